Source: an optimization exercise on an open RTL-to-GDS flow (aim: small area, a short achievable clock period and few clock cycles). Production flows keep margins and buffers that such runs may drop.
Where RTL was checked, it was by simulation tests only, not by an equivalence proof against the original.
The runs stand in the order in which they began. Some may have run side by side, so a run need not build on the results above it, and the first need not be the original design.
Not every run is shown, and edits may drop behaviour that the tests do not exercise.
Only the layout flow was run in runs 2 and 4; the RTL was not checked for function there.

### flow/config.mk
export PLATFORM = sky130hd
export DESIGN_NAME = hdlc_rx_deframer
export DESIGN_NICKNAME = hdlc_rx_deframer
export VERILOG_FILES = /design/flow/design.v
export SDC_FILE = /design/flow/constraint.sdc
export NUM_CORES = 4
export LEC_CHECK = 0
export CAP_MARGIN = 20
export CORE_MARGIN = 2
export CORE_UTILIZATION = 40
export SLEW_MARGIN = 20
### flow/constraint.sdc
create_clock -name core_clock -period 23.0 [get_ports {clock}]
set_input_delay 4.6000 -clock core_clock [delete_from_list [all_inputs] [get_ports {clock}]]
set_output_delay 4.6000 -clock core_clock [all_outputs]
set_load 0.01 [all_outputs]
### flow/design.v
package hdlcrx_pkg;
   localparam int LEN_W = 13;
   localparam int CNT_W = 32;
   localparam int CSR_IDX_W = 1;
   localparam logic [CSR_IDX_W-1:0] CSR_SEVEN_BIT_MODE = 1'b0;
   localparam logic [CSR_IDX_W-1:0] CSR_MAX_FRAME_LEN  = 1'b1;
   localparam logic [15:0] FCS_POLY = 16'h8408;
   localparam logic [15:0] FCS_INIT = 16'hFFFF;
   localparam logic [15:0] FCS_GOOD = 16'hF0B8;
   localparam logic [LEN_W-1:0] MIN_FRAME_LEN = 13'd3;
   typedef enum logic [2:0] {
      PH_HUNT  = 3'b001,
      PH_OPEN  = 3'b010,
      PH_FRAME = 3'b100
   } phase_type;
   typedef enum logic [2:0] {
      ST_GOOD     = 3'd0,
      ST_CRC_ERR  = 3'd1,
      ST_SHORT    = 3'd2,
      ST_OVERFLOW = 3'd3,
      ST_ABORT    = 3'd4
   } status_type;
   typedef enum logic {
      KIND_BYTE = 1'b0,
      KIND_END  = 1'b1
   } kind_type;
   typedef struct packed {
      phase_type        phase;
      logic [2:0]       ones;
      logic [2:0]       pos;
      logic [7:0]       shift;
      logic [LEN_W-1:0] fbytes;
   } walk_type;
   typedef struct packed {
      logic             byte_v;
      logic [7:0]       byte_val;
      logic             end_v;
      status_type       end_st;
      logic             crc_chk;
      logic [LEN_W-1:0] end_len;
      logic             clr;
   } ev_type;
   typedef struct packed {
      walk_type w;
      ev_type   e;
   } step_type;
   typedef struct packed {
      kind_type         kind;
      logic [7:0]       data_byte;
      status_type       frame_status;
      logic [LEN_W-1:0] frame_length;
      logic [CNT_W-1:0] good_frames;
      logic [CNT_W-1:0] error_frames;
      logic             last_of_input;
   } result_type;
   typedef struct packed {
      logic [1:0] cnt;
      result_type r0;
      result_type r1;
   } pair_type;
   function automatic logic [15:0] fcs_update(input logic [15:0] fcs, input logic [7:0] b);
      logic [15:0] c;
      c = fcs ^ {8'h00, b};
      for (int k = 0; k < 8; k++) begin
         c = c[0] ? ((c >> 1) ^ FCS_POLY) : (c >> 1);
      end
      fcs_update = c;
   endfunction
   function automatic step_type clear_frame(input step_type s);
      step_type r;
      r = s;
      r.w.pos = 3'd0;
      r.w.shift = 8'd0;
      r.w.fbytes = '0;
      r.e.clr = 1'b1;
      clear_frame = r;
   endfunction
   function automatic step_type walk_bit(input step_type cur, input logic b,
                                         input logic [LEN_W-1:0] lim);
      step_type   nx;
      logic       data_v;
      logic [2:0] ones_n;
      logic [7:0] shift_n;
      nx = cur;
      data_v = 1'b0;
      if (b) begin
         ones_n = (cur.w.ones == 3'd7) ? 3'd7 : cur.w.ones + 3'd1;
         nx.w.ones = ones_n;
         if (ones_n == 3'd7) begin
            if (cur.w.phase != PH_HUNT) begin
               if (cur.w.phase == PH_FRAME) begin
                  nx.e.end_v = 1'b1;
                  nx.e.end_st = ST_ABORT;
                  nx.e.crc_chk = 1'b0;
                  nx.e.end_len = cur.w.fbytes;
               end
               nx.w.phase = PH_HUNT;
               nx = clear_frame(nx);
            end
         end else if (cur.w.phase != PH_HUNT) begin
            data_v = 1'b1;
         end
      end else begin
         nx.w.ones = 3'd0;
         if (cur.w.ones == 3'd6) begin
            if (cur.w.phase == PH_FRAME) begin
               nx.e.end_v = 1'b1;
               nx.e.end_len = cur.w.fbytes;
               if (cur.w.fbytes < MIN_FRAME_LEN) begin
                  nx.e.end_st = ST_SHORT;
                  nx.e.crc_chk = 1'b0;
               end else begin
                  nx.e.end_st = ST_GOOD;
                  nx.e.crc_chk = 1'b1;
               end
            end
            nx.w.phase = PH_OPEN;
            nx = clear_frame(nx);
         end else if (cur.w.ones != 3'd5 && cur.w.phase != PH_HUNT) begin
            data_v = 1'b1;
         end
      end
      if (data_v) begin
         shift_n = cur.w.shift | (8'(b) << cur.w.pos);
         if (cur.w.pos == 3'd7) begin
            if (cur.w.fbytes >= lim) begin
               nx.e.end_v = 1'b1;
               nx.e.end_st = ST_OVERFLOW;
               nx.e.crc_chk = 1'b0;
               nx.e.end_len = lim + 13'd1;
               nx.w.phase = PH_HUNT;
               nx = clear_frame(nx);
            end else begin
               nx.e.byte_v = 1'b1;
               nx.e.byte_val = shift_n;
               nx.w.fbytes = cur.w.fbytes + 13'd1;
               nx.w.phase = PH_FRAME;
               nx.w.pos = 3'd0;
               nx.w.shift = 8'd0;
            end
         end else begin
            nx.w.pos = cur.w.pos + 3'd1;
            nx.w.shift = shift_n;
         end
      end
      walk_bit = nx;
   endfunction
endpackage
module hdlcrx_walk_step (
   input  logic [2:0]                    phase_i,
   input  logic [2:0]                    ones_i,
   input  logic [2:0]                    pos_i,
   input  logic [7:0]                    shift_i,
   input  logic [hdlcrx_pkg::LEN_W-1:0]  fbytes_i,
   input  logic                          byte_v_i,
   input  logic [7:0]                    byte_val_i,
   input  logic                          end_v_i,
   input  logic [2:0]                    end_st_i,
   input  logic                          crc_chk_i,
   input  logic [hdlcrx_pkg::LEN_W-1:0]  end_len_i,
   input  logic                          clr_i,
   input  logic                          b,
   input  logic [hdlcrx_pkg::LEN_W-1:0]  lim,
   output logic [2:0]                    phase_o,
   output logic [2:0]                    ones_o,
   output logic [2:0]                    pos_o,
   output logic [7:0]                    shift_o,
   output logic [hdlcrx_pkg::LEN_W-1:0]  fbytes_o,
   output logic                          byte_v_o,
   output logic [7:0]                    byte_val_o,
   output logic                          end_v_o,
   output logic [2:0]                    end_st_o,
   output logic                          crc_chk_o,
   output logic [hdlcrx_pkg::LEN_W-1:0]  end_len_o,
   output logic                          clr_o
);
   logic       data_v;
   logic [2:0] ones_n;
   logic [7:0] shift_n;
   logic       clear;
   always_comb begin
      phase_o = phase_i;
      ones_o = ones_i;
      pos_o = pos_i;
      shift_o = shift_i;
      fbytes_o = fbytes_i;
      byte_v_o = byte_v_i;
      byte_val_o = byte_val_i;
      end_v_o = end_v_i;
      end_st_o = end_st_i;
      crc_chk_o = crc_chk_i;
      end_len_o = end_len_i;
      data_v = 1'b0;
      clear = 1'b0;
      ones_n = 3'd0;
      shift_n = 8'd0;
      if (b) begin
         ones_n = (ones_i == 3'd7) ? 3'd7 : ones_i + 3'd1;
         ones_o = ones_n;
         if (ones_n == 3'd7) begin
            if (phase_i != hdlcrx_pkg::PH_HUNT) begin
               if (phase_i == hdlcrx_pkg::PH_FRAME) begin
                  end_v_o = 1'b1;
                  end_st_o = hdlcrx_pkg::ST_ABORT;
                  crc_chk_o = 1'b0;
                  end_len_o = fbytes_i;
               end
               phase_o = hdlcrx_pkg::PH_HUNT;
               clear = 1'b1;
            end
         end else if (phase_i != hdlcrx_pkg::PH_HUNT) begin
            data_v = 1'b1;
         end
      end else begin
         ones_o = 3'd0;
         if (ones_i == 3'd6) begin
            if (phase_i == hdlcrx_pkg::PH_FRAME) begin
               end_v_o = 1'b1;
               end_len_o = fbytes_i;
               if (fbytes_i < hdlcrx_pkg::MIN_FRAME_LEN) begin
                  end_st_o = hdlcrx_pkg::ST_SHORT;
                  crc_chk_o = 1'b0;
               end else begin
                  end_st_o = hdlcrx_pkg::ST_GOOD;
                  crc_chk_o = 1'b1;
               end
            end
            phase_o = hdlcrx_pkg::PH_OPEN;
            clear = 1'b1;
         end else if (ones_i != 3'd5 && phase_i != hdlcrx_pkg::PH_HUNT) begin
            data_v = 1'b1;
         end
      end
      if (data_v) begin
         shift_n = shift_i | (8'(b) << pos_i);
         if (pos_i == 3'd7) begin
            if (fbytes_i >= lim) begin
               end_v_o = 1'b1;
               end_st_o = hdlcrx_pkg::ST_OVERFLOW;
               crc_chk_o = 1'b0;
               end_len_o = lim + 13'd1;
               phase_o = hdlcrx_pkg::PH_HUNT;
               clear = 1'b1;
            end else begin
               byte_v_o = 1'b1;
               byte_val_o = shift_n;
               fbytes_o = fbytes_i + 13'd1;
               phase_o = hdlcrx_pkg::PH_FRAME;
               pos_o = 3'd0;
               shift_o = 8'd0;
            end
         end else begin
            pos_o = pos_i + 3'd1;
            shift_o = shift_n;
         end
      end
      clr_o = clr_i;
      if (clear) begin
         pos_o = 3'd0;
         shift_o = 8'd0;
         fbytes_o = '0;
         clr_o = 1'b1;
      end
   end
endmodule
module hdlcrx_bit_walker (
   input  logic                          clock,
   input  logic                          reset,
   input  logic                          in_valid,
   input  logic [7:0]                    in_byte,
   output logic                          in_ready,
   input  logic                          seven_bit_mode,
   input  logic [hdlcrx_pkg::LEN_W-1:0]  frame_limit,
   input  logic                          chk_go,
   output logic                          ev_valid,
   output hdlcrx_pkg::ev_type            ev
);
   logic                   raw_v_ff;
   logic [7:0]             raw_ff;
   logic                   ev_v_ff;
   hdlcrx_pkg::ev_type     ev_ff;
   hdlcrx_pkg::walk_type   walk_ff;
   logic [8:0][2:0]                   s_phase;
   logic [8:0][2:0]                   s_ones;
   logic [8:0][2:0]                   s_pos;
   logic [8:0][7:0]                   s_shift;
   logic [8:0][hdlcrx_pkg::LEN_W-1:0] s_fbytes;
   logic [8:0]                        s_byte_v;
   logic [8:0][7:0]                   s_byte_val;
   logic [8:0]                        s_end_v;
   logic [8:0][2:0]                   s_end_st;
   logic [8:0]                        s_crc_chk;
   logic [8:0][hdlcrx_pkg::LEN_W-1:0] s_end_len;
   logic [8:0]                        s_clr;
   logic [2:0]                        x_phase;
   logic [2:0]                        x_ones;
   logic [2:0]                        x_pos;
   logic [7:0]                        x_shift;
   logic [hdlcrx_pkg::LEN_W-1:0]      x_fbytes;
   logic                              x_byte_v;
   logic [7:0]                        x_byte_val;
   logic                              x_end_v;
   logic [2:0]                        x_end_st;
   logic                              x_crc_chk;
   logic [hdlcrx_pkg::LEN_W-1:0]      x_end_len;
   logic                              x_clr;
   hdlcrx_pkg::walk_type              walk_nx;
   hdlcrx_pkg::ev_type                ev_nx;
   logic                   walk_go;
   logic                   ev_free;
   assign ev_free  = !ev_v_ff || chk_go;
   assign walk_go  = raw_v_ff && ev_free;
   assign in_ready = !raw_v_ff || walk_go;
   assign ev_valid = ev_v_ff;
   assign ev       = ev_ff;
   assign s_phase[0]    = walk_ff.phase;
   assign s_ones[0]     = walk_ff.ones;
   assign s_pos[0]      = walk_ff.pos;
   assign s_shift[0]    = walk_ff.shift;
   assign s_fbytes[0]   = walk_ff.fbytes;
   assign s_byte_v[0]   = 1'b0;
   assign s_byte_val[0] = 8'd0;
   assign s_end_v[0]    = 1'b0;
   assign s_end_st[0]   = 3'd0;
   assign s_crc_chk[0]  = 1'b0;
   assign s_end_len[0]  = '0;
   assign s_clr[0]      = 1'b0;
   for (genvar i = 0; i < 8; i++) begin : g_bit
      if (i < 7) begin : g_step
         hdlcrx_walk_step u_step (
            .phase_i (s_phase[i]), .ones_i (s_ones[i]), .pos_i (s_pos[i]),
            .shift_i (s_shift[i]), .fbytes_i (s_fbytes[i]), .byte_v_i (s_byte_v[i]),
            .byte_val_i (s_byte_val[i]), .end_v_i (s_end_v[i]), .end_st_i (s_end_st[i]),
            .crc_chk_i (s_crc_chk[i]), .end_len_i (s_end_len[i]), .clr_i (s_clr[i]),
            .b (raw_ff[i]), .lim (frame_limit),
            .phase_o (s_phase[i+1]), .ones_o (s_ones[i+1]), .pos_o (s_pos[i+1]),
            .shift_o (s_shift[i+1]), .fbytes_o (s_fbytes[i+1]), .byte_v_o (s_byte_v[i+1]),
            .byte_val_o (s_byte_val[i+1]), .end_v_o (s_end_v[i+1]), .end_st_o (s_end_st[i+1]),
            .crc_chk_o (s_crc_chk[i+1]), .end_len_o (s_end_len[i+1]), .clr_o (s_clr[i+1])
         );
      end else begin : g_last
         hdlcrx_walk_step u_step (
            .phase_i (s_phase[i]), .ones_i (s_ones[i]), .pos_i (s_pos[i]),
            .shift_i (s_shift[i]), .fbytes_i (s_fbytes[i]), .byte_v_i (s_byte_v[i]),
            .byte_val_i (s_byte_val[i]), .end_v_i (s_end_v[i]), .end_st_i (s_end_st[i]),
            .crc_chk_i (s_crc_chk[i]), .end_len_i (s_end_len[i]), .clr_i (s_clr[i]),
            .b (raw_ff[i]), .lim (frame_limit),
            .phase_o (x_phase), .ones_o (x_ones), .pos_o (x_pos),
            .shift_o (x_shift), .fbytes_o (x_fbytes), .byte_v_o (x_byte_v),
            .byte_val_o (x_byte_val), .end_v_o (x_end_v), .end_st_o (x_end_st),
            .crc_chk_o (x_crc_chk), .end_len_o (x_end_len), .clr_o (x_clr)
         );
         assign s_phase[8]    = seven_bit_mode ? s_phase[7]    : x_phase;
         assign s_ones[8]     = seven_bit_mode ? s_ones[7]     : x_ones;
         assign s_pos[8]      = seven_bit_mode ? s_pos[7]      : x_pos;
         assign s_shift[8]    = seven_bit_mode ? s_shift[7]    : x_shift;
         assign s_fbytes[8]   = seven_bit_mode ? s_fbytes[7]   : x_fbytes;
         assign s_byte_v[8]   = seven_bit_mode ? s_byte_v[7]   : x_byte_v;
         assign s_byte_val[8] = seven_bit_mode ? s_byte_val[7] : x_byte_val;
         assign s_end_v[8]    = seven_bit_mode ? s_end_v[7]    : x_end_v;
         assign s_end_st[8]   = seven_bit_mode ? s_end_st[7]   : x_end_st;
         assign s_crc_chk[8]  = seven_bit_mode ? s_crc_chk[7]  : x_crc_chk;
         assign s_end_len[8]  = seven_bit_mode ? s_end_len[7]  : x_end_len;
         assign s_clr[8]      = seven_bit_mode ? s_clr[7]      : x_clr;
      end
   end
   always_comb begin
      walk_nx.phase = hdlcrx_pkg::phase_type'(s_phase[8]);
      walk_nx.ones = s_ones[8];
      walk_nx.pos = s_pos[8];
      walk_nx.shift = s_shift[8];
      walk_nx.fbytes = s_fbytes[8];
      ev_nx.byte_v = s_byte_v[8];
      ev_nx.byte_val = s_byte_val[8];
      ev_nx.end_v = s_end_v[8];
      ev_nx.end_st = hdlcrx_pkg::status_type'(s_end_st[8]);
      ev_nx.crc_chk = s_crc_chk[8];
      ev_nx.end_len = s_end_len[8];
      ev_nx.clr = s_clr[8];
   end
   always_ff @(posedge clock) begin
      if (reset) begin
         raw_v_ff <= 1'b0;
         ev_v_ff <= 1'b0;
         walk_ff.phase <= hdlcrx_pkg::PH_HUNT;
         walk_ff.ones <= 3'd0;
         walk_ff.pos <= 3'd0;
         walk_ff.shift <= 8'd0;
         walk_ff.fbytes <= '0;
      end else begin
         if (in_valid && in_ready) begin
            raw_v_ff <= 1'b1;
         end else if (walk_go) begin
            raw_v_ff <= 1'b0;
         end
         if (walk_go) begin
            ev_v_ff <= 1'b1;
            walk_ff <= walk_nx;
         end else if (chk_go) begin
            ev_v_ff <= 1'b0;
         end
      end
   end
   always_ff @(posedge clock) begin
      if (in_valid && in_ready) begin
         raw_ff <= in_byte;
      end
      if (walk_go) begin
         ev_ff <= ev_nx;
      end
   end
endmodule
module hdlcrx_frame_check (
   input  logic                  clock,
   input  logic                  reset,
   input  logic                  ev_valid,
   input  hdlcrx_pkg::ev_type    ev,
   input  logic                  out_free,
   output logic                  chk_go,
   output hdlcrx_pkg::pair_type  pair
);
   logic [15:0]                         fcs_ff;
   logic [15:0]                         fcs_in;
   logic [15:0]                         fcs_b;
   logic [hdlcrx_pkg::CNT_W-1:0]        good_ff;
   logic [hdlcrx_pkg::CNT_W-1:0]        good_in;
   logic [hdlcrx_pkg::CNT_W-1:0]        err_ff;
   logic [hdlcrx_pkg::CNT_W-1:0]        err_in;
   hdlcrx_pkg::status_type              end_st;
   logic                                end_ok;
   hdlcrx_pkg::result_type              byte_res;
   hdlcrx_pkg::result_type              end_res;
   assign chk_go = ev_valid && out_free;
   always_comb begin
      fcs_b = ev.byte_v ? hdlcrx_pkg::fcs_update(fcs_ff, ev.byte_val) : fcs_ff;
      if (ev.crc_chk) begin
         end_st = (fcs_b == hdlcrx_pkg::FCS_GOOD) ? hdlcrx_pkg::ST_GOOD
                                                  : hdlcrx_pkg::ST_CRC_ERR;
      end else begin
         end_st = ev.end_st;
      end
      end_ok = ev.end_v && (end_st == hdlcrx_pkg::ST_GOOD);
      good_in = good_ff + 32'(end_ok);
      err_in = err_ff + 32'(ev.end_v && !end_ok);
      fcs_in = ev.clr ? hdlcrx_pkg::FCS_INIT : fcs_b;
      byte_res.kind = hdlcrx_pkg::KIND_BYTE;
      byte_res.data_byte = ev.byte_val;
      byte_res.frame_status = hdlcrx_pkg::ST_GOOD;
      byte_res.frame_length = '0;
      byte_res.good_frames = good_ff;
      byte_res.error_frames = err_ff;
      byte_res.last_of_input = !ev.end_v;
      end_res.kind = hdlcrx_pkg::KIND_END;
      end_res.data_byte = 8'd0;
      end_res.frame_status = end_st;
      end_res.frame_length = ev.end_len;
      end_res.good_frames = good_in;
      end_res.error_frames = err_in;
      end_res.last_of_input = 1'b1;
      pair.cnt = 2'(ev.byte_v) + 2'(ev.end_v);
      pair.r0 = ev.byte_v ? byte_res : end_res;
      pair.r1 = end_res;
   end
   always_ff @(posedge clock) begin
      if (reset) begin
         fcs_ff <= hdlcrx_pkg::FCS_INIT;
         good_ff <= '0;
         err_ff <= '0;
      end else if (chk_go) begin
         fcs_ff <= fcs_in;
         good_ff <= good_in;
         err_ff <= err_in;
      end
   end
endmodule
module hdlcrx_out_buf (
   input  logic                    clock,
   input  logic                    reset,
   input  logic                    load,
   input  hdlcrx_pkg::pair_type    pair,
   output logic                    out_free,
   output logic                    rsp_valid,
   input  logic                    rsp_ready,
   output hdlcrx_pkg::result_type  head
);
   logic [1:0]               n_ff;
   hdlcrx_pkg::result_type   slot0_ff;
   hdlcrx_pkg::result_type   slot1_ff;
   logic                     pop;
   assign rsp_valid = (n_ff != 2'd0);
   assign pop       = rsp_valid && rsp_ready;
   assign out_free  = (n_ff == 2'd0) || (n_ff == 2'd1 && pop);
   assign head      = slot0_ff;
   always_ff @(posedge clock) begin
      if (reset) begin
         n_ff <= 2'd0;
      end else if (load) begin
         n_ff <= pair.cnt;
      end else if (pop) begin
         n_ff <= n_ff - 2'd1;
      end
   end
   always_ff @(posedge clock) begin
      if (load) begin
         slot0_ff <= pair.r0;
         slot1_ff <= pair.r1;
      end else if (pop) begin
         slot0_ff <= slot1_ff;
      end
   end
endmodule
module hdlc_rx_deframer #(
   parameter int MAX_FRAME_BYTES = 4096
) (
   input  logic                                 clock,
   input  logic                                 reset,
   input  logic                                 in_valid,
   output logic                                 in_ready,
   input  logic [7:0]                           in_byte,
   output logic                                 rsp_valid,
   input  logic                                 rsp_ready,
   output logic                                 rsp_kind,
   output logic [7:0]                           rsp_data_byte,
   output logic [2:0]                           rsp_frame_status,
   output logic [12:0]                          rsp_frame_length,
   output logic [31:0]                          rsp_good_frames,
   output logic [31:0]                          rsp_error_frames,
   output logic                                 rsp_last_of_input,
   input  logic                                 csr_we,
   input  logic [hdlcrx_pkg::CSR_IDX_W-1:0]     csr_index,
   input  logic [hdlcrx_pkg::LEN_W-1:0]         csr_wdata
);
   localparam logic [hdlcrx_pkg::LEN_W-1:0] LIM_MAX =
      13'((MAX_FRAME_BYTES > 8191) ? 8191 : MAX_FRAME_BYTES);
   localparam logic [hdlcrx_pkg::LEN_W-1:0] LIM_RST =
      13'((MAX_FRAME_BYTES < 4096) ? MAX_FRAME_BYTES : 4096);
   logic                              seven_ff;
   logic [hdlcrx_pkg::LEN_W-1:0]      lim_ff;
   logic [hdlcrx_pkg::LEN_W-1:0]      lim_in;
   logic                              chk_go;
   logic                              ev_valid;
   hdlcrx_pkg::ev_type                ev;
   logic                              out_free;
   hdlcrx_pkg::pair_type              pair;
   hdlcrx_pkg::result_type            head;
   always_comb begin
      if (csr_wdata < hdlcrx_pkg::MIN_FRAME_LEN) begin
         lim_in = hdlcrx_pkg::MIN_FRAME_LEN;
      end else if (32'(csr_wdata) > MAX_FRAME_BYTES) begin
         lim_in = LIM_MAX;
      end else begin
         lim_in = csr_wdata;
      end
   end
   always_ff @(posedge clock) begin
      if (reset) begin
         seven_ff <= 1'b0;
         lim_ff <= LIM_RST;
      end else if (csr_we) begin
         unique case (csr_index)
            hdlcrx_pkg::CSR_SEVEN_BIT_MODE: seven_ff <= csr_wdata[0];
            hdlcrx_pkg::CSR_MAX_FRAME_LEN:  lim_ff <= lim_in;
            default: begin
            end
         endcase
      end
   end
   hdlcrx_bit_walker u_walker (
      .clock          (clock),
      .reset          (reset),
      .in_valid       (in_valid),
      .in_byte        (in_byte),
      .in_ready       (in_ready),
      .seven_bit_mode (seven_ff),
      .frame_limit    (lim_ff),
      .chk_go         (chk_go),
      .ev_valid       (ev_valid),
      .ev             (ev)
   );
   hdlcrx_frame_check u_check (
      .clock    (clock),
      .reset    (reset),
      .ev_valid (ev_valid),
      .ev       (ev),
      .out_free (out_free),
      .chk_go   (chk_go),
      .pair     (pair)
   );
   hdlcrx_out_buf u_out (
      .clock     (clock),
      .reset     (reset),
      .load      (chk_go),
      .pair      (pair),
      .out_free  (out_free),
      .rsp_valid (rsp_valid),
      .rsp_ready (rsp_ready),
      .head      (head)
   );
   assign rsp_kind = head.kind;
   assign rsp_data_byte = head.data_byte;
   assign rsp_frame_status = head.frame_status;
   assign rsp_frame_length = head.frame_length;
   assign rsp_good_frames = head.good_frames;
   assign rsp_error_frames = head.error_frames;
   assign rsp_last_of_input = head.last_of_input;
endmodule
### flow/run.sh
#!/bin/bash
# synth_recipe.tcl (not shown) runs the flow's synth.tcl, then flattens the netlist and writes it again
# the make line also repeats each setting of config.mk as NAME=value (left out here)
make -C /OpenROAD-flow-scripts/flow DESIGN_CONFIG=/design/flow/config.mk WORK_HOME=/design/flow/orfs CLKGATE_MAP_FILE= SYNTH_SCRIPT=/design/flow/synth_recipe.tcl finish
==> results by group, run 1 <==
Outcome
  – Outcome: timing/DRC/antenna clean

STA
  – Skew final: 48.2 ps
  – Max Slew Vio Count: 0
  – Period utilization: a little over nine tenths
  – Tmin final: between 20000 and 25000 ps
  – Setup violators final: 0
  – Worst-Margin Slew: approximately 1100 ps
  – Hold_ws: between 400 and 500 ps
  – Final hold vios: 0
  – Max Fclk: between 40 and 50 MHz
  – Slew margin rel.: between 20% and 30%

GRT
  – Largest net degree at the start of global routing: between 90 and 100
  – Total track usage: between 20% and 30%
  – First-pass GRT wire length: 148 mm
  – Congestion Overflow GR: 0
  – Vias in the first global route: around 25000
  – Initial antenna violation count: 0

Finish
  – Nets: 3786
  – N_diodes: 0
  – Fillcell total: between 6000 and 7000
  – Area Overhead vs Synth: 17.3%
  – Share of cells above drive strength 1: 11.3%

Setup path
  – Startpoint Class: register
  – Crit-path most repeated cell: o21a_1
  – Crit path from: lim_ff[2]
  – CP max FO: 23
  – Critical Path RT: between 20000 and 25000 ps
  – CP delay by family, top: compound AO/OA/AOI/OAI gates
  – Max incr delay on CP: between 500 and 600 ps
  – Critical-path top delay cell: or3b_2
  – CP Buf/Inv Count: 10
  – Critical setup path kind: reg -> reg
  – Arrival time at the worst endpoint: about 22000 ps
  – Nature of the critical path endpoint: register
  – RR Startpoint: lim_ff[2]

Synthesis
  – Synth warnings: 5
  – Asr flop ratio synth: 0%
  – FF+latch count, synth: around 330
  – Sequential share of the synthesized area: 31.6%
  – EDFF count, synth: a little over 200
  – Post-synthesis instance area: roughly 28000 um2
  – Main flop type after synthesis: edfxtp_1
  – Synth unique cells: around 110
  – Synth Net Count: around 3600
  – Mapped Cells: about 3400
  – Syn Area/Cell: about 8 um2

Routing
  – DR vias: between 20000 and 30000
  – Drt via density: roughly 6
  – Routed wire length: between 90 and 100 mm
  – DRC viols: 0
  – Routed WL per cell: roughly 22 um
  – ANT nets after route: 0
  – 1st-iter DRT viols: between 2000 and 2500
  – DR pass1 iterations: 6

Clocking
  – Clock Sinks: ~330
  – Clk latency of the worst-skew pair: roughly 600 ps
  – TritonCTS clock tree: built
  – Total CTS buffers: just over 40
  – Clk root buf: clkbuf_16
  – Post-CTS Hold Buffers: 0
  – Htree depth: 2
  – Clock Pin Slew Worst Setup and Hold Paths: approximately 60 ps
  – Clk buf depth: 3

Place
  – DP HPWL: 74.5 mm
  – Routability Congestion: 1.02
  – Port Buf Inserts: about 120

Floorplan
  – Die area: about 71000 um2
  – Core area: ~68000 um2
  – FP Rows: 96
  – Width of the die: approximately 270 um
  – Die height: between 200 and 300 um
  – IO Count: approximately 120
  – Starting Density: between 40% and 50%

Min path
  – Hold Path Class: reg -> reg
  – Hold path start: u_walker.ev_ff[6]

Flow run
  – Max-Cap Viols: 0
Yosys cell counts (12+ instances only):
master / n / area share, %
nand3_1: 114 / 2.1
o21a_1: 41 / 1.1
nand2_1: 419 / 5.7
o21ai_1: 12 / 0.22
o21ai_0: 276 / 5.0
mux2i_1: 30 / 1.1
a221oi_1: 18 / 0.57
a31oi_1: 38 / 0.86
a211oi_1: 41 / 1.1
nor2_1: 314 / 4.3
a21o_1: 24 / 0.65
nand2b_1: 51 / 1.2
nand3b_1: 23 / 0.62
nor4_1: 33 / 0.75
o211ai_1: 39 / 1.1
or4_1: 18 / 0.49
nor2b_1: 41 / 0.93
or3_1: 54 / 1.2
dfxtp_1: 128 / 9.3
or2_2: 25 / 0.57
inv_1: 116 / 1.6
xnor2_1: 167 / 5.3
nor3_1: 95 / 1.7
ha_1: 160 / 7.2
nand4_1: 38 / 0.86
and2_1: 33 / 0.75
clkbuf_1: 152 / 2.1
o22ai_1: 39 / 0.88
a22oi_1: 39 / 1.1
buf_1: 14 / 0.19
edfxtp_1: 206 / 22
and3_1: 54 / 1.2
a211o_1: 14 / 0.44
a21oi_1: 235 / 4.3
o31ai_1: 19 / 0.52
xor2_1: 73 / 2.3
worst reg2reg max path: cells and delay by family (launching register included):
family | cells | cell delay (ps)
multiplexers | 1 | 260
buffers and inverters | 10 | 1180
AND/OR/NAND/NOR | 34 | 6480
XOR/XNOR | 3 | 350
flip-flops | 1 | 420
AO/OA/AOI/OAI | 54 | 10780
adder cells (fa/ha/maj) | 8 | 2380
layer usage:
layer	vias up	track usage [%]	routed length, um
li1	12991	-	-
met1	12625	36.8	43700
met2	1089	40.9	42000
met3	269	4.83	7360
met4	0	11.6	4740
met5	-	0	0
per-stage QoR:
step           setup TNS [ps]  instances  worst slack [ps]  instance area, um2  utilization (%)
2_1_floorplan               0       3439               372               27700                -
3_3_place_gp                0       4417              60.0               30400             44.4
3_5_place_dp             -998       4417              -311               30400             44.5
4_1_cts                     0       4493              13.7               31800             46.4
5_1_grt                 -90.7       4514             -90.7               32400             47.4
6_report                    0       4514              1060               32400             47.4
cells by family (layout without fill, tap and decap cells):
group,count (synthesis),after routing,synth area share (%)
XOR/XNOR,241,241,7.66
buffers and inverters,294,487,4.12
multiplexers,39,39,1.50
AO/OA/AOI/OAI,995,995,23.3
AND/OR/NAND/NOR,1375,1375,24.6
adder cells (fa/ha/maj),161,161,7.28
flip-flops,334,334,31.6
worst paths after layout:
kind | to | slack [ps] | depth (start not counted)
max | u_walker.walk_ff[12] | 1060 | 110
max reg2reg | u_walker.walk_ff[12] | 1060 | 110
min reg2reg | u_out.slot1_ff[70] | 450 | 0
min | u_out.slot1_ff[70] | 450 | 0
flip-flops by register name, summed over array words and instances, names as in the netlist, 13 cells and up:
name and cells:
u_out.slot0_ff 90, u_out.slot1_ff 80, u_check.err_ff 32, u_check.good_ff 32
u_walker.walk_ff 30, u_walker.ev_ff 28, u_check.fcs_ff 16, lim_ff 13
repair_timing:
action | in CTS | in global routing
cloned | 0 | 0
gates resized for setup | 9 | 114
setup buffers | 0 | 21
pin swaps | 0 | 26
setup endpoints to repair | 15 | 52
cell usage in the layout, fill, tap and decap left out, drive strengths merged, types with 117 or more instances in the layout:
cell type,count
xnor2,168
a21oi,238
edfxtp,206
nand2,419
clkdlybuf4s50,117
dfxtp,128
inv,120
o21ai,288
nor2,315
buf,176
ha,160
cell type report:
cell class | instances | area, um2 | area share (%)
Clock buffer | 61 | 1180 | 3.64
Tap cell | 882 | 1100 | 3.40
Inverter | 118 | 450 | 1.39
Multi-Input combinational cell | 2811 | 18300 | 56.4
Sequential cell | 334 | 8750 | 27.0
Timing Repair Buffer | 293 | 2520 | 7.78
Clock inverter | 15 | 139 | 0.428
Testbench counts, summed over its fixed seeds: cycles 24,339.
Power of run 1 is not shown: the default activity estimate is doubtful for this run.
==> run 2: changes to the inputs <==
==> flow/design.v (replaced) <==
package hdlcrx_pkg;
   localparam int LEN_W = 13;
   localparam int CNT_W = 32;
   localparam int CSR_IDX_W = 1;
   localparam logic [15:0] FCS_POLY = 16'h8408;
   localparam logic [15:0] FCS_INIT = 16'hFFFF;
   localparam logic [15:0] FCS_GOOD = 16'hF0B8;
   localparam logic [2:0] ST_GOOD     = 3'd0;
   localparam logic [2:0] ST_CRC_ERR  = 3'd1;
   localparam logic [2:0] ST_SHORT    = 3'd2;
   localparam logic [2:0] ST_OVERFLOW = 3'd3;
   localparam logic [2:0] ST_ABORT    = 3'd4;
   function automatic logic [15:0] fcs_update(input logic [15:0] fcs, input logic [7:0] b);
      logic [15:0] c;
      c = fcs ^ {8'h00, b};
      for (int k = 0; k < 8; k++) begin
         c = c[0] ? ((c >> 1) ^ FCS_POLY) : (c >> 1);
      end
      fcs_update = c;
   endfunction
endpackage
module hdlc_rx_deframer (
   input  logic                                 clock,
   input  logic                                 reset,
   input  logic                                 in_valid,
   output logic                                 in_ready,
   input  logic [7:0]                           in_byte,
   output logic                                 rsp_valid,
   input  logic                                 rsp_ready,
   output logic                                 rsp_kind,
   output logic [7:0]                           rsp_data_byte,
   output logic [2:0]                           rsp_frame_status,
   output logic [12:0]                          rsp_frame_length,
   output logic [31:0]                          rsp_good_frames,
   output logic [31:0]                          rsp_error_frames,
   output logic                                 rsp_last_of_input,
   input  logic                                 csr_we,
   input  logic [hdlcrx_pkg::CSR_IDX_W-1:0]     csr_index,
   input  logic [hdlcrx_pkg::LEN_W-1:0]         csr_wdata
);
   logic        seven_ff;
   logic [12:0] lim_ff;
   logic [12:0] lim_in;
   logic        r0_v, r1_v;
   logic [7:0]  r0, r1;
   logic        acc;
   logic        hunt_ff, frame_ff;
   logic [2:0]  ones_ff;
   logic [2:0]  pos_ff;
   logic [6:0]  shift_ff;
   logic [12:0] fbytes_ff;
   logic        done_ff;
   logic        o_v, o_kind, o_last;
   logic [7:0]  o_data;
   logic [2:0]  o_st;
   logic        fold_ff, first_ff;
   logic [15:0] fcs_ff;
   logic [15:0] fcs_cur;
   logic [31:0] good_ff, err_ff;
   logic        w_hunt, w_frame;
   logic [2:0]  w_ones, w_pos;
   logic [7:0]  w_sh;
   logic [7:0]  w_bval;
   logic        w_fb_we;
   logic [12:0] w_fb;
   logic        w_byte_v;
   logic        w_end_v;
   logic [2:0]  w_end_st;
   logic        w_chk;
   logic [12:0] cnt;
   logic [12:0] fb_eff;
   logic        at_lim;
   logic        b, data_v;
   logic [2:0]  ones_n;
   logic        o_free, step, go, emit_byte, emit_end, end_good;
   always_comb begin
      if (csr_wdata < 13'd3) begin
         lim_in = 13'd3;
      end else if (csr_wdata > 13'd4096) begin
         lim_in = 13'd4096;
      end else begin
         lim_in = csr_wdata;
      end
   end
   assign fb_eff = frame_ff ? fbytes_ff : 13'd0;
   assign at_lim = fb_eff >= lim_ff;
   always_comb begin
      w_hunt = hunt_ff;
      w_frame = frame_ff;
      w_ones = ones_ff;
      w_pos = pos_ff;
      w_sh = {1'b0, shift_ff};
      w_fb_we = 1'b0;
      w_fb = fb_eff + 13'd1;
      w_byte_v = 1'b0;
      w_bval = 8'd0;
      w_end_v = 1'b0;
      w_end_st = hdlcrx_pkg::ST_ABORT;
      w_chk = 1'b0;
      cnt = fbytes_ff;
      b = 1'b0;
      data_v = 1'b0;
      ones_n = 3'd0;
      for (int i = 0; i < 8; i++) begin
         if (i < 7 || !seven_ff) begin
            b = r0[i];
            data_v = 1'b0;
            if (b) begin
               ones_n = (w_ones == 3'd7) ? 3'd7 : w_ones + 3'd1;
               if (ones_n == 3'd7) begin
                  if (w_frame) begin
                     w_end_v = 1'b1;
                     w_end_st = hdlcrx_pkg::ST_ABORT;
                     w_chk = 1'b0;
                  end
                  w_hunt = 1'b1;
                  w_frame = 1'b0;
               end else if (!w_hunt) begin
                  data_v = 1'b1;
               end
               w_ones = ones_n;
            end else begin
               if (w_ones == 3'd6) begin
                  if (w_frame) begin
                     w_end_v = 1'b1;
                     if (cnt < 13'd3) begin
                        w_end_st = hdlcrx_pkg::ST_SHORT;
                        w_chk = 1'b0;
                     end else begin
                        w_end_st = hdlcrx_pkg::ST_GOOD;
                        w_chk = 1'b1;
                     end
                  end
                  w_hunt = 1'b0;
                  w_frame = 1'b0;
                  w_pos = 3'd0;
               end else if (w_ones != 3'd5 && !w_hunt) begin
                  data_v = 1'b1;
               end
               w_ones = 3'd0;
            end
            if (data_v) begin
               w_sh[w_pos] = b;
               if (w_pos == 3'd7) begin
                  if (at_lim) begin
                     w_end_v = 1'b1;
                     w_end_st = hdlcrx_pkg::ST_OVERFLOW;
                     w_chk = 1'b0;
                     w_fb_we = 1'b1;
                     w_fb = lim_ff + 13'd1;
                     w_hunt = 1'b1;
                     w_frame = 1'b0;
                  end else begin
                     w_byte_v = 1'b1;
                     w_bval = w_sh;
                     w_fb_we = 1'b1;
                     cnt = fb_eff + 13'd1;
                     w_frame = 1'b1;
                  end
               end
               w_pos = w_pos + 3'd1;
            end
         end
      end
   end
   assign fcs_cur  = fold_ff ? hdlcrx_pkg::fcs_update(first_ff ? hdlcrx_pkg::FCS_INIT : fcs_ff, o_data)
                             : fcs_ff;
   assign end_good = w_chk && (fcs_cur == hdlcrx_pkg::FCS_GOOD);
   assign o_free    = !o_v || rsp_ready;
   assign step      = r0_v && o_free;
   assign emit_byte = w_byte_v && !done_ff;
   assign emit_end  = w_end_v && !emit_byte;
   assign go        = step && !(emit_byte && w_end_v);
   assign in_ready  = !r1_v;
   assign acc       = in_valid && !r1_v;
   always_ff @(posedge clock) begin
      if (reset) begin
         seven_ff <= 1'b0;
         lim_ff <= 13'd4096;
      end else if (csr_we) begin
         if (csr_index == 1'b0) begin
            seven_ff <= csr_wdata[0];
         end else begin
            lim_ff <= lim_in;
         end
      end
   end
   always_ff @(posedge clock) begin
      if (reset) begin
         r0_v <= 1'b0;
         r1_v <= 1'b0;
      end else if (!r0_v || go) begin
         r0_v <= r1_v || acc;
         r1_v <= 1'b0;
      end else if (acc) begin
         r1_v <= 1'b1;
      end
   end
   always_ff @(posedge clock) begin
      if (!r0_v || go) begin
         r0 <= r1_v ? r1 : in_byte;
      end
      if (acc) begin
         r1 <= in_byte;
      end
   end
   always_ff @(posedge clock) begin
      if (reset) begin
         hunt_ff <= 1'b1;
         frame_ff <= 1'b0;
         ones_ff <= 3'd0;
         done_ff <= 1'b0;
      end else if (step) begin
         if (go) begin
            hunt_ff <= w_hunt;
            frame_ff <= w_frame;
            ones_ff <= w_ones;
            done_ff <= 1'b0;
         end else begin
            done_ff <= 1'b1;
         end
      end
   end
   always_ff @(posedge clock) begin
      if (go) begin
         pos_ff <= w_pos;
         shift_ff <= w_sh[6:0];
         if (w_fb_we) begin
            fbytes_ff <= w_fb;
         end
      end
   end
   always_ff @(posedge clock) begin
      if (reset) begin
         o_v <= 1'b0;
      end else if (o_free) begin
         o_v <= step && (emit_byte || w_end_v);
      end
   end
   always_ff @(posedge clock) begin
      if (step) begin
         o_kind <= !emit_byte;
         o_last <= !(emit_byte && w_end_v);
         if (emit_byte) begin
            o_data <= w_bval;
         end
         o_st <= w_chk ? (end_good ? hdlcrx_pkg::ST_GOOD : hdlcrx_pkg::ST_CRC_ERR) : w_end_st;
      end
   end
   always_ff @(posedge clock) begin
      if (reset) begin
         fold_ff <= 1'b0;
      end else begin
         fold_ff <= step && emit_byte;
      end
   end
   always_ff @(posedge clock) begin
      if (step && emit_byte) begin
         first_ff <= !frame_ff;
      end
      if (fold_ff) begin
         fcs_ff <= fcs_cur;
      end
   end
   always_ff @(posedge clock) begin
      if (reset) begin
         good_ff <= 32'd0;
         err_ff <= 32'd0;
      end else if (step && emit_end) begin
         if (end_good) begin
            good_ff <= good_ff + 32'd1;
         end else begin
            err_ff <= err_ff + 32'd1;
         end
      end
   end
   assign rsp_valid = o_v;
   assign rsp_kind = o_kind;
   assign rsp_data_byte = o_data;
   assign rsp_frame_status = o_st;
   assign rsp_frame_length = fbytes_ff;
   assign rsp_good_frames = good_ff;
   assign rsp_error_frames = err_ff;
   assign rsp_last_of_input = o_last;
endmodule
==> run 2 against run 1 <==
Against the previous run:
- first-iteration DRC count is 27% lower
- utilization is 0.95 points lower
- global-route usage is 1.7 points lower
- wire length is 47% lower
- synthesized cell count is 43% lower
- count of clock-buffer cells in the layout is 41 lower
- worst hold slack better by 34 ps
==> results by group, run 2 <==
Outcome
  – Outcome: timing/DRC/antenna clean

Synthesis
  – FF+latch count, synth: 157 (-53%)
  – Synth warnings: 1 (-4)
  – Synth top area share: 13.4% (-8.9 points)
  – Mapped Cells: 1949 (-43%)
  – Post-synth top cells: nor2_1 (194), nand2_1 (148), a21oi_1 (119)
  – Synth Net Count: 2040 (-44%)
  – Asr flop ratio synth: 0% (unchanged)
  – Post-synthesis instance area: 15400 um2 (-44%)
  – Syn Area/Cell: 7.91 um2 (-1.6%)
  – Sequential share of the synthesized area: 24.9% (-6.8 points)
  – Post-synth top area cell: edfxtp_1
  – Most frequent cell after synthesis: nor2_1
  – EDFF count, synth: 69 (-67%)
  – Main flop type after synthesis: dfxtp_1
  – Synth top area cells: edfxtp_1 (13%), dfxtp_1 (11%), ha_1 (5.2%), nor2_1 (4.7%), mux2_2 (4.5%)
  – Synth unique cells: 115 (+3.6%)

Finish
  – N_diodes: 0 (unchanged)
  – Fin area: 17600 um2 (-46%)
  – Nets: 2090 (-45%)
  – Area Overhead vs Synth: 14.0%
  – Largest regs: err_ff (32), good_ff (32), fcs_ff (16)
  – Share of cells above drive strength 1: 9.69% (-1.6 points)
  – Commonest non-fill, non-tap cell in the layout: nor2_1
  – Most frequent cells in the layout: nor2_1 (192), nand2_1 (148), a21oi_1 (119)

Setup path
  – Max incr delay on CP: 980 ps (+460 ps)
  – Critical-path top delay cell: o41ai_1
  – Crit-path most repeated cell: ha_1
  – Nature of the critical path endpoint: register
  – RR Startpoint: ones_ff[0]
  – CP delay by family, top: compound AO/OA/AOI/OAI gates
  – CP Buf/Inv Count: 6 (-4)
  – Critical Path RT: 23320 ps (-170 ps)
  – CP max FO: 44 (+91%)
  – Startpoint Class: register
  – Critical setup path kind: reg -> reg
  – Arrival time at the worst endpoint: 13060 ps (-9370 ps)
  – Crit path from: ones_ff[0]

Floorplan
  – Starting Density: 40.7% (+0.36 points)
  – Die area: 40100 um2 (-44%)
  – Width of the die: 200 um (-25%)
  – FP Rows: 71 (-26%)
  – Die height: 200 um (-25%)
  – Core area: 37800 um2 (-45%)
  – IO Count: 119 (unchanged)

GRT
  – First-pass GRT wire length: 82.2 mm (-45%)
  – Largest net degree at the start of global routing: 84 (-7.7%)
  – Congestion Overflow GR: 0 (unchanged)
  – Total track usage: 25.0% (-1.7 points)
  – Initial antenna violation count: 0 (unchanged)
  – Vias in the first global route: 14533 (-42%)

Clocking
  – Post-CTS Hold Buffers: 0 (unchanged)
  – TritonCTS clock tree: built
  – Number of post-CTS setup repair buffers: 0 (unchanged)
  – Post-cts resize count: 0 (-9)
  – Clk latency of the worst-skew pair: 440 ps (-160 ps)
  – Htree depth: 4 (+2)
  – Total CTS buffers: 17 (-59%)
  – Clk root buf: clkbuf_16
  – Clock Sinks: 157 (-53%)
  – Clock Pin Slew Worst Setup and Hold Paths: 70 ps (about the same)
  – Clk buf depth: 2 (-1)

Place
  – Area after DPL: 17000 um2 (-44%)
  – DP HPWL: 39.6 mm (-47%)
  – Port Buf Inserts: 118 (unchanged)
  – Routability Congestion: 0.945 (-7.3%)

STA
  – Worst-Margin Slew: 1080 ps (-1.10 ps)
  – RSZ-0062 raised after global routing: false
  – Setup TNS: 0 ps (unchanged)
  – Skew final: 13.0 ps (-35.2 ps)
  – Slew margin rel.: 26.2% (-1.4 points)
  – Period utilization: 55.4% (-40 points)
  – Final hold vios: 0 (unchanged)
  – Max Fclk: 78.5 MHz (+72%)
  – Setup violators final: 0 (unchanged)
  – Tmin final: 12740 ps (-9200 ps)
  – Max Slew Vio Count: 0 (unchanged)

Min path
  – Hold Path Class: reg -> reg
  – Hold path start: r0_v

Flow run
  – Max-Cap Viols: 0 (unchanged)

Routing
  – DR vias: 15809 (-41%)
  – Routed WL per cell: 20.7 um (-4.3%)
  – Routed wire length: 52.3 mm (-47%)
  – Drt via density: 6.27 (+4.9%)
  – ANT nets after route: 0 (unchanged)
  – 1st-iter DRT viols: 1705 (-27%)
  – DRC viols: 0 (unchanged)
  – DR pass1 iterations: 6 (unchanged)
## run 2: final cells by class
type                       instances  area [um2]
fill                            3793       20300
multi-input combinational       1612       10900
sequential                       157        3830
timing repair buffer             140        1340
tap                              511         639
clock buffer                      20         500
inverter                          71         267
clock inverter                    12         113
## run 2: logic make-up after synthesis
group | synth area share [%]
fa+ha+maj | 5.19
compound gates | 26.7
simple gates | 27.8
mux | 6.73
flops | 24.9
buf+inv | 4.84
xor+xnor | 3.92
## run 2: final timing paths
kind	to	slack (ps)	cells after the start
setup / recovery	good_ff[5]	10260	42
hold / removal	o_v	490	2
setup reg to reg	good_ff[5]	10260	42
hold reg to reg	o_v	490	2
## run 2: per-layer routing
layer	GRT usage (%)	routed length, um	vias to the layer above
li1	-	-	7511
met1	35.5	24100	7510
met4	9.39	1760	0
met5	0	0	-
met2	38.9	23100	697
met3	3.11	3320	91
## run 2: worst reg2reg max path, delay by kind of cell (launching register included)
family	cells	cell delay, ps
compound gates	13	5200
simple gates	11	2910
fa+ha+maj	9	2020
buf+inv	6	1060
xor+xnor	2	660
flops	1	490
mux	1	320
## run 2: stage by stage
step	hold WS [ps]	worst slack, ps	instances	util, %
final	487	10260	2523	46.4
after global routing	502	9180	2523	46.4
after CTS	487	10490	2523	46.4
after detailed placement	471	10600	2491	44.8
after global placement	477	10900	2491	44.8
after floorplan	446	13280	1949	-
Power of run 2 is not shown: the default activity estimate is doubtful for this run.
==> run 3: changes to the inputs <==
--- a/flow/design.v
+++ b/flow/design.v
@@ -21,2 +21,125 @@
 endpackage
+module hdlcrx_bit_walker (
+   input  logic [7:0] raw,
+   input  logic       seven,
+   input  logic       hunt_i,
+   input  logic       frame_i,
+   input  logic [2:0] ones_i,
+   input  logic [2:0] pos_i,
+   input  logic [6:0] shift_i,
+   input  logic       at_lim,
+   output logic       hunt_o,
+   output logic       frame_o,
+   output logic [2:0] ones_o,
+   output logic [2:0] pos_o,
+   output logic [6:0] shift_o,
+   output logic [7:0] bval,
+   output logic       cmp,
+   output logic       ovf,
+   output logic       end_v,
+   output logic       abort,
+   output logic       cmp_at_end
+);
+   logic [8:0][7:1] t;       
+   logic [7:0]      act, st, ev_f, ev_a, ev_e;
+   logic [8:0]      pre;     
+   logic [8:0]      post;    
+   logic [8:0]      sa, sb;  
+   logic [8:0]      ta, tb;  
+   logic [7:0]      pos1h;
+   logic [7:0]      cpl;
+   logic            any_e, first_a, last_a;
+   logic [8:0]      r9;
+   logic [8:0]      y;
+   logic [7:0]      q;
+   logic [14:0]     z;
+   logic [2:0]      tail, base, nsub;
+   always_comb begin
+      for (int k = 1; k < 8; k++) begin
+         t[0][k] = (ones_i >= 3'(k));
+      end
+      for (int i = 0; i < 8; i++) begin
+         act[i] = (i < 7) || !seven;
+         st[i]   = act[i] && !raw[i] && t[i][5] && !t[i][6];
+         ev_f[i] = act[i] && !raw[i] && t[i][6] && !t[i][7];
+         ev_a[i] = act[i] && raw[i] && t[i][6];
+         ev_e[i] = ev_f[i] || ev_a[i];
+         if (act[i]) begin
+            t[i+1][1] = raw[i];
+            for (int k = 2; k < 8; k++) begin
+               t[i+1][k] = raw[i] && t[i][k-1];
+            end
+         end else begin
+            t[i+1] = t[i];
+         end
+      end
+      ones_o[2] = t[8][4];
+      ones_o[1] = (t[8][2] && !t[8][4]) || t[8][6];
+      ones_o[0] = (t[8][1] && !t[8][2]) || (t[8][3] && !t[8][4]) || (t[8][5] && !t[8][6]) || t[8][7];
+      pre[0] = 1'b1;
+      sa[0] = 1'b0;
+      sb[0] = 1'b0;
+      for (int i = 0; i < 8; i++) begin
+         pre[i+1] = pre[i] && !ev_e[i];
+         sa[i+1] = sa[i] || st[i];
+         sb[i+1] = sb[i] || (sa[i] && st[i]);
+      end
+      post[8] = 1'b1;
+      ta[8] = 1'b0;
+      tb[8] = 1'b0;
+      for (int i = 7; i >= 0; i--) begin
+         post[i] = post[i+1] && !ev_e[i];
+         ta[i] = ta[i+1] || (post[i] && st[i]);
+         tb[i] = tb[i+1] || (ta[i+1] && post[i] && st[i]);
+      end
+      any_e = !pre[8];
+      for (int k = 0; k < 8; k++) begin
+         pos1h[k] = (pos_i == 3'(k));
+      end
+      for (int i = 0; i < 8; i++) begin
+         cpl[i] = act[i] && pre[i] && !ev_e[i] && !st[i] && !hunt_i &&
+                  ((!sa[i] && pos1h[7-i]) ||
+                   (sa[i] && !sb[i] && (i >= 1) && pos1h[(8-i) & 7]) ||
+                   (sb[i] && (i >= 2) && pos1h[(9-i) & 7]));
+      end
+      cmp = |cpl;
+      ovf = cmp && at_lim;
+      cmp_at_end = cmp;
+      first_a = 1'b0;
+      last_a = 1'b0;
+      tail = 3'd0;
+      for (int i = 0; i < 8; i++) begin
+         if (pre[i] && ev_a[i]) first_a = 1'b1;
+         if (ev_e[i] && post[i+1]) begin
+            last_a = ev_a[i];
+            tail = 3'((seven ? 6 : 7) - i);
+         end
+      end
+      abort = first_a;
+      end_v = any_e && !ovf && (frame_i || cmp);
+      hunt_o = any_e ? last_a : (hunt_i || ovf);
+      frame_o = !any_e && !ovf && (frame_i || cmp);
+      base = any_e ? tail : (seven ? pos_i + 3'd7 : pos_i);
+      nsub = tb[0] ? 3'd2 : (ta[0] ? 3'd1 : 3'd0);
+      pos_o = base - nsub;
+      r9 = {1'b0, raw};
+      for (int k = 0; k < 8; k++) begin
+         y[k] = sa[k+1] ? r9[k+1] : r9[k];
+      end
+      y[8] = 1'b0;
+      for (int k = 0; k < 8; k++) begin
+         q[k] = sb[k+2 > 8 ? 8 : k+2] ? y[k+1] : y[k];
+      end
+      z = {q, shift_i};
+      case ({seven, sb[8], sa[8]})
+         3'b000:  shift_o = z[14:8];
+         3'b001:  shift_o = z[13:7];
+         3'b011:  shift_o = z[12:6];
+         3'b100:  shift_o = z[13:7];
+         3'b101:  shift_o = z[12:6];
+         default: shift_o = z[11:5];
+      endcase
+      bval = 8'(z >> (~pos_i));
+   end
+endmodule
 module hdlc_rx_deframer (
@@ -61,6 +184,6 @@
    logic [2:0]  w_ones, w_pos;
-   logic [7:0]  w_sh;
+   logic [6:0]  w_shift;
    logic [7:0]  w_bval;
-   logic        w_fb_we;
    logic [12:0] w_fb;
+   logic        w_cmp, w_ovf, w_abort, w_cmp_at_end, w_short, w_any_end;
    logic        w_byte_v;
@@ -69,7 +192,4 @@
    logic        w_chk;
-   logic [12:0] cnt;
    logic [12:0] fb_eff;
    logic        at_lim;
-   logic        b, data_v;
-   logic [2:0]  ones_n;
    logic        o_free, step, go, emit_byte, emit_end, end_good;
@@ -86,79 +206,21 @@
    assign at_lim = fb_eff >= lim_ff;
+   hdlcrx_bit_walker u_walk (
+      .raw (r0), .seven (seven_ff), .hunt_i (hunt_ff), .frame_i (frame_ff),
+      .ones_i (ones_ff), .pos_i (pos_ff), .shift_i (shift_ff), .at_lim (at_lim),
+      .hunt_o (w_hunt), .frame_o (w_frame), .ones_o (w_ones), .pos_o (w_pos),
+      .shift_o (w_shift), .bval (w_bval), .cmp (w_cmp), .ovf (w_ovf), .end_v (w_end_v),
+      .abort (w_abort), .cmp_at_end (w_cmp_at_end)
+   );
+   assign w_byte_v = w_cmp && !w_ovf;
+   assign w_fb     = (at_lim ? lim_ff : fb_eff) + 13'd1;
+   assign w_short  = w_cmp_at_end ? (fb_eff < 13'd2) : (fbytes_ff < 13'd3);
+   assign w_any_end = w_end_v || w_ovf;
+   assign w_chk    = w_end_v && !w_abort && !w_short;
    always_comb begin
-      w_hunt = hunt_ff;
-      w_frame = frame_ff;
-      w_ones = ones_ff;
-      w_pos = pos_ff;
-      w_sh = {1'b0, shift_ff};
-      w_fb_we = 1'b0;
-      w_fb = fb_eff + 13'd1;
-      w_byte_v = 1'b0;
-      w_bval = 8'd0;
-      w_end_v = 1'b0;
-      w_end_st = hdlcrx_pkg::ST_ABORT;
-      w_chk = 1'b0;
-      cnt = fbytes_ff;
-      b = 1'b0;
-      data_v = 1'b0;
-      ones_n = 3'd0;
-      for (int i = 0; i < 8; i++) begin
-         if (i < 7 || !seven_ff) begin
-            b = r0[i];
-            data_v = 1'b0;
-            if (b) begin
-               ones_n = (w_ones == 3'd7) ? 3'd7 : w_ones + 3'd1;
-               if (ones_n == 3'd7) begin
-                  if (w_frame) begin
-                     w_end_v = 1'b1;
-                     w_end_st = hdlcrx_pkg::ST_ABORT;
-                     w_chk = 1'b0;
-                  end
-                  w_hunt = 1'b1;
-                  w_frame = 1'b0;
-               end else if (!w_hunt) begin
-                  data_v = 1'b1;
-               end
-               w_ones = ones_n;
-            end else begin
-               if (w_ones == 3'd6) begin
-                  if (w_frame) begin
-                     w_end_v = 1'b1;
-                     if (cnt < 13'd3) begin
-                        w_end_st = hdlcrx_pkg::ST_SHORT;
-                        w_chk = 1'b0;
-                     end else begin
-                        w_end_st = hdlcrx_pkg::ST_GOOD;
-                        w_chk = 1'b1;
-                     end
-                  end
-                  w_hunt = 1'b0;
-                  w_frame = 1'b0;
-                  w_pos = 3'd0;
-               end else if (w_ones != 3'd5 && !w_hunt) begin
-                  data_v = 1'b1;
-               end
-               w_ones = 3'd0;
-            end
-            if (data_v) begin
-               w_sh[w_pos] = b;
-               if (w_pos == 3'd7) begin
-                  if (at_lim) begin
-                     w_end_v = 1'b1;
-                     w_end_st = hdlcrx_pkg::ST_OVERFLOW;
-                     w_chk = 1'b0;
-                     w_fb_we = 1'b1;
-                     w_fb = lim_ff + 13'd1;
-                     w_hunt = 1'b1;
-                     w_frame = 1'b0;
-                  end else begin
-                     w_byte_v = 1'b1;
-                     w_bval = w_sh;
-                     w_fb_we = 1'b1;
-                     cnt = fb_eff + 13'd1;
-                     w_frame = 1'b1;
-                  end
-               end
-               w_pos = w_pos + 3'd1;
-            end
-         end
+      if (w_ovf) begin
+         w_end_st = hdlcrx_pkg::ST_OVERFLOW;
+      end else if (w_abort) begin
+         w_end_st = hdlcrx_pkg::ST_ABORT;
+      end else begin
+         w_end_st = hdlcrx_pkg::ST_SHORT;
       end
@@ -171,4 +233,4 @@
    assign emit_byte = w_byte_v && !done_ff;
-   assign emit_end  = w_end_v && !emit_byte;
-   assign go        = step && !(emit_byte && w_end_v);
+   assign emit_end  = w_any_end && !emit_byte;
+   assign go        = step && !(emit_byte && w_any_end);
    assign in_ready  = !r1_v;
@@ -226,4 +288,4 @@
          pos_ff <= w_pos;
-         shift_ff <= w_sh[6:0];
-         if (w_fb_we) begin
+         shift_ff <= w_shift;
+         if (w_cmp) begin
             fbytes_ff <= w_fb;
@@ -236,3 +298,3 @@
       end else if (o_free) begin
-         o_v <= step && (emit_byte || w_end_v);
+         o_v <= step && (emit_byte || w_any_end);
       end
@@ -242,3 +304,3 @@
          o_kind <= !emit_byte;
-         o_last <= !(emit_byte && w_end_v);
+         o_last <= !(emit_byte && w_any_end);
          if (emit_byte) begin
==> run 3 against run 2 <==
Against the previous run:
- still clean on timing, DRC and antenna
- die area is 32% lower
- setup slack improved by 5600 ps
- count of clock-buffer cells in the layout shrank 2
- global-route usage decreased by 5.2 points
- clock skew increased by 0.80 ps
- wire length down 47%
- register-to-register slack better by 6900 ps
- final area shrank 30%
- critical path depth is 34 lower
- area after synthesis is 32% lower
- via count fell by 41%
- critical path type is now in -> reg
- critical endpoint is now good_ff[8]
- largest cell class unchanged
==> results by group, run 3 <==
Finish
  – Area of the multi-input gates: 6020 um2 (-45%)
  – Nets: 1343 (-36%)
  – Area Overhead vs Synth: 17.5%
  – Largest regs: err_ff (32), good_ff (32), fcs_ff (16)
  – Fillcell total: 2482 (-35%)
  – Most frequent cells in the layout: nand2_1 (117), clkdlybuf4s50_1 (117), nor2_1 (104)
  – Util after Layout: 47.6% (+1.1 points)
  – Fin area: 12300 um2 (-30%)
  – Sequential Area: 3830 um2 (unchanged)
  – Share of cells above drive strength 1: 7.52% (-2.2 points)

STA
  – Slew margin rel.: 24.9% (-1.2 points)
  – Max Fclk: 140 MHz (+79%)
  – Period utilization: 31.0% (-24 points)
  – Worst-Margin Slew: 1110 ps (+31.9 ps)
  – Final hold vios: 0 (unchanged)
  – Skew final: 13.8 ps (+0.803 ps)
  – RSZ-0062 raised after global routing: false
  – Setup TNS: 0 ps (unchanged)
  – Max Slew Vio Count: 0 (unchanged)
  – Tmin final: 7130 ps (-5610 ps)
  – Setup violators final: 0 (unchanged)

Setup path
  – CP max FO: 21 (-52%)
  – Max incr delay on CP: 880 ps (-100 ps)
  – Nature of the critical path endpoint: register
  – CP endpoint: good_ff[8]
  – RR Endpoint: fbytes_ff[10]
  – R2r setup slk: 17180 ps (+6920 ps)
  – Crit-path most repeated cell: nand2_1
  – RR Startpoint: ones_ff[0]
  – Cells on worst reg2reg path: 15 (-64%)
  – Startpoint Class: primary input
  – Critical-path top delay cell: or4b_1
  – Crit path from: rsp_ready
  – Critical Path RT: 23310 ps (about the same)
  – Critical setup path kind: in -> reg
  – Crit-path cells: clkdlybuf4s50_1 -> nand2b_1 -> nand2_1 -> inv_1 -> nand2_1 -> or4b_1 -> nor3_1 -> mux2_2
  – Arrival time at the worst endpoint: 7440 ps (-5620 ps)

Synthesis
  – Post-synthesis instance area: 10500 um2 (-32%)
  – Synth warnings: 2 (+1)
  – Synth top area cells: edfxtp_1 (20%), dfxtp_1 (17%), nand2_1 (4.2%), nor2_1 (3.7%), a21oi_1 (3.6%)
  – Most frequent cell after synthesis: nand2_1
  – FF+latch count, synth: 157 (unchanged)
  – Syn Area/Cell: 8.54 um2 (+7.9%)
  – Main flop type after synthesis: dfxtp_1
  – Post-synth top area cell: edfxtp_1
  – Asr flop ratio synth: 0% (unchanged)
  – EDFF count, synth: 69 (unchanged)
  – Synth unique cells: 83 (-28%)
  – Synth Net Count: 1277 (-37%)
  – Post-synth top cells: nand2_1 (118), nor2_1 (104), dfxtp_1 (88)
  – Synth top area share: 19.8% (+6.4 points)
  – Mapped Cells: 1225 (-37%)
  – Sequential share of the synthesized area: 36.7% (+12 points)

Clocking
  – Clock Pin Slew Worst Setup and Hold Paths: 70 ps (about the same)
  – Clk latency of the worst-skew pair: 420 ps (-20 ps)
  – Post-CTS Hold Buffers: 0 (unchanged)
  – Clk buf depth: 2 (unchanged)
  – Htree depth: 4 (unchanged)
  – Clock Sinks: 157 (unchanged)
  – Post-cts resize count: 0 (unchanged)
  – Total CTS buffers: 17 (unchanged)
  – TritonCTS clock tree: built
  – Number of post-CTS setup repair buffers: 0 (unchanged)
  – Clk root buf: clkbuf_16

Floorplan
  – Starting Density: 40.5% (-0.27 points)
  – Width of the die: 166 um (-17%)
  – Core area: 25800 um2 (-32%)
  – Die height: 166 um (-17%)
  – Die area: 27500 um2 (-32%)
  – FP Rows: 59 (-17%)
  – IO Count: 119 (unchanged)

GRT
  – Congestion Overflow GR: 0 (unchanged)
  – Initial antenna violation count: 3 (+3)
  – Total track usage: 19.9% (-5.2 points)
  – First-pass GRT wire length: 45.8 mm (-44%)
  – Vias in the first global route: 8858 (-39%)
  – Largest net degree at the start of global routing: 113 (+35%)

Routing
  – Routed wire length: 27.7 mm (-47%)
  – DR pass1 iterations: 5 (-1)
  – DRC viols: 0 (unchanged)
  – Drt via density: 5.73 (-8.6%)
  – Routed WL per cell: 16.9 um (-18%)
  – 1st-iter DRT viols: 766 (-55%)
  – ANT nets after route: 0 (unchanged)
  – DR vias: 9403 (-41%)

Place
  – Port Buf Inserts: 118 (unchanged)
  – Area after DPL: 11700 um2 (-31%)
  – DP HPWL: 19.7 mm (-50%)
  – Routability Congestion: 0.874 (-7.5%)

Min path
  – Hold Path Class: reg -> reg

Outcome
  – Outcome: timing/DRC/antenna clean

Flow run
  – Max-Cap Viols: 0 (unchanged)
-- run 3: final cells by class --
| type | instances | share of cell area (%) |
|---|---|---|
| repair buffers | 122 | 9.86 |
| clock buffers | 18 | 3.49 |
| multi-input cells | 924 | 49.0 |
| clock inverters | 14 | 0.896 |
| inverters | 69 | 2.11 |
| well taps | 335 | 3.41 |
| diodes | 2 | 0.0407 |
| flip-flops and latches | 157 | 31.2 |
-- run 3: layer usage --
layer	global-route usage, %	routed length (um)	up-vias
li1	-	-	4693
met5	0	23	-
met4	5.29	439	4
met1	27.1	13000	4446
met3	4.80	1610	26
met2	31.6	12600	234
-- run 3: kinds of logic (layout without fill, tap and decap cells) --
logic type,Yosys count,count (layout),synth area share (%)
simple gates,505,505,25.2
compound gates,295,295,19.2
flops,157,157,36.7
buf+inv,144,223,5.77
mux,56,56,5.93
xor+xnor,42,42,4.04
fa+ha+maj,26,26,3.16
other cells,0,2,0
-- run 3: stage by stage --
stage	setup WS [ps]	hold WS [ps]	std cells
global route	15670	504	1639
finish	15870	481	1641
detailed placement	15480	471	1607
CTS	15900	487	1639
global placement	15530	447	1607
floorplan	16460	435	1225
-- run 3: how the worst min path moves through the flow --
stage	cells past startpoint	startpoint	slack [ps]	end
2_1_floorplan	1	lim_ff[12]	440	lim_ff[12]
3_3_place_gp	1	lim_ff[12]	450	lim_ff[12]
3_5_place_dp	1	lim_ff[12]	470	lim_ff[12]
4_1_cts	1	lim_ff[12]	490	lim_ff[12]
5_1_grt	1	lim_ff[12]	500	lim_ff[12]
6_report	1	lim_ff[12]	480	lim_ff[12]
-- run 3: worst max-delay path: cells and delay by family --
family / cells / cell delay (ps)
buffers and inverters: 2 / 740
and+or+nand+nor: 5 / 1720
muxes: 1 / 360
Testbench counts for the RTL of run 3, summed over its fixed seeds: cycles 24,333.
Power of run 3 is not shown: the default activity estimate is doubtful for this run.
==> run 4: changes to the inputs <==
--- a/flow/design.v
+++ b/flow/design.v
@@ -13,8 +13,6 @@
    function automatic logic [15:0] fcs_update(input logic [15:0] fcs, input logic [7:0] b);
-      logic [15:0] c;
-      c = fcs ^ {8'h00, b};
-      for (int k = 0; k < 8; k++) begin
-         c = c[0] ? ((c >> 1) ^ FCS_POLY) : (c >> 1);
-      end
-      fcs_update = c;
+      logic [7:0] x;
+      x = b ^ fcs[7:0];
+      x = x ^ {x[3:0], 4'd0};
+      fcs_update = {8'd0, fcs[15:8]} ^ {x, 8'd0} ^ {5'd0, x, 3'd0} ^ {12'd0, x[7:4]};
    endfunction
@@ -144,2 +142,23 @@
 endmodule
+module hdlcrx_frame_check (
+   input  logic [31:0] cnt,
+   output logic [31:0] cy
+);
+   always_comb begin
+      cy[0] = 1'b1;
+      for (int i = 1; i < 32; i++) begin
+         cy[i] = cy[i-1] && cnt[i-1];
+      end
+   end
+endmodule
+module hdlcrx_out_buf (
+   input  logic         o_v,
+   input  logic         rsp_ready,
+   input  logic [5:0] want,
+   output logic         o_free,
+   output logic [5:0] en
+);
+   assign o_free = !o_v || rsp_ready;
+   assign en = want & {6{o_free}};
+endmodule
 module hdlc_rx_deframer (
@@ -164,4 +183,4 @@
    logic        seven_ff;
-   logic [12:0] lim_ff;
-   logic [12:0] lim_in;
+   logic [12:0] limw_ff;    
+   logic [12:0] lim;
    logic        r0_v, r1_v;
@@ -178,5 +197,3 @@
    logic [2:0]  o_st;
-   logic        fold_ff, first_ff;
    logic [15:0] fcs_ff;
-   logic [15:0] fcs_cur;
    logic [31:0] good_ff, err_ff;
@@ -187,17 +204,19 @@
    logic [12:0] w_fb;
-   logic        w_cmp, w_ovf, w_abort, w_cmp_at_end, w_short, w_any_end;
-   logic        w_byte_v;
-   logic        w_end_v;
+   logic        w_cmp, w_ovf, w_end_v, w_abort, w_cmp_at_end;
+   logic        w_byte_v, w_any_end, w_short, w_chk;
    logic [2:0]  w_end_st;
-   logic        w_chk;
    logic [12:0] fb_eff;
    logic        at_lim;
-   logic        o_free, step, go, emit_byte, emit_end, end_good;
+   logic        fcs_ok;
+   logic        o_free, emit_byte, emit_end, end_good;
+   logic [5:0]  want, en;
+   logic        en_step, en_go, en_fb, en_fcs, en_good, en_err;
+   logic [31:0] good_cy, err_cy;
    always_comb begin
-      if (csr_wdata < 13'd3) begin
-         lim_in = 13'd3;
-      end else if (csr_wdata > 13'd4096) begin
-         lim_in = 13'd4096;
+      if (limw_ff < 13'd3) begin
+         lim = 13'd3;
+      end else if (limw_ff > 13'd4096) begin
+         lim = 13'd4096;
       end else begin
-         lim_in = csr_wdata;
+         lim = limw_ff;
       end
@@ -205,3 +224,3 @@
    assign fb_eff = frame_ff ? fbytes_ff : 13'd0;
-   assign at_lim = fb_eff >= lim_ff;
+   assign at_lim = fb_eff >= lim;
    hdlcrx_bit_walker u_walk (
@@ -213,7 +232,7 @@
    );
-   assign w_byte_v = w_cmp && !w_ovf;
-   assign w_fb     = (at_lim ? lim_ff : fb_eff) + 13'd1;
-   assign w_short  = w_cmp_at_end ? (fb_eff < 13'd2) : (fbytes_ff < 13'd3);
+   assign w_byte_v  = w_cmp && !w_ovf;
    assign w_any_end = w_end_v || w_ovf;
-   assign w_chk    = w_end_v && !w_abort && !w_short;
+   assign w_fb      = (at_lim ? lim : fb_eff) + 13'd1;
+   assign w_short   = w_cmp_at_end ? (fb_eff < 13'd2) : (fbytes_ff < 13'd3);
+   assign w_chk     = w_end_v && !w_abort && !w_short;
    always_comb begin
@@ -227,10 +246,18 @@
    end
-   assign fcs_cur  = fold_ff ? hdlcrx_pkg::fcs_update(first_ff ? hdlcrx_pkg::FCS_INIT : fcs_ff, o_data)
-                             : fcs_ff;
-   assign end_good = w_chk && (fcs_cur == hdlcrx_pkg::FCS_GOOD);
-   assign o_free    = !o_v || rsp_ready;
-   assign step      = r0_v && o_free;
+   assign fcs_ok    = (fcs_ff == hdlcrx_pkg::FCS_GOOD);
+   assign end_good  = w_chk && fcs_ok;
    assign emit_byte = w_byte_v && !done_ff;
    assign emit_end  = w_any_end && !emit_byte;
-   assign go        = step && !(emit_byte && w_any_end);
+   assign want[0] = r0_v;                                    
+   assign want[1] = r0_v && !(emit_byte && w_any_end);       
+   assign want[2] = want[1] && w_cmp;                        
+   assign want[3] = r0_v && emit_byte;                       
+   assign want[4] = r0_v && emit_end && end_good;            
+   assign want[5] = r0_v && emit_end && !end_good;           
+   hdlcrx_out_buf u_gate (
+      .o_v (o_v), .rsp_ready (rsp_ready), .want (want), .o_free (o_free), .en (en)
+   );
+   assign {en_err, en_good, en_fcs, en_fb, en_go, en_step} = en;
+   hdlcrx_frame_check u_good_cy (.cnt (good_ff), .cy (good_cy));
+   hdlcrx_frame_check u_err_cy (.cnt (err_ff), .cy (err_cy));
    assign in_ready  = !r1_v;
@@ -240,3 +267,3 @@
          seven_ff <= 1'b0;
-         lim_ff <= 13'd4096;
+         limw_ff <= 13'd4096;
       end else if (csr_we) begin
@@ -245,3 +272,3 @@
          end else begin
-            lim_ff <= lim_in;
+            limw_ff <= csr_wdata;
          end
@@ -253,3 +280,3 @@
          r1_v <= 1'b0;
-      end else if (!r0_v || go) begin
+      end else if (!r0_v || en_go) begin
          r0_v <= r1_v || acc;
@@ -261,3 +288,3 @@
    always_ff @(posedge clock) begin
-      if (!r0_v || go) begin
+      if (!r0_v || en_go) begin
          r0 <= r1_v ? r1 : in_byte;
@@ -274,4 +301,4 @@
          done_ff <= 1'b0;
-      end else if (step) begin
-         if (go) begin
+      end else begin
+         if (en_go) begin
             hunt_ff <= w_hunt;
@@ -279,5 +306,5 @@
             ones_ff <= w_ones;
-            done_ff <= 1'b0;
-         end else begin
-            done_ff <= 1'b1;
+         end
+         if (en_step) begin
+            done_ff <= !want[1];
          end
@@ -286,8 +313,8 @@
    always_ff @(posedge clock) begin
-      if (go) begin
+      if (en_go) begin
          pos_ff <= w_pos;
          shift_ff <= w_shift;
-         if (w_cmp) begin
-            fbytes_ff <= w_fb;
-         end
+      end
+      if (en_fb) begin
+         fbytes_ff <= w_fb;
       end
@@ -298,3 +325,3 @@
       end else if (o_free) begin
-         o_v <= step && (emit_byte || w_any_end);
+         o_v <= r0_v && (emit_byte || w_any_end);
       end
@@ -302,3 +329,3 @@
    always_ff @(posedge clock) begin
-      if (step) begin
+      if (en_step) begin
          o_kind <= !emit_byte;
@@ -308,10 +335,3 @@
          end
-         o_st <= w_chk ? (end_good ? hdlcrx_pkg::ST_GOOD : hdlcrx_pkg::ST_CRC_ERR) : w_end_st;
-      end
-   end
-   always_ff @(posedge clock) begin
-      if (reset) begin
-         fold_ff <= 1'b0;
-      end else begin
-         fold_ff <= step && emit_byte;
+         o_st <= w_chk ? (fcs_ok ? hdlcrx_pkg::ST_GOOD : hdlcrx_pkg::ST_CRC_ERR) : w_end_st;
       end
@@ -319,7 +339,4 @@
    always_ff @(posedge clock) begin
-      if (step && emit_byte) begin
-         first_ff <= !frame_ff;
-      end
-      if (fold_ff) begin
-         fcs_ff <= fcs_cur;
+      if (en_fcs) begin
+         fcs_ff <= hdlcrx_pkg::fcs_update(frame_ff ? fcs_ff : hdlcrx_pkg::FCS_INIT, w_bval);
       end
@@ -330,8 +347,5 @@
          err_ff <= 32'd0;
-      end else if (step && emit_end) begin
-         if (end_good) begin
-            good_ff <= good_ff + 32'd1;
-         end else begin
-            err_ff <= err_ff + 32'd1;
-         end
+      end else begin
+         good_ff <= good_ff ^ (good_cy & {32{en_good}});
+         err_ff <= err_ff ^ (err_cy & {32{en_err}});
       end
--- a/flow/config.mk
+++ b/flow/config.mk
@@ -11 +11,2 @@
 export SLEW_MARGIN = 20
+export SYNTH_HIERARCHICAL = 1
==> run 4 against run 3 <==
Against the previous run:
- clock skew is 2.4 ps higher
- area after synthesis fell by 2.7%
- count of clock-buffer cells in the layout up 3
- synthesized cell count fell by 2.8%
- non-clock buffer count is 1 lower
- die area decreased by 2.6%
- critical path depth is 4 lower
==> results by group, run 4 <==
Finish
  – Util after Layout: 48.2% (+0.63 points)
  – Share of cells above drive strength 1: 7.49% (-0.027 points)
  – Fillcell total: 2477 (-0.20%)
  – Commonest non-fill, non-tap cell in the layout: nand2_1
  – Area Overhead vs Synth: 18.9%
  – Fin area: 12100 um2 (-1.5%)
  – Most frequent cells in the layout: nand2_1 (171), nor2_1 (131), clkdlybuf4s50_1 (117)
  – Largest regs: err_ff (32), good_ff (32), fcs_ff (16)
  – Nets: 1319 (-1.8%)

Routing
  – DRC viols: 0 (unchanged)
  – DR pass1 iterations: 5 (unchanged)
  – ANT nets after route: 0 (unchanged)
  – 1st-iter DRT viols: 727 (-5.1%)
  – Routed WL per cell: 15.9 um (-5.9%)
  – DR vias: 8692 (-7.6%)
  – Routed wire length: 25.7 mm (-7.5%)
  – Drt via density: 5.39 (-6.0%)

Setup path
  – CP max FO: 17 (-19%)
  – CP Buf/Inv Count: 1 (-1)
  – Nature of the critical path endpoint: register
  – Arrival time at the worst endpoint: 6330 ps (-1110 ps)
  – Crit-path cells: clkdlybuf4s50_1 -> nand2b_4 -> and2_1 -> nand2b_1
  – RR Endpoint: good_ff[26]
  – Critical setup path kind: in -> reg
  – RR Startpoint: ones_ff[2]
  – Max incr delay on CP: 660 ps (-220 ps)
  – Cells on worst reg2reg path: 19 (+4)
  – CP delay by family, top: simple AND/OR/NAND/NOR gates
  – Critical-path top delay cell: and2_1
  – R2r setup slk: 16830 ps (-350 ps)
  – Startpoint Class: primary input
  – Critical Path RT: 23080 ps (-230 ps)

GRT
  – Largest net degree at the start of global routing: 88 (-22%)
  – Initial antenna violation count: 3 (unchanged)
  – Congestion Overflow GR: 0 (unchanged)
  – Vias in the first global route: 8321 (-6.1%)
  – Total track usage: 19.7% (-0.14 points)
  – First-pass GRT wire length: 42.8 mm (-6.5%)

Clocking
  – Clock Sinks: 155 (-1.3%)
  – Htree depth: 4 (unchanged)
  – Post-cts resize count: 0 (unchanged)
  – Clk latency of the worst-skew pair: 430 ps (about the same)
  – Post-CTS Hold Buffers: 0 (unchanged)
  – Clk buf depth: 2 (unchanged)
  – Clk root buf: clkbuf_16
  – Clock Pin Slew Worst Setup and Hold Paths: 60 ps (about the same)
  – TritonCTS clock tree: built
  – Total CTS buffers: 17 (unchanged)
  – Number of post-CTS setup repair buffers: 0 (unchanged)

Floorplan
  – Width of the die: 164 um (-1.3%)
  – IO Count: 119 (unchanged)
  – FP Rows: 58 (-1.7%)
  – Core area: 25100 um2 (-2.8%)
  – Die height: 164 um (-1.3%)
  – Starting Density: 40.5% (+0.053 points)
  – Die area: 26700 um2 (-2.6%)

STA
  – Max Slew Vio Count: 0 (unchanged)
  – Skew final: 16.2 ps (+2.38 ps)
  – Setup TNS: 0 ps (unchanged)
  – Slew margin rel.: 39.1% (+14 points)
  – Worst-Margin Slew: 914 ps (-198 ps)
  – Period utilization: 27.2% (-3.8 points)
  – Tmin final: 6240 ps (-885 ps)
  – Hold_ws: 469 ps (-12.6 ps)
  – Final hold vios: 0 (unchanged)
  – Max Fclk: 160 MHz (+14%)
  – RSZ-0062 raised after global routing: false
  – Setup violators final: 0 (unchanged)

Synthesis
  – Syn Area/Cell: 8.55 um2 (about the same)
  – EDFF count, synth: 68 (-1.4%)
  – FF+latch count, synth: 155 (-1.3%)
  – Synth warnings: 9 (+7)
  – Synth top area cells: edfxtp_1 (20%), dfxtp_1 (17%), xor2_1 (6.5%), nand2_1 (6.3%), nor2_1 (4.8%)
  – Post-synthesis instance area: 10200 um2 (-2.7%)
  – Synth top area share: 20.1% (+0.25 points)
  – Asr flop ratio synth: 0% (unchanged)
  – Post-synth top area cell: edfxtp_1
  – Synth unique cells: 92 (+11%)
  – Most frequent cell after synthesis: nand2_1
  – Sequential share of the synthesized area: 37.2% (+0.52 points)
  – Main flop type after synthesis: dfxtp_1
  – Synth Net Count: 1241 (-2.8%)
  – Mapped Cells: 1191 (-2.8%)
  – Post-synth top cells: nand2_1 (171), nor2_1 (131), dfxtp_1 (87)

Place
  – Area after DPL: 11500 um2 (-2.1%)
  – Routability Congestion: 0.919 (+5.2%)
  – Port Buf Inserts: 118 (unchanged)
  – DP HPWL: 18.3 mm (-7.1%)

Min path
  – Hold Path Class: reg -> reg
  – Worst Hold Endpoint: limw_ff[1]
  – Worst Hold Depth: 2 (+1)
  – Hold path start: limw_ff[1]

Flow run
  – Max-Cap Viols: 0 (unchanged)

Outcome
  – Outcome: timing/DRC/antenna clean
run 4: Yosys stat by module, one instance, submodules excluded:
module,cell area (um2),times used,cells,flops+latches
hdlc_rx_deframer,6830,1,662,155
hdlcrx_bit_walker,2510,1,380,0
hdlcrx_frame_check,394,2,71,0
hdlcrx_out_buf,53.8,1,7,0
run 4: how the worst max path moves through the flow:
stage | from | depth (start not counted) | slack (ps) | to
floorplan | rsp_ready | 4 | 16930 | r0[0]
global placement | rsp_ready | 4 | 16290 | r0[4]
detailed placement | rsp_ready | 4 | 16280 | r0[3]
CTS | ones_ff[0] | 19 | 16520 | good_ff[25]
global route | ones_ff[0] | 16 | 16240 | r0[7]
finish | rsp_ready | 4 | 16760 | r0[7]
run 4: final cells by class:
type                            instances  area (um2)  area share (%)
Clock inverter                         11        95.1           0.786
Inverter                               55         206            1.71
Timing Repair Buffer                  121        1200            9.90
Tap cell                              330         413            3.41
Sequential cell                       155        3780            31.3
Clock buffer                           21         504            4.17
Antenna cell                            1        2.50          0.0207
Multi-Input combinational cell        919        5900            48.7
run 4: cell families after synthesis:
logic type / synth area share, %
compound gates: 12.7
xor+xnor: 10.1
fa+ha+maj: 2.90
buf+inv: 4.86
flops: 37.2
mux: 4.82
other cells: 0.0738
simple gates: 27.4
run 4: per-layer routing:
metal | global-route usage (%) | vias to the layer above | share of wire (%)
met5 | 0 | - | 0
met4 | 5.42 | 0 | 1.4
met3 | 5.38 | 29 | 6.4
met2 | 30.3 | 254 | 45
met1 | 27.3 | 4072 | 47
li1 | - | 4337 | -
run 4: per-stage QoR:
stage               worst slack, ps  std cells
global placement              16290       1580
global route                  16240       1612
floorplan                     16930       1191
detailed placement            16280       1580
CTS                           16520       1612
finish                        16760       1613
run 4: worst reg2reg max path, stage by stage (launching register included):
cell	delay [ps]
dfxtp_1	670
nand2_1	240
or3_1	440
inv_1	90
ha_1	580
inv_1	330
nand4_1	150
a311oi_1	100
a211o_1	310
a22o_1	250
nor3_2	380
nor2_1	80
o31ai_1	520
nand4b_1	210
or4_1	650
nor2_1	110
and2_2	540
nand2_1	150
xor2_1	160
nor2_1	50
Power of run 4 is not shown: the default activity estimate is doubtful for this run.
==> run 5: changes to the inputs <==
--- a/flow/design.v
+++ b/flow/design.v
@@ -55,5 +55,9 @@
    always_comb begin
-      for (int k = 1; k < 8; k++) begin
-         t[0][k] = (ones_i >= 3'(k));
-      end
+      t[0][1] = ones_i[2] || ones_i[1] || ones_i[0];
+      t[0][2] = ones_i[2] || ones_i[1];
+      t[0][3] = ones_i[2] || (ones_i[1] && ones_i[0]);
+      t[0][4] = ones_i[2];
+      t[0][5] = ones_i[2] && (ones_i[1] || ones_i[0]);
+      t[0][6] = ones_i[2] && ones_i[1];
+      t[0][7] = ones_i[2] && ones_i[1] && ones_i[0];
       for (int i = 0; i < 8; i++) begin
@@ -186,2 +190,3 @@
    logic        r0_v, r1_v;
+   logic        rdy_ff;      
    logic [7:0]  r0, r1;
@@ -195,4 +200,4 @@
    logic        o_v, o_kind, o_last;
-   logic [7:0]  o_data;
-   logic [2:0]  o_st;
+   logic [7:0]  o_data;      
+   logic [2:0]  w_st;
    logic [15:0] fcs_ff;
@@ -247,2 +252,3 @@
    assign fcs_ok    = (fcs_ff == hdlcrx_pkg::FCS_GOOD);
+   assign w_st      = w_chk ? (fcs_ok ? hdlcrx_pkg::ST_GOOD : hdlcrx_pkg::ST_CRC_ERR) : w_end_st;
    assign end_good  = w_chk && fcs_ok;
@@ -262,3 +268,3 @@
    hdlcrx_frame_check u_err_cy (.cnt (err_ff), .cy (err_cy));
-   assign in_ready  = !r1_v;
+   assign in_ready  = rdy_ff;
    assign acc       = in_valid && !r1_v;
@@ -280,2 +286,3 @@
          r1_v <= 1'b0;
+         rdy_ff <= 1'b1;
       end else if (!r0_v || en_go) begin
@@ -283,4 +290,6 @@
          r1_v <= 1'b0;
+         rdy_ff <= 1'b1;
       end else if (acc) begin
          r1_v <= 1'b1;
+         rdy_ff <= 1'b0;
       end
@@ -332,6 +341,3 @@
          o_last <= !(emit_byte && w_any_end);
-         if (emit_byte) begin
-            o_data <= w_bval;
-         end
-         o_st <= w_chk ? (fcs_ok ? hdlcrx_pkg::ST_GOOD : hdlcrx_pkg::ST_CRC_ERR) : w_end_st;
+         o_data <= emit_byte ? w_bval : {w_bval[7:3], w_st};
       end
@@ -355,3 +361,3 @@
    assign rsp_data_byte = o_data;
-   assign rsp_frame_status = o_st;
+   assign rsp_frame_status = o_data[2:0];
    assign rsp_frame_length = fbytes_ff;
==> flow/flow/run.sh (new file) <==
#!/bin/bash
# The standard layout, with timing repair aiming for extra setup slack (the design is
# signed off at the design's period as usual); the tools' output is kept in standard.log
bash standard.sh SETUP_SLACK_MARGIN=17 finish > standard.log 2>&1
==> flow/standard.sh (new file) <==
#!/bin/bash
# synth_recipe.tcl (not shown) runs the flow's synth.tcl, then flattens the netlist and writes it again
# the make line also repeats each setting of config.mk as NAME=value (left out here)
make -C /OpenROAD-flow-scripts/flow DESIGN_CONFIG=/design/flow/config.mk WORK_HOME=/design/flow/orfs CLKGATE_MAP_FILE= SYNTH_SCRIPT=/design/flow/synth_recipe.tcl "${@:-finish}"
removed: flow/run.sh
==> run 5 against run 4 <==
Against the previous run:
- count of clock-buffer cells in the layout shrank 2
- utilization grew 0.74 points
- critical path depth shrank 3
- area after synthesis shrank 1.1%
- non-clock buffer count grew 21
- flip-flop and latch count shrank 2
- maximum frequency grew 4.7%
- wire length shrank 0.99%
- highest routed layer is now met5
- critical path type is now reg -> out
- critical endpoint is now rsp_error_frames[23]
- worst hold slack gained 6.5 ps
- first-iteration DRC count shrank 24%
==> results by group, run 5 <==
Outcome
  – Outcome: timing/DRC/antenna clean

STA
  – Skew final: 17.0 ps (+0.795 ps)
  – Setup violators final: 0 (unchanged)
  – Setup TNS: 0 ps (unchanged)
  – Worst-Margin Slew: 1100 ps (+190 ps)
  – Slew margin rel.: 25.6% (-13 points)
  – Final hold vios: 0 (unchanged)
  – RSZ-0062 raised after global routing: true
  – Tmin final: 5960 ps (-281 ps)
  – Period utilization: 25.9% (-1.2 points)
  – Max Slew Vio Count: 0 (unchanged)
  – Max Fclk: 168 MHz (+4.7%)

GRT
  – Initial antenna violation count: 2 (-1)
  – Total track usage: 19.2% (-0.50 points)
  – Vias in the first global route: 7974 (-4.2%)
  – Congestion Overflow GR: 0 (unchanged)
  – First-pass GRT wire length: 41.1 mm (-4.0%)
  – Largest net degree at the start of global routing: 89 (+1.1%)

Synthesis
  – Sequential share of the synthesized area: 36.9% (-0.28 points)
  – FF+latch count, synth: 153 (-1.3%)
  – Asr flop ratio synth: 0% (unchanged)
  – Main flop type after synthesis: dfxtp_1
  – Syn Area/Cell: 8.42 um2 (-1.4%)
  – Synth unique cells: 95 (+3.3%)
  – Post-synthesis instance area: 10100 um2 (-1.1%)
  – Synth Net Count: 1245 (+0.32%)
  – Post-synth top cells: nand2_1 (170), nor2_1 (130), dfxtp_1 (88)
  – Synth top area cells: edfxtp_1 (19%), dfxtp_1 (18%), xor2_1 (6.8%), nand2_1 (6.3%), nor2_1 (4.8%)
  – EDFF count, synth: 65 (-4.4%)
  – Mapped Cells: 1195 (+0.34%)
  – Synth top area share: 19.4% (-0.67 points)
  – Synth warnings: 9 (unchanged)
  – Post-synth top area cell: edfxtp_1
  – Most frequent cell after synthesis: nand2_1

Routing
  – Routed WL per cell: 15.6 um (-1.8%)
  – ANT nets after route: 0 (unchanged)
  – WL met1: 11.9 mm (-2.3%)
  – Routed wire length: 25.4 mm (-0.99%)
  – Met3 WL: 1.61 mm (-1.7%)
  – Routed wl met2: 11.6 mm (+0.72%)
  – Drt via density: 5.29 (-1.8%)
  – Max Used Layer: met5
  – 1st-iter DRT viols: 552 (-24%)
  – DR pass1 iterations: 6 (+1)
  – DRC viols: 0 (unchanged)
  – DR vias: 8613 (-0.91%)

Setup path
  – Cells on worst reg2reg path: 19 (unchanged)
  – RR Endpoint: err_ff[4]
  – CP delay by family, top: buffers and inverters
  – CP Buf/Inv Count: 1 (unchanged)
  – Critical setup path kind: reg -> out
  – Critical-path top delay cell: clkdlybuf4s50_1
  – R2r setup slk: 17370 ps (+540 ps)
  – Nature of the critical path endpoint: output port
  – RR Startpoint: r0[1]
  – Critical Path RT: 18400 ps (-4680 ps)
  – Arrival time at the worst endpoint: 1360 ps (-4970 ps)
  – CP max FO: 5 (-12)
  – Max incr delay on CP: 550 ps (-110 ps)
  – Crit-path cells: clkdlybuf4s50_1
  – Startpoint Class: register

Min path
  – Hold path start: limw_ff[2]
  – Hold Path Class: reg -> reg
  – Worst Hold Endpoint: limw_ff[2]
  – Worst Hold Depth: 2 (unchanged)

Clocking
  – Clk latency of the worst-skew pair: 430 ps (about the same)
  – Clock Sinks: 153 (-1.3%)
  – Clock Pin Slew Worst Setup and Hold Paths: 70 ps (about the same)
  – Htree depth: 4 (unchanged)
  – TritonCTS clock tree: built
  – Clk buf depth: 2 (unchanged)
  – Clk root buf: clkbuf_16
  – Post-CTS Hold Buffers: 0 (unchanged)
  – Total CTS buffers: 17 (unchanged)

Finish
  – Fin area: 12200 um2 (+0.95%)
  – Share of cells above drive strength 1: 11.8% (+4.3 points)
  – Sequential Area: 3760 um2 (-0.69%)
  – Area Overhead vs Synth: 21.4%
  – Area of the multi-input gates: 5830 um2 (-1.2%)
  – Largest regs: err_ff (32), good_ff (32), fcs_ff (16)
  – Fillcell total: 2433 (-1.8%)
  – Nets: 1333 (+1.1%)
  – Util after Layout: 48.9% (+0.74 points)
  – Most frequent cells in the layout: nand2_1 (170), nor2_1 (130), xor2_1 (78)
  – Commonest non-fill, non-tap cell in the layout: nand2_1

Place
  – Routability Congestion: 0.908 (-1.2%)
  – Port Buf Inserts: 118 (unchanged)
  – Area after DPL: 11300 um2 (-1.5%)
  – DP HPWL: 18.0 mm (-1.9%)

Floorplan
  – IO Count: 119 (unchanged)
  – Die area: 26400 um2 (-1.1%)
  – Starting Density: 40.3% (-0.22 points)
  – Die height: 163 um (-0.55%)
  – FP Rows: 58 (unchanged)
  – Width of the die: 163 um (-0.55%)
  – Core area: 25000 um2 (-0.58%)

Flow run
  – Max-Cap Viols: 0 (unchanged)
run 5: final cells by class:
cell class	count	share of cell area (%)
clock buffer	19	3.80
sequential	153	30.7
inverter	54	1.66
multi-input combinational	915	47.7
antenna	1	0.0205
clock inverter	13	1.21
timing repair buffer	142	11.5
tap	330	3.38
run 5: kinds of logic (layout without fill, tap and decap cells):
kind of cell               after synthesis  after routing  synth area share, %
AOI/OAI and AO/OA                      186            186                 12.4
DFF                                    153            153                 36.9
and+or+nand+nor                        544            544                 27.3
muxes                                   41             41                 4.44
adders and majority gates               24             24                 3.03
xor gates and xnor gates               118            118                 10.3
buffers and inverters                  127            228                 5.56
other                                    2              3               0.0746
run 5: routing by layer:
| layer | global-route usage [%] | vias to the layer above |
|---|---|---|
| met1 | 26.2 | 3991 |
| met4 | 5.55 | 2 |
| li1 | - | 4342 |
| met3 | 4.74 | 32 |
| met5 | 0 | - |
| met2 | 30.4 | 246 |
run 5: Yosys stat by module, one instance, submodules excluded:
module              area (um2)  flip-flops and latches  cells inside
hdlc_rx_deframer          6860                     153           674
hdlcrx_bit_walker         2360                       0           372
hdlcrx_frame_check         394                       0            71
hdlcrx_out_buf            53.8                       0             7
run 5: worst max-delay path by stage:
stage                  startpoint  depth (start not counted)                    to  slack [ps]
floorplan               rsp_ready                          4                 r0[0]       17020
global placement        rsp_ready                          6           good_ff[20]       16230
detailed placement      rsp_ready                          4                 r0[1]       16300
CTS                 fbytes_ff[11]                          1  rsp_frame_length[11]       17000
global route                r0[1]                         19             err_ff[4]       16970
finish                 err_ff[23]                          1  rsp_error_frames[23]       17040
run 5: through the flow:
stage | hold slack (ps) | std cells | setup slack, ps
floorplan | 440 | 1195 | 17020
global placement | 463 | 1574 | 16230
detailed placement | 470 | 1574 | 16300
CTS | 479 | 1614 | 17000
global route | 497 | 1626 | 16970
finish | 475 | 1627 | 17040
run 5: repair_timing:
action,CTS,global route
setup buffers,8,11
setup endpoints to repair,132,106
gates cloned,0,0
gates resized for setup,57,38
Testbench counts for the RTL of run 5, summed over its fixed seeds: cycles 24,333.
Power of run 5 is not shown: the default activity estimate is doubtful for this run.
==> run 6: changes to the inputs <==
==> flow/flow/run.sh (replaced) <==
#!/bin/bash
# The standard layout with small port buffers (buf_2) and timing repair aiming for
# extra setup slack (the design is signed off at the design's period as usual); the
# tools' output is kept in standard.log
bash standard.sh SETUP_SLACK_MARGIN=17.6 "BUFFER_PORTS_ARGS=-buffer_cell sky130_fd_sc_hd__buf_2" finish > standard.log 2>&1
==> run 6 against run 5 <==
Against the previous run:
- still clean on timing, DRC and antenna
- via count increased by 7.3%
- worst hold slack got worse by 10 ps
- wire length increased by 10%
- register-to-register slack improved by 510 ps
- critical endpoint is now rsp_frame_length[0]
- largest cell class unchanged
==> results by group, run 6 <==
Routing
  – Routed wire length: 28.0 mm (+10%)
  – DRC viols: 0 (unchanged)
  – Drt via density: 5.34 (+0.84%)
  – 1st-iter DRT viols: 743 (+35%)
  – DR pass1 iterations: 6 (unchanged)
  – ANT nets after route: 0 (unchanged)
  – DR vias: 9246 (+7.3%)
  – Routed WL per cell: 16.2 um (+3.6%)

STA
  – RSZ-0062 raised after global routing: true
  – Final hold vios: 0 (unchanged)
  – Tmin final: 5640 ps (-322 ps)
  – Worst-Margin Slew: 1060 ps (-44.3 ps)
  – Setup violators final: 0 (unchanged)
  – Max Slew Vio Count: 0 (unchanged)
  – Setup ws final: 17360 ps (+322 ps)
  – Setup TNS: 0 ps (unchanged)
  – Slew margin rel.: 29.4% (+3.7 points)
  – Skew final: 23.0 ps (+5.95 ps)
  – Max Fclk: 177 MHz (+5.7%)
  – Period utilization: 24.5% (-1.4 points)

Synthesis
  – Sequential share of the synthesized area: 36.9% (unchanged)
  – Synth Net Count: 1245 (unchanged)
  – Post-synth top area cell: edfxtp_1
  – Syn Area/Cell: 8.42 um2 (unchanged)
  – Post-synthesis instance area: 10100 um2 (unchanged)
  – Synth warnings: 9 (unchanged)
  – Asr flop ratio synth: 0% (unchanged)
  – Most frequent cell after synthesis: nand2_1
  – Main flop type after synthesis: dfxtp_1
  – Synth top area share: 19.4% (unchanged)
  – Synth top area cells: edfxtp_1 (19%), dfxtp_1 (18%), xor2_1 (6.8%), nand2_1 (6.3%), nor2_1 (4.8%)
  – Post-synth top cells: nand2_1 (170), nor2_1 (130), dfxtp_1 (88)
  – Synth unique cells: 95 (unchanged)
  – FF+latch count, synth: 153 (unchanged)
  – Mapped Cells: 1195 (unchanged)
  – EDFF count, synth: 65 (unchanged)

Place
  – Port Buf Inserts: 118 (unchanged)
  – Pre-CTS setup slack: 16980 ps (+680 ps)
  – Area after DPL: 10900 um2 (-3.7%)
  – Dpl cells: 1576 (+0.13%)
  – DP HPWL: 17.8 mm (-0.85%)
  – Routability Congestion: 0.883 (-2.7%)

Setup path
  – Arrival time at the worst endpoint: 1040 ps (-320 ps)
  – Critical-path top delay cell: edfxtp_1
  – WP depth: 1 (unchanged)
  – Crit-path cells: buf_2
  – Cells on worst reg2reg path: 15 (-4)
  – RR Startpoint: r0[0]
  – Critical Path RT: 18400 ps (about the same)
  – Crit path from: fbytes_ff[0]
  – Nature of the critical path endpoint: output port
  – Critical setup path kind: reg -> out
  – Startpoint Class: register
  – CP max FO: 2 (-3)
  – CP delay by family, top: flip-flops
  – CP Buf/Inv Count: 1 (unchanged)
  – Max incr delay on CP: 450 ps (-100 ps)

Clocking
  – Clk buf depth: 2 (unchanged)
  – Clock Pin Slew Worst Setup and Hold Paths: 60 ps (about the same)
  – Htree depth: 4 (unchanged)
  – Clock Sinks: 153 (unchanged)
  – TritonCTS clock tree: built
  – Clk latency of the worst-skew pair: 440 ps (about the same)
  – Total CTS buffers: 17 (unchanged)
  – Post-CTS Hold Buffers: 0 (unchanged)
  – Clk root buf: clkbuf_16

Floorplan
  – Width of the die: 163 um (unchanged)
  – Die height: 163 um (unchanged)
  – IO Count: 119 (unchanged)
  – Die area: 26400 um2 (unchanged)
  – Starting Density: 40.3% (unchanged)
  – Core area: 25000 um2 (unchanged)
  – FP Rows: 58 (unchanged)

Min path
  – Hold Path Class: reg -> reg
  – Hold path start: rdy_ff
  – Worst Hold Depth: 2 (unchanged)

GRT
  – Largest net degree at the start of global routing: 89 (unchanged)
  – Total track usage: 21.0% (+1.8 points)
  – Congestion Overflow GR: 0 (unchanged)
  – Vias in the first global route: 8613 (+8.0%)
  – Initial antenna violation count: 3 (+1)
  – First-pass GRT wire length: 44.6 mm (+8.5%)

Finish
  – Commonest non-fill, non-tap cell in the layout: nand2_1
  – Finished Layout Cells: 1732 (+6.5%)
  – Most frequent cells in the layout: nand2_1 (140), nor2_1 (129), buf_4 (121)
  – Fillcell total: 2317 (-4.8%)
  – Fin area: 13100 um2 (+7.6%)
  – Nets: 1436 (+7.7%)
  – Area Overhead vs Synth: 30.6%
  – Share of cells above drive strength 1: 31.8% (+20 points)
  – Largest regs: err_ff (32), good_ff (32), fcs_ff (16)

Flow run
  – Max-Cap Viols: 0 (unchanged)

Outcome
  – Outcome: timing/DRC/antenna clean
-- run 6: cell types whose count changed in the layout (fill, tap and decap cells not counted), sizes merged, moves of 2 or more --
cell,previous run,this run
inv,61,59
buf,24,243
dlygate4sd2,21,0
dlymetal6s2s,30,0
diode,1,3
clkdlybuf4s50,66,0
-- run 6: worst paths after layout --
kind / slack [ps] / end
max: 17360 / rsp_frame_length[0]
min: 470 / rdy_ff
max reg2reg: 17880 / fcs_ff[10]
min reg2reg: 470 / rdy_ff
-- run 6: modules after synthesis, one instance, submodules excluded --
module / copies in the design / cells / flip-flops and latches
hdlcrx_frame_check: 2 / 71 / 0
hdlcrx_bit_walker: 1 / 372 / 0
hdlc_rx_deframer: 1 / 674 / 153
hdlcrx_out_buf: 1 / 7 / 0
-- run 6: worst min-delay path, stage by stage, from the launching register on --
cell,delay [ps]
dfxtp_2,320
inv_1,40
o21ai_1,60
-- run 6: area by class of cell --
cell class,instances,area [um2],area share (%)
clock inverter,12,116,0.885
clock buffer,20,489,3.72
sequential,153,3890,29.6
antenna,3,7.51,0.0571
timing repair buffer,243,2010,15.3
inverter,54,206,1.57
tap,330,413,3.14
multi-input combinational,917,6010,45.7
-- run 6: per-stage QoR --
step                util (%)  hold WS [ps]
finish                  52.7           465
global route            52.6           506
CTS                     50.8           468
detailed placement      43.7           451
global placement        43.6           444
floorplan                  -           440
-- run 6: kinds of logic (layout without fill, tap and decap cells) --
group,Yosys count,after routing,share of synthesized area [%]
simple gates,544,545,27.3
compound gates,186,187,12.4
flops,153,153,36.9
buf+inv,127,329,5.56
xor+xnor,118,118,10.3
mux,41,41,4.44
fa+ha+maj,24,24,3.03
other cells,2,5,0.0746
-- run 6: per-layer routing --
metal	GRT usage (%)	vias to the layer above	routed length (um)
met1	28.6	4341	12900
met5	0	-	0
li1	-	4560	-
met3	5.42	35	1840
met4	5.91	0	448
met2	33.0	310	12800
-- run 6: repair_timing --
action | CTS | global route
setup buffers | 72 | 47
gates cloned | 2 | 0
pin swaps | 1 | 5
setup endpoints to repair | 167 | 197
resized for setup | 178 | 16
Power of run 6 is not shown: the default activity estimate is doubtful for this run.
==> run 7: changes to the inputs <==
==> flow/flow/run.sh (replaced) <==
#!/bin/bash
# The standard layout, with timing repair aiming for extra setup slack (the design is
# signed off at the design's period as usual); the tools' output is kept in standard.log
bash standard.sh SETUP_SLACK_MARGIN=17.6 finish > standard.log 2>&1
==> run 7 against run 6 <==
Against the previous run:
- wire length up 0.56%
- synthesized cell count unchanged
- register-to-register slack worse by 50 ps
- die area unchanged
- sequential share of layout area hardly changed
- final area is 0.15% higher
- count of clock-buffer cells in the layout is 1 lower
- first-iteration DRC count fell by 6.7%
- still clean on timing, DRC and antenna
==> results by group, run 7 <==
Outcome
  – Outcome: timing/DRC/antenna clean

Finish
  – Finished Layout Cells: 1718 (-0.81%)
  – Fin area: 13200 um2 (+0.15%)
  – Area Overhead vs Synth: 30.8%
  – Share of cells above drive strength 1: 30.0% (-1.8 points)
  – Most frequent cells in the layout: nand2_1 (139), nor2_1 (128), buf_4 (103)
  – Commonest non-fill, non-tap cell in the layout: nand2_1
  – Nets: 1423 (-0.91%)
  – Largest regs: err_ff (32), good_ff (32), fcs_ff (16)

Synthesis
  – Post-synthesis mux area share: 4.44% (unchanged)
  – Post-synth top cells: nand2_1 (170), nor2_1 (130), dfxtp_1 (88)
  – Simple-Gate Fraction of Synth Area: 27.3% (unchanged)
  – Synth unique cells: 95 (unchanged)
  – EDFF count, synth: 65 (unchanged)
  – Largest family of logic cells by synthesized area: simple AND/OR/NAND/NOR gates
  – Most frequent cell after synthesis: nand2_1
  – Asr flop ratio synth: 0% (unchanged)
  – Area share of fa/ha/maj cells after synthesis: 3.03% (unchanged)
  – Synth top area cells: edfxtp_1 (19%), dfxtp_1 (18%), xor2_1 (6.8%), nand2_1 (6.3%), nor2_1 (4.8%)
  – Main flop type after synthesis: dfxtp_1
  – Synth top area share: 19.4% (unchanged)
  – Post-synth top area cell: edfxtp_1
  – Synth warnings: 9 (unchanged)
  – XOR/XNOR Fraction of Synth Area: 10.3% (unchanged)
  – Compound-cell area share of the yosys netlist: 12.4% (unchanged)
  – Sequential share of the synthesized area: 36.9% (unchanged)
  – FF+latch count, synth: 153 (unchanged)
  – Syn Area/Cell: 8.42 um2 (unchanged)
  – Post-synthesis instance area: 10100 um2 (unchanged)
  – Synth Net Count: 1245 (unchanged)
  – Mapped Cells: 1195 (unchanged)

Setup path
  – CP Buf/Inv Count: 1 (unchanged)
  – RR Startpoint: ones_ff[1]
  – Arrival time at the worst endpoint: 1020 ps (-20 ps)
  – Nature of the critical path endpoint: output port
  – Cells on worst reg2reg path: 16 (+1)
  – RR Endpoint: err_ff[25]
  – Critical Path RT: 18400 ps (about the same)
  – R2r setup slk: 17830 ps (-50 ps)
  – Startpoint Class: register
  – Critical setup path kind: reg -> out
  – Crit-path cells: buf_2
  – Max incr delay on CP: 430 ps (-20 ps)
  – Critical-path top delay cell: edfxtp_1
  – CP max FO: 2 (unchanged)
  – CP delay by family, top: flip-flops

Routing
  – Drt via density: 5.36 (+0.49%)
  – Routed wire length: 28.2 mm (+0.56%)
  – ANT nets after route: 0 (unchanged)
  – 1st-iter DRT viols: 693 (-6.7%)
  – DR vias: 9216 (-0.32%)
  – Routed WL per cell: 16.4 um (+1.4%)
  – DR pass1 iterations: 5 (-1)
  – DRC viols: 0 (unchanged)

Place
  – Area after DPL: 11500 um2 (+5.1%)
  – Port Buf Inserts: 118 (unchanged)
  – DP HPWL: 18.1 mm (+1.4%)
  – Dpl cells: 1575 (-0.063%)
  – Routability Congestion: 0.917 (+3.8%)
  – Pre-CTS setup slack: 16230 ps (-750 ps)

Floorplan
  – Core area: 25000 um2 (unchanged)
  – FP Rows: 58 (unchanged)
  – Die area: 26400 um2 (unchanged)
  – Starting Density: 40.3% (unchanged)
  – IO Count: 119 (unchanged)
  – Die height: 163 um (unchanged)
  – Width of the die: 163 um (unchanged)

STA
  – Max Slew Vio Count: 0 (unchanged)
  – RSZ-0062 raised after global routing: true
  – Setup ws final: 17380 ps (+23.5 ps)
  – Tmin final: 5620 ps (-23.5 ps)
  – Setup violators final: 0 (unchanged)
  – Final hold vios: 0 (unchanged)
  – Setup TNS: 0 ps (unchanged)
  – Slew margin rel.: 32.1% (+2.7 points)
  – Max Fclk: 178 MHz (+0.42%)
  – Period utilization: 24.4% (-0.10 points)
  – Skew final: 21.3 ps (-1.70 ps)
  – Worst-Margin Slew: 1020 ps (-40.8 ps)

Clocking
  – Clk buf depth: 2 (unchanged)
  – Clk latency of the worst-skew pair: 430 ps (about the same)
  – Post-CTS Hold Buffers: 0 (unchanged)
  – Clk root buf: clkbuf_16
  – TritonCTS clock tree: built
  – Clock Pin Slew Worst Setup and Hold Paths: 70 ps (about the same)
  – Htree depth: 4 (unchanged)
  – Total CTS buffers: 17 (unchanged)
  – Clock Sinks: 153 (unchanged)

Min path
  – Worst Hold Depth: 2 (unchanged)
  – Hold Path Class: reg -> reg
  – Hold path start: rdy_ff
  – Worst Hold Endpoint: rdy_ff

GRT
  – Total track usage: 21.4% (+0.44 points)
  – Largest net degree at the start of global routing: 89 (unchanged)
  – First-pass GRT wire length: 45.5 mm (+2.1%)
  – Vias in the first global route: 8731 (+1.4%)
  – Initial antenna violation count: 2 (-1)
  – Congestion Overflow GR: 0 (unchanged)

Flow run
  – Max-Cap Viols: 0 (unchanged)
==> run 7: cell counts after synthesis <==
No cell type changed its count.
==> run 7: area by class of cell <==
type | instances | area (um2)
Antenna cell | 2 | 5.00
Clock buffer | 19 | 464
Clock inverter | 13 | 146
Fill cell | 2357 | 11800
Inverter | 54 | 203
Multi-Input combinational cell | 923 | 6090
Sequential cell | 153 | 3900
Tap cell | 330 | 413
Timing Repair Buffer | 224 | 1950
==> run 7: modules after synthesis, one instance, submodules excluded <==
module	copies in the design	flops+latches
hdlcrx_bit_walker	1	0
hdlcrx_frame_check	2	0
hdlcrx_out_buf	1	0
hdlc_rx_deframer	1	153
==> run 7: worst max path at each step <==
| stage | start | to | slack (ps) | depth (start not counted) |
|---|---|---|---|---|
| final | fbytes_ff[1] | rsp_frame_length[1] | 17380 | 1 |
| after global routing | fbytes_ff[5] | rsp_frame_length[5] | 17340 | 1 |
| after CTS | fbytes_ff[4] | rsp_frame_length[4] | 17360 | 1 |
| after detailed placement | rsp_ready | good_ff[23] | 16230 | 6 |
| after global placement | rsp_ready | good_ff[15] | 16240 | 6 |
| after floorplan | rsp_ready | r0[0] | 17420 | 4 |
==> run 7: repair_timing <==
item                                    CTS  global route
endpoints found under the setup margin  240           183
gates cloned                              7             1
setup buffers                            86            15
pin swaps                                 5             2
resized for setup                       567            17
endpoints found under the hold margin     0             0
==> run 7: kinds of logic (layout without fill, tap and decap cells) <==
kind of cell | count (synthesis) | count (layout)
AO/OA/AOI/OAI | 186 | 187
XOR/XNOR | 118 | 118
adder cells (fa/ha/maj) | 24 | 24
buffers and inverters | 127 | 310
flip-flops | 153 | 153
multiplexers | 41 | 41
other | 2 | 4
AND/OR/NAND/NOR | 544 | 551
==> run 7: worst reg2reg max path, stage by stage, from the launching register on <==
cell and delay [ps]:
dfxtp_2 540, or4b_4 560, o22ai_4 320, mux2_2 380, a2111oi_0 510, nor3_1 80, or4b_4 540, a21boi_0 200
o21a_1 230, nand4b_1 210, or4_4 640, nor2b_2 220, and2_4 190, buf_12 150, nand2_4 60, xor2_2 140
nor2_1 60
==> run 7: metal layers <==
layer	GRT usage, %	up-vias	part of all wire [%]
li1	-	4547	-
met1	28.9	4351	46
met2	34.4	282	46
met3	4.61	36	5.7
met4	6.72	0	2.0
met5	0	-	0
==> run 7: metrics by stage <==
step           utilization, %  hold WS, ps
5_1_grt                  52.7          509
6_report                 52.7          463
4_1_cts                  52.0          466
3_5_place_dp             45.9          446
2_1_floorplan               -          440
3_3_place_gp             45.9          446
Power of run 7 is not shown: the default activity estimate is doubtful for this run.
==> run 8: changes to the inputs <==
==> flow/flow/run.sh (replaced) <==
#!/bin/bash
# The standard layout with small port buffers (buf_2) and timing repair aiming for
# extra setup slack (the design is signed off at the design's period as usual); the
# tools' output is kept in standard.log
bash standard.sh SETUP_SLACK_MARGIN=17 "BUFFER_PORTS_ARGS=-buffer_cell sky130_fd_sc_hd__buf_2" finish > standard.log 2>&1
==> run 8 against run 7 <==
Against the previous run:
- die area is the same
- global-route usage shrank 2.5 points
- critical endpoint is now r0[6]
- clock skew shrank 1.5 ps
- utilization shrank 7.1 points
==> results by group, run 8 <==
Synthesis
  – Synth Net Count: 1245 (unchanged)
  – Synth top area cells: edfxtp_1 (19%), dfxtp_1 (18%), xor2_1 (6.8%), nand2_1 (6.3%), nor2_1 (4.8%)
  – Sequential share of the synthesized area: 36.9% (unchanged)
  – Synth top area share: 19.4% (unchanged)
  – Post-synth top area cell: edfxtp_1
  – Synth warnings: 9 (unchanged)
  – Synth unique cells: 95 (unchanged)
  – Post-synth top cells: nand2_1 (170), nor2_1 (130), dfxtp_1 (88)
  – Mapped Cells: 1195 (unchanged)
  – FF+latch count, synth: 153 (unchanged)
  – Syn Area/Cell: 8.42 um2 (unchanged)
  – EDFF count, synth: 65 (unchanged)
  – Most frequent cell after synthesis: nand2_1
  – Post-synthesis instance area: 10100 um2 (unchanged)
  – Main flop type after synthesis: dfxtp_1
  – Asr flop ratio synth: 0% (unchanged)

STA
  – RSZ-0062 raised after global routing: false
  – Hold_ws: 471 ps (+7.77 ps)
  – Max Slew Vio Count: 0 (unchanged)
  – Slew margin rel.: 21.1% (-11 points)
  – Worst-Margin Slew: 1180 ps (+164 ps)
  – Tmin final: 5750 ps (+129 ps)
  – Skew final: 19.8 ps (-1.47 ps)
  – Setup ws final: 17250 ps (-129 ps)
  – Final hold vios: 0 (unchanged)
  – Setup violators final: 0 (unchanged)
  – Setup TNS: 0 ps (unchanged)
  – Max Fclk: 174 MHz (-2.2%)
  – Period utilization: 25.0% (+0.56 points)

GRT
  – Total track usage: 18.9% (-2.5 points)
  – Vias in the first global route: 7886 (-9.7%)
  – First-pass GRT wire length: 41.0 mm (-9.9%)
  – Largest net degree at the start of global routing: 89 (unchanged)
  – Congestion Overflow GR: 0 (unchanged)
  – Initial antenna violation count: 3 (+1)

Place
  – Routability Congestion: 0.921 (+0.44%)
  – DP HPWL: 18.0 mm (-0.45%)
  – Pre-CTS setup slack: 16720 ps (+490 ps)
  – Port Buf Inserts: 118 (unchanged)

Min path
  – Hold Path Class: reg -> reg
  – Hold path start: limw_ff[2]
  – Worst Hold Depth: 2 (unchanged)

Setup path
  – Crit path from: rsp_ready
  – Nature of the critical path endpoint: register
  – Critical setup path kind: in -> reg
  – Critical Path RT: 23120 ps (+4720 ps)
  – RR Startpoint: ones_ff[0]
  – Startpoint Class: primary input
  – Arrival time at the worst endpoint: 5870 ps (+4850 ps)
  – Cells on worst reg2reg path: 19 (+3)
  – CP max FO: 17 (+15)

Finish
  – Most frequent cells in the layout: nand2_1 (170), nor2_1 (130), buf_2 (118)
  – Nets: 1322 (-7.1%)
  – Largest regs: err_ff (32), good_ff (32), fcs_ff (16)
  – Share of cells above drive strength 1: 17.3% (-13 points)
  – Area Overhead vs Synth: 13.2%
  – Commonest non-fill, non-tap cell in the layout: nand2_1
  – Util after Layout: 45.6% (-7.1 points)

Routing
  – Routed WL per cell: 15.6 um (-4.9%)
  – DR vias: 8668 (-5.9%)
  – DRC viols: 0 (unchanged)
  – ANT nets after route: 0 (unchanged)
  – Drt via density: 5.36 (about the same)
  – 1st-iter DRT viols: 672 (-3.0%)
  – DR pass1 iterations: 6 (+1)
  – Routed wire length: 25.2 mm (-11%)

Clocking
  – Clock Sinks: 153 (unchanged)
  – Clock Pin Slew Worst Setup and Hold Paths: 60 ps (about the same)
  – Clk latency of the worst-skew pair: 420 ps (about the same)
  – Clk buf depth: 2 (unchanged)
  – Total CTS buffers: 17 (unchanged)
  – Htree depth: 4 (unchanged)
  – TritonCTS clock tree: built
  – Clk root buf: clkbuf_16
  – Post-CTS Hold Buffers: 0 (unchanged)

Floorplan
  – FP Rows: 58 (unchanged)
  – IO Count: 119 (unchanged)
  – Die height: 163 um (unchanged)
  – Starting Density: 40.3% (unchanged)
  – Width of the die: 163 um (unchanged)
  – Core area: 25000 um2 (unchanged)
  – Die area: 26400 um2 (unchanged)

Outcome
  – Outcome: timing/DRC/antenna clean

Flow run
  – Max-Cap Viols: 0 (unchanged)
-- run 8: cell counts after synthesis --
No cell type changed its count.
-- run 8: kinds of logic after synthesis --
kind of cell,after synthesis,share of synthesized area (%)
AND/OR/NAND/NOR,544,27.3
AO/OA/AOI/OAI,186,12.4
adder cells (fa/ha/maj),24,3.03
multiplexers,41,4.44
buffers and inverters,127,5.56
XOR/XNOR,118,10.3
other,2,0.0746
flip-flops,153,36.9
-- run 8: final timing paths --
check	end	slack, ps
max reg2reg	good_ff[7]	17520
min	limw_ff[2]	470
min reg2reg	limw_ff[2]	470
max	r0[6]	17250
-- run 8: final cells by class --
| type | instances | area, um2 |
|---|---|---|
| inverters | 54 | 203 |
| flip-flops and latches | 153 | 3720 |
| diodes | 2 | 5.00 |
| multi-input cells | 916 | 5810 |
| repair buffers | 130 | 681 |
| fillers | 2495 | 13600 |
| clock inverters | 10 | 81.3 |
| well taps | 330 | 413 |
| clock buffers | 21 | 482 |
-- run 8: layer usage --
layer  vias up  part of all wire [%]  track usage, %  wire length (um)
met2       305                    44            28.7             11200
met4         2                   1.7            5.27               419
met3        34                   7.0            4.76              1770
li1       4329                     -               -                 -
met1      3998                    47            26.7             11800
met5         -                 0.052               0                13
-- run 8: modules after synthesis (local to each module, per instance) --
module,copies in the design,flops+latches,cells inside
hdlc_rx_deframer,1,153,674
hdlcrx_bit_walker,1,0,372
hdlcrx_frame_check,2,0,71
hdlcrx_out_buf,1,0,7
-- run 8: critical path: stages --
cell and delay, ps:
buf_2 100, nand2b_4 150, and2_1 650, nand2b_4 360
-- run 8: repair_timing --
| item | 4_1_cts | 5_1_grt |
|---|---|---|
| setup buffers | 0 | 8 |
| resized for setup | 0 | 5 |
| endpoints found under the setup margin | 0 | 80 |
-- run 8: per-stage QoR --
step / std cells / instance area [um2]
global placement: 1574 / 10700
CTS: 1605 / 11300
finish: 1616 / 11400
floorplan: 1195 / 10100
detailed placement: 1574 / 10700
global route: 1615 / 11400
Power of run 8 is not shown: the default activity estimate is doubtful for this run.
==> run 9: changes to the inputs <==
==> flow/flow/run.sh (replaced) <==
#!/bin/bash
# The standard layout with small port buffers (buf_2), timing repair aiming for extra
# setup slack and power recovery on the paths with slack (the design is signed off at
# the design's period as usual); the tools' output is kept in standard.log
bash standard.sh SETUP_SLACK_MARGIN=17 RECOVER_POWER=100 "BUFFER_PORTS_ARGS=-buffer_cell sky130_fd_sc_hd__buf_2" finish > standard.log 2>&1
==> run 9 against run 8 <==
Against the previous run:
- the layout now fails its checks (max-capacitance violations, max-slew violations)
- global-route usage did not move
- synthesized cell count did not move
- count of clock-buffer cells in the layout did not move
- first-iteration DRC count fell by 7.3%
- largest cell class unchanged
- highest routed layer unchanged
==> results by group, run 9 <==
Outcome
  – Outcome: complete, but fails checks
  – Layout Check Failures: max-capacitance violations, max-slew violations

Synthesis
  – FF+latch count, synth: 153 (unchanged)
  – Main flop type after synthesis: dfxtp_1
  – Syn Area/Cell: 8.42 um2 (unchanged)
  – Synth top area share: 19.4% (unchanged)
  – Post-synth top cells: nand2_1 (170), nor2_1 (130), dfxtp_1 (88)
  – Post-synthesis instance area: 10100 um2 (unchanged)
  – Sequential share of the synthesized area: 36.9% (unchanged)
  – EDFF count, synth: 65 (unchanged)
  – Synth warnings: 9 (unchanged)
  – Asr flop ratio synth: 0% (unchanged)
  – Synth top area cells: edfxtp_1 (19%), dfxtp_1 (18%), xor2_1 (6.8%), nand2_1 (6.3%), nor2_1 (4.8%)
  – Synth unique cells: 95 (unchanged)
  – Synth Net Count: 1245 (unchanged)
  – Mapped Cells: 1195 (unchanged)
  – Most frequent cell after synthesis: nand2_1
  – Post-synth top area cell: edfxtp_1

Routing
  – ANT nets after route: 0 (unchanged)
  – DR vias: 8661 (-0.081%)
  – Routed wire length: 25.3 mm (+0.30%)
  – DR pass1 iterations: 9 (+3)
  – Routed WL per cell: 15.6 um (+0.30%)
  – Drt via density: 5.36 (about the same)
  – DRC viols: 0 (unchanged)
  – 1st-iter DRT viols: 623 (-7.3%)

Clocking
  – Clk latency of the worst-skew pair: 420 ps (about the same)
  – Clk buf depth: 2 (unchanged)
  – TritonCTS clock tree: built
  – Clock Pin Slew Worst Setup and Hold Paths: 60 ps (about the same)
  – Post-CTS Hold Buffers: 0 (unchanged)
  – Htree depth: 4 (unchanged)
  – Clk root buf: clkbuf_16
  – Clock Sinks: 153 (unchanged)
  – Total CTS buffers: 17 (unchanged)

Finish
  – Fillcell total: 2556 (+2.4%)
  – Share of cells above drive strength 1: 8.72% (-8.6 points)
  – Area Overhead vs Synth: 11.4%
  – Most frequent cells in the layout: nand2_1 (170), nor2_1 (130), clkbuf_1 (101)
  – Nets: 1322 (unchanged)
  – Sequential Area: 3720 um2 (about the same)
  – Largest regs: err_ff (32), good_ff (32), fcs_ff (16)
  – Area of the multi-input gates: 5760 um2 (-0.99%)
  – Commonest non-fill, non-tap cell in the layout: nand2_1

STA
  – Max Slew Vio Count: 114 (+114)
  – Worst-Margin Slew: 3910 ps (+2730 ps)
  – Max Fclk: 134 MHz (-23%)
  – Setup violators final: 0 (unchanged)
  – Period utilization: 32.5% (+7.6 points)
  – Slew margin rel.: -161% (-180 points)
  – Skew final: 17.4 ps (-2.36 ps)
  – RSZ-0062 raised after global routing: false
  – Tmin final: 7490 ps (+1740 ps)
  – Setup TNS: 0 ps (unchanged)
  – Final hold vios: 0 (unchanged)

GRT
  – Initial antenna violation count: 3 (unchanged)
  – Vias in the first global route: 7886 (unchanged)
  – Most used routing layer in global routing: met2
  – Met2 Use GR: 28.7% (unchanged)
  – Total track usage: 18.9% (unchanged)
  – Largest net degree at the start of global routing: 89 (unchanged)
  – GRT met3 Usage: 4.76% (unchanged)
  – First-pass GRT wire length: 41.0 mm (unchanged)
  – Congestion Overflow GR: 0 (unchanged)
  – GR Util met1: 26.7% (unchanged)

Setup path
  – Startpoint Class: primary input
  – Nature of the critical path endpoint: register
  – Arrival time at the worst endpoint: 7620 ps (+1750 ps)
  – Critical Path RT: 23130 ps (about the same)
  – Critical setup path kind: in -> reg
  – R2r setup slk: 16320 ps (-1200 ps)
  – CP max FO: 88 (+71)

Place
  – Port Buf Inserts: 118 (unchanged)
  – DP HPWL: 18.0 mm (unchanged)
  – Routability Congestion: 0.921 (unchanged)

Floorplan
  – Core area: 25000 um2 (unchanged)
  – Die area: 26400 um2 (unchanged)
  – Die height: 163 um (unchanged)
  – Width of the die: 163 um (unchanged)
  – IO Count: 119 (unchanged)
  – Starting Density: 40.3% (unchanged)
  – FP Rows: 58 (unchanged)

Flow run
  – Max-Cap Viols: 3 (+3)

Min path
  – Hold Path Class: reg -> reg
[run 9: through the flow]
step                util (%)  std cells  hold slack (ps)  setup WS, ps  area (um2)
CTS                     45.3       1605              473         17110       11300
floorplan                  -       1195              440         17020       10100
detailed placement      43.0       1574              465         16720       10700
global route            44.9       1615              501         15060       11200
finish                  44.9       1616              471         15510       11200
global placement        43.0       1574              460         16640       10700
[run 9: cell families (layout without fill, tap and decap cells)]
| kind of cell | after synthesis | in the layout | share of synthesized area, % |
|---|---|---|---|
| other | 2 | 4 | 0.0746 |
| adder cells (fa/ha/maj) | 24 | 24 | 3.03 |
| XOR/XNOR | 118 | 118 | 10.3 |
| AND/OR/NAND/NOR | 544 | 544 | 27.3 |
| buffers and inverters | 127 | 215 | 5.56 |
| flip-flops | 153 | 153 | 36.9 |
| AO/OA/AOI/OAI | 186 | 187 | 12.4 |
| multiplexers | 41 | 41 | 4.44 |
[run 9: area by class of cell]
class | instances | area share (%)
inverter | 54 | 1.81
sequential | 153 | 33.2
clock inverter | 10 | 0.726
timing repair buffer | 130 | 4.93
clock buffer | 21 | 4.30
multi-input combinational | 916 | 51.4
tap | 330 | 3.68
antenna | 2 | 0.0446
[run 9: path summary, 6_finish.rpt]
path	from	end	cells past startpoint
worst max-delay path	reset	r1_v	3
worst min-delay path	limw_ff[2]	limw_ff[2]	2
worst max register to register	limw_ff[6]	rdy_ff	19
worst min register to register	limw_ff[2]	limw_ff[2]	2
[run 9: Yosys stat by module (local to each module, per instance)]
| module | copies in the design | area, um2 | cells inside | flops+latches |
|---|---|---|---|---|
| hdlcrx_bit_walker | 1 | 2360 | 372 | 0 |
| hdlc_rx_deframer | 1 | 6860 | 674 | 153 |
| hdlcrx_out_buf | 1 | 53.8 | 7 | 0 |
| hdlcrx_frame_check | 2 | 394 | 71 | 0 |
[run 9: worst max-delay path, stage by stage]
cell and delay, ps:
buf_2 70, clkbuf_1 2740, nor3_1 180
[run 9: per-layer routing]
| metal | part of all wire (%) | vias to the layer above | wire (um) |
|---|---|---|---|
| met5 | 0.051 | - | 13 |
| met4 | 1.5 | 2 | 367 |
| met2 | 44 | 279 | 11200 |
| met3 | 7.2 | 27 | 1820 |
| met1 | 47 | 4020 | 11800 |
| li1 | - | 4333 | - |
[run 9: repair_timing]
item | in CTS | in global routing
hold endpoints to repair | 0 | 0
setup endpoints to repair | 0 | 80
setup buffers | 0 | 8
resized for setup | 0 | 5
Power of run 9 is not shown: the default activity estimate is doubtful for this run.
==> run 10: changes to the inputs <==
==> flow/flow/run.sh (replaced) <==
#!/bin/bash
# The standard layout with small port buffers (buf_2) and timing repair aiming for
# extra setup slack (the design is signed off at the design's period as usual); the
# tools' output is kept in standard.log
bash standard.sh SETUP_SLACK_MARGIN=17.3 "BUFFER_PORTS_ARGS=-buffer_cell sky130_fd_sc_hd__buf_2" finish > standard.log 2>&1
==> run 10 against run 9 <==
Against the previous run:
- now clean on timing, DRC and antenna
- area after synthesis unchanged
- via count about the same
- maximum frequency up 32%
- final area up 2.9%
- first-iteration DRC count down 9.6%
- critical path type is now reg -> out
- highest routed layer unchanged
==> results by group, run 10 <==
Outcome
  – Outcome: timing/DRC/antenna clean

Setup path
  – Critical-path top delay cell: edfxtp_1
  – Crit-path cells: buf_2
  – Critical Path RT: 18400 ps (-4730 ps)
  – Max incr delay on CP: 470 ps (-2270 ps)
  – CP delay by family, top: flip-flops
  – Nature of the critical path endpoint: output port
  – CP max FO: 4 (-95%)
  – Startpoint Class: register
  – Cells on worst reg2reg path: 19 (unchanged)
  – CP Buf/Inv Count: 1 (-1)
  – WP depth: 1 (-2)
  – Critical setup path kind: reg -> out
  – Arrival time at the worst endpoint: 1070 ps (-6550 ps)

Synthesis
  – Post-synth top cells: nand2_1 (170), nor2_1 (130), dfxtp_1 (88)
  – Synth warnings: 9 (unchanged)
  – Synth top area share: 19.4% (unchanged)
  – Most frequent cell after synthesis: nand2_1
  – Asr flop ratio synth: 0% (unchanged)
  – Syn Area/Cell: 8.42 um2 (unchanged)
  – Sequential share of the synthesized area: 36.9% (unchanged)
  – Synth Net Count: 1245 (unchanged)
  – Main flop type after synthesis: dfxtp_1
  – Post-synthesis instance area: 10100 um2 (unchanged)
  – Synth top area cells: edfxtp_1 (19%), dfxtp_1 (18%), xor2_1 (6.8%), nand2_1 (6.3%), nor2_1 (4.8%)
  – FF+latch count, synth: 153 (unchanged)
  – Post-synth top area cell: edfxtp_1
  – Synth unique cells: 95 (unchanged)
  – EDFF count, synth: 65 (unchanged)
  – Mapped Cells: 1195 (unchanged)

Routing
  – 1st-iter DRT viols: 563 (-9.6%)
  – DR vias: 8657 (-0.046%)
  – DRC viols: 0 (unchanged)
  – DR pass1 iterations: 5 (-4)
  – WL met1: 11.9 mm (+0.72%)
  – ANT nets after route: 0 (unchanged)
  – Met3 WL: 1.57 mm (-14%)
  – Routed wire length: 25.2 mm (-0.30%)
  – Drt via density: 5.31 (-0.97%)
  – Routed wl met2: 11.3 mm (+0.45%)
  – Max Used Layer: met5
  – Routed WL per cell: 15.5 um (-1.2%)

GRT
  – First-pass GRT wire length: 41.7 mm (+1.7%)
  – Congestion Overflow GR: 0 (unchanged)
  – Total track usage: 19.3% (+0.41 points)
  – Initial antenna violation count: 4 (+1)
  – Vias in the first global route: 8088 (+2.6%)
  – Largest net degree at the start of global routing: 89 (unchanged)

Clocking
  – Total CTS buffers: 17 (unchanged)
  – TritonCTS clock tree: built
  – Clock Sinks: 153 (unchanged)
  – Htree depth: 4 (unchanged)
  – Clk buf depth: 2 (unchanged)
  – Clk latency of the worst-skew pair: 430 ps (about the same)
  – Clk root buf: clkbuf_16
  – Clock Pin Slew Worst Setup and Hold Paths: 70 ps (about the same)

Finish
  – Most frequent cells in the layout: nand2_1 (170), nor2_1 (130), buf_2 (119)
  – Largest regs: err_ff (32), good_ff (32), fcs_ff (16)
  – Share of cells above drive strength 1: 19.3% (+11 points)
  – Area of the multi-input gates: 5840 um2 (+1.5%)
  – Area Overhead vs Synth: 14.6%
  – Fin area: 11500 um2 (+2.9%)
  – Nets: 1336 (+1.1%)
  – Commonest non-fill, non-tap cell in the layout: nand2_1
  – Sequential Area: 3730 um2 (+0.37%)
  – Fillcell total: 2468 (-3.4%)

Min path
  – Hold Path Class: reg -> reg
  – Worst Hold Depth: 2 (unchanged)

Floorplan
  – Die area: 26400 um2 (unchanged)
  – Width of the die: 163 um (unchanged)
  – FP Rows: 58 (unchanged)
  – Starting Density: 40.3% (unchanged)
  – Core area: 25000 um2 (unchanged)
  – Die height: 163 um (unchanged)
  – IO Count: 119 (unchanged)

STA
  – Max Fclk: 176 MHz (+32%)
  – Skew final: 11.0 ps (-6.43 ps)
  – Setup violators final: 0 (unchanged)
  – Setup TNS: 0 ps (unchanged)
  – RSZ-0062 raised after global routing: false
  – Tmin final: 5670 ps (-1810 ps)
  – Max Slew Vio Count: 0 (-100%)
  – Worst-Margin Slew: 1060 ps (-2850 ps)
  – Final hold vios: 0 (unchanged)
  – Slew margin rel.: 29.1% (+190 points)
  – Period utilization: 24.7% (-7.9 points)

Place
  – DP HPWL: 17.8 mm (-1.1%)
  – Routability Congestion: 0.865 (-6.1%)
  – Area after DPL: 10800 um2 (+0.16%)
  – Port Buf Inserts: 118 (unchanged)

Flow run
  – Max-Cap Viols: 0 (-3)
-- run 10: changes by cell type in the layout (fill, tap and decap cells not counted), moves of 7 or more --
cell / before / now
and2_0: 8 / 1
dfxtp_2: 2 / 13
buf_4: 11 / 25
clkbuf_1: 101 / 1
dfxtp_1: 86 / 75
buf_2: 19 / 119
-- run 10: worst register-to-register path: stages, from the launching register on --
cell,delay (ps)
edfxtp_1,530
or3b_2,510
nor2_1,280
inv_1,80
ha_1,320
a2111oi_2,430
a211oi_2,140
nand3_1,130
a211oi_1,80
or4b_1,610
o21a_1,300
and2_1,230
nor2_1,120
and2_1,300
nand2_1,130
and2_1,180
and2_2,330
nand2b_4,280
nor2_1,140
o21ai_0,90
-- run 10: per-stage QoR --
stage | hold WS (ps) | util, % | setup WS [ps] | std cells
2_1_floorplan | 440 | - | 17310 | 1195
5_1_grt | 501 | 46.2 | 17300 | 1630
6_report | 467 | 46.2 | 17330 | 1631
4_1_cts | 477 | 45.5 | 17300 | 1612
3_3_place_gp | 461 | 43.1 | 16700 | 1575
3_5_place_dp | 462 | 43.1 | 16670 | 1576
-- run 10: logic make-up after synthesis --
logic type | count (synthesis) | share of synthesized area (%)
xor+xnor | 118 | 10.3
compound gates | 186 | 12.4
mux | 41 | 4.44
simple gates | 544 | 27.3
other cells | 2 | 0.0746
flops | 153 | 36.9
buf+inv | 127 | 5.56
fa+ha+maj | 24 | 3.03
-- run 10: area by class of cell --
class                           instances  area share, %
Multi-Input combinational cell        916           50.6
Sequential cell                       153           32.3
Timing Repair Buffer                  144           6.79
Clock buffer                           18           3.72
Tap cell                              330           3.58
Inverter                               54           1.76
Clock inverter                         14           1.13
Antenna cell                            2         0.0434
-- run 10: per-layer routing --
layer	vias to the layer above	global-route usage, %
met3	36	4.94
li1	4355	-
met1	4046	26.5
met5	-	0
met2	216	30.4
met4	4	5.15
-- run 10: worst paths after layout --
| check | startpoint | to | slack [ps] |
|---|---|---|---|
| worst max register to register | r0[1] | rdy_ff | 17670 |
| worst min register to register | rdy_ff | rdy_ff | 470 |
| worst max-delay path | fbytes_ff[5] | rsp_frame_length[5] | 17330 |
| worst min-delay path | rdy_ff | rdy_ff | 470 |
-- run 10: per-module statistics from Yosys, one instance, submodules excluded --
module              copies in the design  flip-flops and latches
hdlcrx_out_buf                         1                       0
hdlcrx_bit_walker                      1                       0
hdlcrx_frame_check                     2                       0
hdlc_rx_deframer                       1                     153
-- run 10: what timing repair did --
item	4_1_cts	5_1_grt
hold buffers	0	0
resized for setup	2	19
setup buffers	3	17
pin swaps	1	1
endpoints found under the setup margin	35	92
gates cloned	1	0
Power of run 10 is not shown: the default activity estimate is doubtful for this run.
==> run 11: changes to the inputs <==
--- a/flow/config.mk
+++ b/flow/config.mk
@@ -9,3 +9,3 @@
 export CORE_MARGIN = 2
-export CORE_UTILIZATION = 40
+export CORE_UTILIZATION = 65
 export SLEW_MARGIN = 20
==> run 11 against run 10 <==
Against the previous run:
- still clean on timing, DRC and antenna
- area after synthesis unchanged
- critical path depth unchanged
- sequential share of layout area up 0.27 points
- utilization up 29 points
- first-iteration DRC count down 6.7%
- final area down 1.1%
- setup slack worse by 2.0 ps
- final cell count down 8.8%
- global-route usage up 9.4 points
- critical path type unchanged
- largest cell class unchanged
- highest routed layer unchanged
==> results by group, run 11 <==
Outcome
  – Outcome: timing/DRC/antenna clean

Finish
  – Area Overhead vs Synth: 13.4%
  – Fillcell total: 1142 (-54%)
  – Nets: 1333 (-0.22%)
  – Most frequent cells in the layout: nand2_1 (170), nor2_1 (130), buf_2 (118)
  – Share of cells above drive strength 1: 18.5% (-0.80 points)
  – Largest regs: err_ff (32), good_ff (32), fcs_ff (16)
  – Commonest non-fill, non-tap cell in the layout: nand2_1

STA
  – Max Fclk: 176 MHz (about the same)
  – Setup violators final: 0 (unchanged)
  – RSZ-0062 raised after global routing: true
  – Slew margin rel.: 28.8% (-0.27 points)
  – Period utilization: 24.7% (about the same)
  – Max Slew Vio Count: 0 (unchanged)
  – Setup TNS: 0 ps (unchanged)
  – Worst-Margin Slew: 1060 ps (-7.10 ps)
  – Final hold vios: 0 (unchanged)
  – Skew final: 14.8 ps (+3.82 ps)
  – Tmin final: 5680 ps (+2.00 ps)

Clocking
  – Clock Sinks: 153 (unchanged)
  – Clk latency of the worst-skew pair: 420 ps (about the same)
  – Clk buf depth: 2 (unchanged)
  – TritonCTS clock tree: built
  – Total CTS buffers: 17 (unchanged)
  – Clock Pin Slew Worst Setup and Hold Paths: 60 ps (about the same)
  – Htree depth: 4 (unchanged)
  – Clk root buf: clkbuf_16

Setup path
  – Critical Path RT: 18400 ps (about the same)
  – CP max FO: 4 (unchanged)
  – Startpoint Class: register
  – Nature of the critical path endpoint: output port
  – CP Buf/Inv Count: 1 (unchanged)
  – Max incr delay on CP: 470 ps (about the same)
  – R2r setup slk: 17490 ps (-180 ps)
  – RR Endpoint: err_ff[15]
  – Critical setup path kind: reg -> out
  – Crit-path cells: buf_2
  – RR Startpoint: r0[3]
  – Arrival time at the worst endpoint: 1080 ps (about the same)
  – Cells on worst reg2reg path: 16 (-3)
  – WP depth: 1 (unchanged)
  – CP delay by family, top: flip-flops
  – Critical-path top delay cell: edfxtp_1

GRT
  – Most used routing layer in global routing: met2
  – Largest net degree at the start of global routing: 89 (unchanged)
  – Congestion Overflow GR: 0 (unchanged)
  – GRT met3 Usage: 7.53% (+2.6 points)
  – Total track usage: 28.7% (+9.4 points)
  – Vias in the first global route: 7827 (-3.2%)
  – Met2 Use GR: 47.2% (+17 points)
  – Initial antenna violation count: 5 (+1)
  – GR Util met1: 36.7% (+10 points)
  – First-pass GRT wire length: 38.2 mm (-8.4%)

Floorplan
  – Die area: 16500 um2 (-38%)
  – Width of the die: 128 um (-21%)
  – Core area: 15100 um2 (-39%)
  – Starting Density: 66.4% (+26 points)
  – IO Count: 119 (unchanged)
  – Die height: 128 um (-21%)
  – FP Rows: 45 (-22%)

Synthesis
  – Synth warnings: 9 (unchanged)
  – EDFF count, synth: 65 (unchanged)
  – Synth top area cells: edfxtp_1 (19%), dfxtp_1 (18%), xor2_1 (6.8%), nand2_1 (6.3%), nor2_1 (4.8%)
  – Syn Area/Cell: 8.42 um2 (unchanged)
  – Synth unique cells: 95 (unchanged)
  – Synth top area share: 19.4% (unchanged)
  – Main flop type after synthesis: dfxtp_1
  – Synth Net Count: 1245 (unchanged)
  – Asr flop ratio synth: 0% (unchanged)
  – Sequential share of the synthesized area: 36.9% (unchanged)
  – Post-synth top area cell: edfxtp_1
  – Mapped Cells: 1195 (unchanged)
  – Post-synthesis instance area: 10100 um2 (unchanged)
  – Most frequent cell after synthesis: nand2_1
  – Post-synth top cells: nand2_1 (170), nor2_1 (130), dfxtp_1 (88)
  – FF+latch count, synth: 153 (unchanged)

Routing
  – DR vias: 8798 (+1.6%)
  – Routed WL per cell: 16.1 um (+4.5%)
  – Drt via density: 5.91 (+11%)
  – Routed wire length: 24.0 mm (-4.7%)
  – DR pass1 iterations: 5 (unchanged)
  – DRC viols: 0 (unchanged)
  – 1st-iter DRT viols: 525 (-6.7%)
  – ANT nets after route: 0 (unchanged)

Place
  – Port Buf Inserts: 118 (unchanged)
  – DP HPWL: 16.8 mm (-5.8%)
  – Routability Congestion: 0.967 (+12%)

Min path
  – Worst Hold Depth: 2 (unchanged)
  – Hold path start: limw_ff[2]
  – Worst Hold Endpoint: limw_ff[2]
  – Hold Path Class: reg -> reg

Flow run
  – Max-Cap Viols: 0 (unchanged)
==> run 11: what timing repair did <==
item	CTS	global route
cloned	0	1
setup buffers	1	19
pin swaps	0	2
hold buffers	0	0
setup endpoints to repair	67	85
resized for setup	7	11
==> run 11: cells by family (layout without fill, tap and decap cells) <==
family / after synthesis / after routing / synth area share, %
xor gates and xnor gates: 118 / 118 / 10.3
AOI/OAI and AO/OA: 186 / 186 / 12.4
buffers and inverters: 127 / 227 / 5.56
other: 2 / 6 / 0.0746
adders and majority gates: 24 / 24 / 3.03
muxes: 41 / 41 / 4.44
DFF: 153 / 153 / 36.9
and+or+nand+nor: 544 / 545 / 27.3
==> run 11: how the worst max path moves through the flow <==
stage | start | end | slack (ps)
2_1_floorplan | rsp_ready | r0[0] | 17310
3_3_place_gp | rsp_ready | good_ff[31] | 16760
3_5_place_dp | r0[1] | good_ff[4] | 16640
4_1_cts | fbytes_ff[2] | rsp_frame_length[2] | 17300
5_1_grt | r0[0] | err_ff[15] | 17210
6_report | fbytes_ff[1] | rsp_frame_length[1] | 17320
==> run 11: area by class of cell <==
cell class | count | area (um2) | share of cell area (%)
Multi-Input combinational cell | 916 | 5860 | 51.3
Sequential cell | 153 | 3720 | 32.6
Timing Repair Buffer | 141 | 763 | 6.69
Clock buffer | 17 | 425 | 3.73
Tap cell | 188 | 235 | 2.06
Inverter | 54 | 203 | 1.78
Clock inverter | 15 | 195 | 1.71
Antenna cell | 4 | 10.0 | 0.0877
==> run 11: through the flow <==
step           hold WS [ps]  instance area (um2)  utilization [%]  std cells  worst slack [ps]
2_1_floorplan           440                10100                -       1195             17310
4_1_cts                 474                11200             74.0       1464             17300
3_5_place_dp            464                10600             69.7       1431             16640
3_3_place_gp            462                10600             69.7       1431             16760
6_report                472                11400             75.3       1488             17320
5_1_grt                 499                11400             75.3       1485             17210
==> run 11: modules after synthesis, one instance, submodules excluded <==
module              area, um2  times used  flops+latches
hdlc_rx_deframer         6860           1            153
hdlcrx_frame_check        394           2              0
hdlcrx_out_buf           53.8           1              0
hdlcrx_bit_walker        2360           1              0
==> run 11: routing by layer <==
layer	vias to the layer above	share of wire, %
met1	4054	43
li1	4351	-
met5	-	0.062
met4	4	2.4
met2	334	47
met3	55	7.6
Power of run 11 is not shown: the default activity estimate is doubtful for this run.
==> run 12: changes to the inputs <==
--- a/flow/design.v
+++ b/flow/design.v
@@ -19,2 +19,30 @@
 endpackage
+module hdlcrx_walk_step (
+   input  logic [12:0] limw,      
+   input  logic        frame,     
+   input  logic [12:0] fbytes,
+   output logic        at_lim,    
+   output logic [12:0] fb_next    
+);
+   logic [12:0] lim, cnt, x;
+   logic        lim_small, ge, c;
+   always_comb begin
+      lim_small = !(|limw[12:2]);
+      lim[12] = limw[12];
+      lim[11:2] = limw[12] ? 10'd0 : limw[11:2];
+      lim[1:0] = limw[12] ? 2'd0 : (lim_small ? 2'd3 : limw[1:0]);
+      cnt = frame ? fbytes : 13'd0;
+      ge = 1'b1;
+      for (int i = 0; i < 13; i++) begin
+         ge = (cnt[i] && !lim[i]) || ((cnt[i] || !lim[i]) && ge);
+      end
+      at_lim = ge;
+      x = ge ? lim : cnt;
+      c = 1'b1;
+      for (int i = 0; i < 13; i++) begin
+         fb_next[i] = x[i] ^ c;
+         c = c && x[i];
+      end
+   end
+endmodule
 module hdlcrx_bit_walker (
@@ -188,3 +216,2 @@
    logic [12:0] limw_ff;    
-   logic [12:0] lim;
    logic        r0_v, r1_v;
@@ -219,13 +246,6 @@
    logic [31:0] good_cy, err_cy;
-   always_comb begin
-      if (limw_ff < 13'd3) begin
-         lim = 13'd3;
-      end else if (limw_ff > 13'd4096) begin
-         lim = 13'd4096;
-      end else begin
-         lim = limw_ff;
-      end
-   end
    assign fb_eff = frame_ff ? fbytes_ff : 13'd0;
-   assign at_lim = fb_eff >= lim;
+   hdlcrx_walk_step u_lim (
+      .limw (limw_ff), .frame (frame_ff), .fbytes (fbytes_ff), .at_lim (at_lim), .fb_next (w_fb)
+   );
    hdlcrx_bit_walker u_walk (
@@ -239,3 +259,2 @@
    assign w_any_end = w_end_v || w_ovf;
-   assign w_fb      = (at_lim ? lim : fb_eff) + 13'd1;
    assign w_short   = w_cmp_at_end ? (fb_eff < 13'd2) : (fbytes_ff < 13'd3);
--- a/flow/config.mk
+++ b/flow/config.mk
@@ -9,3 +9,3 @@
 export CORE_MARGIN = 2
-export CORE_UTILIZATION = 65
+export CORE_UTILIZATION = 40
 export SLEW_MARGIN = 20
==> run 12 against run 11 <==
Against the previous run:
- critical endpoint is now rsp_error_frames[28]
- flip-flop and latch count unchanged
- sequential share of layout area up 0.87 points
- area after synthesis down 3.9%
- count of clock-buffer cells in the layout up 1
- utilization down 28 points
- global-route usage down 9.5 points
- die area up 54%
- setup slack better by 14 ps
- wire length up 1.3%
==> results by group, run 12 <==
Outcome
  – Outcome: timing/DRC/antenna clean

Min path
  – Worst Hold Endpoint: rdy_ff
  – Worst Hold Depth: 2 (unchanged)
  – Hold path start: rdy_ff
  – Hold Path Class: reg -> reg

Finish
  – Area Overhead vs Synth: 14.9%
  – Fillcell total: 2346 (+110%)
  – Finished Layout Cells: 1551 (+4.2%)
  – Nets: 1265 (-5.1%)
  – Most frequent cells in the layout: nand2_1 (170), nor2_1 (127), buf_2 (118)
  – Largest regs: err_ff (32), good_ff (32), fcs_ff (16)
  – Commonest non-fill, non-tap cell in the layout: nand2_1
  – Util after Layout: 47.1% (-28 points)
  – Share of cells above drive strength 1: 18.2% (-0.32 points)

Synthesis
  – Asr flop ratio synth: 0% (unchanged)
  – Post-synthesis instance area: 9670 um2 (-3.9%)
  – Synth top area cells: edfxtp_1 (20%), dfxtp_1 (18%), xor2_1 (6.7%), nand2_1 (6.6%), nor2_1 (4.9%)
  – Synth Net Count: 1175 (-5.6%)
  – Main flop type after synthesis: dfxtp_1
  – Post-synth top cells: nand2_1 (170), nor2_1 (127), dfxtp_1 (88)
  – Synth warnings: 10 (+1)
  – Most frequent cell after synthesis: nand2_1
  – Post-synth top area cell: edfxtp_1
  – Mapped Cells: 1128 (-5.6%)
  – Sequential share of the synthesized area: 38.4% (+1.5 points)
  – Synth top area share: 20.2% (+0.78 points)
  – FF+latch count, synth: 153 (unchanged)
  – Syn Area/Cell: 8.58 um2 (+1.8%)
  – EDFF count, synth: 65 (unchanged)
  – Synth unique cells: 94 (-1.1%)

Clocking
  – TritonCTS clock tree: built
  – Clock Sinks: 153 (unchanged)
  – Clk root buf: clkbuf_16
  – Total CTS buffers: 17 (unchanged)
  – Post-CTS Hold Buffers: 0 (unchanged)
  – Htree depth: 4 (unchanged)
  – Clock Pin Slew Worst Setup and Hold Paths: 60 ps (about the same)
  – Clk latency of the worst-skew pair: 430 ps (about the same)
  – Clk buf depth: 2 (unchanged)

GRT
  – First-pass GRT wire length: 40.6 mm (+6.3%)
  – Congestion Overflow GR: 0 (unchanged)
  – Largest net degree at the start of global routing: 89 (unchanged)
  – Total track usage: 19.2% (-9.5 points)
  – Vias in the first global route: 7914 (+1.1%)
  – Initial antenna violation count: 1 (-4)

Setup path
  – Critical Path RT: 18400 ps (about the same)
  – Critical-path top delay cell: dfxtp_1
  – CP Buf/Inv Count: 1 (unchanged)
  – Cells on worst reg2reg path: 19 (+3)
  – WP depth: 1 (unchanged)
  – CP max FO: 5 (+1)
  – R2r setup slk: 17820 ps (+330 ps)
  – Arrival time at the worst endpoint: 1060 ps (-20 ps)
  – Startpoint Class: register
  – RR Startpoint: r0[1]
  – Crit-path cells: buf_2
  – CP delay by family, top: flip-flops
  – RR Endpoint: rdy_ff
  – Max incr delay on CP: 460 ps (about the same)
  – Critical setup path kind: reg -> out
  – Nature of the critical path endpoint: output port

Floorplan
  – Starting Density: 41.0% (-25 points)
  – Die height: 160 um (+24%)
  – Die area: 25400 um2 (+54%)
  – FP Rows: 56 (+24%)
  – IO Count: 119 (unchanged)
  – Width of the die: 160 um (+24%)
  – Core area: 23600 um2 (+56%)

Routing
  – ANT nets after route: 0 (unchanged)
  – DRC viols: 0 (unchanged)
  – Drt via density: 5.36 (-9.4%)
  – DR vias: 8308 (-5.6%)
  – Routed wire length: 24.3 mm (+1.3%)
  – DR pass1 iterations: 5 (unchanged)
  – 1st-iter DRT viols: 529 (+0.76%)
  – Routed WL per cell: 15.7 um (-2.8%)

STA
  – Period utilization: 24.6% (-0.062 points)
  – RSZ-0062 raised after global routing: false
  – Skew final: 20.8 ps (+5.97 ps)
  – Max Fclk: 177 MHz (+0.25%)
  – Max Slew Vio Count: 0 (unchanged)
  – Final hold vios: 0 (unchanged)
  – Setup TNS: 0 ps (unchanged)
  – Tmin final: 5660 ps (-14.3 ps)
  – Slew margin rel.: 35.6% (+6.8 points)
  – Setup violators final: 0 (unchanged)
  – Worst-Margin Slew: 966 ps (-90.7 ps)

Place
  – Port Buf Inserts: 118 (unchanged)
  – Routability Congestion: 0.941 (-2.7%)
  – DP HPWL: 17.4 mm (+3.8%)
  – Dpl cells: 1507 (+5.3%)

Flow run
  – Max-Cap Viols: 0 (unchanged)
run 12: cell type report:
class / instances / area (um2) / share of cell area, %
flip-flops and latches: 153 / 3720 / 33.5
well taps: 319 / 399 / 3.59
clock buffers: 18 / 430 / 3.87
clock inverters: 14 / 178 / 1.60
repair buffers: 133 / 703 / 6.32
multi-input cells: 856 / 5470 / 49.2
inverters: 57 / 214 / 1.92
diodes: 1 / 2.50 / 0.0225
run 12: what timing repair did:
action,CTS,global route
gates resized for setup,2,6
setup buffers,4,7
pin swaps,0,0
setup endpoints to repair,37,13
run 12: modules after synthesis (local to each module, per instance):
module | times used | cells inside | cell area (um2)
hdlcrx_frame_check | 2 | 71 | 394
hdlc_rx_deframer | 1 | 522 | 5890
hdlcrx_walk_step | 1 | 93 | 671
hdlcrx_bit_walker | 1 | 364 | 2270
hdlcrx_out_buf | 1 | 7 | 53.8
run 12: kinds of logic after synthesis:
logic type | count (synthesis) | synth area share [%]
buffers and inverters | 119 | 5.17
adder cells (fa/ha/maj) | 23 | 2.98
other | 2 | 0.0776
flip-flops | 153 | 38.4
AO/OA/AOI/OAI | 182 | 13.6
AND/OR/NAND/NOR | 511 | 26.4
multiplexers | 37 | 4.11
XOR/XNOR | 101 | 9.22
run 12: metal layers:
layer / GRT usage, % / share of wire (%)
met4: 4.63 / 1.2
met1: 26.6 / 47
met5: 0 / 0
met3: 4.40 / 6.6
met2: 30.5 / 45
run 12: through the flow:
| step | hold slack [ps] | instance area, um2 | setup WS, ps |
|---|---|---|---|
| 2_1_floorplan | 449 | 9690 | 17310 |
| 3_3_place_gp | 458 | 10400 | 16720 |
| 3_5_place_dp | 477 | 10400 | 16660 |
| 4_1_cts | 488 | 11100 | 17300 |
| 5_1_grt | 513 | 11100 | 17300 |
| 6_report | 483 | 11100 | 17340 |
run 12: worst max path at each step:
| stage | startpoint | end | slack, ps |
|---|---|---|---|
| detailed placement | rsp_ready | good_ff[28] | 16660 |
| CTS | fbytes_ff[1] | rsp_frame_length[1] | 17300 |
| global placement | rsp_ready | good_ff[20] | 16720 |
| global route | err_ff[28] | rsp_error_frames[28] | 17300 |
| floorplan | rsp_ready | r0[0] | 17310 |
| finish | err_ff[28] | rsp_error_frames[28] | 17340 |
run 12: worst min-delay path: stages (launching register included):
cell     delay, ps
dfxtp_1        310
inv_1           40
o21ai_0         80
Testbench counts for the RTL of run 12, summed over its fixed seeds: cycles 24,333.
Power of run 12 is not shown: the default activity estimate is doubtful for this run.
==> run 13: changes to the inputs <==
==> flow/flow/run.sh (replaced) <==
#!/bin/bash
# The standard layout with small port buffers (buf_2) and timing repair aiming for
# extra setup slack (the design is signed off at the design's period as usual); the
# tools' output is kept in standard.log
bash standard.sh SETUP_SLACK_MARGIN=17.5 "BUFFER_PORTS_ARGS=-buffer_cell sky130_fd_sc_hd__buf_2" finish > standard.log 2>&1
--- a/flow/config.mk
+++ b/flow/config.mk
@@ -10,2 +10,3 @@
 export CORE_UTILIZATION = 40
+export CTS_BUF_LIST = sky130_fd_sc_hd__clkbuf_8
 export SLEW_MARGIN = 20
==> run 13 against run 12 <==
Against the previous run:
- wire length up 8.4%
- final cell count up 5.0%
- still clean on timing, DRC and antenna
- via count up 5.0%
- critical path depth unchanged
- setup slack better by 14 ps
- maximum frequency up 0.24%
- die area unchanged
- synthesized cell count unchanged
==> results by group, run 13 <==
GRT
  – Congestion Overflow GR: 0 (unchanged)
  – First-pass GRT wire length: 43.8 mm (+7.7%)
  – Initial antenna violation count: 1 (unchanged)
  – Largest net degree at the start of global routing: 89 (unchanged)
  – Total track usage: 20.8% (+1.6 points)
  – Vias in the first global route: 8386 (+6.0%)

STA
  – Period utilization: 24.6% (-0.059 points)
  – Setup violators final: 0 (unchanged)
  – Max Slew Vio Count: 0 (unchanged)
  – Final hold vios: 0 (unchanged)
  – Max Fclk: 177 MHz (+0.24%)
  – Worst-Margin Slew: 1040 ps (+73.9 ps)
  – Setup TNS: 0 ps (unchanged)
  – RSZ-0062 raised after global routing: true
  – Skew final: 18.8 ps (-1.93 ps)
  – Slew margin rel.: 30.7% (-4.9 points)
  – Tmin final: 5650 ps (-13.6 ps)
  – Setup ws final: 17350 ps (+13.6 ps)

Synthesis
  – EDFF count, synth: 65 (unchanged)
  – Asr flop ratio synth: 0% (unchanged)
  – Main flop type after synthesis: dfxtp_1
  – Synth Net Count: 1175 (unchanged)
  – Most frequent cell after synthesis: nand2_1
  – Synth warnings: 10 (unchanged)
  – Mapped Cells: 1128 (unchanged)
  – Post-synth top area cell: edfxtp_1
  – Synth top area share: 20.2% (unchanged)
  – Synth unique cells: 94 (unchanged)
  – FF+latch count, synth: 153 (unchanged)
  – Post-synthesis instance area: 9670 um2 (unchanged)
  – Synth top area cells: edfxtp_1 (20%), dfxtp_1 (18%), xor2_1 (6.7%), nand2_1 (6.6%), nor2_1 (4.9%)
  – Syn Area/Cell: 8.58 um2 (unchanged)
  – Sequential share of the synthesized area: 38.4% (unchanged)
  – Post-synth top cells: nand2_1 (170), nor2_1 (127), dfxtp_1 (88)

Min path
  – Worst Hold Depth: 2 (unchanged)
  – Hold Path Class: reg -> reg

Setup path
  – CP max FO: 2 (-3)
  – WP depth: 1 (unchanged)
  – Cells on worst reg2reg path: 21 (+2)
  – Critical Path RT: 18400 ps (about the same)
  – Arrival time at the worst endpoint: 1050 ps (about the same)
  – Crit-path cells: buf_2
  – Startpoint Class: register
  – Critical-path top delay cell: edfxtp_1
  – Max incr delay on CP: 430 ps (-30 ps)
  – R2r setup slk: 17900 ps (+80 ps)
  – Critical setup path kind: reg -> out
  – CP Buf/Inv Count: 1 (unchanged)
  – Nature of the critical path endpoint: output port
  – CP delay by family, top: flip-flops

Place
  – Port Buf Inserts: 118 (unchanged)
  – Area after DPL: 10400 um2 (about the same)
  – Routability Congestion: 0.932 (-0.96%)
  – DP HPWL: 17.2 mm (-1.2%)
  – Pre-CTS setup slack: 17080 ps (+421 ps)

Finish
  – Nets: 1343 (+6.2%)
  – Area Overhead vs Synth: 24.5%
  – Most frequent cells in the layout: nand2_1 (170), nor2_1 (127), buf_4 (93)
  – Fin area: 12000 um2 (+8.3%)
  – Largest regs: err_ff (32), good_ff (32), fcs_ff (16)
  – Commonest non-fill, non-tap cell in the layout: nand2_1
  – Util after Layout: 51.0% (+3.9 points)
  – Share of cells above drive strength 1: 27.8% (+9.6 points)

Clocking
  – Clk buf depth: 2 (unchanged)
  – Clock Pin Slew Worst Setup and Hold Paths: 90 ps (+30 ps)
  – TritonCTS clock tree: built
  – Clk latency of the worst-skew pair: 460 ps (+30 ps)
  – Clock Sinks: 153 (unchanged)
  – Htree depth: 4 (unchanged)
  – Clk root buf: clkbuf_8
  – Total CTS buffers: 17 (unchanged)

Routing
  – Drt via density: 5.35 (about the same)
  – ANT nets after route: 0 (unchanged)
  – 1st-iter DRT viols: 604 (+14%)
  – Routed wire length: 26.4 mm (+8.4%)
  – DRC viols: 0 (unchanged)
  – DR pass1 iterations: 5 (unchanged)
  – Routed WL per cell: 16.2 um (+3.2%)
  – DR vias: 8723 (+5.0%)

Floorplan
  – FP Rows: 56 (unchanged)
  – Starting Density: 41.0% (unchanged)
  – Die area: 25400 um2 (unchanged)
  – Die height: 160 um (unchanged)
  – Core area: 23600 um2 (unchanged)
  – IO Count: 119 (unchanged)
  – Width of the die: 160 um (unchanged)

Flow run
  – Max-Cap Viols: 0 (unchanged)

Outcome
  – Outcome: timing/DRC/antenna clean
==> run 13: changes by cell type in the layout (fill, tap and decap cells not counted), sizes merged <==
cell      change
clkinvlp      +2
bufinv        -2
inv           +1
buf          +78
clkinv        -1
==> run 13: final cells by class <==
class | instances | area, um2
Multi-Input combinational cell | 856 | 5490
Clock inverter | 14 | 114
Clock buffer | 18 | 248
Tap cell | 319 | 399
Fill cell | 2244 | 11600
Sequential cell | 153 | 3880
Antenna cell | 1 | 2.50
Timing Repair Buffer | 211 | 1700
Inverter | 57 | 214
==> run 13: repair_timing <==
action | CTS | global route
setup buffers | 71 | 19
hold endpoints to repair | 0 | 0
endpoints found under the setup margin | 92 | 137
hold buffers | 0 | 0
gates resized for setup | 169 | 5
==> run 13: per-layer routing <==
layer | routed length, um | GRT usage [%]
met2 | 12100 | 32.9
met3 | 1720 | 4.51
met1 | 12200 | 28.4
met5 | 0 | 0
met4 | 450 | 6.32
==> run 13: logic make-up after synthesis <==
family / after synthesis / synth area share, %
adder cells (fa/ha/maj): 23 / 2.98
XOR/XNOR: 101 / 9.22
AND/OR/NAND/NOR: 511 / 26.4
multiplexers: 37 / 4.11
AO/OA/AOI/OAI: 182 / 13.6
flip-flops: 153 / 38.4
other: 2 / 0.0776
buffers and inverters: 119 / 5.17
==> run 13: per-module statistics from Yosys, one instance, submodules excluded <==
module / times used / cell area, um2
hdlc_rx_deframer: 1 / 5890
hdlcrx_out_buf: 1 / 53.8
hdlcrx_frame_check: 2 / 394
hdlcrx_bit_walker: 1 / 2270
hdlcrx_walk_step: 1 / 671
==> run 13: metrics by stage <==
step,std cells,hold WS [ps]
floorplan,1128,449
global placement,1506,449
detailed placement,1506,453
CTS,1609,478
global route,1628,536
finish,1629,505
==> run 13: worst paths after layout <==
kind | to | from
setup reg to reg | fbytes_ff[12] | fbytes_ff[5]
hold reg to reg | limw_ff[3] | limw_ff[3]
setup / recovery | rsp_frame_length[0] | fbytes_ff[0]
hold / removal | limw_ff[3] | limw_ff[3]
Power of run 13 is not shown: the default activity estimate is doubtful for this run.
==> run 14: changes to the inputs <==
==> flow/flow/run.sh (replaced) <==
#!/bin/bash
# The standard layout with small port buffers (buf_2) and timing repair aiming for
# extra setup slack (the design is signed off at the design's period as usual); the
# tools' output is kept in standard.log
bash standard.sh SETUP_SLACK_MARGIN=17.1 "BUFFER_PORTS_ARGS=-buffer_cell sky130_fd_sc_hd__buf_2" finish > standard.log 2>&1
==> run 14 against run 13 <==
Against the previous run:
- area after synthesis is the same
- largest cell class unchanged
- first-iteration DRC count shrank 0.17%
- sequential share of layout area grew 2.1 points
- setup slack lost 140 ps
- highest routed layer unchanged
- critical path depth is the same
- die area is the same
==> results by group, run 14 <==
Outcome
  – Outcome: timing/DRC/antenna clean

Clocking
  – TritonCTS clock tree: built
  – Clk buf depth: 2 (unchanged)
  – Total CTS buffers: 17 (unchanged)
  – Clk latency of the worst-skew pair: 470 ps (about the same)
  – Clk root buf: clkbuf_8
  – Post-CTS Hold Buffers: 0 (unchanged)
  – Clock Pin Slew Worst Setup and Hold Paths: 100 ps (about the same)
  – Htree depth: 4 (unchanged)
  – Clock Sinks: 153 (unchanged)
  – Post-cts resize count: 0 (-100%)
  – Number of post-CTS setup repair buffers: 0 (-100%)

GRT
  – First-pass GRT wire length: 40.7 mm (-6.9%)
  – Largest net degree at the start of global routing: 89 (unchanged)
  – Initial antenna violation count: 3 (+2)
  – Congestion Overflow GR: 0 (unchanged)
  – Total track usage: 19.2% (-1.6 points)
  – Vias in the first global route: 7873 (-6.1%)

Synthesis
  – Synth unique cells: 94 (unchanged)
  – Synth warnings: 10 (unchanged)
  – Synth Net Count: 1175 (unchanged)
  – Post-synthesis instance area: 9670 um2 (unchanged)
  – Post-synth top cells: nand2_1 (170), nor2_1 (127), dfxtp_1 (88)
  – Syn Area/Cell: 8.58 um2 (unchanged)
  – Synth top area cells: edfxtp_1 (20%), dfxtp_1 (18%), xor2_1 (6.7%), nand2_1 (6.6%), nor2_1 (4.9%)
  – Mapped Cells: 1128 (unchanged)
  – Main flop type after synthesis: dfxtp_1
  – Most frequent cell after synthesis: nand2_1
  – Synth top area share: 20.2% (unchanged)
  – FF+latch count, synth: 153 (unchanged)
  – Asr flop ratio synth: 0% (unchanged)
  – EDFF count, synth: 65 (unchanged)
  – Post-synth top area cell: edfxtp_1
  – Sequential share of the synthesized area: 38.4% (unchanged)

Routing
  – DR pass1 iterations: 5 (unchanged)
  – DRC viols: 0 (unchanged)
  – ANT nets after route: 0 (unchanged)
  – 1st-iter DRT viols: 603 (-0.17%)
  – DR vias: 8320 (-4.6%)
  – Routed WL per cell: 15.7 um (-3.1%)
  – Drt via density: 5.40 (+0.76%)
  – Routed wire length: 24.2 mm (-8.3%)

Setup path
  – CP Buf/Inv Count: 1 (unchanged)
  – Critical-path top delay cell: edfxtp_1
  – Startpoint Class: register
  – WP depth: 1 (unchanged)
  – Crit-path cells: buf_2
  – CP delay by family, top: flip-flops
  – RR Endpoint: rdy_ff
  – Max incr delay on CP: 540 ps (+110 ps)
  – R2r setup slk: 17510 ps (-390 ps)
  – Cells on worst reg2reg path: 19 (-9.5%)
  – CP max FO: 8 (+6)
  – Critical Path RT: 18400 ps (about the same)
  – RR Startpoint: r0[1]
  – Critical setup path kind: reg -> out
  – Arrival time at the worst endpoint: 1190 ps (+140 ps)
  – Nature of the critical path endpoint: output port

STA
  – Slew margin rel.: 34.0% (+3.3 points)
  – Worst-Margin Slew: 991 ps (-48.8 ps)
  – Final hold vios: 0 (unchanged)
  – Setup TNS: 0 ps (unchanged)
  – Max Fclk: 173 MHz (-2.4%)
  – Tmin final: 5790 ps (+138 ps)
  – Max Slew Vio Count: 0 (unchanged)
  – RSZ-0062 raised after global routing: false
  – Skew final: 24.7 ps (+5.80 ps)
  – Hold_ws: 480 ps (-24.7 ps)
  – Period utilization: 25.2% (+0.60 points)
  – Setup violators final: 0 (unchanged)

Floorplan
  – Die area: 25400 um2 (unchanged)
  – Width of the die: 160 um (unchanged)
  – Core area: 23600 um2 (unchanged)
  – Die height: 160 um (unchanged)
  – IO Count: 119 (unchanged)
  – Starting Density: 41.0% (unchanged)
  – FP Rows: 56 (unchanged)

Place
  – DP HPWL: 17.3 mm (+0.65%)
  – Port Buf Inserts: 118 (unchanged)
  – Routability Congestion: 0.951 (+2.0%)

Finish
  – Area Overhead vs Synth: 11.9%
  – Sequential Area: 3710 um2 (-4.2%)
  – Most frequent cells in the layout: nand2_1 (170), nor2_1 (127), buf_2 (118)
  – Fillcell total: 2343 (+4.4%)
  – Share of cells above drive strength 1: 16.7% (-11 points)
  – Nets: 1255 (-6.6%)
  – Area of the multi-input gates: 5460 um2 (-0.46%)
  – Largest regs: err_ff (32), good_ff (32), fcs_ff (16)
  – Commonest non-fill, non-tap cell in the layout: nand2_1

Min path
  – Worst Hold Depth: 2 (unchanged)
  – Worst Hold Endpoint: rdy_ff
  – Hold path start: rdy_ff
  – Hold Path Class: reg -> reg

Flow run
  – Max-Cap Viols: 0 (unchanged)
run 14: cell counts after synthesis:
Identical to the previous run, type by type.
run 14: how the worst max path moves through the flow:
stage,startpoint,end,slack [ps]
2_1_floorplan,rsp_ready,r0[0],17110
3_3_place_gp,rsp_ready,good_ff[25],16710
3_5_place_dp,rsp_ready,r0[1],16750
4_1_cts,fbytes_ff[12],rsp_frame_length[12],17170
5_1_grt,r0[1],rdy_ff,17100
6_report,fbytes_ff[12],rsp_frame_length[12],17210
run 14: cell families after synthesis:
kind of cell | share of synthesized area [%]
AOI/OAI and AO/OA | 13.6
xor gates and xnor gates | 9.22
adders and majority gates | 2.98
buffers and inverters | 5.17
DFF | 38.4
muxes | 4.11
other | 0.0776
and+or+nand+nor | 26.4
run 14: modules after synthesis, one instance, submodules excluded:
module | cells inside | area [um2] | flip-flops and latches
hdlcrx_walk_step | 93 | 671 | 0
hdlc_rx_deframer | 522 | 5890 | 153
hdlcrx_frame_check | 71 | 394 | 0
hdlcrx_bit_walker | 364 | 2270 | 0
hdlcrx_out_buf | 7 | 53.8 | 0
run 14: final cells by class:
cell class	instances	area share (%)
repair buffers	123	5.87
multi-input cells	856	50.5
diodes	2	0.0462
flip-flops and latches	153	34.3
clock buffers	17	2.16
well taps	319	3.69
inverters	57	1.98
clock inverters	15	1.48
run 14: metal layers:
metal | track usage [%] | wire length [um] | vias up
li1 | - | - | 4130
met1 | 26.7 | 11500 | 3927
met2 | 29.8 | 10800 | 227
met3 | 4.40 | 1410 | 36
met4 | 5.95 | 454 | 0
met5 | 0 | 0 | -
run 14: per-stage QoR:
| stage | cell area, um2 | utilization (%) | cells | setup slack (ps) |
|---|---|---|---|---|
| after floorplan | 9680 | - | 1128 | 17110 |
| after global placement | 10400 | 44.1 | 1507 | 16710 |
| after detailed placement | 10400 | 44.1 | 1508 | 16750 |
| after CTS | 10800 | 45.8 | 1540 | 17170 |
| after global routing | 10800 | 45.8 | 1541 | 17100 |
| final | 10800 | 45.8 | 1542 | 17210 |
Power of run 14 is not shown: the default activity estimate is doubtful for this run.
==> run 15: changes to the inputs <==
==> flow/flow/run.sh (replaced) <==
#!/bin/bash
# The standard layout with small port buffers (buf_2) and timing repair aiming for
# extra setup slack (the design is signed off at the design's period as usual); the
# tools' output is kept in standard.log
bash standard.sh SETUP_SLACK_MARGIN=17.3 "BUFFER_PORTS_ARGS=-buffer_cell sky130_fd_sc_hd__buf_2" finish > standard.log 2>&1
--- a/flow/config.mk
+++ b/flow/config.mk
@@ -11,2 +11,3 @@
 export CTS_BUF_LIST = sky130_fd_sc_hd__clkbuf_8
+export CTS_CLUSTER_SIZE = 30
 export SLEW_MARGIN = 20
==> run 15 against run 14 <==
Against the previous run:
- still clean
- flip-flop and latch count stayed put
- utilization is 0.64 points higher
- non-clock buffer count increased by 12
- sequential share of layout area decreased by 0.086 points
- first-iteration DRC count shrank 15%
- global-route usage hardly changed
- worst hold slack gained 6.3 ps
- register-to-register slack improved by 270 ps
- count of clock-buffer cells in the layout unchanged
- critical path type unchanged
- critical endpoint is now rsp_frame_length[0]
- highest routed layer unchanged
==> results by group, run 15 <==
Floorplan
  – IO Count: 119 (unchanged)
  – Die area: 25400 um2 (unchanged)
  – FP Rows: 56 (unchanged)
  – Width of the die: 160 um (unchanged)
  – Core area: 23600 um2 (unchanged)
  – Die height: 160 um (unchanged)
  – Starting Density: 41.0% (unchanged)

Synthesis
  – Main flop type after synthesis: dfxtp_1
  – Post-synthesis instance area: 9670 um2 (unchanged)
  – Asr flop ratio synth: 0% (unchanged)
  – Synth Net Count: 1175 (unchanged)
  – Post-synth top area cell: edfxtp_1
  – Most frequent cell after synthesis: nand2_1
  – FF+latch count, synth: 153 (unchanged)
  – Synth unique cells: 94 (unchanged)
  – Post-synth top cells: nand2_1 (170), nor2_1 (127), dfxtp_1 (88)
  – Synth warnings: 10 (unchanged)
  – Mapped Cells: 1128 (unchanged)
  – Sequential share of the synthesized area: 38.4% (unchanged)
  – Syn Area/Cell: 8.58 um2 (unchanged)
  – EDFF count, synth: 65 (unchanged)
  – Synth top area cells: edfxtp_1 (20%), dfxtp_1 (18%), xor2_1 (6.7%), nand2_1 (6.6%), nor2_1 (4.9%)
  – Synth top area share: 20.2% (unchanged)

GRT
  – Initial antenna violation count: 1 (-2)
  – Congestion Overflow GR: 0 (unchanged)
  – Total track usage: 19.2% (about the same)
  – Largest net degree at the start of global routing: 89 (unchanged)
  – First-pass GRT wire length: 40.7 mm (-0.13%)
  – Vias in the first global route: 7957 (+1.1%)

Clocking
  – Clock Pin Slew Worst Setup and Hold Paths: 90 ps (about the same)
  – Clk latency of the worst-skew pair: 460 ps (about the same)
  – TritonCTS clock tree: built
  – Htree depth: 4 (unchanged)
  – Clk root buf: clkbuf_8
  – Post-CTS Hold Buffers: 0 (unchanged)
  – Clock Sinks: 153 (unchanged)
  – Clk buf depth: 2 (unchanged)
  – Total CTS buffers: 17 (unchanged)

Routing
  – Routed wire length: 24.4 mm (+0.70%)
  – Drt via density: 5.34 (-0.95%)
  – 1st-iter DRT viols: 510 (-15%)
  – Routed wl met2: 10.9 mm (+0.61%)
  – DR pass1 iterations: 5 (unchanged)
  – Met3 WL: 1.57 mm (+11%)
  – Routed WL per cell: 15.7 um (about the same)
  – WL met1: 11.6 mm (+0.74%)
  – DR vias: 8300 (-0.24%)
  – Max Used Layer: met4
  – ANT nets after route: 0 (unchanged)
  – DRC viols: 0 (unchanged)

Setup path
  – Critical-path top delay cell: edfxtp_1
  – Critical Path RT: 18400 ps (about the same)
  – CP max FO: 2 (-6)
  – Crit-path cells: buf_2
  – Arrival time at the worst endpoint: 1050 ps (-140 ps)
  – CP delay by family, top: flip-flops
  – Critical setup path kind: reg -> out
  – R2r setup slk: 17780 ps (+270 ps)
  – Nature of the critical path endpoint: output port
  – Startpoint Class: register
  – CP Buf/Inv Count: 1 (unchanged)
  – Max incr delay on CP: 440 ps (-100 ps)

STA
  – Slew margin rel.: 36.6% (+2.7 points)
  – RSZ-0062 raised after global routing: false
  – Setup TNS: 0 ps (unchanged)
  – Max Slew Vio Count: 0 (unchanged)
  – Max Fclk: 177 MHz (+2.4%)
  – Skew final: 29.1 ps (+4.45 ps)
  – Tmin final: 5650 ps (-134 ps)
  – Final hold vios: 0 (unchanged)
  – Worst-Margin Slew: 951 ps (-39.9 ps)
  – Setup violators final: 0 (unchanged)
  – Setup ws final: 17350 ps (+134 ps)
  – Period utilization: 24.6% (-0.58 points)

Place
  – Routability Congestion: 0.941 (-1.0%)
  – Port Buf Inserts: 118 (unchanged)
  – DP HPWL: 17.4 mm (+0.61%)
  – Pre-CTS setup slack: 16660 ps (-85.7 ps)

Finish
  – Most frequent cells in the layout: nand2_1 (170), nor2_1 (127), buf_2 (118)
  – Share of cells above drive strength 1: 20.4% (+3.7 points)
  – Commonest non-fill, non-tap cell in the layout: nand2_1
  – Nets: 1267 (+0.96%)
  – Largest regs: err_ff (32), good_ff (32), fcs_ff (16)
  – Area Overhead vs Synth: 13.5%
  – Fillcell total: 2359 (+0.68%)

Flow run
  – Max-Cap Viols: 0 (unchanged)

Min path
  – Hold Path Class: reg -> reg

Outcome
  – Outcome: timing/DRC/antenna clean
run 15: cells by family (layout without fill, tap and decap cells):
group / count (synthesis) / after routing / synth area share, %
AO/OA/AOI/OAI: 182 / 182 / 13.6
AND/OR/NAND/NOR: 511 / 511 / 26.4
XOR/XNOR: 101 / 101 / 9.22
other: 2 / 3 / 0.0776
flip-flops: 153 / 153 / 38.4
buffers and inverters: 119 / 224 / 5.17
adder cells (fa/ha/maj): 23 / 23 / 2.98
multiplexers: 37 / 37 / 4.11
run 15: per-layer routing:
layer / GRT usage [%] / vias to the layer above
met2: 30.7 / 222
li1: - / 4160
met5: 0 / -
met1: 26.4 / 3896
met4: 5.00 / 0
met3: 4.17 / 22
run 15: final cells by class:
class	count	area, um2	share of cell area [%]
multi-input cells	856	5470	49.8
flip-flops and latches	153	3760	34.2
repair buffers	135	718	6.54
well taps	319	399	3.64
clock buffers	17	234	2.13
inverters	57	214	1.95
clock inverters	15	181	1.65
diodes	1	2.50	0.0228
run 15: modules after synthesis (local to each module, per instance):
module | times used | cells inside
hdlcrx_bit_walker | 1 | 364
hdlcrx_frame_check | 2 | 71
hdlcrx_walk_step | 1 | 93
hdlcrx_out_buf | 1 | 7
hdlc_rx_deframer | 1 | 522
run 15: metrics by stage:
| step | cells | hold slack, ps | utilization [%] | instance area, um2 |
|---|---|---|---|---|
| after floorplan | 1128 | 449 | - | 9690 |
| after global placement | 1507 | 458 | 44.1 | 10400 |
| after detailed placement | 1507 | 477 | 44.1 | 10400 |
| after CTS | 1552 | 492 | 46.4 | 10900 |
| after global routing | 1552 | 517 | 46.5 | 11000 |
| final | 1553 | 487 | 46.5 | 11000 |
run 15: final timing paths:
kind | from | end | cells past startpoint
worst min-delay path | rdy_ff | rdy_ff | 2
worst max register to register | r0[1] | rdy_ff | 19
worst min register to register | rdy_ff | rdy_ff | 2
worst max-delay path | fbytes_ff[0] | rsp_frame_length[0] | 1
run 15: what timing repair did:
| action | 4_1_cts | 5_1_grt |
|---|---|---|
| setup buffers | 13 | 0 |
| endpoints found under the setup margin | 61 | 18 |
| gates resized for setup | 17 | 18 |
Power of run 15 is not shown: the default activity estimate is doubtful for this run.
==> run 16: changes to the inputs <==
--- a/flow/config.mk
+++ b/flow/config.mk
@@ -11,3 +11,2 @@
 export CTS_BUF_LIST = sky130_fd_sc_hd__clkbuf_8
-export CTS_CLUSTER_SIZE = 30
 export SLEW_MARGIN = 20
==> run 16 against run 15 <==
Against the previous run:
- still clean on timing, DRC and antenna
- utilization did not move
- global-route usage did not move
- area after synthesis did not move
- synthesized cell count did not move
- largest cell class unchanged
==> results by group, run 16 <==
Synthesis
  – Synth top area share: 20.2% (unchanged)
  – Sequential share of the synthesized area: 38.4% (unchanged)
  – FF+latch count, synth: 153 (unchanged)
  – Asr flop ratio synth: 0% (unchanged)
  – Most frequent cell after synthesis: nand2_1
  – Mapped Cells: 1128 (unchanged)
  – Synth Net Count: 1175 (unchanged)
  – Post-synth top area cell: edfxtp_1
  – EDFF count, synth: 65 (unchanged)
  – Syn Area/Cell: 8.58 um2 (unchanged)
  – Synth unique cells: 94 (unchanged)
  – Post-synth top cells: nand2_1 (170), nor2_1 (127), dfxtp_1 (88)
  – Synth top area cells: edfxtp_1 (20%), dfxtp_1 (18%), xor2_1 (6.7%), nand2_1 (6.6%), nor2_1 (4.9%)
  – Main flop type after synthesis: dfxtp_1
  – Post-synthesis instance area: 9670 um2 (unchanged)
  – Synth warnings: 10 (unchanged)

Floorplan
  – IO Count: 119 (unchanged)
  – Die height: 160 um (unchanged)
  – FP Rows: 56 (unchanged)
  – Width of the die: 160 um (unchanged)
  – Core area: 23600 um2 (unchanged)
  – Starting Density: 41.0% (unchanged)
  – Die area: 25400 um2 (unchanged)

Setup path
  – CP Buf/Inv Count: 1 (unchanged)
  – Cells on worst reg2reg path: 19 (unchanged)
  – Critical-path top delay cell: edfxtp_1
  – RR Startpoint: r0[1]
  – RR Endpoint: rdy_ff
  – Crit-path cells: buf_2
  – Critical Path RT: 18400 ps (about the same)
  – Arrival time at the worst endpoint: 1050 ps (about the same)
  – CP max FO: 2 (unchanged)
  – Critical setup path kind: reg -> out
  – Startpoint Class: register
  – Max incr delay on CP: 440 ps (about the same)
  – CP delay by family, top: flip-flops
  – Nature of the critical path endpoint: output port
  – R2r setup slk: 17780 ps (about the same)

Finish
  – Area Overhead vs Synth: 13.5% (unchanged)
  – Area of the multi-input gates: 5470 um2 (unchanged)
  – Nets: 1267 (unchanged)
  – Finished Layout Cells: 1553 (unchanged)
  – Fillcell total: 2359 (unchanged)
  – Most frequent cells in the layout: nand2_1 (170), nor2_1 (127), buf_2 (118)
  – Largest regs: err_ff (32), good_ff (32), fcs_ff (16)
  – Sequential Area: 3760 um2 (unchanged)
  – Share of cells above drive strength 1: 20.4% (unchanged)
  – Commonest non-fill, non-tap cell in the layout: nand2_1

Place
  – Pre-CTS setup slack: 16660 ps (unchanged)
  – DP HPWL: 17.4 mm (unchanged)
  – Port Buf Inserts: 118 (unchanged)
  – Routability Congestion: 0.941 (unchanged)
  – Dpl cells: 1507 (unchanged)

STA
  – RSZ-0062 raised after global routing: false
  – Setup TNS: 0 ps (unchanged)
  – Tmin final: 5650 ps (unchanged)
  – Max Fclk: 177 MHz (unchanged)
  – Worst-Margin Slew: 951 ps (unchanged)
  – Skew final: 29.1 ps (unchanged)
  – Final hold vios: 0 (unchanged)
  – Max Slew Vio Count: 0 (unchanged)
  – Setup violators final: 0 (unchanged)
  – Period utilization: 24.6% (unchanged)
  – Setup ws final: 17350 ps (unchanged)
  – Slew margin rel.: 36.6% (unchanged)

Routing
  – DR pass1 iterations: 5 (unchanged)
  – 1st-iter DRT viols: 510 (unchanged)
  – DR vias: 8300 (unchanged)
  – ANT nets after route: 0 (unchanged)
  – Routed wire length: 24.4 mm (unchanged)
  – Routed WL per cell: 15.7 um (unchanged)
  – Drt via density: 5.34 (unchanged)
  – DRC viols: 0 (unchanged)

Clocking
  – Clk latency of the worst-skew pair: 460 ps (about the same)
  – TritonCTS clock tree: built
  – Clk buf depth: 2 (unchanged)
  – Clock Sinks: 153 (unchanged)
  – Htree depth: 4 (unchanged)
  – Total CTS buffers: 17 (unchanged)
  – Post-CTS Hold Buffers: 0 (unchanged)
  – Clock Pin Slew Worst Setup and Hold Paths: 90 ps (about the same)
  – Clk root buf: clkbuf_8

Outcome
  – Outcome: timing/DRC/antenna clean

GRT
  – Congestion Overflow GR: 0 (unchanged)
  – Total track usage: 19.2% (unchanged)
  – First-pass GRT wire length: 40.7 mm (unchanged)
  – Vias in the first global route: 7957 (unchanged)
  – Largest net degree at the start of global routing: 89 (unchanged)
  – Initial antenna violation count: 1 (unchanged)

Flow run
  – Max-Cap Viols: 0 (unchanged)

Min path
  – Worst Hold Depth: 2 (unchanged)
  – Hold path start: rdy_ff
  – Hold Path Class: reg -> reg
  – Worst Hold Endpoint: rdy_ff
==> run 16: cell counts in the layout (fill, tap and decap cells not counted) <==
Identical to the previous run, type by type.
==> run 16: how the worst max path moves through the flow <==
stage          slack [ps]         start  cells past startpoint             endpoint
2_1_floorplan       17310     rsp_ready                      4                r0[0]
3_3_place_gp        16720     rsp_ready                      6          good_ff[20]
3_5_place_dp        16660     rsp_ready                      6          good_ff[28]
4_1_cts             17310  fbytes_ff[0]                      1  rsp_frame_length[0]
5_1_grt             17310  fbytes_ff[0]                      1  rsp_frame_length[0]
6_report            17350  fbytes_ff[0]                      1  rsp_frame_length[0]
==> run 16: timing repair <==
action	in CTS	in global routing
pin swaps	0	0
gates resized for setup	17	18
setup buffers	13	0
cloned	0	0
setup endpoints to repair	61	18
==> run 16: Yosys stat by module (local to each module, per instance) <==
module	cells	flops+latches	times used	area, um2
hdlc_rx_deframer	522	153	1	5890
hdlcrx_frame_check	71	0	2	394
hdlcrx_out_buf	7	0	1	53.8
hdlcrx_bit_walker	364	0	1	2270
hdlcrx_walk_step	93	0	1	671
==> run 16: layer usage <==
| metal | GRT usage (%) | routed length [um] | up-vias |
|---|---|---|---|
| li1 | - | - | 4160 |
| met4 | 5.00 | 319 | 0 |
| met1 | 26.4 | 11600 | 3896 |
| met5 | 0 | 0 | - |
| met2 | 30.7 | 10900 | 222 |
| met3 | 4.17 | 1570 | 22 |
==> run 16: final cells by class <==
class                           count  share of cell area [%]
Inverter                           57                    1.95
Antenna cell                        1                  0.0228
Multi-Input combinational cell    856                    49.8
Clock buffer                       17                    2.13
Sequential cell                   153                    34.2
Clock inverter                     15                    1.65
Timing Repair Buffer              135                    6.54
Tap cell                          319                    3.64
==> run 16: through the flow <==
step | instance area (um2) | hold WS, ps | util (%)
finish | 11000 | 487 | 46.5
global route | 11000 | 517 | 46.5
CTS | 10900 | 492 | 46.4
detailed placement | 10400 | 477 | 44.1
global placement | 10400 | 458 | 44.1
floorplan | 9690 | 449 | -
==> run 16: cells by family after synthesis <==
kind of cell,share of synthesized area [%]
mux,4.11
buf+inv,5.17
xor+xnor,9.22
simple gates,26.4
compound gates,13.6
fa+ha+maj,2.98
other cells,0.0776
flops,38.4
Power of run 16 is not shown: the default activity estimate is doubtful for this run.

-- separate check: timing with driven ports --
How much do the figures lean on ideal ports? The routed layouts below were timed once more, with nothing changed but the port constraints.
Step 1 assumes that a clkbuf_16 drives the clock port and a buf_2 every other input.
Step 2 also shifts input and output timing later by t, the mid clock arrival at the registers, as if the neighbouring blocks saw the same clock.
Three values: ideal ports, drivers, drivers and shift; two values: the first two.
run	shift t [ns]	setup slack, ns	clock arrival spread, ns
run 1	0.641	1.058 / 1.058 / 1.058	0.051 / 0.051
run 2	0.485	10.260 / 10.260 / 10.260	0.013 / 0.013
run 3	0.462	15.871 / 15.891 / 15.429	0.017 / 0.017
run 4	0.470	16.755 / 16.736 / 16.266	0.016 / 0.017
run 5	0.467	17.036 / 16.989 / 16.687	0.017 / 0.017
run 6	0.476	17.358 / 17.311 / 17.234	0.024 / 0.023
run 7	0.473	17.381 / 17.333 / 17.260	0.022 / 0.021
run 8	0.457	17.252 / 17.248 / 16.814	0.020 / 0.020
run 9	0.462	15.515 / 15.541 / 15.079	0.018 / 0.017
run 10	0.469	17.326 / 17.279 / 17.027	0.011 / 0.012
run 11	0.456	17.324 / 17.281 / 17.060	0.014 / 0.014
run 12	0.463	17.338 / 17.290 / 17.048	0.021 / 0.021
run 13	0.491	17.352 / 17.311 / 17.140	0.018 / 0.019
run 14	0.496	17.214 / 17.171 / 16.693	0.028 / 0.028
run 15	0.488	17.348 / 17.306 / 17.048	0.029 / 0.030
run 16	0.488	17.348 / 17.306 / 17.048	0.029 / 0.030
The setup slack of run 14, which loses most, moves by -0.043 ns with the drivers and by -0.521 ns with both steps.
